This is an optimization exercise on Yosys and OpenROAD, whose aim is small area, a short achievable clock period and few clock cycles per item, not a production implementation.
RTL that was checked went through simulation tests only; none was proved equivalent to the original.
Runs are listed by start time; runs that overlapped did not see each other's results, and the first one shown may already differ from the original design.
Some runs may be left out. An edit can pass the tests and still lose a function that they never use.
For runs 5 to 7, only the layout was checked, not whether the RTL still works.
Power figures rest on the tool's default switching activity, not on a simulated workload.

$ cat flow/constraint.sdc
create_clock -name core_clock -period 8.5 [get_ports {clk}]
set_input_delay 1.7000 -clock core_clock [delete_from_list [all_inputs] [get_ports {clk}]]
set_output_delay 1.7000 -clock core_clock [all_outputs]
set_load 0.01 [all_outputs]
$ cat flow/design.v
package rlfe_pkg;
  localparam logic CMD_COLOR = 1'b0;
  localparam logic CMD_TICK  = 1'b1;
  localparam logic [7:0] FADE_INTERVAL_RESET = 8'd15;
  localparam int         NUM_CH              = 4;
  typedef enum logic [1:0] {
    S_IDLE,
    S_MUL,
    S_DIV,
    S_EMIT
  } rlfe_state_t;
  typedef struct packed {
    logic accept;
    logic mul;
    logic div_step;
    logic load_out;
  } rlfe_cmd_t;
  typedef struct packed {
    logic emits;
    logic direct;
  } rlfe_status_t;
endpackage
import rlfe_pkg::*;
module rlfe_ctrl #(
  parameter int LEVEL_BITS = 10
) (
  input  logic                  clk,
  input  logic                  rst,
  input  logic                  in_valid,
  output logic                  in_ready,
  output logic                  out_valid,
  input  logic                  out_ready,
  input  rlfe_pkg::rlfe_status_t status,
  output rlfe_pkg::rlfe_cmd_t   cmd
);
  localparam int CW = $clog2(LEVEL_BITS);
  rlfe_pkg::rlfe_state_t state, state_next;
  logic [CW-1:0] div_count;
  always_ff @(posedge clk) begin
    if (rst) begin
      state     <= S_IDLE;
      div_count <= '0;
      out_valid <= 1'b0;
    end else begin
      state <= state_next;
      if (state == S_DIV) begin
        div_count <= div_count + CW'(1);
      end else begin
        div_count <= '0;
      end
      if (cmd.load_out) begin
        out_valid <= 1'b1;
      end else if (out_ready) begin
        out_valid <= 1'b0;
      end
    end
  end
  always_comb begin
    state_next = state;
    cmd        = '0;
    in_ready   = 1'b0;
    unique case (state)
      S_IDLE: begin
        in_ready = 1'b1;
        if (in_valid) begin
          cmd.accept = 1'b1;
          if (status.emits) state_next = S_MUL;
        end
      end
      S_MUL: begin
        cmd.mul    = 1'b1;
        state_next = status.direct ? S_EMIT : S_DIV;
      end
      S_DIV: begin
        cmd.div_step = 1'b1;
        if (div_count == CW'(LEVEL_BITS - 1)) state_next = S_EMIT;
      end
      S_EMIT: begin
        if (!out_valid || out_ready) begin
          cmd.load_out = 1'b1;
          state_next   = S_IDLE;
        end
      end
      default: state_next = S_IDLE;
    endcase
  end
endmodule
import rlfe_pkg::*;
module rlfe_datapath #(
  parameter int LEVEL_BITS = 10
) (
  input  logic                  clk,
  input  logic                  rst,
  input  rlfe_pkg::rlfe_cmd_t   cmd,
  output rlfe_pkg::rlfe_status_t status,
  input  logic                  cfg_we,
  input  logic [7:0]            cfg_data,
  input  logic                  in_cmd,
  input  logic [LEVEL_BITS-1:0] in_ch0,
  input  logic [LEVEL_BITS-1:0] in_ch1,
  input  logic [LEVEL_BITS-1:0] in_ch2,
  input  logic [LEVEL_BITS-1:0] in_ch3,
  input  logic                  in_fade,
  output logic [LEVEL_BITS-1:0] drive_0,
  output logic [LEVEL_BITS-1:0] drive_1,
  output logic [LEVEL_BITS-1:0] drive_2,
  output logic [LEVEL_BITS-1:0] drive_3,
  output logic                  fade_done
);
  localparam int LB = LEVEL_BITS;
  localparam int PW = 2 * LEVEL_BITS;
  logic [7:0]    fade_interval;
  logic [LB-1:0] start_level  [NUM_CH];
  logic [LB-1:0] target_level [NUM_CH];
  logic [LB-1:0] diff_mag     [NUM_CH];
  logic          diff_neg     [NUM_CH];
  logic [LB-1:0] step_index;
  logic [LB-1:0] step_total;
  logic [7:0]    tick_count;
  logic          fading;
  logic          direct;
  logic [LB-1:0] rem          [NUM_CH];
  logic [LB-1:0] low          [NUM_CH];
  logic [LB-1:0] quo          [NUM_CH];
  logic [LB-1:0] drive        [NUM_CH];
  logic [LB-1:0] in_lv        [NUM_CH];
  logic [LB-1:0] new_mag      [NUM_CH];
  logic [LB-1:0] max01, max23, max_diff;
  logic [PW-1:0] prod         [NUM_CH];
  logic [LB:0]   shifted      [NUM_CH];
  logic          ge           [NUM_CH];
  logic [LB-1:0] rem_next     [NUM_CH];
  logic [LB-1:0] level_next   [NUM_CH];
  logic [7:0]    interval_eff;
  logic [7:0]    tick_inc;
  logic          tick_hit;
  assign in_lv[0] = in_ch0;
  assign in_lv[1] = in_ch1;
  assign in_lv[2] = in_ch2;
  assign in_lv[3] = in_ch3;
  always_comb begin
    for (int ch = 0; ch < NUM_CH; ch++) begin
      new_mag[ch] = (in_lv[ch] > target_level[ch]) ? in_lv[ch] - target_level[ch]
                                                  : target_level[ch] - in_lv[ch];
      prod[ch]    = PW'(step_index) * PW'(diff_mag[ch]);
      shifted[ch] = {rem[ch], low[ch][LB-1]};
      ge[ch]      = shifted[ch] >= {1'b0, step_total};
      rem_next[ch] = ge[ch] ? LB'(shifted[ch] - {1'b0, step_total}) : LB'(shifted[ch]);
      level_next[ch] = direct      ? target_level[ch] :
                       diff_neg[ch] ? start_level[ch] - quo[ch] :
                                      start_level[ch] + quo[ch];
    end
    max01    = (new_mag[0] > new_mag[1]) ? new_mag[0] : new_mag[1];
    max23    = (new_mag[2] > new_mag[3]) ? new_mag[2] : new_mag[3];
    max_diff = (max01 > max23) ? max01 : max23;
  end
  assign interval_eff  = (fade_interval == 8'd0) ? 8'd1 : fade_interval;
  assign tick_inc      = tick_count + 8'd1;
  assign tick_hit      = tick_inc >= interval_eff;
  assign status.emits  = (in_cmd == CMD_COLOR) || (fading && tick_hit);
  assign status.direct = step_index >= step_total;
  always_ff @(posedge clk) begin
    if (rst) begin
      fade_interval <= FADE_INTERVAL_RESET;
      step_index    <= '0;
      step_total    <= '0;
      tick_count    <= '0;
      fading        <= 1'b0;
      for (int ch = 0; ch < NUM_CH; ch++) begin
        start_level[ch]  <= '0;
        target_level[ch] <= '0;
        diff_mag[ch]     <= '0;
        diff_neg[ch]     <= 1'b0;
      end
    end else begin
      if (cfg_we) fade_interval <= cfg_data;
      if (cmd.accept) begin
        if (in_cmd == CMD_COLOR) begin
          for (int ch = 0; ch < NUM_CH; ch++) begin
            start_level[ch]  <= target_level[ch];
            target_level[ch] <= in_lv[ch];
            diff_mag[ch]     <= new_mag[ch];
            diff_neg[ch]     <= in_lv[ch] < target_level[ch];
          end
          tick_count <= '0;
          step_index <= '0;
          step_total <= in_fade ? max_diff : '0;
          fading     <= 1'b1;
        end else if (fading) begin
          if (tick_hit) begin
            tick_count <= '0;
            if (step_index < step_total) step_index <= step_index + LB'(1);
          end else begin
            tick_count <= tick_inc;
          end
        end
      end
      if (cmd.mul && status.direct) fading <= 1'b0;
    end
  end
  always_ff @(posedge clk) begin
    if (cmd.mul) begin
      direct <= status.direct;
      for (int ch = 0; ch < NUM_CH; ch++) begin
        rem[ch] <= prod[ch][PW-1:LB];
        low[ch] <= prod[ch][LB-1:0];
        quo[ch] <= '0;
      end
    end
    if (cmd.div_step) begin
      for (int ch = 0; ch < NUM_CH; ch++) begin
        rem[ch] <= rem_next[ch];
        low[ch] <= {low[ch][LB-2:0], 1'b0};
        quo[ch] <= {quo[ch][LB-2:0], ge[ch]};
      end
    end
    if (cmd.load_out) begin
      for (int ch = 0; ch < NUM_CH; ch++) drive[ch] <= level_next[ch];
      fade_done <= direct;
    end
  end
  assign drive_0 = drive[0];
  assign drive_1 = drive[1];
  assign drive_2 = drive[2];
  assign drive_3 = drive[3];
endmodule
import rlfe_pkg::*;
module rgbw_linear_fade_engine #(
  parameter int LEVEL_BITS = 10
) (
  input  logic                  clk,
  input  logic                  rst,
  input  logic                  in_valid,
  output logic                  in_ready,
  input  logic                  cmd,
  input  logic [LEVEL_BITS-1:0] channel_0,
  input  logic [LEVEL_BITS-1:0] channel_1,
  input  logic [LEVEL_BITS-1:0] channel_2,
  input  logic [LEVEL_BITS-1:0] channel_3,
  input  logic                  fade_on,
  output logic                  out_valid,
  input  logic                  out_ready,
  output logic [LEVEL_BITS-1:0] drive_0,
  output logic [LEVEL_BITS-1:0] drive_1,
  output logic [LEVEL_BITS-1:0] drive_2,
  output logic [LEVEL_BITS-1:0] drive_3,
  output logic                  fade_done,
  input  logic                  cfg_valid,
  output logic                  cfg_ready,
  input  logic [7:0]            cfg_data
);
  rlfe_pkg::rlfe_cmd_t    ctl_cmd;
  rlfe_pkg::rlfe_status_t ctl_status;
  assign cfg_ready = 1'b1;
  rlfe_ctrl #(.LEVEL_BITS(LEVEL_BITS)) u_ctrl (
    .clk       (clk),
    .rst       (rst),
    .in_valid  (in_valid),
    .in_ready  (in_ready),
    .out_valid (out_valid),
    .out_ready (out_ready),
    .status    (ctl_status),
    .cmd       (ctl_cmd)
  );
  rlfe_datapath #(.LEVEL_BITS(LEVEL_BITS)) u_dp (
    .clk       (clk),
    .rst       (rst),
    .cmd       (ctl_cmd),
    .status    (ctl_status),
    .cfg_we    (cfg_valid && cfg_ready),
    .cfg_data  (cfg_data),
    .in_cmd    (cmd),
    .in_ch0    (channel_0),
    .in_ch1    (channel_1),
    .in_ch2    (channel_2),
    .in_ch3    (channel_3),
    .in_fade   (fade_on),
    .drive_0   (drive_0),
    .drive_1   (drive_1),
    .drive_2   (drive_2),
    .drive_3   (drive_3),
    .fade_done (fade_done)
  );
endmodule
$ cat flow/run.sh
#!/bin/bash
# synth_recipe.tcl (not shown) runs the flow's synth.tcl, then flattens the netlist and writes it again
# the make line also repeats each setting of config.mk as NAME=value (left out here)
make -C /OpenROAD-flow-scripts/flow DESIGN_CONFIG=/design/flow/config.mk WORK_HOME=/design/flow/orfs CLKGATE_MAP_FILE= SYNTH_SCRIPT=/design/flow/synth_recipe.tcl finish
$ cat flow/config.mk
export PLATFORM = sky130hd
export DESIGN_NAME = rgbw_linear_fade_engine
export DESIGN_NICKNAME = rgbw_linear_fade_engine
export VERILOG_FILES = /design/flow/design.v
export SDC_FILE = /design/flow/constraint.sdc
export NUM_CORES = 4
export LEC_CHECK = 0
export CAP_MARGIN = 20
export CORE_MARGIN = 2
export CORE_UTILIZATION = 40
export SLEW_MARGIN = 20
==> summary.md, run 1 <==
| Metric | Value |
|---|---|
| Post-synth top flop | dfxtp_1 |
| Proportion of layout cells with a drive suffix above 1 | 4.73% |
| Width of the die | ~300 µm |
| Register share of total power | approximately 34% |
| Crit-path max FO | 10 |
| Residual DRC | 0 |
| CP max-delay cell | clkdlybuf4s50_1 |
| Switch share | about a third |
| Fin crit share | between 90 and 100% |
| CTS buffer count | 42 |
| DR iter-0 viols | between 1000 and 1500 |
| Initial antenna violation count | 2 |
| Setup tns final | 0 ps |
| Final WL | 85.3 mm |
| Sw Pwr | approximately 2000 µW |
| Slew headroom | between 30% and 40% |
| WL/cell | around 17 µm |
| Critical Path Most Common Cell | ha_1 |
| Worst-case clock buffer depth | 3 |
| Via density | 5.18 |
| Flops & latches, synth | 330 |
| Critical path required time | roughly 9000 ps |
| First-pass GRT wire length | about 140 mm |
| Port bufs | 97 |
| Fin cells | 5122 |
| Top-level I/O count | 99 |
| CTS Hold Buffers Added | 0 |
| Clock sink total | 330 |
| Max Slew Vio Count | 0 |
| Nets | about 4700 |
| Vias in the first global route | ~27000 |
| Mapped Cells | about 3900 |
| RSZ-0062 raised after global routing | no |
| Yosys top cell area share | between 10% and 20% |
| Internal power | around 3700 µW |
| Clk_skew | between 40 and 50 ps |
| Logic gate share of total power | a little under a third |
| Status | no timing/DRC/antenna violations |
| Startpoint Class | primary input |
| Max-cap violations | 0 |
| Clock-pin slew on the worst setup and hold paths | about 60 ps |
| Row count | 107 |
| Routability cong. | ~0.88 |
| Multi-input gate area | ~24000 µm² |
| CTS tree | done |
| Area contributors post-synth | ha_1 (16%), fa_1 (15%), edfxtp_1 (14%), dfxtp_1 (10%), nand2_1 (6.7%) |
| Fin crit period | a little under 8000 ps |
| Die area | 88000 µm² |
| Critical path class | in2reg |
| Mapped Area | 34200 µm² |
| Core region area | 85000 µm² |
| Fillers | roughly 8400 |
| Setup Fix Bufs, Post-CTS | 0 |
| Post-synth EDFFs | 158 |
| Synth Warn # | 17 |
| Grt ovf | 0 |
| Post-DP HPWL | roughly 65 mm |
| P_leak | around 0.018 µW |
| Min-Delay Path Class | reg2reg |
| Dpl cells | between 5000 and 6000 |
| Skew-Pair Late Insertion Delay | 610 ps |
| Max stage delay on crit path | between 500 and 600 ps |
| Max Fclk | around 0.13 GHz |
| Pin count of the biggest net entering global routing | 79 |
| Post-synth ARST share | 0% |
| VDD IR max | approximately 0.13 mV |
| DR pass1 iterations | 8 |
| Clock Power Share | approximately a third |
| Synth unique cells | 75 |
| Slew @ Worst Pin | 1040 ps |
| Worst path arrival time | 8280 ps |
| Family with the most delay on the worst path | simple AND/OR/NAND/NOR gates |
| Final Hold Violating Endpoints | 0 |
| Die height | ~300 µm |
| Clock Tree Root | clkbuf_16 |
| Reg area | approximately 8200 µm² |
| Cell accounting for the most synthesized area | ha_1 |
| WP buf/inv | 4 |
| Tot GR Track Use | between 10% and 20% |
| Synth Net Count | ~4700 |
| Initial Util | between 40% and 50% |
| Final setup violation count | 0 |
| P&R area growth vs syn | 10.7% |
| Crit end category | register |
| Antenna violation net count after detailed routing | 0 |
| Power density over cell area | between 100 and 150 nW/µm² |
| Post-cts repair resize count | 0 |
| Post-synthesis sequential area ratio | a little under a quarter |
| Via count | approximately 27000 |
| Avg Cell Area, Syn | roughly 8.7 µm² |
| H-tree levels | 2 |
## cells in the final DEF, fill, tap and decap left out, drive strengths merged, types with 32 or more instances in the layout
cell           instances
xnor2                112
fa                   264
o21ai                145
buf                   54
dfxtp                172
xor2                  60
a21oi                263
clkdlybuf4s50         96
nor3                  34
and2                 190
nor2                 183
inv                  484
clkbuf                61
edfxtp               158
nor2b                 46
nand3                 48
nand2                608
ha                   433
mux2i                 81
a21o                  52
nand2b                33
a211oi                32
## Yosys cell counts, types with 60 or more instances
cell,number
nor2_1,183
ha_1,433
clkbuf_1,161
edfxtp_1,158
a21oi_1,262
inv_1,481
and2_1,190
o21ai_0,144
mux2i_1,81
nand2_1,608
dfxtp_1,172
xor2_1,60
fa_1,264
xnor2_1,112
## final cells by class
type	count	share of cell area (%)
multi-input cells	2937	62.3
flip-flops and latches	330	21.6
inverters	482	4.77
well taps	1144	3.78
repair buffers	150	3.60
clock buffers	61	3.26
clock inverters	17	0.690
diodes	1	0.00660
## final timing paths
check / from / end / slack (ps) / depth (start not counted)
hold reg to reg: u_dp.start_level[0][0]$_SDFFE_PP0P_ / u_dp.start_level[0][0]$_SDFFE_PP0P_ / 460 / 2
hold / removal: u_dp.start_level[0][0]$_SDFFE_PP0P_ / u_dp.start_level[0][0]$_SDFFE_PP0P_ / 460 / 2
setup / recovery: channel_0[7] / u_dp.step_total[3]$_SDFFE_PP0P_ / 670 / 27
setup reg to reg: u_dp.target_level[0][7]$_SDFFE_PP0P_ / u_dp.step_total[3]$_SDFFE_PP0P_ / 2010 / 25
## metrics by stage
| stage | utilization [%] | power (µW) | hold WS [ps] | area [µm²] | setup slack, ps |
|---|---|---|---|---|---|
| floorplan | - | 3220 | 424 | 34200 | 1160 |
| global placement | 42.8 | 3750 | 444 | 36400 | 237 |
| detailed placement | 42.8 | 3760 | 450 | 36400 | 161 |
| CTS | 44.6 | 5730 | 458 | 37900 | 759 |
| global route | 44.6 | 6020 | 472 | 37900 | 70.0 |
| finish | 44.6 | 5680 | 456 | 37900 | 671 |
## flip-flops by register name, summed over array words and instances (netlist names), 10 cells and up
name / count
u_dp.diff_mag: 40
u_dp.drive: 40
u_dp.low: 40
u_dp.quo: 40
u_dp.rem: 40
u_dp.start_level: 40
u_dp.target_level: 40
u_dp.step_index: 10
u_dp.step_total: 10
## per-layer routing
metal  up-vias  GRT usage [%]  routed length, µm
li1      13100              -                  -
met1     12800           26.3              39400
met2       425           34.2              40400
met3       113           2.20               3190
met4         0           6.04               2330
met5         -              0                  0
## tightest hold or removal path: cells and delay by family, from the launching register on
kind	cells	cell delay (ps)
AND/OR/NAND/NOR	1	50
AO/OA/AOI/OAI	1	50
flip-flops	1	310
## cells by family (layout without fill, tap and decap cells)
| group | after synthesis | after routing | share of synthesized area, % |
|---|---|---|---|
| AO/OA/AOI/OAI | 704 | 704 | 12.8 |
| other | 1 | 2 | 0.0110 |
| multiplexers | 108 | 108 | 3.28 |
| XOR/XNOR | 172 | 172 | 4.40 |
| flip-flops | 330 | 330 | 23.9 |
| adder cells (fa/ha/maj) | 697 | 697 | 31.3 |
| buffers and inverters | 662 | 710 | 7.30 |
| AND/OR/NAND/NOR | 1255 | 1255 | 17.0 |
## power groups by stage
stage	registers, µW	logic (µW)	clock network (µW)
2_1_floorplan	1870	1350	0
3_3_place_gp	1960	1790	0
3_5_place_dp	1960	1800	0
4_1_cts	1930	1810	1990
5_1_grt	1940	2030	2050
6_report	1930	1810	1940
Testbench counts, summed over its fixed seeds: cycles 200,227, results 13,995.
==> run 2: changes to the inputs <==
==> flow/design.v (replaced) <==
package rlfe_pkg;
  localparam logic CMD_COLOR = 1'b0;
  localparam logic CMD_TICK  = 1'b1;
  localparam logic [7:0] FADE_INTERVAL_RESET = 8'd15;
  localparam int         NUM_CH              = 4;
endpackage
import rlfe_pkg::*;
module rgbw_linear_fade_engine #(
  parameter int LEVEL_BITS = 10
) (
  input  logic                  clk,
  input  logic                  rst,
  input  logic                  in_valid,
  output logic                  in_ready,
  input  logic                  cmd,
  input  logic [LEVEL_BITS-1:0] channel_0,
  input  logic [LEVEL_BITS-1:0] channel_1,
  input  logic [LEVEL_BITS-1:0] channel_2,
  input  logic [LEVEL_BITS-1:0] channel_3,
  input  logic                  fade_on,
  output logic                  out_valid,
  input  logic                  out_ready,
  output logic [LEVEL_BITS-1:0] drive_0,
  output logic [LEVEL_BITS-1:0] drive_1,
  output logic [LEVEL_BITS-1:0] drive_2,
  output logic [LEVEL_BITS-1:0] drive_3,
  output logic                  fade_done,
  input  logic                  cfg_valid,
  output logic                  cfg_ready,
  input  logic [7:0]            cfg_data
);
  localparam int LB = LEVEL_BITS;
  logic [7:0]    interval_q;
  logic [7:0]    tick_q;
  logic [LB-1:0] target_q [NUM_CH];
  logic [LB-1:0] r_q      [NUM_CH];
  logic [LB-1:0] mag_q    [NUM_CH];
  logic          dir_q    [NUM_CH];    
  logic [LB-1:0] level_q  [NUM_CH];
  logic [LB-1:0] n_q;
  logic [LB-1:0] i_q;
  logic          fading_q;
  logic          out_valid_q;
  logic          done_q;
  logic          in_ready_q;
  logic          pcolor_q;             
  logic          pstep_q;              
  logic          pfade_q;
  logic          pdone_q;
  logic          magv_q;               
  logic [1:0]    win_q;                
  logic [LB-1:0] in_lv    [NUM_CH];
  logic [LB-1:0] r_step   [NUM_CH];
  logic [LB-1:0] lvl_step [NUM_CH];
  logic [LB-1:0] mag_new  [NUM_CH];
  logic          dir_new  [NUM_CH];
  logic [LB-1:0] max01, max23, max_mag;
  logic          same;
  assign in_lv[0] = channel_0;
  assign in_lv[1] = channel_1;
  assign in_lv[2] = channel_2;
  assign in_lv[3] = channel_3;
  assign cfg_ready = 1'b1;
  assign in_ready  = in_ready_q;
  assign out_valid = out_valid_q;
  assign fade_done = done_q;
  assign drive_0   = level_q[0];
  assign drive_1   = level_q[1];
  assign drive_2   = level_q[2];
  assign drive_3   = level_q[3];
  logic       accept, acc_color, acc_tick, out_free, hit, step_acc;
  logic [7:0] tick_inc, interval_eff, interval_next;
  logic [LB-1:0] i_inc;
  logic       step_done, color_done;
  logic       app_color_now, app_pcolor, app_step, app_color;
  logic       fading_next, pcolor_next, pstep_next, stall_next;
  logic [1:0] win_next;
  assign accept    = in_valid & in_ready_q;
  assign acc_color = accept & (cmd == CMD_COLOR);
  assign acc_tick  = accept & (cmd == CMD_TICK);
  assign out_free  = ~out_valid_q | out_ready;
  assign interval_eff = (interval_q == 8'd0) ? 8'd1 : interval_q;
  assign tick_inc     = tick_q + 8'd1;
  assign hit          = tick_inc >= interval_eff;
  assign step_acc     = acc_tick & fading_q & hit;
  assign i_inc        = i_q + LB'(1);
  assign step_done    = i_inc == n_q;
  always_comb begin
    same = 1'b1;
    for (int c = 0; c < NUM_CH; c++)
      if (in_lv[c] != target_q[c]) same = 1'b0;
  end
  assign color_done = ~fade_on | same;
  assign app_color_now = acc_color & out_free;
  assign app_pcolor    = pcolor_q & out_free;
  assign app_color     = app_color_now | app_pcolor;
  assign app_step      = (step_acc | pstep_q) & out_free;
  assign pcolor_next = (acc_color | pcolor_q) & ~out_free;
  assign pstep_next  = (step_acc | pstep_q) & ~out_free;
  always_comb begin
    fading_next = fading_q;
    if (acc_color) fading_next = ~color_done;
    else if (step_acc) fading_next = ~step_done;
  end
  assign win_next      = app_color ? 2'd2 : (win_q != 2'd0) ? win_q - 2'd1 : 2'd0;
  assign interval_next = cfg_valid ? cfg_data : interval_q;
  assign stall_next    = (win_next != 2'd0) & fading_next & (interval_next <= 8'd2);
  always_comb begin
    for (int c = 0; c < NUM_CH; c++) begin
      logic [LB:0]   t;
      logic [LB+1:0] u;
      logic          ge;
      t  = {1'b0, r_q[c]} + {1'b0, mag_q[c]};
      u  = {1'b0, t} - {2'b00, n_q};
      ge = ~u[LB+1];
      r_step[c]   = ge ? u[LB-1:0] : t[LB-1:0];
      lvl_step[c] = ~ge ? level_q[c] :
                    dir_q[c] ? level_q[c] - LB'(1) : level_q[c] + LB'(1);
      dir_new[c]  = target_q[c] < r_q[c];
      mag_new[c]  = dir_new[c] ? r_q[c] - target_q[c] : target_q[c] - r_q[c];
    end
    max01   = (mag_q[0] > mag_q[1]) ? mag_q[0] : mag_q[1];
    max23   = (mag_q[2] > mag_q[3]) ? mag_q[2] : mag_q[3];
    max_mag = (max01 > max23) ? max01 : max23;
  end
  always_ff @(posedge clk) begin
    if (rst) begin
      interval_q  <= FADE_INTERVAL_RESET;
      tick_q      <= '0;
      fading_q    <= 1'b0;
      out_valid_q <= 1'b0;
      in_ready_q  <= 1'b1;
      pcolor_q    <= 1'b0;
      pstep_q     <= 1'b0;
      magv_q      <= 1'b0;
      win_q       <= '0;
      for (int c = 0; c < NUM_CH; c++) target_q[c] <= '0;
    end else begin
      if (cfg_valid) interval_q <= cfg_data;
      fading_q <= fading_next;
      if (acc_color) tick_q <= '0;
      else if (acc_tick & fading_q) tick_q <= hit ? 8'd0 : tick_inc;
      for (int c = 0; c < NUM_CH; c++)
        if (acc_color) target_q[c] <= in_lv[c];
      if (app_color | app_step) out_valid_q <= 1'b1;
      else if (out_ready) out_valid_q <= 1'b0;
      pcolor_q   <= pcolor_next;
      pstep_q    <= pstep_next;
      magv_q     <= app_color;
      win_q      <= win_next;
      in_ready_q <= ~(pcolor_next | pstep_next) & ~stall_next;
    end
  end
  always_ff @(posedge clk) begin
    if (acc_color) i_q <= '0;
    else if (step_acc) i_q <= i_inc;
    if (acc_color) begin
      pfade_q <= fade_on;
      pdone_q <= color_done;
    end else if (step_acc) begin
      pdone_q <= step_done;
    end
    for (int c = 0; c < NUM_CH; c++) begin
      if (acc_color) r_q[c] <= target_q[c];
      else if (magv_q) r_q[c] <= '0;
      else if (app_step) r_q[c] <= r_step[c];
      if (magv_q) begin
        mag_q[c] <= mag_new[c];
        dir_q[c] <= dir_new[c];
      end
      if (app_color_now) level_q[c] <= fade_on ? target_q[c] : in_lv[c];
      else if (app_pcolor) level_q[c] <= pfade_q ? r_q[c] : target_q[c];
      else if (app_step) level_q[c] <= lvl_step[c];
    end
    if (app_color_now) done_q <= color_done;
    else if (step_acc & out_free) done_q <= step_done;
    else if (app_color | app_step) done_q <= pdone_q;
    n_q <= max_mag;
  end
endmodule
==> run 2 against run 1 <==
Net effect:
- worst setup slack better by 3100 ps
- synthesized cell count shrank 43%
- clock skew fell by 28 ps
- register-to-register slack better by 2200 ps
- non-clock buffer count is 35 lower
- critical path depth fell by 21
- synthesized area shrank 43%
- routed wire length fell by 28%
- sequential share of layout area rose by 3.6 points
==> summary.md, run 2 <==
| Metric | Value |
|---|---|
| Post-cts repair resize count | 0 (unchanged) |
| CTS tree | done |
| Skew-Pair Late Insertion Delay | 540 ps (-70 ps) |
| Max-cap violations | 0 (unchanged) |
| Row count | 80 (-25%) |
| H-tree levels | 1 (-1) |
| WL/cell | 21.0 µm (+26%) |
| Post-synth EDFFs | 127 (-20%) |
| Clk_skew | 15.3 ps (-27.6 ps) |
| DR iter-0 viols | 1293 (-8.5%) |
| Min-Delay Path Class | reg2reg |
| First-pass GRT wire length | 93.2 mm (-34%) |
| Post-synth ARST share | 0% (unchanged) |
| Fin crit share | 55.3% (-37 points) |
| Critical path required time | 8730 ps (-230 ps) |
| Mapped Cells | 2236 (-43%) |
| Antenna violation net count after detailed routing | 0 (unchanged) |
| Port bufs | 97 (unchanged) |
| RSZ-0062 raised after global routing | no |
| Worst path arrival time | 4940 ps (-3340 ps) |
| Startpoint Class | primary input |
| Yosys top cell area share | 19.6% (+3.8 points) |
| Residual DRC | 0 (unchanged) |
| Grt ovf | 0 (unchanged) |
| Synth Warn # | 11 (-6) |
| Initial Util | 40.6% (+0.36 points) |
| RR Startpoint | mag_q[1][0]$_DFFE_PP_ |
| CP max-delay cell | nand2_1 |
| CTS Hold Buffers Added | 0 (unchanged) |
| Initial antenna violation count | 1 (-1) |
| Crit-path max FO | 42 (+32) |
| Vias in the first global route | 16000 (-41%) |
| Proportion of layout cells with a drive suffix above 1 | 3.94% (-0.79 points) |
| Crit end category | register |
| Max Slew Vio Count | 0 (unchanged) |
| Post-synthesis sequential area ratio | 28.2% (+4.3 points) |
| Slew @ Worst Pin | 1180 ps (+139 ps) |
| R2R setup slack | 4190 ps (+2180 ps) |
| Family with the most delay on the worst path | simple AND/OR/NAND/NOR gates |
| Pin count of the biggest net entering global routing | 61 (-23%) |
| Critical path class | in2reg |
| Reg area | 5500 µm² (-33%) |
| Fillers | 4603 (-45%) |
| P&R area growth vs syn | 12.0% |
| Cell accounting for the most synthesized area | edfxtp_1 |
| Tot GR Track Use | 23.9% (+4.0 points) |
| Final WL | 61.3 mm (-28%) |
| Post-synth top flop | edfxtp_1 |
| DR pass1 iterations | 6 (-2) |
| Final Hold Violating Endpoints | 0 (unchanged) |
| Slew headroom | 21.3% (-9.3 points) |
| Setup Fix Bufs, Post-CTS | 0 (unchanged) |
| ANT cells | 0 (-1) |
| Max Fclk | 0.213 GHz (+66%) |
| Commonest non-fill, non-tap cells in the layout | ha_1 (228), nand2_1 (198), inv_1 (191) |
| Mapped Area | 19500 µm² (-43%) |
| Clock Tree Root | clkbuf_16 |
| Fin crit period | 4700 ps (-3120 ps) |
| Worst hold path startpoint | win_q[0]$_SDFF_PP0_ |
| Worst-case clock buffer depth | 3 (unchanged) |
| WP buf/inv | 2 (-2) |
| Synth Net Count | 2539 (-46%) |
| Via density | 5.77 (+11%) |
| Area contributors post-synth | edfxtp_1 (20%), ha_1 (15%), dfxtp_1 (8.6%), mux2i_1 (6.7%), xnor2_1 (4.5%) |
| Die area | 50500 µm² (-43%) |
| Top-count cell post-synth | ha_1 |
| Die height | 225 µm (-24%) |
| Via count | 16900 (-36%) |
| Width of the die | 225 µm (-24%) |
| Post-DP HPWL | 48.1 mm (-26%) |
| Clock-pin slew on the worst setup and hold paths | 60 ps (about the same) |
| Setup tns final | 0 ps (unchanged) |
| Status | no timing/DRC/antenna violations |
| Synth unique cells | 83 (+11%) |
| Post-synth top cells | ha_1 (228), nand2_1 (200), inv_1 (192) |
| CP Cell Sequence | clkdlybuf4s50_1 -> nand3b_4 -> inv_2 -> nand2_1 -> nand2_1 -> o221ai_1 |
| Final setup violation count | 0 (unchanged) |
| Multi-input gate area | 12900 µm² (-45%) |
| Critical Path Most Common Cell | nand2_1 |
| Routability cong. | 0.889 (+0.68%) |
| Avg Cell Area, Syn | 8.71 µm² (about the same) |
| Critical path origin | in_valid |
| Core region area | 47900 µm² (-44%) |
| Clock sink total | 211 (-36%) |
| Top-level I/O count | 99 (unchanged) |
| Flops & latches, synth | 211 (-36%) |
| Nets | 2596 (-45%) |
| Max stage delay on crit path | 730 ps (+170 ps) |
| Commonest non-fill, non-tap cell in the layout | ha_1 |
| CTS buffer count | 25 (-40%) |
run 2: cell count changes in the layout (fill, tap and decap cells not counted), sizes merged, moves of 33 or more:
cell,change
a211oi,+33
a21oi,-97
and2,-183
buf,-34
dfxtp,-88
fa,-244
ha,-205
inv,-292
mux2i,+49
nand2,-408
nor2,-38
o21ai,-56
run 2: area by class of cell:
class / count / share of cell area, %
well taps: 615 / 3.53
clock buffers: 30 / 2.95
flip-flops and latches: 211 / 25.2
clock inverters: 15 / 0.797
repair buffers: 115 / 5.02
inverters: 192 / 3.30
multi-input cells: 1748 / 59.2
run 2: logic make-up after synthesis:
family | count (synthesis) | synth area share, %
AOI/OAI and AO/OA | 578 | 19.5
other | 1 | 0.0192
adders and majority gates | 248 | 16.7
xor gates and xnor gates | 185 | 8.32
buffers and inverters | 277 | 5.63
DFF | 211 | 28.2
muxes | 136 | 7.03
and+or+nand+nor | 600 | 14.6
run 2: metal layers:
layer | up-vias | track usage, % | routed length (µm)
met1 | 8036 | 32.7 | 27800
li1 | 8198 | - | -
met2 | 540 | 37.3 | 26800
met5 | - | 0 | 0
met4 | 0 | 8.55 | 2240
met3 | 99 | 4.79 | 4530
run 2: worst paths after layout:
kind | to | cells past startpoint
worst max register to register | r_q[1][7]$_DFFE_PP_ | 15
worst min register to register | win_q[0]$_SDFF_PP0_ | 1
worst min-delay path | win_q[0]$_SDFF_PP0_ | 1
worst max-delay path | level_q[1][6]$_DFFE_PP_ | 6
run 2: worst register-to-register path, stage by stage, from the launching register on:
cell and delay (ps):
edfxtp_1 490, ha_1 280, inv_1 80, fa_1 190, nor2b_1 70, o31a_1 280, o41a_1 360, a21oi_1 240
xnor2_1 190, ha_1 310, nand2_1 110, a211oi_1 60, o31ai_1 410, nand2_1 440, mux2i_1 400, o22ai_1 120
run 2: stage by stage:
step | instances | instance area (µm²) | setup WS (ps) | util, % | hold slack (ps)
finish | 2926 | 21800 | 3800 | 45.5 | 424
global route | 2926 | 21800 | 3580 | 45.5 | 443
CTS | 2926 | 21800 | 3790 | 45.5 | 422
detailed placement | 2881 | 21000 | 3220 | 43.8 | 412
global placement | 2881 | 21000 | 3320 | 43.8 | 411
floorplan | 2236 | 19500 | 4390 | - | 399
Testbench counts for the RTL of run 2, summed over its fixed seeds: cycles 40,151, results 13,995.
Power of run 2 is not shown: the default activity estimate is doubtful for this run.
==> run 3: changes to the inputs <==
--- a/flow/config.mk
+++ b/flow/config.mk
@@ -10,2 +10,3 @@
 export CORE_UTILIZATION = 40
+export SETUP_SLACK_MARGIN = 3
 export SLEW_MARGIN = 20
==> run 3 against run 2 <==
Net effect:
- utilization unchanged
- final area unchanged
- register-to-register slack hardly changed
- clock-buffer cell count stayed put
- routed wire length stayed put
- still clean
==> summary.md, run 3 <==
| Metric | Value |
|---|---|
| Commonest non-fill, non-tap cell in the layout | ha_1 |
| Avg Cell Area, Syn | 8.71 µm² (unchanged) |
| Via density | 5.77 (unchanged) |
| Min-Delay Path Class | reg2reg |
| Skew-Pair Late Insertion Delay | 540 ps (about the same) |
| CTS Hold Buffers Added | 0 (unchanged) |
| Max Fclk | 0.213 GHz (unchanged) |
| Family with the most delay on the worst path | simple AND/OR/NAND/NOR gates |
| Synth unique cells | 83 (unchanged) |
| DR iter-0 viols | 1293 (unchanged) |
| Max Slew Vio Count | 0 (unchanged) |
| Port bufs | 97 (unchanged) |
| Commonest non-fill, non-tap cells in the layout | ha_1 (228), nand2_1 (198), inv_1 (191) |
| Antenna violation net count after detailed routing | 0 (unchanged) |
| Initial antenna violation count | 1 (unchanged) |
| Via count | 16900 (unchanged) |
| Yosys top cell area share | 19.6% (unchanged) |
| Residual DRC | 0 (unchanged) |
| Critical path class | in2reg |
| H-tree levels | 1 (unchanged) |
| Post-synth EDFFs | 127 (unchanged) |
| Pin count of the biggest net entering global routing | 61 (unchanged) |
| Nets | 2596 (unchanged) |
| Post-DP HPWL | 48.1 mm (unchanged) |
| Setup tns final | 0 ps (unchanged) |
| Critical Path Most Common Cell | nand2_1 |
| Clk_skew | 15.3 ps (unchanged) |
| Post-synth ARST share | 0% (unchanged) |
| Width of the die | 225 µm (unchanged) |
| ANT cells | 0 (unchanged) |
| Final Hold Violating Endpoints | 0 (unchanged) |
| Flops & latches, synth | 211 (unchanged) |
| Crit-path max FO | 42 (unchanged) |
| Mapped Cells | 2236 (unchanged) |
| Proportion of layout cells with a drive suffix above 1 | 3.94% (unchanged) |
| Final setup violation count | 0 (unchanged) |
| Fin crit share | 55.3% (unchanged) |
| Status | no timing/DRC/antenna violations |
| CTS buffer count | 25 (unchanged) |
| DR pass1 iterations | 6 (unchanged) |
| Crit end category | register |
| Cell accounting for the most synthesized area | edfxtp_1 |
| Setup Fix Bufs, Post-CTS | 0 (unchanged) |
| WP buf/inv | 2 (unchanged) |
| P&R area growth vs syn | 12.0% (unchanged) |
| Top-count cell post-synth | ha_1 |
| Max-cap violations | 0 (unchanged) |
| Startpoint Class | primary input |
| CTS tree | done |
| Post-synth top flop | edfxtp_1 |
| CP Cell Sequence | clkdlybuf4s50_1 -> nand3b_4 -> inv_2 -> nand2_1 -> nand2_1 -> o221ai_1 |
| Routability cong. | 0.889 (unchanged) |
| Die area | 50500 µm² (unchanged) |
| Synth Net Count | 2539 (unchanged) |
| WL/cell | 21.0 µm (unchanged) |
| Area contributors post-synth | edfxtp_1 (20%), ha_1 (15%), dfxtp_1 (8.6%), mux2i_1 (6.7%), xnor2_1 (4.5%) |
| Post-cts repair resize count | 0 (unchanged) |
| Mapped Area | 19500 µm² (unchanged) |
| Tot GR Track Use | 23.9% (unchanged) |
| Post-synthesis sequential area ratio | 28.2% (unchanged) |
| Die height | 225 µm (unchanged) |
| Synth Warn # | 11 (unchanged) |
| Grt ovf | 0 (unchanged) |
| Slew headroom | 21.3% (unchanged) |
| Final WL | 61.3 mm (unchanged) |
| Initial Util | 40.6% (unchanged) |
| First-pass GRT wire length | 93.2 mm (unchanged) |
| Clock sink total | 211 (unchanged) |
| Clock Tree Root | clkbuf_16 |
| CP max-delay cell | nand2_1 |
| Fin crit period | 4700 ps (unchanged) |
| Worst path arrival time | 4940 ps (about the same) |
| Slew @ Worst Pin | 1180 ps (unchanged) |
| Row count | 80 (unchanged) |
| Vias in the first global route | 16000 (unchanged) |
| Core region area | 47900 µm² (unchanged) |
| Max stage delay on crit path | 730 ps (about the same) |
| Top-level I/O count | 99 (unchanged) |
| Worst-case clock buffer depth | 3 (unchanged) |
| RSZ-0062 raised after global routing | no |
| Critical path required time | 8730 ps (about the same) |
| Clock-pin slew on the worst setup and hold paths | 60 ps (about the same) |
| Post-synth top cells | ha_1 (228), nand2_1 (200), inv_1 (192) |
## run 3: cells by family (layout without fill, tap and decap cells)
family	count (synthesis)	after routing	synth area share [%]
and+or+nand+nor	600	600	14.6
xor gates and xnor gates	185	185	8.32
adders and majority gates	248	248	16.7
DFF	211	211	28.2
buffers and inverters	277	352	5.63
muxes	136	136	7.03
AOI/OAI and AO/OA	578	578	19.5
other	1	1	0.0192
## run 3: path summary, 6_finish.rpt
kind | to | startpoint | cells after the start | slack, ps
min | win_q[0]$_SDFF_PP0_ | win_q[0]$_SDFF_PP0_ | 1 | 420
max reg2reg | r_q[1][7]$_DFFE_PP_ | mag_q[1][0]$_DFFE_PP_ | 15 | 4190
min reg2reg | win_q[0]$_SDFF_PP0_ | win_q[0]$_SDFF_PP0_ | 1 | 420
max | level_q[1][6]$_DFFE_PP_ | in_valid | 6 | 3800
## run 3: per-stage QoR
step	setup slack (ps)	instance area [µm²]	util, %	std cells	hold WS [ps]
after floorplan	4390	19500	-	2236	399
after global placement	3320	21000	43.8	2881	411
after detailed placement	3220	21000	43.8	2881	412
after CTS	3790	21800	45.5	2926	422
after global routing	3580	21800	45.5	2926	443
final	3800	21800	45.5	2926	424
## run 3: cell type report
| cell class | count | area [µm²] |
|---|---|---|
| clock inverters | 15 | 174 |
| flip-flops and latches | 211 | 5500 |
| repair buffers | 115 | 1100 |
| clock buffers | 30 | 644 |
| multi-input cells | 1748 | 12900 |
| fillers | 4603 | 26100 |
| well taps | 615 | 769 |
| inverters | 192 | 721 |
## run 3: per-layer routing
| metal | routed length [µm] | vias up | GRT usage, % |
|---|---|---|---|
| met5 | 0 | - | 0 |
| met4 | 2240 | 0 | 8.55 |
| met3 | 4530 | 99 | 4.79 |
| met2 | 26800 | 540 | 37.3 |
| met1 | 27800 | 8036 | 32.7 |
| li1 | - | 8198 | - |
Power of run 3 is not shown: the default activity estimate is doubtful for this run.
==> run 4: changes to the inputs <==
--- a/flow/config.mk
+++ b/flow/config.mk
@@ -10,3 +10,3 @@
 export CORE_UTILIZATION = 40
-export SETUP_SLACK_MARGIN = 3
+export SETUP_SLACK_MARGIN = 5
 export SLEW_MARGIN = 20
==> run 4 against run 3 <==
Net effect:
- still clean on timing, DRC and antenna
- non-clock buffer count up 110
- clock-buffer cell count down 1
- via count up 5.7%
- cell count up 4.0%
- maximum frequency up 29%
- routed wire length up 7.1%
- register-to-register slack better by 650 ps
- global-route usage up 1.2 points
- first-iteration DRC count up 9.1%
- critical endpoint is now r_q[3][2]$_DFFE_PP_
- largest cell class unchanged
==> summary.md, run 4 <==
| Metric | Value |
|---|---|
| Synth Net Count | 2539 (unchanged) |
| Initial antenna violation count | 1 (unchanged) |
| Crit-path max FO | 5 (-88%) |
| Pin count of the biggest net entering global routing | 77 (+26%) |
| Core region area | 47900 µm² (unchanged) |
| Max Fclk | 0.273 GHz (+29%) |
| Die height | 225 µm (unchanged) |
| Post-synth top cells | ha_1 (228), nand2_1 (200), inv_1 (192) |
| Slew @ Worst Pin | 841 ps (-340 ps) |
| Synth unique cells | 83 (unchanged) |
| Status | no timing/DRC/antenna violations |
| Post-synthesis sequential area ratio | 28.2% (unchanged) |
| Proportion of layout cells with a drive suffix above 1 | 16.0% (+12 points) |
| Cell accounting for the most synthesized area | edfxtp_1 |
| Width of the die | 225 µm (unchanged) |
| RSZ-0062 raised after global routing | yes |
| Setup tns final | 0 ps (unchanged) |
| Mapped Cells | 2236 (unchanged) |
| Nets | 2710 (+4.4%) |
| Initial Util | 40.6% (unchanged) |
| Clock sink total | 211 (unchanged) |
| Worst-case clock buffer depth | 3 (unchanged) |
| Post-synth ARST share | 0% (unchanged) |
| Final setup violation count | 0 (unchanged) |
| Clock Tree Root | clkbuf_16 |
| Max-cap violations | 0 (unchanged) |
| Min-Delay Path Class | reg2reg |
| Fin crit share | 43.1% (-12 points) |
| P&R area growth vs syn | 24.2% |
| CTS Hold Buffers Added | 0 (unchanged) |
| Crit end category | register |
| Commonest non-fill, non-tap cell in the layout | ha_1 |
| Port bufs | 97 (unchanged) |
| Tot GR Track Use | 25.1% (+1.2 points) |
| Top-level I/O count | 99 (unchanged) |
| Skew-Pair Late Insertion Delay | 540 ps (about the same) |
| CP max-delay cell | edfxtp_1 |
| Yosys top cell area share | 19.6% (unchanged) |
| DR pass1 iterations | 6 (unchanged) |
| Avg Cell Area, Syn | 8.71 µm² (unchanged) |
| Slew headroom | 43.9% (+23 points) |
| Post-synth EDFFs | 127 (unchanged) |
| Fin crit period | 3660 ps (-1050 ps) |
| Final WL | 65.7 mm (+7.1%) |
| DR iter-0 viols | 1411 (+9.1%) |
| Fillers | 4342 (-5.7%) |
| Post-DP HPWL | 47.8 mm (-0.61%) |
| Clk_skew | 11.6 ps (-3.66 ps) |
| Vias in the first global route | 17000 (+6.2%) |
| Post-synth top flop | edfxtp_1 |
| Grt ovf | 0 (unchanged) |
| WP buf/inv | 2 (unchanged) |
| Worst path arrival time | 3930 ps (-1010 ps) |
| Synth Warn # | 11 (unchanged) |
| Family with the most delay on the worst path | compound AO/OA/AOI/OAI gates |
| Via density | 5.86 (+1.7%) |
| First-pass GRT wire length | 98.4 mm (+5.6%) |
| Routability cong. | 0.901 (+1.4%) |
| CP Cell Sequence | inv_2 -> fa_2 -> nor2b_4 -> o2111ai_4 -> nand3_2 -> o21ai_0 -> xnor2_1 -> ha_1 -> and3_1 -> a221o_1 -> buf_6 -> a21bo_4 -> mux2i_1 -> o22ai_1 |
| Final Hold Violating Endpoints | 0 (unchanged) |
| Commonest non-fill, non-tap cells in the layout | ha_1 (200), nand2_1 (193), inv_1 (177) |
| CTS tree | done |
| Fin util | 50.5% (+4.9 points) |
| Flops & latches, synth | 211 (unchanged) |
| Hold slack | 436 ps (+11.8 ps) |
| Critical path required time | 8770 ps (+40 ps) |
| CTS buffer count | 25 (unchanged) |
| Antenna violation net count after detailed routing | 0 (unchanged) |
| Max stage delay on crit path | 520 ps (-210 ps) |
| Clock-pin slew on the worst setup and hold paths | 70 ps (about the same) |
| Die area | 50500 µm² (unchanged) |
| Dpl cell area | 21000 µm² (about the same) |
| Post-route cell area | 24200 µm² (+11%) |
| Top-count cell post-synth | ha_1 |
| Critical path class | reg2reg |
| Row count | 80 (unchanged) |
| H-tree levels | 1 (unchanged) |
| Mapped Area | 19500 µm² (unchanged) |
| Via count | 17800 (+5.7%) |
| Area contributors post-synth | edfxtp_1 (20%), ha_1 (15%), dfxtp_1 (8.6%), mux2i_1 (6.7%), xnor2_1 (4.5%) |
| WL/cell | 21.6 µm (+3.0%) |
| Max Slew Vio Count | 0 (unchanged) |
| Residual DRC | 0 (unchanged) |
| Startpoint Class | register |
run 4: cell counts after synthesis:
No cell type changed its count.
run 4: final cells by class:
cell class                      instances  area (µm²)  share of cell area (%)
Clock buffer                           29         661                    2.73
Antenna cell                            2        5.00                  0.0207
Inverter                              192         731                    3.02
Multi-Input combinational cell       1752       14200                    58.5
Timing Repair Buffer                  225        2200                    9.09
Clock inverter                         16         176                   0.729
Tap cell                              615         769                    3.18
Sequential cell                       211        5500                    22.7
run 4: repair_timing:
item | in CTS | in global routing
gates cloned | 8 | 1
endpoints found under the setup margin | 146 | 166
gates resized for setup | 120 | 165
setup buffers | 64 | 45
pin swaps | 32 | 68
run 4: metrics by stage:
step                setup WS [ps]  instances
floorplan                    4850       2236
global placement             3410       2876
detailed placement           3360       2877
CTS                          4900       2994
global route                 4750       3040
finish                       4840       3042
run 4: worst paths after layout:
kind	endpoint	slack, ps	cells past startpoint	start
hold / removal	win_q[0]$_SDFF_PP0_	440	1	win_q[0]$_SDFF_PP0_
hold reg to reg	win_q[0]$_SDFF_PP0_	440	1	win_q[0]$_SDFF_PP0_
setup / recovery	r_q[3][2]$_DFFE_PP_	4840	14	mag_q[3][1]$_DFFE_PP_
setup reg to reg	r_q[3][2]$_DFFE_PP_	4840	14	mag_q[3][1]$_DFFE_PP_
run 4: per-layer routing:
| metal | part of all wire [%] | wire (µm) | track usage, % | up-vias |
|---|---|---|---|---|
| li1 | - | - | - | 8450 |
| met1 | 44 | 29100 | 34.5 | 8640 |
| met2 | 45 | 29300 | 39.9 | 629 |
| met3 | 7.5 | 4950 | 4.48 | 113 |
| met4 | 3.6 | 2370 | 8.27 | 0 |
| met5 | 0 | 0 | 0 | - |
run 4: kinds of logic (layout without fill, tap and decap cells):
group                      count (synthesis)  count (layout)  share of synthesized area, %
and+or+nand+nor                          600             602                          14.6
buffers and inverters                    277             462                          5.63
AOI/OAI and AO/OA                        578             580                          19.5
xor gates and xnor gates                 185             185                          8.32
other                                      1               3                        0.0192
adders and majority gates                248             248                          16.7
muxes                                    136             136                          7.03
DFF                                      211             211                          28.2
run 4: worst register-to-register path, stage by stage, from the launching register on:
cell       delay (ps)
edfxtp_1          520
inv_2             120
fa_2              410
nor2b_4           150
o2111ai_4         130
nand3_2           130
o21ai_0           110
xnor2_1           310
ha_1              320
and3_1            160
a221o_1           380
buf_6             140
a21bo_4           230
mux2i_1           190
o22ai_1            90
Power of run 4 is not shown: the default activity estimate is doubtful for this run.
==> run 5: changes to the inputs <==
==> flow/design.v (replaced) <==
package rlfe_pkg;
  localparam logic CMD_COLOR = 1'b0;
  localparam logic CMD_TICK  = 1'b1;
  localparam logic [7:0] FADE_INTERVAL_RESET = 8'd15;
  localparam int         NUM_CH              = 4;
endpackage
import rlfe_pkg::*;
module rgbw_linear_fade_engine #(
  parameter int LEVEL_BITS = 10
) (
  input  logic                  clk,
  input  logic                  rst,
  input  logic                  in_valid,
  output logic                  in_ready,
  input  logic                  cmd,
  input  logic [LEVEL_BITS-1:0] channel_0,
  input  logic [LEVEL_BITS-1:0] channel_1,
  input  logic [LEVEL_BITS-1:0] channel_2,
  input  logic [LEVEL_BITS-1:0] channel_3,
  input  logic                  fade_on,
  output logic                  out_valid,
  input  logic                  out_ready,
  output logic [LEVEL_BITS-1:0] drive_0,
  output logic [LEVEL_BITS-1:0] drive_1,
  output logic [LEVEL_BITS-1:0] drive_2,
  output logic [LEVEL_BITS-1:0] drive_3,
  output logic                  fade_done,
  input  logic                  cfg_valid,
  output logic                  cfg_ready,
  input  logic [7:0]            cfg_data
);
  localparam int LB = LEVEL_BITS;
  logic [7:0]    interval_q;
  logic [7:0]    tick_q;
  logic [LB-1:0] target_q [NUM_CH];
  logic [LB-1:0] mag_q    [NUM_CH];    
  logic          dir_q    [NUM_CH];    
  logic [LB:0]   d_q      [NUM_CH];    
  logic [LB-1:0] level_q  [NUM_CH];
  logic [LB-1:0] nc_q;                 
  logic          nd_q;
  logic [LB-1:0] rem_q;                
  logic          s1_q;                 
  logic          ini_q;                
  logic          fading_q;
  logic          out_valid_q;
  logic          done_q;
  logic          in_ready_q;
  logic          pcolor_q;             
  logic          pfade_q;
  logic          pstep_q;              
  logic          pdone_q;
  logic [1:0]    win_q;                
  logic          hit_q;                
  logic [LB-1:0] in_lv    [NUM_CH];
  logic [LB:0]   sum      [NUM_CH];
  logic [LB-1:0] lvl_step [NUM_CH];
  logic          zero     [NUM_CH];
  logic [LB:0]   key      [NUM_CH];
  logic [LB:0]   max01, max23, max_key;
  logic          same;
  assign in_lv[0] = channel_0;
  assign in_lv[1] = channel_1;
  assign in_lv[2] = channel_2;
  assign in_lv[3] = channel_3;
  assign cfg_ready = 1'b1;
  assign in_ready  = in_ready_q;
  assign out_valid = out_valid_q;
  assign fade_done = done_q;
  assign drive_0   = level_q[0];
  assign drive_1   = level_q[1];
  assign drive_2   = level_q[2];
  assign drive_3   = level_q[3];
  logic       accept, acc_color, acc_tick, out_free, step_acc;
  logic [7:0] tick_inc, interval_eff;
  logic       step_done, color_done;
  logic       app_color, app_step, app_step_now;
  logic       fading_next, pcolor_next, pstep_next, out_valid_next, stall_next;
  logic [1:0] win_next;
  assign accept    = in_valid & in_ready_q;
  assign acc_color = accept & (cmd == CMD_COLOR);
  assign acc_tick  = accept & (cmd == CMD_TICK);
  assign out_free  = ~out_valid_q | out_ready;
  assign interval_eff = (interval_q == 8'd0) ? 8'd1 : interval_q;
  assign tick_inc     = tick_q + 8'd1;
  assign step_acc     = acc_tick & fading_q & hit_q;
  assign step_done    = nd_q ? (rem_q == LB'(0)) : (rem_q == LB'(1));
  always_comb begin
    same = 1'b1;
    for (int c = 0; c < NUM_CH; c++)
      if (!zero[c]) same = 1'b0;
  end
  assign color_done = ~pfade_q | same;
  assign app_color    = pcolor_q & out_free;
  assign app_step_now = step_acc & out_free;
  assign app_step     = (step_acc | pstep_q) & out_free;
  assign pcolor_next    = acc_color | (pcolor_q & ~out_free);
  assign pstep_next     = (step_acc | pstep_q) & ~out_free;
  assign out_valid_next = (app_color | app_step) | (out_valid_q & ~out_ready);
  always_comb begin
    fading_next = fading_q;
    if (acc_color) fading_next = fade_on;
    else if (app_color) fading_next = ~color_done;
    else if (step_acc) fading_next = ~step_done;
  end
  logic [8:0] tick_p1, tick_p2;
  logic       h_same, h_inc, h_zero, hit_next, fading_cons;
  assign tick_p1  = {1'b0, tick_q} + 9'd1;
  assign tick_p2  = {1'b0, tick_q} + 9'd2;
  assign h_same   = tick_p1 >= {1'b0, interval_eff};
  assign h_inc    = tick_p2 >= {1'b0, interval_eff};
  assign h_zero   = interval_q <= 8'd1;
  always_comb begin
    if (acc_color) hit_next = h_zero;
    else if (acc_tick & fading_q) hit_next = hit_q ? h_zero : h_inc;
    else hit_next = h_same;
  end
  assign fading_cons = acc_color ? fade_on : app_color ? pfade_q : fading_next;
  assign win_next    = acc_color ? 2'd3 : app_color ? 2'd2 :
                       (win_q != 2'd0) ? win_q - 2'd1 : 2'd0;
  assign stall_next  = (win_next != 2'd0) & fading_cons & hit_next;
  always_comb begin
    for (int c = 0; c < NUM_CH; c++) begin
      logic          ge;
      logic [LB:0]   p, q, r, cs, cc;
      logic          cin;
      logic [LB-1:0] x;
      logic          run;
      ge = ~d_q[c][LB];
      p   = pcolor_q ? {1'b0, target_q[c]} : ini_q ? '0 : d_q[c];
      q   = {1'b0, mag_q[c]} ^ {(LB+1){pcolor_q}};
      r   = ((ini_q | ge) & ~pcolor_q) ? {1'b1, ~nc_q} : '0;
      cs  = p ^ q ^ r;
      cc  = {(p[LB-1:0] & q[LB-1:0]) | (p[LB-1:0] & r[LB-1:0]) | (q[LB-1:0] & r[LB-1:0]),
             pcolor_q | dir_q[c]};
      cin = (ini_q | ge) & ~pcolor_q & ~nd_q;
      sum[c]  = cs + cc + (LB+1)'(cin);
      zero[c] = sum[c] == '0;
      x   = level_q[c] ^ {LB{dir_q[c]}};
      run = ge;
      for (int b = 0; b < LB; b++) begin
        lvl_step[c][b] = level_q[c][b] ^ run;
        run = run & x[b];
      end
      key[c] = {mag_q[c], dir_q[c]};
    end
    max01   = (key[0] > key[1]) ? key[0] : key[1];
    max23   = (key[2] > key[3]) ? key[2] : key[3];
    max_key = (max01 > max23) ? max01 : max23;
  end
  always_ff @(posedge clk) begin
    if (rst) begin
      interval_q  <= FADE_INTERVAL_RESET;
      tick_q      <= '0;
      fading_q    <= 1'b0;
      out_valid_q <= 1'b0;
      in_ready_q  <= 1'b1;
      pcolor_q    <= 1'b0;
      pstep_q     <= 1'b0;
      win_q       <= '0;
      hit_q       <= 1'b0;
      for (int c = 0; c < NUM_CH; c++) target_q[c] <= '0;
    end else begin
      if (cfg_valid) interval_q <= cfg_data;
      fading_q <= fading_next;
      if (acc_color) tick_q <= '0;
      else if (acc_tick & fading_q) tick_q <= hit_q ? 8'd0 : tick_inc;
      hit_q <= hit_next;
      for (int c = 0; c < NUM_CH; c++)
        if (acc_color) target_q[c] <= in_lv[c];
      out_valid_q <= out_valid_next;
      pcolor_q    <= pcolor_next;
      pstep_q     <= pstep_next;
      win_q       <= win_next;
      in_ready_q  <= ~pstep_next & ~(pcolor_next & out_valid_next) & ~stall_next & ~cfg_valid;
    end
  end
  always_ff @(posedge clk) begin
    s1_q  <= app_color;
    ini_q <= s1_q;
    if (ini_q) rem_q <= nc_q;
    else if (step_acc) rem_q <= rem_q - LB'(1);
    if (acc_color) pfade_q <= fade_on;
    if (step_acc) pdone_q <= step_done;
    for (int c = 0; c < NUM_CH; c++) begin
      if (acc_color) mag_q[c] <= target_q[c];
      else if (app_color) mag_q[c] <= sum[c][LB-1:0] ^ {LB{sum[c][LB]}};
      if (app_color) dir_q[c] <= sum[c][LB];
      if (ini_q | app_step) d_q[c] <= sum[c];
      if (app_color) level_q[c] <= pfade_q ? mag_q[c] : target_q[c];
      else if (app_step) level_q[c] <= lvl_step[c];
    end
    if (app_color) done_q <= color_done;
    else if (app_step_now) done_q <= step_done;
    else if (app_step) done_q <= pdone_q;
    nc_q <= max_key[LB:1];
    nd_q <= max_key[0];
  end
endmodule
==> run 5 against run 4 <==
Net effect:
- final area decreased by 20%
- critical endpoint is now done_q$_DFFE_PP_
- clock-buffer cell count increased by 12
- register-to-register slack got worse by 380 ps
- worst hold slack got worse by 110 ps
- critical path type unchanged
- flip-flop and latch count increased by 7
- cell count decreased by 23%
- still clean
- via count decreased by 26%
- sequential share of layout area increased by 7.0 points
- worst setup slack got worse by 380 ps
- maximum frequency decreased by 9.3%
- global-route usage about the same
- critical path depth increased by 1
==> summary.md, run 5 <==
| Metric | Value |
|---|---|
| Critical path class | reg2reg |
| Cell accounting for the most synthesized area | edfxtp_1 |
| Vias in the first global route | 12700 (-25%) |
| Clock-pin slew on the worst setup and hold paths | 60 ps (about the same) |
| CTS tree | done |
| Row count | 71 (-11%) |
| Worst path arrival time | 4440 ps (+510 ps) |
| Fin crit period | 4040 ps (+377 ps) |
| Clock sink total | 218 (+3.3%) |
| Post-synth ARST share | 0% (unchanged) |
| Post-DP HPWL | 35.0 mm (-27%) |
| Core region area | 37800 µm² (-21%) |
| RSZ-0062 raised after global routing | yes |
| Die height | 200 µm (-11%) |
| Slew @ Worst Pin | 1010 ps (+170 ps) |
| Area contributors post-synth | edfxtp_1 (28%), dfxtp_1 (10%), ha_1 (7.2%), fa_1 (6.2%), xnor2_1 (5.5%) |
| CTS Hold Buffers Added | 0 (unchanged) |
| ANT cells | 0 (-2) |
| Post-synth EDFFs | 141 (+11%) |
| DR iter-0 viols | 1133 (-20%) |
| WL/cell | 21.8 µm (+0.84%) |
| Fin crit share | 47.5% (+4.4 points) |
| Via count | 13200 (-26%) |
| CTS buffer count | 25 (unchanged) |
| Antenna violation net count after detailed routing | 0 (unchanged) |
| Final WL | 51.2 mm (-22%) |
| Slew headroom | 32.6% (-11 points) |
| Final setup violation count | 0 (unchanged) |
| Worst-case clock buffer depth | 3 (unchanged) |
| Yosys top cell area share | 27.5% (+7.9 points) |
| H-tree levels | 1 (unchanged) |
| Register-to-Register Path Depth | 15 (+1) |
| Initial antenna violation count | 0 (-1) |
| Max Slew Vio Count | 0 (unchanged) |
| Via density | 5.61 (-4.2%) |
| Port bufs | 97 (unchanged) |
| Max Fclk | 0.248 GHz (-9.3%) |
| Post-synth top cells | nand2_1 (205), a21oi_1 (146), edfxtp_1 (141) |
| Crit end category | register |
| Tot GR Track Use | 25.1% (-0.047 points) |
| DR pass1 iterations | 6 (unchanged) |
| Nets | 2016 (-26%) |
| Mapped Cells | 1679 (-25%) |
| Commonest non-fill, non-tap cell in the layout | nand2_1 |
| Mapped Area | 15400 µm² (-21%) |
| Clk_skew | 10.4 ps (-1.21 ps) |
| Width of the die | 200 µm (-11%) |
| Post-synth top flop | edfxtp_1 |
| End of the critical path | done_q$_DFFE_PP_ |
| Status | no timing/DRC/antenna violations |
| Clock Tree Root | clkbuf_16 |
| Min-Delay Path Class | reg2reg |
| Max reg flops | 44 |
| Skew-Pair Late Insertion Delay | 540 ps (about the same) |
| Biggest register | d_q |
| Setup tns final | 0 ps (unchanged) |
| Die area | 40100 µm² (-21%) |
| P&R area growth vs syn | 26.4% |
| Critical path origin | ini_q$_DFF_P_ |
| R2R setup slack | 4460 ps (-380 ps) |
| First-pass GRT wire length | 77.6 mm (-21%) |
| Critical path required time | 8900 ps (+130 ps) |
| Post-synthesis sequential area ratio | 37.5% (+9.3 points) |
| Proportion of layout cells with a drive suffix above 1 | 15.9% (-0.19 points) |
| Commonest non-fill, non-tap cells in the layout | nand2_1 (200), edfxtp_1 (141), a21oi_1 (134) |
| Top-level I/O count | 99 (unchanged) |
| Synth Net Count | 1871 (-26%) |
| Top-count cell post-synth | nand2_1 |
| Initial Util | 40.8% (+0.14 points) |
| Routability cong. | 0.918 (+1.8%) |
| Startpoint Class | register |
| Avg Cell Area, Syn | 9.17 µm² (+5.2%) |
| Grt ovf | 0 (unchanged) |
| Final Hold Violating Endpoints | 0 (unchanged) |
| FF-to-FF End | done_q$_DFFE_PP_ |
| RR Startpoint | ini_q$_DFF_P_ |
| Residual DRC | 0 (unchanged) |
| Pin count of the biggest net entering global routing | 67 (-13%) |
| Crit-path max FO | 4 (-1) |
| Flops & latches, synth | 218 (+3.3%) |
| Max-cap violations | 0 (unchanged) |
| Synth Warn # | 11 (unchanged) |
| Synth unique cells | 62 (-25%) |
run 5: final cells by class:
cell class / instances / area [µm²]
tap: 511 / 639
multi-input combinational: 1290 / 9890
inverter: 89 / 344
clock buffer: 41 / 757
clock inverter: 4 / 22.5
timing repair buffer: 200 / 2020
sequential: 218 / 5780
fill: 3400 / 18300
run 5: worst max-delay path, stage by stage (launching register included):
cell	delay, ps
dfxtp_4	370
clkinvlp_4	140
buf_6	160
a21o_4	200
or2_4	230
fa_1	480
fa_2	370
fa_2	390
nor2b_4	170
o22ai_2	90
xnor2_2	150
or4_1	400
nor4_1	170
and4_1	210
and4_4	230
a31o_1	130
run 5: worst min path at each step:
stage,from,end,slack [ps],cells past startpoint
2_1_floorplan,s1_q$_DFF_P_,ini_q$_DFF_P_,310,0
3_3_place_gp,s1_q$_DFF_P_,ini_q$_DFF_P_,310,0
3_5_place_dp,s1_q$_DFF_P_,ini_q$_DFF_P_,320,0
4_1_cts,s1_q$_DFF_P_,ini_q$_DFF_P_,330,0
5_1_grt,s1_q$_DFF_P_,ini_q$_DFF_P_,330,0
6_report,s1_q$_DFF_P_,ini_q$_DFF_P_,330,0
run 5: logic make-up (layout without fill, tap and decap cells):
family,after synthesis,count (layout),share of synthesized area [%]
multiplexers,48,48,3.14
flip-flops,218,218,37.5
other,1,1,0.0244
AO/OA/AOI/OAI,403,403,15.8
adder cells (fa/ha/maj),137,137,13.5
AND/OR/NAND/NOR,512,516,15.2
buffers and inverters,175,334,4.36
XOR/XNOR,185,185,10.5
run 5: what timing repair did:
item | CTS | global route
setup buffers | 62 | 21
setup endpoints to repair | 263 | 84
hold endpoints to repair | 0 | 0
pin swaps | 44 | 43
cloned | 8 | 1
gates resized for setup | 109 | 83
run 5: per-stage QoR:
| step | utilization (%) | std cells | setup WS, ps | hold slack, ps | area, µm² |
|---|---|---|---|---|---|
| 6_report | 51.5 | 2353 | 4460 | 329 | 19500 |
| 5_1_grt | 51.5 | 2353 | 4370 | 330 | 19500 |
| 4_1_cts | 49.9 | 2331 | 4500 | 328 | 18800 |
| 3_5_place_dp | 44.8 | 2216 | 3290 | 317 | 16900 |
| 3_3_place_gp | 44.8 | 2216 | 3500 | 313 | 16900 |
| 2_1_floorplan | - | 1679 | 4700 | 310 | 15600 |
run 5: metal layers:
metal	global-route usage (%)	share of wire, %	up-vias
li1	-	-	6155
met4	11.9	5.1	0
met3	4.82	9.2	130
met1	35.1	43	6322
met2	37.2	43	602
met5	0	0	-
Power of run 5 is not shown: default switching activity piles up to over one toggle a cycle in this logic, so the estimate is an artifact.
==> run 6: changes to the inputs <==
--- a/flow/design.v
+++ b/flow/design.v
@@ -39,4 +39,4 @@
   logic [LB-1:0] level_q  [NUM_CH];
-  logic [LB-1:0] nc_q;                 
-  logic          nd_q;
+  logic [LB:0]   nneg_q;               
+  logic          nd_q;                 
   logic [LB-1:0] rem_q;                
@@ -57,3 +57,3 @@
   logic [LB-1:0] lvl_step [NUM_CH];
-  logic          zero     [NUM_CH];
+  logic          zero     [NUM_CH];    
   logic [LB:0]   key      [NUM_CH];
@@ -125,3 +125,2 @@
       logic [LB:0]   p, q, r, cs, cc;
-      logic          cin;
       logic [LB-1:0] x;
@@ -129,5 +128,5 @@
       ge = ~d_q[c][LB];
-      p   = pcolor_q ? {1'b0, target_q[c]} : ini_q ? '0 : d_q[c];
-      q   = {1'b0, mag_q[c]} ^ {(LB+1){pcolor_q}};
-      r   = ((ini_q | ge) & ~pcolor_q) ? {1'b1, ~nc_q} : '0;
+      p   = d_q[c];
+      q   = {pcolor_q, mag_q[c]};
+      r   = ((ini_q | ge) & ~pcolor_q) ? nneg_q : '0;
       cs  = p ^ q ^ r;
@@ -135,5 +134,4 @@
              pcolor_q | dir_q[c]};
-      cin = (ini_q | ge) & ~pcolor_q & ~nd_q;
-      sum[c]  = cs + cc + (LB+1)'(cin);
-      zero[c] = sum[c] == '0;
+      sum[c]  = cs + cc;
+      zero[c] = &cs[LB-1:0];    
       x   = level_q[c] ^ {LB{dir_q[c]}};
@@ -180,4 +178,10 @@
     ini_q <= s1_q;
-    if (ini_q) rem_q <= nc_q;
-    else if (step_acc) rem_q <= rem_q - LB'(1);
+    if (s1_q) begin
+      rem_q  <= max_key[LB:1];
+      nd_q   <= max_key[0];
+      nneg_q <= ~{1'b0, max_key[LB:1]};
+    end else begin
+      if (step_acc) rem_q <= rem_q - LB'(1);
+      if (ini_q) nneg_q <= nneg_q + {{LB{1'b0}}, ~nd_q};
+    end
     if (acc_color) pfade_q <= fade_on;
@@ -185,7 +189,9 @@
     for (int c = 0; c < NUM_CH; c++) begin
-      if (acc_color) mag_q[c] <= target_q[c];
+      if (acc_color) mag_q[c] <= ~target_q[c];
       else if (app_color) mag_q[c] <= sum[c][LB-1:0] ^ {LB{sum[c][LB]}};
       if (app_color) dir_q[c] <= sum[c][LB];
-      if (ini_q | app_step) d_q[c] <= sum[c];
-      if (app_color) level_q[c] <= pfade_q ? mag_q[c] : target_q[c];
+      if (acc_color) d_q[c] <= {1'b0, in_lv[c]};
+      else if (s1_q & ~pcolor_q) d_q[c] <= {{LB{1'b0}}, ~max_key[0]};
+      else if ((ini_q & ~pcolor_q) | app_step) d_q[c] <= sum[c];
+      if (app_color) level_q[c] <= pfade_q ? ~mag_q[c] : target_q[c];
       else if (app_step) level_q[c] <= lvl_step[c];
@@ -195,4 +201,2 @@
     else if (app_step) done_q <= pdone_q;
-    nc_q <= max_key[LB:1];
-    nd_q <= max_key[0];
   end
==> run 6 against run 5 <==
Net effect:
- clock skew increased by 13 ps
- still clean on timing, DRC and antenna
- register-to-register slack improved by 60 ps
- clock-buffer cell count is 6 lower
- synthesized area down 2.0%
- worst hold slack better by 140 ps
- worst setup slack gained 57 ps
- cell count rose by 1.7%
==> summary.md, run 6 <==
| Metric | Value |
|---|---|
| Worst path arrival time | 4380 ps (-60 ps) |
| Yosys top cell area share | 29.7% (+2.2 points) |
| Skew-Pair Late Insertion Delay | 550 ps (about the same) |
| Grt ovf | 0 (unchanged) |
| Post-DP HPWL | 32.7 mm (-6.4%) |
| Min-Delay Path Depth | 2 (+2) |
| Routed wl met3 | 4.94 mm (+5.2%) |
| Width of the die | 198 µm (-0.98%) |
| DR pass1 iterations | 6 (unchanged) |
| Post-synth top flop | edfxtp_1 |
| Max reg flops | 44 (unchanged) |
| CTS Hold Buffers Added | 0 (unchanged) |
| Crit-path max FO | 6 (+2) |
| Crit end category | register |
| Initial Util | 40.3% (-0.44 points) |
| Clock sink total | 219 (+0.46%) |
| Clock-pin slew on the worst setup and hold paths | 60 ps (about the same) |
| First-pass GRT wire length | 75.4 mm (-2.9%) |
| Top-level I/O count | 99 (unchanged) |
| Min-Delay Path Class | reg2reg |
| CTS buffer count | 26 (+4.0%) |
| Dpl cells | 2191 (-1.1%) |
| Commonest non-fill, non-tap cell in the layout | nand2_1 |
| FF-to-FF End | d_q[0][0]$_DFFE_PP_ |
| Commonest non-fill, non-tap cells in the layout | nand2_1 (199), a21oi_1 (193), nor2_1 (181) |
| Fillers | 3266 (-3.9%) |
| Die area | 39300 µm² (-2.0%) |
| Avg Cell Area, Syn | 9.18 µm² (about the same) |
| Setup tns final | 0 ps (unchanged) |
| Routability cong. | 0.956 (+4.2%) |
| Clk_skew | 23.4 ps (+13.0 ps) |
| RSZ-0062 raised after global routing | yes |
| Flops & latches, synth | 219 (+0.46%) |
| Met2 wire length | 22.4 mm (+2.4%) |
| Max Slew Vio Count | 0 (unchanged) |
| Status | no timing/DRC/antenna violations |
| Critical path required time | 8900 ps (about the same) |
| Die height | 198 µm (-0.98%) |
| Final WL | 51.1 mm (-0.29%) |
| Tot GR Track Use | 25.2% (+0.10 points) |
| Register-to-Register Path Depth | 15 (unchanged) |
| DR iter-0 viols | 1136 (+0.26%) |
| Mapped Cells | 1644 (-2.1%) |
| Post-synth EDFFs | 149 (+5.7%) |
| WL/cell | 21.4 µm (-2.0%) |
| Core region area | 37400 µm² (-0.94%) |
| Max-cap violations | 0 (unchanged) |
| Slew headroom | 26.6% (-6.0 points) |
| Post-synthesis sequential area ratio | 38.9% (+1.4 points) |
| Antenna violation net count after detailed routing | 0 (unchanged) |
| CTS tree | done |
| Max Fclk | 0.251 GHz (+1.4%) |
| Fin crit share | 46.8% (-0.67 points) |
| Port bufs | 97 (unchanged) |
| Biggest register | d_q |
| RR Startpoint | mag_q[1][7]$_DFFE_PP_ |
| Top-count cell post-synth | a21oi_1 |
| Fin util | 53.7% (+2.2 points) |
| Uppermost layer routed | met4 |
| Row count | 71 (unchanged) |
| Pin count of the biggest net entering global routing | 90 (+34%) |
| H-tree levels | 1 (unchanged) |
| Critical path class | reg2reg |
| Initial antenna violation count | 0 (unchanged) |
| Hold EP | interval_q[0]$_SDFFE_PP1P_ |
| Worst hold path startpoint | interval_q[0]$_SDFFE_PP1P_ |
| Vias in the first global route | 12700 (+0.047%) |
| Proportion of layout cells with a drive suffix above 1 | 21.4% (+5.5 points) |
| Via density | 5.56 (-0.95%) |
| Post-synth top cells | a21oi_1 (202), nand2_1 (201), nor2_1 (185) |
| Residual DRC | 0 (unchanged) |
| R2R setup slack | 4520 ps (+60 ps) |
| Slew @ Worst Pin | 1090 ps (+79.6 ps) |
| Startpoint Class | register |
| Area contributors post-synth | edfxtp_1 (30%), dfxtp_1 (9.3%), ha_1 (7.9%), a21oi_1 (6.7%), fa_1 (5.8%) |
| Mapped Area | 15100 µm² (-2.0%) |
| Synth Warn # | 11 (unchanged) |
| Fin cells | 2393 (+1.7%) |
| P&R area growth vs syn | 33.2% |
| Post-synth ARST share | 0% (unchanged) |
| Synth unique cells | 62 (unchanged) |
| Fin crit period | 3980 ps (-56.8 ps) |
| Worst-case clock buffer depth | 3 (unchanged) |
| Nets | 2055 (+1.9%) |
| Synth Net Count | 1838 (-1.8%) |
| Final Hold Violating Endpoints | 0 (unchanged) |
| Cell accounting for the most synthesized area | edfxtp_1 |
| Via count | 13300 (+0.73%) |
| Final setup violation count | 0 (unchanged) |
| Clock Tree Root | clkbuf_16 |
| Metal1 wirelength | 21.9 mm (-0.87%) |
## run 6: cell count changes in the layout (fill, tap and decap cells not counted), sizes merged, moves of 17 or more
cell	delta
a21oi	+58
o21ai	-57
buf	+53
nor2	+53
and2	+46
a22oi	-24
nand2b	-21
a22o	-20
nor2b	-20
inv	-17
## run 6: final cells by class
class	instances	area [µm²]	share of cell area [%]
Antenna cell	1	2.50	0.0124
Clock buffer	35	716	3.56
Clock inverter	13	87.6	0.436
Inverter	72	292	1.45
Multi-Input combinational cell	1291	10000	49.9
Sequential cell	219	5890	29.3
Tap cell	511	639	3.18
Timing Repair Buffer	251	2440	12.2
## run 6: logic make-up after synthesis
| logic type | share of synthesized area (%) |
|---|---|
| mux | 2.44 |
| buf+inv | 3.92 |
| fa+ha+maj | 13.7 |
| flops | 38.9 |
| compound gates | 13.9 |
| xor+xnor | 9.34 |
| other cells | 0.0249 |
| simple gates | 17.7 |
## run 6: worst max-delay path by stage
stage          slack, ps             endpoint  cells past startpoint             startpoint
2_1_floorplan       4560  nneg_q[5]$_DFFE_PP_                     19  mag_q[0][0]$_DFFE_PP_
3_3_place_gp        3370  nneg_q[2]$_DFFE_PP_                     18     dir_q[0]$_DFFE_PP_
3_5_place_dp        3260  nneg_q[8]$_DFFE_PP_                     18     dir_q[0]$_DFFE_PP_
4_1_cts             4570  d_q[0][0]$_DFFE_PP_                     19  mag_q[1][0]$_DFFE_PP_
5_1_grt             4480  d_q[0][0]$_DFFE_PP_                     19  mag_q[1][0]$_DFFE_PP_
6_report            4520  d_q[0][0]$_DFFE_PP_                     15  mag_q[1][7]$_DFFE_PP_
## run 6: layer usage
metal	GRT usage, %	vias to the layer above
met5	0	-
met4	8.49	0
met3	3.83	123
met2	38.4	588
met1	36.3	6365
li1	-	6230
## run 6: what timing repair did
action | in CTS | in global routing
endpoints found under the setup margin | 278 | 198
pin swaps | 68 | 72
gates cloned | 13 | 5
setup buffers | 73 | 62
gates resized for setup | 154 | 129
## run 6: through the flow
step	worst slack, ps	hold WS [ps]	instance area [µm²]
after floorplan	4560	355	15200
after global placement	3370	453	16600
after detailed placement	3260	459	16600
after CTS	4570	473	18800
after global routing	4480	500	20100
final	4520	465	20100
## run 6: worst max-delay path, cell delays in order (launching register included)
cell	delay, ps
edfxtp_1	540
inv_1	80
ha_1	320
o21a_1	210
o21ai_1	290
a221oi_4	140
buf_6	160
buf_6	130
o21ai_2	320
ha_1	210
and3_2	250
o221ai_1	120
o21a_2	260
a21o_4	230
nand4b_1	370
nand4_1	200
Power of run 6 is left out for the same reason.
==> run 7: changes to the inputs <==
--- a/flow/config.mk
+++ b/flow/config.mk
@@ -10,3 +10,3 @@
 export CORE_UTILIZATION = 40
-export SETUP_SLACK_MARGIN = 5
+export SETUP_SLACK_MARGIN = 4
 export SLEW_MARGIN = 20
==> run 7 against run 6 <==
Net effect:
- flip-flop and latch count unchanged
- cell count down 5.3%
- via count down 7.5%
- largest cell class unchanged
- highest routed layer unchanged
==> summary.md, run 7 <==
| Metric | Value |
|---|---|
| Fillers | 3607 (+10%) |
| Biggest register | d_q |
| Die height | 198 µm (unchanged) |
| Post-synthesis sequential area ratio | 38.9% (unchanged) |
| Critical Path Most Common Cell | fa_1 |
| Die area | 39300 µm² (unchanged) |
| Crit end category | register |
| Commonest non-fill, non-tap cells in the layout | nand2_1 (199), a21oi_1 (198), nor2_1 (183) |
| Slew headroom | 27.3% (+0.68 points) |
| Post-DP HPWL | 33.0 mm (+0.95%) |
| Final WL | 45.7 mm (-11%) |
| CTS tree | done |
| Routability cong. | 0.912 (-4.7%) |
| Width of the die | 198 µm (unchanged) |
| Proportion of layout cells with a drive suffix above 1 | 7.02% (-14 points) |
| Fin util | 47.4% (-6.3 points) |
| Core region area | 37400 µm² (unchanged) |
| Dpl cell area | 16500 µm² (-0.51%) |
| Max-cap violations | 0 (unchanged) |
| Flops & latches, synth | 219 (unchanged) |
| DR iter-0 viols | 1057 (-7.0%) |
| Met2 wire length | 20.0 mm (-11%) |
| First-pass GRT wire length | 70.2 mm (-6.8%) |
| Max stage delay on crit path | 610 ps (+70 ps) |
| Row count | 71 (unchanged) |
| Mapped Area | 15100 µm² (unchanged) |
| Setup tns final | 0 ps (unchanged) |
| Top-count cell post-synth | a21oi_1 |
| RSZ-0062 raised after global routing | yes |
| Crit-path max FO | 10 (+4) |
| Fin crit period | 4330 ps (+347 ps) |
| Commonest non-fill, non-tap cell in the layout | nand2_1 |
| Synth Net Count | 1838 (unchanged) |
| Metal1 wirelength | 20.7 mm (-5.5%) |
| CP max-delay cell | dfxtp_1 |
| Yosys top cell area share | 29.7% (unchanged) |
| Avg Cell Area, Syn | 9.18 µm² (unchanged) |
| Slew @ Worst Pin | 1080 ps (-10.1 ps) |
| H-tree levels | 1 (unchanged) |
| Grt ovf | 0 (unchanged) |
| Synth Warn # | 11 (unchanged) |
| Mapped Cells | 1644 (unchanged) |
| Worst-case clock buffer depth | 3 (unchanged) |
| Synth unique cells | 62 (unchanged) |
| Routed wl met3 | 3.71 mm (-25%) |
| Min-Delay Path Class | reg2reg |
| Vias in the first global route | 12100 (-5.4%) |
| Clock sink total | 219 (unchanged) |
| P&R area growth vs syn | 17.6% |
| Via count | 12300 (-7.5%) |
| Clock-pin slew on the worst setup and hold paths | 60 ps (about the same) |
| Final setup violation count | 0 (unchanged) |
| Critical path required time | 8770 ps (-130 ps) |
| Clk_skew | 11.0 ps (-12.5 ps) |
| CP Cell Sequence | a21oi_4 -> and2_1 -> fa_1 -> ha_1 -> fa_1 -> a21o_1 -> a221o_1 -> a31o_1 -> a21oi_2 -> xnor2_2 -> buf_4 -> xor2_1 -> nand2_1 -> o21ai_0 |
| Via density | 5.43 (-2.3%) |
| Post-synth EDFFs | 149 (unchanged) |
| Post-route cell area | 17700 µm² (-12%) |
| Skew-Pair Late Insertion Delay | 550 ps (about the same) |
| Area contributors post-synth | edfxtp_1 (30%), dfxtp_1 (9.3%), ha_1 (7.9%), a21oi_1 (6.7%), fa_1 (5.8%) |
| Antenna violation net count after detailed routing | 0 (unchanged) |
| Startpoint Class | register |
| Max Fclk | 0.231 GHz (-8.0%) |
| Uppermost layer routed | met4 |
| WL/cell | 20.2 µm (-5.6%) |
| Fin crit share | 50.9% (+4.1 points) |
| Initial antenna violation count | 1 (+1) |
| Critical path class | reg2reg |
| Post-synth top flop | edfxtp_1 |
| Initial Util | 40.3% (unchanged) |
| Post-synth ARST share | 0% (unchanged) |
| Status | no timing/DRC/antenna violations |
| CTS buffer count | 26 (unchanged) |
| Clock Tree Root | clkbuf_16 |
| Nets | 1927 (-6.2%) |
| Residual DRC | 0 (unchanged) |
| Port bufs | 97 (unchanged) |
| DR pass1 iterations | 5 (-1) |
| Pin count of the biggest net entering global routing | 89 (-1.1%) |
| Final Hold Violating Endpoints | 0 (unchanged) |
| Post-synth top cells | a21oi_1 (202), nand2_1 (201), nor2_1 (185) |
| Max Slew Vio Count | 0 (unchanged) |
| Cell accounting for the most synthesized area | edfxtp_1 |
| Tot GR Track Use | 23.5% (-1.7 points) |
| Top-level I/O count | 99 (unchanged) |
| Max reg flops | 44 (unchanged) |
| Worst path arrival time | 4600 ps (+220 ps) |
run 7: cell types whose count changed in the layout (fill, tap and decap cells not counted), moves of 11 or more:
cell     before  now
xnor2_1      64   84
ha_1         60   95
fa_2         14    0
and2_4       12    1
fa_1         30   44
buf_4       110   36
ha_4         28    0
o21ai_0      30   42
buf_6        26    1
xnor2_2      21    2
mux2i_1      13   29
mux2i_4      13    0
run 7: critical path: cells and delay by family, from the launching register on:
family | cells | cell delay (ps)
xor gates and xnor gates | 2 | 340
buffers and inverters | 1 | 300
AOI/OAI and AO/OA | 6 | 1260
DFF | 1 | 610
and+or+nand+nor | 2 | 290
adders and majority gates | 3 | 1230
run 7: repair_timing:
item	CTS	global route
endpoints found under the setup margin	114	74
pin swaps	2	3
hold buffers	0	0
cloned	1	0
resized for setup	16	14
setup buffers	5	19
run 7: final timing paths:
path | from | to | slack [ps] | cells after the start
worst max-delay path | d_q[2][10]$_SDFFE_PP0P_ | mag_q[2][7]$_DFFE_PP_ | 4170 | 14
worst min register to register | target_q[3][7]$_SDFFE_PP0P_ | target_q[3][7]$_SDFFE_PP0P_ | 480 | 2
worst max register to register | d_q[2][10]$_SDFFE_PP0P_ | mag_q[2][7]$_DFFE_PP_ | 4170 | 14
worst min-delay path | target_q[3][7]$_SDFFE_PP0P_ | target_q[3][7]$_SDFFE_PP0P_ | 480 | 2
run 7: per-layer routing:
layer / vias up / track usage [%]
met5: - / 0
met3: 69 / 4.53
met4: 0 / 7.69
met1: 5890 / 33.4
li1: 5937 / -
met2: 409 / 35.9
run 7: logic make-up (layout without fill, tap and decap cells):
group / Yosys count / in the layout / synth area share, %
XOR/XNOR: 160 / 160 / 9.34
flip-flops: 219 / 219 / 38.9
other: 1 / 2 / 0.0249
AO/OA/AOI/OAI: 357 / 357 / 13.9
AND/OR/NAND/NOR: 585 / 586 / 17.7
multiplexers: 36 / 36 / 2.44
adder cells (fa/ha/maj): 139 / 139 / 13.7
buffers and inverters: 147 / 255 / 3.92
run 7: area by class of cell:
class | count | area (µm²) | share of cell area (%)
clock inverters | 10 | 133 | 0.747
inverters | 72 | 275 | 1.55
clock buffers | 38 | 772 | 4.35
repair buffers | 135 | 1270 | 7.14
multi-input cells | 1279 | 8780 | 49.5
flip-flops and latches | 219 | 5880 | 33.1
diodes | 1 | 2.50 | 0.0141
well taps | 511 | 639 | 3.60
run 7: per-stage QoR:
stage,worst slack [ps],hold slack [ps],cells
after floorplan,4020,355,1644
after global placement,3060,455,2191
after detailed placement,3020,466,2191
after CTS,3850,476,2245
after global routing,3950,493,2264
final,4170,478,2265
Power of run 7 is not shown: the default activity estimate is doubtful for this run.
==> run 8: changes to the inputs <==
--- a/flow/design.v
+++ b/flow/design.v
@@ -39,4 +39,4 @@
   logic [LB-1:0] level_q  [NUM_CH];
-  logic [LB:0]   nneg_q;               
-  logic          nd_q;                 
+  logic [LB-1:0] nc_q;                 
+  logic          nd_q;
   logic [LB-1:0] rem_q;                
@@ -125,2 +125,3 @@
       logic [LB:0]   p, q, r, cs, cc;
+      logic          cin;
       logic [LB-1:0] x;
@@ -128,5 +129,5 @@
       ge = ~d_q[c][LB];
-      p   = d_q[c];
-      q   = {pcolor_q, mag_q[c]};
-      r   = ((ini_q | ge) & ~pcolor_q) ? nneg_q : '0;
+      p   = pcolor_q ? {1'b0, target_q[c]} : ini_q ? '0 : d_q[c];
+      q   = {1'b0, mag_q[c]} ^ {(LB+1){pcolor_q}};
+      r   = ((ini_q | ge) & ~pcolor_q) ? {1'b1, ~nc_q} : '0;
       cs  = p ^ q ^ r;
@@ -134,3 +135,4 @@
              pcolor_q | dir_q[c]};
-      sum[c]  = cs + cc;
+      cin = (ini_q | ge) & ~pcolor_q & ~nd_q;
+      sum[c]  = cs + cc + (LB+1)'(cin);
       zero[c] = &cs[LB-1:0];    
@@ -178,10 +180,4 @@
     ini_q <= s1_q;
-    if (s1_q) begin
-      rem_q  <= max_key[LB:1];
-      nd_q   <= max_key[0];
-      nneg_q <= ~{1'b0, max_key[LB:1]};
-    end else begin
-      if (step_acc) rem_q <= rem_q - LB'(1);
-      if (ini_q) nneg_q <= nneg_q + {{LB{1'b0}}, ~nd_q};
-    end
+    if (ini_q) rem_q <= nc_q;
+    else if (step_acc) rem_q <= rem_q - LB'(1);
     if (acc_color) pfade_q <= fade_on;
@@ -189,9 +185,7 @@
     for (int c = 0; c < NUM_CH; c++) begin
-      if (acc_color) mag_q[c] <= ~target_q[c];
+      if (acc_color) mag_q[c] <= target_q[c];
       else if (app_color) mag_q[c] <= sum[c][LB-1:0] ^ {LB{sum[c][LB]}};
       if (app_color) dir_q[c] <= sum[c][LB];
-      if (acc_color) d_q[c] <= {1'b0, in_lv[c]};
-      else if (s1_q & ~pcolor_q) d_q[c] <= {{LB{1'b0}}, ~max_key[0]};
-      else if ((ini_q & ~pcolor_q) | app_step) d_q[c] <= sum[c];
-      if (app_color) level_q[c] <= pfade_q ? ~mag_q[c] : target_q[c];
+      if (ini_q | app_step) d_q[c] <= sum[c];
+      if (app_color) level_q[c] <= pfade_q ? mag_q[c] : target_q[c];
       else if (app_step) level_q[c] <= lvl_step[c];
@@ -201,2 +195,4 @@
     else if (app_step) done_q <= pdone_q;
+    nc_q <= max_key[LB:1];
+    nd_q <= max_key[0];
   end
--- a/flow/config.mk
+++ b/flow/config.mk
@@ -10,3 +10,3 @@
 export CORE_UTILIZATION = 40
-export SETUP_SLACK_MARGIN = 4
+export SETUP_SLACK_MARGIN = 5
 export SLEW_MARGIN = 20
==> run 8 against run 7 <==
Net effect:
- sequential share of layout area is 3.1 points lower
- flip-flop and latch count is 1 lower
- first-iteration DRC count is 6.9% lower
- clock-buffer cell count is 2 lower
- critical path depth is 4 higher
- utilization is 3.9 points higher
- cell count is 0.31% lower
- clock skew is 12 ps higher
- register-to-register slack better by 420 ps
- die area is 0.26% higher
- critical path type unchanged
- largest cell class unchanged
==> summary.md, run 8 <==
| Metric | Value |
|---|---|
| Flops & latches, synth | 218 (-0.46%) |
| Critical path class | reg2reg |
| Critical path origin | pcolor_q$_SDFF_PP0_ |
| CTS buffer count | 28 (+7.7%) |
| WP buf/inv | 8 (+7) |
| RR Startpoint | pcolor_q$_SDFF_PP0_ |
| Die height | 198 µm (+0.13%) |
| CP Cell Sequence | buf_6 -> nor2_4 -> buf_12 -> buf_4 -> a22o_4 -> fa_2 -> fa_2 -> inv_2 -> fa_2 -> nor2b_4 -> o2111ai_2 -> a31oi_2 -> o41ai_2 -> xnor2_2 -> buf_4 -> buf_8 -> buf_4 -> buf_6 |
| Nets | 1917 (-0.52%) |
| Uppermost layer routed | met4 |
| Clk_skew | 22.5 ps (+11.5 ps) |
| Reg area | 5780 µm² (-1.6%) |
| Final Hold Violating Endpoints | 0 (unchanged) |
| Max reg flops | 44 (unchanged) |
| Width of the die | 198 µm (+0.13%) |
| Row count | 71 (unchanged) |
| Commonest non-fill, non-tap cell in the layout | nand2_1 |
| Slew @ Worst Pin | 866 ps (-214 ps) |
| Initial Util | 40.4% (about the same) |
| Max-cap violations | 0 (unchanged) |
| Fin crit share | 46.0% (-4.9 points) |
| Slew headroom | 42.2% (+15 points) |
| Min-Delay Path Class | reg2reg |
| Via density | 5.38 (-1.1%) |
| Fin crit period | 3910 ps (-418 ps) |
| Routability cong. | 0.916 (+0.44%) |
| Core region area | 37500 µm² (+0.24%) |
| Startpoint Class | register |
| Vias in the first global route | 11900 (-1.6%) |
| DR iter-0 viols | 984 (-6.9%) |
| Critical path required time | 8820 ps (+50 ps) |
| Area contributors post-synth | edfxtp_1 (28%), dfxtp_1 (10%), ha_1 (7.4%), fa_1 (6.4%), xnor2_1 (6.2%) |
| Post-synth ARST share | 0% (unchanged) |
| Mapped Cells | 1567 (-4.7%) |
| Via count | 12100 (-1.4%) |
| Status | no timing/DRC/antenna violations |
| Worst hold path startpoint | s1_q$_DFF_P_ |
| Biggest register | d_q |
| Skew-Pair Late Insertion Delay | 560 ps (about the same) |
| Pin count of the biggest net entering global routing | 62 (-30%) |
| Post-synthesis sequential area ratio | 38.2% (-0.76 points) |
| CTS tree | done |
| CP max-delay cell | fa_2 |
| Clock-pin slew on the worst setup and hold paths | 60 ps (about the same) |
| Port bufs | 97 (unchanged) |
| Metal1 wirelength | 21.1 mm (+1.9%) |
| Family with the most delay on the worst path | adder cells |
| Top-count cell post-synth | nand2_1 |
| Synth Net Count | 1759 (-4.3%) |
| Top-level I/O count | 99 (unchanged) |
| Synth unique cells | 69 (+11%) |
| RSZ-0062 raised after global routing | yes |
| Final setup violation count | 0 (unchanged) |
| Tot GR Track Use | 23.3% (-0.20 points) |
| Final WL | 45.5 mm (-0.39%) |
| Grt ovf | 0 (unchanged) |
| P&R area growth vs syn | 27.3% |
| Multi-input gate area | 9530 µm² (+8.6%) |
| ANT cells | 0 (-1) |
| Initial antenna violation count | 0 (-1) |
| Clock Tree Root | clkbuf_16 |
| Max stage delay on crit path | 590 ps (-20 ps) |
| Residual DRC | 0 (unchanged) |
| Post-synth EDFFs | 141 (-5.4%) |
| First-pass GRT wire length | 70.0 mm (-0.27%) |
| Max Slew Vio Count | 0 (unchanged) |
| Commonest non-fill, non-tap cells in the layout | nand2_1 (200), edfxtp_1 (141), nor2_1 (118) |
| Crit-path max FO | 5 (-5) |
| DR pass1 iterations | 5 (unchanged) |
| Post-synth top cells | nand2_1 (202), edfxtp_1 (141), nor2_1 (123) |
| Die area | 39400 µm² (+0.26%) |
| Setup tns final | 0 ps (unchanged) |
| Mapped Area | 15100 µm² (+0.27%) |
| Routed wl met3 | 3.01 mm (-19%) |
| Synth Warn # | 11 (unchanged) |
| Max Fclk | 0.256 GHz (+11%) |
| Fillers | 3398 (-5.8%) |
| Clock sink total | 218 (-0.46%) |
| H-tree levels | 1 (unchanged) |
| Avg Cell Area, Syn | 9.65 µm² (+5.2%) |
| Proportion of layout cells with a drive suffix above 1 | 18.3% (+11 points) |
| Met2 wire length | 20.2 mm (+1.2%) |
| Cell accounting for the most synthesized area | edfxtp_1 |
| Crit end category | register |
| WL/cell | 20.1 µm (about the same) |
| Yosys top cell area share | 28.0% (-1.7 points) |
| Post-synth top flop | edfxtp_1 |
| Antenna violation net count after detailed routing | 0 (unchanged) |
| Post-DP HPWL | 30.3 mm (-8.3%) |
| Worst-case clock buffer depth | 3 (unchanged) |
| Worst path arrival time | 4230 ps (-370 ps) |
run 8: repair_timing:
item	4_1_cts	5_1_grt
setup endpoints to repair	235	157
cloned	6	0
resized for setup	87	46
hold buffers	0	0
setup buffers	72	10
pin swaps	54	23
run 8: worst paths after layout:
path / endpoint / slack (ps) / cells after the start
max reg2reg: dir_q[2]$_DFFE_PP_ / 4590 / 18
min reg2reg: ini_q$_DFF_P_ / 340 / 0
max: dir_q[2]$_DFFE_PP_ / 4590 / 18
min: ini_q$_DFF_P_ / 340 / 0
run 8: area by class of cell:
cell class | instances | area share, %
Sequential cell | 218 | 30.0
Clock inverter | 16 | 0.916
Multi-Input combinational cell | 1188 | 49.5
Clock buffer | 36 | 4.12
Tap cell | 511 | 3.32
Inverter | 90 | 1.88
Timing Repair Buffer | 199 | 10.2
run 8: routing by layer:
metal | track usage (%) | up-vias
met3 | 3.20 | 70
met5 | 0 | -
met2 | 36.2 | 390
met1 | 33.8 | 5869
met4 | 7.13 | 0
li1 | - | 5809
run 8: cells by family after synthesis:
| logic type | synth area share, % |
|---|---|
| compound gates | 13.9 |
| xor+xnor | 11.6 |
| fa+ha+maj | 13.7 |
| buf+inv | 4.25 |
| flops | 38.2 |
| mux | 4.64 |
| other cells | 0.0248 |
| simple gates | 13.7 |
run 8: per-stage QoR:
step                util, %  hold slack, ps  worst slack [ps]  cell area [µm²]  std cells
global route           51.4             350              4490            19300       2258
floorplan                 -             310              4630            15600       1567
detailed placement     45.0             314              3150            16900       2118
CTS                    50.5             339              4640            18900       2248
finish                 51.4             340              4590            19300       2258
global placement       45.0             312              3240            16900       2118
Testbench counts for the RTL of run 8, summed over its fixed seeds: cycles 40,554, results 13,995.
Power of run 8 is not shown: the default activity estimate is doubtful for this run.
==> run 9: changes to the inputs <==
--- a/flow/config.mk
+++ b/flow/config.mk
@@ -10,2 +10,3 @@
 export CORE_UTILIZATION = 40
+export CTS_BUF_LIST = sky130_fd_sc_hd__clkbuf_4 sky130_fd_sc_hd__clkbuf_8
 export SETUP_SLACK_MARGIN = 5
==> run 9 against run 8 <==
Net effect:
- cell count up 1.8%
- worst hold slack worse by 19 ps
- via count up 1.4%
- critical path depth unchanged
- die area unchanged
- register-to-register slack about the same
- critical path type unchanged
- critical endpoint is now mag_q[2][7]$_DFFE_PP_
- largest cell class unchanged
==> summary.md, run 9 <==
| Metric | Value |
|---|---|
| Via count | 12300 (+1.4%) |
| Synth Net Count | 1759 (unchanged) |
| Fin crit period | 3920 ps (+9.80 ps) |
| Status | no timing/DRC/antenna violations |
| Proportion of layout cells with a drive suffix above 1 | 20.6% (+2.4 points) |
| Initial antenna violation count | 0 (unchanged) |
| Nets | 1947 (+1.6%) |
| Post-synth top flop | edfxtp_1 |
| H-tree levels | 2 (+1) |
| Worst path arrival time | 4210 ps (-20 ps) |
| Post-synth top cells | nand2_1 (202), edfxtp_1 (141), nor2_1 (123) |
| Routability cong. | 0.916 (unchanged) |
| Fin crit share | 46.1% (+0.12 points) |
| First-pass GRT wire length | 70.5 mm (+0.61%) |
| Multi-input gate area | 9610 µm² (+0.89%) |
| CP max-delay cell | fa_1 |
| Core region area | 37500 µm² (unchanged) |
| Post-synth ARST share | 0% (unchanged) |
| Post-synthesis sequential area ratio | 38.2% (unchanged) |
| Via density | 5.35 (-0.44%) |
| Biggest register | d_q |
| Max-cap violations | 0 (unchanged) |
| Post-route cell area | 19400 µm² (+0.93%) |
| Avg Cell Area, Syn | 9.65 µm² (unchanged) |
| Grt ovf | 0 (unchanged) |
| RSZ-0062 raised after global routing | yes |
| Pin count of the biggest net entering global routing | 62 (unchanged) |
| Die height | 198 µm (unchanged) |
| Synth Warn # | 11 (unchanged) |
| Top-count cell post-synth | nand2_1 |
| Final setup violation count | 0 (unchanged) |
| Yosys top cell area share | 28.0% (unchanged) |
| Antenna violation net count after detailed routing | 0 (unchanged) |
| Cell accounting for the most synthesized area | edfxtp_1 |
| Skew-Pair Late Insertion Delay | 570 ps (about the same) |
| Residual DRC | 0 (unchanged) |
| Mapped Cells | 1567 (unchanged) |
| Clock-pin slew on the worst setup and hold paths | 60 ps (about the same) |
| CTS buffer count | 41 (+46%) |
| Final Hold Violating Endpoints | 0 (unchanged) |
| Slew @ Worst Pin | 856 ps (-10.2 ps) |
| Dpl cell area | 16900 µm² (unchanged) |
| Initial Util | 40.4% (unchanged) |
| Max reg flops | 44 (unchanged) |
| Mapped Area | 15100 µm² (unchanged) |
| Post-synth EDFFs | 141 (unchanged) |
| Area contributors post-synth | edfxtp_1 (28%), dfxtp_1 (10%), ha_1 (7.4%), fa_1 (6.4%), xnor2_1 (6.2%) |
| Startpoint Class | register |
| Hold slack | 322 ps (-18.5 ps) |
| Clk_skew | 28.3 ps (+5.77 ps) |
| DR pass1 iterations | 7 (+2) |
| Vias in the first global route | 12100 (+1.9%) |
| Setup tns final | 0 ps (unchanged) |
| Min-Delay Path Class | reg2reg |
| Flops & latches, synth | 218 (unchanged) |
| Critical path required time | 8800 ps (-20 ps) |
| Commonest non-fill, non-tap cell in the layout | nand2_1 |
| CTS Hold Buffers Added | 0 (unchanged) |
| ANT cells | 0 (unchanged) |
| Fin util | 51.8% (+0.48 points) |
| CTS tree | done |
| Final WL | 45.8 mm (+0.80%) |
| Clock sink total | 218 (unchanged) |
| Die area | 39400 µm² (unchanged) |
| Post-DP HPWL | 30.3 mm (unchanged) |
| Clock Tree Root | clkbuf_8 |
| Commonest non-fill, non-tap cells in the layout | nand2_1 (200), edfxtp_1 (141), nor2_1 (118) |
| Reg area | 5780 µm² (unchanged) |
| Slew headroom | 42.9% (+0.68 points) |
| Top-level I/O count | 99 (unchanged) |
| Worst-case clock buffer depth | 3 (unchanged) |
| Width of the die | 198 µm (unchanged) |
| Max Slew Vio Count | 0 (unchanged) |
| DR iter-0 viols | 867 (-12%) |
| Port bufs | 97 (unchanged) |
| Max stage delay on crit path | 550 ps (-40 ps) |
| Crit-path max FO | 5 (unchanged) |
| CP Cell Sequence | buf_6 -> nor2_4 -> buf_12 -> buf_12 -> buf_4 -> a22o_1 -> fa_1 -> inv_1 -> fa_2 -> nor2b_4 -> o2111ai_2 -> a31oi_2 -> o41ai_2 -> xnor2_2 -> buf_4 -> buf_8 -> xnor2_2 -> a21oi_2 |
| Row count | 71 (unchanged) |
| Max Fclk | 0.255 GHz (-0.25%) |
| Synth unique cells | 69 (unchanged) |
| Crit end category | register |
| WL/cell | 19.9 µm (-1.0%) |
| P&R area growth vs syn | 28.4% |
| Tot GR Track Use | 23.5% (+0.17 points) |
| Fillers | 3407 (+0.26%) |
| Critical path class | reg2reg |
==> run 9: repair_timing <==
action / 4_1_cts / 5_1_grt
hold endpoints to repair: 0 / 0
pin swaps: 57 / 30
setup endpoints to repair: 236 / 170
setup buffers: 75 / 24
resized for setup: 104 / 47
cloned: 6 / 0
==> run 9: critical path, delay by kind of cell (launching register included) <==
| kind | cells | cell delay [ps] |
|---|---|---|
| DFF | 1 | 410 |
| buffers and inverters | 7 | 920 |
| adders and majority gates | 2 | 980 |
| and+or+nand+nor | 2 | 190 |
| xor gates and xnor gates | 2 | 330 |
| AOI/OAI and AO/OA | 5 | 820 |
==> run 9: layer usage <==
layer / GRT usage [%] / up-vias / routed length [µm]
met5: 0 / - / 0
met4: 8.82 / 0 / 1420
met3: 4.29 / 91 / 3340
met2: 35.8 / 419 / 20200
met1: 33.3 / 5896 / 20900
li1: - / 5898 / -
==> run 9: final timing paths <==
check | start | endpoint | slack [ps] | depth (start not counted)
worst max-delay path | pcolor_q$_SDFF_PP0_ | mag_q[2][7]$_DFFE_PP_ | 4580 | 18
worst min-delay path | s1_q$_DFF_P_ | ini_q$_DFF_P_ | 320 | 0
worst max register to register | pcolor_q$_SDFF_PP0_ | mag_q[2][7]$_DFFE_PP_ | 4580 | 18
worst min register to register | s1_q$_DFF_P_ | ini_q$_DFF_P_ | 320 | 0
==> run 9: cell type report <==
cell class / count / share of cell area (%)
Clock inverter: 8 / 0.187
Clock buffer: 68 / 4.46
Sequential cell: 218 / 29.8
Tap cell: 511 / 3.29
Inverter: 90 / 1.87
Multi-Input combinational cell: 1188 / 49.5
Timing Repair Buffer: 216 / 11.0
==> run 9: through the flow <==
step                      setup slack (ps)  std cells
final                                 4580       2299
after global routing                  4460       2299
after CTS                             4620       2275
after detailed placement              3150       2118
after global placement                3240       2118
after floorplan                       4630       1567
==> run 9: cell families after synthesis <==
group,Yosys count,synth area share [%]
mux,70,4.64
fa+ha+maj,137,13.7
buf+inv,163,4.25
simple gates,456,13.7
flops,218,38.2
other cells,1,0.0248
compound gates,331,13.9
xor+xnor,191,11.6
Power of run 9 is not shown: the default activity estimate is doubtful for this run.
==> run 10: changes to the inputs <==
--- a/flow/design.v
+++ b/flow/design.v
@@ -39,6 +39,6 @@
   logic [LB-1:0] level_q  [NUM_CH];
-  logic [LB-1:0] nc_q;                 
-  logic          nd_q;
+  logic [LB-1:0] n_q;                  
   logic [LB-1:0] rem_q;                
   logic          s1_q;                 
+  logic          s2_q;                 
   logic          ini_q;                
@@ -52,3 +52,3 @@
   logic          pdone_q;
-  logic [1:0]    win_q;                
+  logic [2:0]    win_q;                
   logic          hit_q;                
@@ -58,4 +58,3 @@
   logic          zero     [NUM_CH];    
-  logic [LB:0]   key      [NUM_CH];
-  logic [LB:0]   max01, max23, max_key;
+  logic [LB-1:0] max01, max23, max_mag;
   logic          same;
@@ -78,3 +77,3 @@
   logic       fading_next, pcolor_next, pstep_next, out_valid_next, stall_next;
-  logic [1:0] win_next;
+  logic [2:0] win_next;
   assign accept    = in_valid & in_ready_q;
@@ -86,3 +85,3 @@
   assign step_acc     = acc_tick & fading_q & hit_q;
-  assign step_done    = nd_q ? (rem_q == LB'(0)) : (rem_q == LB'(1));
+  assign step_done    = rem_q == LB'(1);
   always_comb begin
@@ -118,21 +117,24 @@
   assign fading_cons = acc_color ? fade_on : app_color ? pfade_q : fading_next;
-  assign win_next    = acc_color ? 2'd3 : app_color ? 2'd2 :
-                       (win_q != 2'd0) ? win_q - 2'd1 : 2'd0;
-  assign stall_next  = (win_next != 2'd0) & fading_cons & hit_next;
+  assign win_next    = acc_color ? 3'd4 : app_color ? 3'd3 :
+                       (win_q != 3'd0) ? win_q - 3'd1 : 3'd0;
+  assign stall_next  = (win_next != 3'd0) & fading_cons & hit_next;
+  logic s1m, inim;
+  assign s1m  = s1_q & ~pcolor_q;
+  assign inim = ini_q & ~pcolor_q & ~s1_q;
   always_comb begin
     for (int c = 0; c < NUM_CH; c++) begin
-      logic          ge;
+      logic          ge, sel, x_s1;
       logic [LB:0]   p, q, r, cs, cc;
-      logic          cin;
       logic [LB-1:0] x;
       logic          run;
-      ge = ~d_q[c][LB];
-      p   = pcolor_q ? {1'b0, target_q[c]} : ini_q ? '0 : d_q[c];
-      q   = {1'b0, mag_q[c]} ^ {(LB+1){pcolor_q}};
-      r   = ((ini_q | ge) & ~pcolor_q) ? {1'b1, ~nc_q} : '0;
+      ge   = ~d_q[c][LB];
+      sel  = (inim | ge) & ~pcolor_q & ~s1_q;
+      x_s1 = s1m & dir_q[c];
+      p   = d_q[c];
+      q   = {pcolor_q, mag_q[c] ^ {LB{x_s1}}};
+      r   = sel ? {1'b1, ~n_q} : '0;
       cs  = p ^ q ^ r;
       cc  = {(p[LB-1:0] & q[LB-1:0]) | (p[LB-1:0] & r[LB-1:0]) | (q[LB-1:0] & r[LB-1:0]),
-             pcolor_q | dir_q[c]};
-      cin = (ini_q | ge) & ~pcolor_q & ~nd_q;
-      sum[c]  = cs + cc + (LB+1)'(cin);
+             pcolor_q | x_s1 | sel};
+      sum[c]  = cs + cc;
       zero[c] = &cs[LB-1:0];    
@@ -144,7 +146,6 @@
       end
-      key[c] = {mag_q[c], dir_q[c]};
     end
-    max01   = (key[0] > key[1]) ? key[0] : key[1];
-    max23   = (key[2] > key[3]) ? key[2] : key[3];
-    max_key = (max01 > max23) ? max01 : max23;
+    max01   = (mag_q[0] > mag_q[1]) ? mag_q[0] : mag_q[1];
+    max23   = (mag_q[2] > mag_q[3]) ? mag_q[2] : mag_q[3];
+    max_mag = (max01 > max23) ? max01 : max23;
   end
@@ -179,4 +180,6 @@
     s1_q  <= app_color;
-    ini_q <= s1_q;
-    if (ini_q) rem_q <= nc_q;
+    s2_q  <= s1_q & ~app_color;
+    ini_q <= s2_q & ~app_color;
+    n_q   <= max_mag;
+    if (inim) rem_q <= n_q;
     else if (step_acc) rem_q <= rem_q - LB'(1);
@@ -185,7 +188,9 @@
     for (int c = 0; c < NUM_CH; c++) begin
-      if (acc_color) mag_q[c] <= target_q[c];
-      else if (app_color) mag_q[c] <= sum[c][LB-1:0] ^ {LB{sum[c][LB]}};
+      if (acc_color) mag_q[c] <= ~target_q[c];
+      else if (app_color | s1m) mag_q[c] <= sum[c][LB-1:0];
       if (app_color) dir_q[c] <= sum[c][LB];
-      if (ini_q | app_step) d_q[c] <= sum[c];
-      if (app_color) level_q[c] <= pfade_q ? mag_q[c] : target_q[c];
+      if (acc_color) d_q[c] <= {1'b0, in_lv[c]};
+      else if (app_color) d_q[c] <= '0;
+      else if (inim | app_step) d_q[c] <= sum[c];
+      if (app_color) level_q[c] <= pfade_q ? ~mag_q[c] : target_q[c];
       else if (app_step) level_q[c] <= lvl_step[c];
@@ -195,4 +200,2 @@
     else if (app_step) done_q <= pdone_q;
-    nc_q <= max_key[LB:1];
-    nd_q <= max_key[0];
   end
--- a/flow/config.mk
+++ b/flow/config.mk
@@ -9,4 +9,3 @@
 export CORE_MARGIN = 2
-export CORE_UTILIZATION = 40
-export CTS_BUF_LIST = sky130_fd_sc_hd__clkbuf_4 sky130_fd_sc_hd__clkbuf_8
+export CORE_UTILIZATION = 65
 export SETUP_SLACK_MARGIN = 5
==> run 10 against run 9 <==
Net effect:
- still clean on timing, DRC and antenna
- synthesized cell count is 9.1% higher
- first-iteration DRC count is 79% higher
- worst hold slack better by 150 ps
- maximum frequency is 5.5% higher
- final area is 4.8% lower
- register-to-register slack better by 200 ps
- clock skew is 11 ps lower
- critical endpoint is now n_q[5]$_DFF_P_
- largest cell class unchanged
==> summary.md, run 10 <==
| Metric | Value |
|---|---|
| Via density | 6.17 (+15%) |
| CTS Hold Buffers Added | 0 (unchanged) |
| Post-DP HPWL | 29.0 mm (-4.4%) |
| Crit end category | register |
| Commonest non-fill, non-tap cell in the layout | inv_1 |
| Clock-pin slew on the worst setup and hold paths | 60 ps (about the same) |
| WL/cell | 21.2 µm (+6.4%) |
| P&R area growth vs syn | 21.8% |
| Core region area | 22800 µm² (-39%) |
| Port bufs | 97 (unchanged) |
| Initial Util | 66.7% (+26 points) |
| Residual DRC | 0 (unchanged) |
| Proportion of layout cells with a drive suffix above 1 | 14.1% (-6.5 points) |
| Final WL | 46.1 mm (+0.57%) |
| Worst path arrival time | 4160 ps (-50 ps) |
| Vias in the first global route | 12300 (+1.7%) |
| Pin count of the biggest net entering global routing | 84 (+35%) |
| Initial antenna violation count | 2 (+2) |
| First-pass GRT wire length | 65.2 mm (-7.4%) |
| Area contributors post-synth | edfxtp_1 (27%), dfxtp_1 (11%), ha_1 (7.6%), fa_1 (5.8%), a21oi_1 (5.5%) |
| Nets | 2032 (+4.4%) |
| Critical path required time | 8940 ps (+140 ps) |
| Mapped Area | 15200 µm² (+0.41%) |
| DR iter-0 viols | 1554 (+79%) |
| Crit-path max FO | 5 (unchanged) |
| Max Fclk | 0.269 GHz (+5.5%) |
| Status | no timing/DRC/antenna violations |
| Synth Warn # | 10 (-1) |
| Synth unique cells | 57 (-17%) |
| Via count | 13400 (+9.0%) |
| CTS tree | done |
| Fin crit period | 3720 ps (-203 ps) |
| Post-synth ARST share | 0% (unchanged) |
| Max-cap violations | 0 (unchanged) |
| Grt ovf | 0 (unchanged) |
| Final Hold Violating Endpoints | 0 (unchanged) |
| Max Slew Vio Count | 0 (unchanged) |
| Post-synth EDFFs | 137 (-2.8%) |
| RSZ-0062 raised after global routing | yes |
| H-tree levels | 1 (-1) |
| Slew @ Worst Pin | 937 ps (+80.6 ps) |
| Clock sink total | 219 (+0.46%) |
| Startpoint Class | register |
| Dpl cell area | 16400 µm² (-2.9%) |
| Tot GR Track Use | 34.4% (+11 points) |
| Clock Tree Root | clkbuf_16 |
| Worst-case clock buffer depth | 3 (unchanged) |
| Fillers | 1456 (-57%) |
| Clk_skew | 17.5 ps (-10.7 ps) |
| Post-synth top flop | edfxtp_1 |
| Post-synthesis sequential area ratio | 37.9% (-0.29 points) |
| Top-level I/O count | 99 (unchanged) |
| Die height | 157 µm (-21%) |
| Top-count cell post-synth | nand2_1 |
| Yosys top cell area share | 27.1% (-0.91 points) |
| Routability cong. | 0.957 (+4.5%) |
| Skew-Pair Late Insertion Delay | 540 ps (-30 ps) |
| Final setup violation count | 0 (unchanged) |
| Row count | 55 (-23%) |
| Setup tns final | 0 ps (unchanged) |
| Biggest register | d_q |
| Flops & latches, synth | 219 (+0.46%) |
| Max reg flops | 44 (unchanged) |
| Fin crit share | 43.7% (-2.4 points) |
| Avg Cell Area, Syn | 8.88 µm² (-8.0%) |
| Mapped Cells | 1710 (+9.1%) |
| Cell accounting for the most synthesized area | edfxtp_1 |
| Min-Delay Path Class | reg2reg |
| Post-synth top cells | nand2_1 (188), inv_1 (186), a21oi_1 (166) |
| Synth Net Count | 1901 (+8.1%) |
| Slew headroom | 37.5% (-5.4 points) |
| Critical path class | reg2reg |
| CTS buffer count | 25 (-39%) |
| DR pass1 iterations | 5 (-2) |
| Antenna violation net count after detailed routing | 0 (unchanged) |
| Commonest non-fill, non-tap cells in the layout | inv_1 (182), nand2_1 (181), a21oi_1 (160) |
| Post-route cell area | 18500 µm² (-4.8%) |
| R2R setup slack | 4780 ps (+200 ps) |
| Width of the die | 157 µm (-21%) |
| Die area | 24600 µm² (-38%) |
## run 10: cell types whose count changed in the layout (fill, tap and decap cells not counted), moves of 13 or more
cell	previous run	this run
a211oi_1	14	1
a21oi_1	106	160
a22o_1	24	0
buf_4	83	59
buf_6	24	9
clkbuf_16	0	26
clkbuf_8	57	1
inv_1	75	182
nand2_1	200	181
nor2_1	118	157
o21ai_0	29	71
o21ai_1	53	13
or2_2	18	43
xnor2_2	40	2
## run 10: cell families after synthesis
kind of cell / share of synthesized area (%)
AND/OR/NAND/NOR: 16.5
AO/OA/AOI/OAI: 13.0
buffers and inverters: 6.50
flip-flops: 37.9
XOR/XNOR: 8.65
adder cells (fa/ha/maj): 13.4
multiplexers: 4.02
other: 0.0247
## run 10: metal layers
metal  up-vias  GRT usage (%)  share of wire, %
met5         -              0                 0
met3       162           6.09                12
met1      6342           48.2                38
li1       6076              -                 -
met2       827           55.2                45
met4         0           9.70               4.4
## run 10: cell type report
class | instances | area, µm² | share of cell area, %
multi-input combinational | 1239 | 9270 | 50.1
sequential | 219 | 5770 | 31.2
clock buffer | 33 | 666 | 3.60
tap | 313 | 392 | 2.12
antenna | 1 | 2.50 | 0.0135
inverter | 187 | 702 | 3.79
timing repair buffer | 169 | 1600 | 8.63
clock inverter | 12 | 108 | 0.582
## run 10: timing repair
action / 4_1_cts / 5_1_grt
gates cloned: 4 / 4
setup buffers: 20 / 38
pin swaps: 14 / 33
endpoints found under the setup margin: 213 / 92
resized for setup: 67 / 104
## run 10: final timing paths
kind	from	to	cells past startpoint
worst max-delay path	mag_q[1][3]$_DFFE_PP_	n_q[5]$_DFF_P_	16
worst min-delay path	interval_q[0]$_SDFFE_PP1P_	interval_q[0]$_SDFFE_PP1P_	2
worst max register to register	mag_q[1][3]$_DFFE_PP_	n_q[5]$_DFF_P_	16
worst min register to register	interval_q[0]$_SDFFE_PP1P_	interval_q[0]$_SDFFE_PP1P_	2
## run 10: worst max-delay path: stages, from the launching register on
cell	delay, ps
edfxtp_1	440
inv_2	70
ha_1	330
and3_1	200
o21ai_2	120
a31oi_2	130
o2bb2ai_4	290
buf_8	200
mux2i_4	260
inv_1	70
ha_1	310
nand4_1	160
nor3_2	90
or3_4	350
o22ai_4	190
buf_6	160
mux2i_1	250
## run 10: metrics by stage
| stage | std cells | setup slack [ps] | util (%) | hold slack [ps] |
|---|---|---|---|---|
| final | 2173 | 4780 | 81.2 | 471 |
| after global placement | 2061 | 3700 | 71.9 | 409 |
| after detailed placement | 2061 | 3580 | 71.9 | 436 |
| after global routing | 2173 | 4740 | 81.2 | 482 |
| after CTS | 2130 | 4960 | 77.2 | 453 |
| after floorplan | 1710 | 5020 | - | 406 |
Testbench counts for the RTL of run 10, summed over its fixed seeds: cycles 41,136, results 13,995.
Power of run 10 is not shown: the default activity estimate is doubtful for this run.
==> run 11: changes to the inputs <==
--- a/flow/config.mk
+++ b/flow/config.mk
@@ -9,3 +9,3 @@
 export CORE_MARGIN = 2
-export CORE_UTILIZATION = 65
+export CORE_UTILIZATION = 40
 export SETUP_SLACK_MARGIN = 5
==> run 11 against run 10 <==
Net effect:
- routed wire length up 1.2%
- critical path depth grew 1
- clock-buffer cell count increased by 3
- clock skew grew 14 ps
- synthesized area unchanged
- maximum frequency rose by 4.2%
- critical path type unchanged
- global-route usage decreased by 12 points
- via count decreased by 4.0%
- highest routed layer unchanged
- cell count is 11% higher
- non-clock buffer count up 37
- final area rose by 4.9%
- register-to-register slack better by 150 ps
==> summary.md, run 11 <==
| Metric | Value |
|---|---|
| Min-Delay Path Class | reg2reg |
| Post-DP HPWL | 30.8 mm (+6.2%) |
| Avg Cell Area, Syn | 8.88 µm² (unchanged) |
| Grt ovf | 0 (unchanged) |
| Flops & latches, synth | 219 (unchanged) |
| DR pass1 iterations | 5 (unchanged) |
| Worst path arrival time | 4000 ps (-160 ps) |
| Fin crit period | 3570 ps (-149 ps) |
| Commonest non-fill, non-tap cell in the layout | nand2_1 |
| Post-synth EDFFs | 137 (unchanged) |
| Max Slew Vio Count | 0 (unchanged) |
| Die height | 199 µm (+27%) |
| Clock Tree Root | clkbuf_16 |
| Via count | 12900 (-4.0%) |
| Clock sink total | 219 (unchanged) |
| Initial antenna violation count | 0 (-2) |
| Width of the die | 199 µm (+27%) |
| Die area | 39500 µm² (+61%) |
| Top-count cell post-synth | nand2_1 |
| Fin crit share | 42.0% (-1.8 points) |
| Cell accounting for the most synthesized area | edfxtp_1 |
| Crit-path max FO | 8 (+3) |
| Hold EP | ini_q$_DFF_P_ |
| Setup tns final | 0 ps (unchanged) |
| Post-synth top cells | nand2_1 (188), inv_1 (186), a21oi_1 (166) |
| Mapped Cells | 1710 (unchanged) |
| Startpoint Class | register |
| Synth Warn # | 10 (unchanged) |
| Tot GR Track Use | 22.6% (-12 points) |
| Yosys top cell area share | 27.1% (unchanged) |
| Residual DRC | 0 (unchanged) |
| Via density | 5.35 (-13%) |
| RR Startpoint | mag_q[1][1]$_DFFE_PP_ |
| CTS tree | done |
| Post-synthesis sequential area ratio | 37.9% (unchanged) |
| Top-level I/O count | 99 (unchanged) |
| DR iter-0 viols | 1035 (-33%) |
| Slew @ Worst Pin | 943 ps (+6.04 ps) |
| Post-synth top flop | edfxtp_1 |
| Clock-pin slew on the worst setup and hold paths | 60 ps (about the same) |
| Final Hold Violating Endpoints | 0 (unchanged) |
| Post-synth ARST share | 0% (unchanged) |
| First-pass GRT wire length | 68.6 mm (+5.1%) |
| R2R setup slack | 4930 ps (+150 ps) |
| P&R area growth vs syn | 27.8% |
| Synth Net Count | 1901 (unchanged) |
| Row count | 71 (+29%) |
| Port bufs | 97 (unchanged) |
| Worst hold path startpoint | s2_q$_DFF_P_ |
| Antenna violation net count after detailed routing | 0 (unchanged) |
| Routability cong. | 0.876 (-8.4%) |
| Biggest register | d_q |
| Synth unique cells | 57 (unchanged) |
| Max reg flops | 44 (unchanged) |
| FF-to-FF End | n_q[5]$_DFF_P_ |
| Skew-Pair Late Insertion Delay | 570 ps (+30 ps) |
| Max Fclk | 0.280 GHz (+4.2%) |
| Mapped Area | 15200 µm² (unchanged) |
| H-tree levels | 1 (unchanged) |
| Nets | 2067 (+1.7%) |
| Critical path class | reg2reg |
| WL/cell | 19.4 µm (-8.7%) |
| Final WL | 46.6 mm (+1.2%) |
| Slew headroom | 37.1% (-0.40 points) |
| Core region area | 37500 µm² (+65%) |
| Max-cap violations | 0 (unchanged) |
| RSZ-0062 raised after global routing | yes |
| ANT cells | 0 (-1) |
| CTS buffer count | 27 (+8.0%) |
| Register-to-Register Path Depth | 17 (+1) |
| Commonest non-fill, non-tap cells in the layout | nand2_1 (179), inv_1 (171), a21oi_1 (157) |
| Final setup violation count | 0 (unchanged) |
| Proportion of layout cells with a drive suffix above 1 | 18.5% (+4.3 points) |
| Crit end category | register |
| Pin count of the biggest net entering global routing | 94 (+12%) |
| Initial Util | 40.5% (-26 points) |
| Worst-case clock buffer depth | 3 (unchanged) |
| Clk_skew | 31.7 ps (+14.2 ps) |
| Critical path required time | 8940 ps (about the same) |
| Status | no timing/DRC/antenna violations |
| Min-Delay Path Depth | 1 (-1) |
| Vias in the first global route | 12300 (-0.081%) |
| Area contributors post-synth | edfxtp_1 (27%), dfxtp_1 (11%), ha_1 (7.6%), fa_1 (5.8%), a21oi_1 (5.5%) |
-- run 11: worst max-delay path: stages (launching register included) --
cell and delay [ps]:
edfxtp_1 480, inv_2 140, ha_4 200, nor2b_1 120
o21ai_1 160, a31oi_2 130, o2bb2ai_4 200, buf_12 160
buf_12 130, mux2i_4 260, inv_2 60, ha_4 160
nor4_1 390, nand2_1 130, a31oi_2 270, o22ai_4 130
buf_6 170, mux2i_1 130
-- run 11: area by class of cell --
| type | count | area (µm²) |
|---|---|---|
| clock buffers | 36 | 739 |
| clock inverters | 13 | 130 |
| fillers | 3461 | 18100 |
| inverters | 187 | 706 |
| multi-input cells | 1235 | 9510 |
| flip-flops and latches | 219 | 5770 |
| well taps | 511 | 639 |
| repair buffers | 206 | 1930 |
-- run 11: worst max path at each step --
stage,startpoint,end,slack [ps],depth (start not counted)
finish,mag_q[1][1]$_DFFE_PP_,n_q[5]$_DFF_P_,4930,17
CTS,pcolor_q$_SDFF_PP0_,mag_q[3][8]$_DFFE_PP_,4960,14
global route,pcolor_q$_SDFF_PP0_,d_q[1][8]$_DFFE_PP_,4840,17
detailed placement,out_ready,d_q[1][8]$_DFFE_PP_,2910,6
floorplan,dir_q[3]$_DFFE_PP_,d_q[3][10]$_SDFFE_PP0P_,5020,13
global placement,out_ready,d_q[1][6]$_DFFE_PP_,2970,6
-- run 11: cell families (layout without fill, tap and decap cells) --
logic type,count (synthesis),count (layout),share of synthesized area (%)
AOI/OAI and AO/OA,346,346,13.0
adders and majority gates,137,137,13.4
muxes,61,61,4.02
DFF,219,219,37.9
other,1,1,0.0247
and+or+nand+nor,537,540,16.5
xor gates and xnor gates,150,150,8.65
buffers and inverters,259,442,6.50
-- run 11: metrics by stage --
stage | setup WS, ps | util, % | hold WS, ps | instance area, µm² | cells
after floorplan | 5020 | - | 406 | 15200 | 1710
after global placement | 2970 | 44.4 | 416 | 16600 | 2259
after detailed placement | 2910 | 44.4 | 415 | 16600 | 2259
after CTS | 4960 | 48.3 | 434 | 18100 | 2341
after global routing | 4840 | 51.8 | 449 | 19400 | 2407
final | 4930 | 51.8 | 433 | 19400 | 2407
-- run 11: routing by layer --
metal | routed length [µm] | track usage [%] | vias to the layer above | part of all wire, %
li1 | - | - | 6126 | -
met2 | 21800 | 37.2 | 424 | 47
met4 | 1350 | 5.83 | 0 | 2.9
met3 | 3000 | 3.12 | 83 | 6.4
met1 | 20500 | 31.2 | 6242 | 44
met5 | 0 | 0 | - | 0
-- run 11: what timing repair did --
action / 4_1_cts / 5_1_grt
setup buffers: 31 / 61
gates resized for setup: 80 / 143
hold buffers: 0 / 0
pin swaps: 13 / 63
cloned: 2 / 4
setup endpoints to repair: 214 / 124
Power of run 11 is not shown: the default activity estimate is doubtful for this run.
==> run 12: changes to the inputs <==
--- a/flow/config.mk
+++ b/flow/config.mk
@@ -10,3 +10,3 @@
 export CORE_UTILIZATION = 40
-export SETUP_SLACK_MARGIN = 5
+export SETUP_SLACK_MARGIN = 4.5
 export SLEW_MARGIN = 20
==> run 12 against run 11 <==
Net effect:
- first-iteration DRC count decreased by 10%
- clock-buffer cell count increased by 2
- non-clock buffer count fell by 87
- worst setup slack got worse by 310 ps
- flip-flop and latch count unchanged
- cell count down 3.7%
- die area stayed put
- routed wire length decreased by 9.1%
- register-to-register slack got worse by 310 ps
- sequential share of layout area increased by 2.8 points
- worst hold slack improved by 4.9 ps
==> summary.md, run 12 <==
| Metric | Value |
|---|---|
| Residual DRC | 0 (unchanged) |
| Main combinational cell family by area after synthesis | simple AND/OR/NAND/NOR gates |
| Initial Util | 40.5% (unchanged) |
| Cell accounting for the most synthesized area | edfxtp_1 |
| Post-synth ARST share | 0% (unchanged) |
| Simple-gate share of the synthesized area | 16.5% (unchanged) |
| Slew @ Worst Pin | 907 ps (-36.1 ps) |
| Final Hold Violating Endpoints | 0 (unchanged) |
| Post-synthesis sequential area ratio | 37.9% (unchanged) |
| Post-synthesis adder-cell area fraction | 13.4% (unchanged) |
| Area contributors post-synth | edfxtp_1 (27%), dfxtp_1 (11%), ha_1 (7.6%), fa_1 (5.8%), a21oi_1 (5.5%) |
| RSZ-0062 raised after global routing | yes |
| XOR/XNOR Fraction of Synth Area | 8.65% (unchanged) |
| Final WL | 42.4 mm (-9.1%) |
| R2R setup slack | 4620 ps (-310 ps) |
| Commonest non-fill, non-tap cells in the layout | inv_1 (186), nand2_1 (181), a21oi_1 (162) |
| Port bufs | 97 (unchanged) |
| Mapped Area | 15200 µm² (unchanged) |
| Via count | 12100 (-6.4%) |
| Worst path arrival time | 4170 ps (+170 ps) |
| Via density | 5.20 (-2.8%) |
| Setup tns final | 0 ps (unchanged) |
| Crit end category | register |
| Flops & latches, synth | 219 (unchanged) |
| Skew-Pair Late Insertion Delay | 560 ps (about the same) |
| Max reg flops | 44 (unchanged) |
| Yosys top cell area share | 27.1% (unchanged) |
| Clock Tree Root | clkbuf_16 |
| Post-synth EDFFs | 137 (unchanged) |
| Min-Delay Path Class | reg2reg |
| CTS tree | done |
| Clock sink total | 219 (unchanged) |
| WL/cell | 18.3 µm (-5.6%) |
| Initial antenna violation count | 0 (unchanged) |
| Die height | 199 µm (unchanged) |
| Synth Net Count | 1901 (unchanged) |
| Post-synthesis compound-gate area fraction | 13.0% (unchanged) |
| Biggest register | d_q |
| Slew headroom | 39.6% (+2.4 points) |
| DR iter-0 viols | 932 (-10%) |
| Tot GR Track Use | 21.8% (-0.79 points) |
| Row count | 71 (unchanged) |
| Post-synth top cells | nand2_1 (188), inv_1 (186), a21oi_1 (166) |
| Crit-path max FO | 11 (+3) |
| ANT cells | 0 (unchanged) |
| Proportion of layout cells with a drive suffix above 1 | 8.02% (-10 points) |
| Dpl ws | 3020 ps (+114 ps) |
| Final setup violation count | 0 (unchanged) |
| Synth unique cells | 57 (unchanged) |
| Post-DP HPWL | 31.2 mm (+1.4%) |
| Mapped Cells | 1710 (unchanged) |
| Max-cap violations | 0 (unchanged) |
| Fin crit period | 3880 ps (+310 ps) |
| Max Fclk | 0.258 GHz (-8.0%) |
| First-pass GRT wire length | 66.4 mm (-3.1%) |
| Critical path class | reg2reg |
| Clock-pin slew on the worst setup and hold paths | 60 ps (about the same) |
| Synth Warn # | 10 (unchanged) |
| Antenna violation net count after detailed routing | 0 (unchanged) |
| Setup ws final | 4620 ps (-310 ps) |
| DR pass1 iterations | 5 (unchanged) |
| Post-synthesis mux area share | 4.02% (unchanged) |
| Width of the die | 199 µm (unchanged) |
| Core region area | 37500 µm² (unchanged) |
| Hold slack | 438 ps (+4.94 ps) |
| Die area | 39500 µm² (unchanged) |
| Fin crit share | 45.6% (+3.7 points) |
| Nets | 1977 (-4.4%) |
| Clk_skew | 25.6 ps (-6.13 ps) |
| Routability cong. | 0.888 (+1.4%) |
| Startpoint Class | register |
| Avg Cell Area, Syn | 8.88 µm² (unchanged) |
| Status | no timing/DRC/antenna violations |
| Top-count cell post-synth | nand2_1 |
| Post-synth top flop | edfxtp_1 |
| H-tree levels | 1 (unchanged) |
| P&R area growth vs syn | 16.6% |
| Pin count of the biggest net entering global routing | 88 (-6.4%) |
| CTS buffer count | 27 (unchanged) |
| Top-level I/O count | 99 (unchanged) |
| Critical path required time | 8800 ps (-140 ps) |
| Worst-case clock buffer depth | 3 (unchanged) |
| Max Slew Vio Count | 0 (unchanged) |
| Vias in the first global route | 11900 (-3.1%) |
| Commonest non-fill, non-tap cell in the layout | inv_1 |
| Grt ovf | 0 (unchanged) |
run 12: cell counts after synthesis:
Identical to the previous run, type by type.
run 12: area by class of cell:
class | instances | area, µm²
fill | 3606 | 19800
multi-input combinational | 1232 | 8600
sequential | 219 | 5760
timing repair buffer | 119 | 1150
clock buffer | 38 | 790
inverter | 187 | 702
tap | 511 | 639
clock inverter | 12 | 83.8
run 12: layer usage:
metal  vias to the layer above  global-route usage [%]  wire length [µm]
met5                         -                       0                 0
met2                       312                    35.1             19300
met1                      5725                    30.3             19600
met4                         0                    6.77              1270
li1                       5944                       -                 -
met3                        71                    3.07              2230
run 12: what timing repair did:
action,in CTS,in global routing
pin swaps,0,1
setup endpoints to repair,116,93
setup buffers,1,8
hold buffers,0,0
resized for setup,18,19
cloned,0,0
run 12: path summary, 6_finish.rpt:
path | to | start | depth (start not counted)
max | d_q[3][8]$_DFFE_PP_ | s1_q$_DFF_P_ | 13
min | ini_q$_DFF_P_ | s2_q$_DFF_P_ | 1
max reg2reg | d_q[3][8]$_DFFE_PP_ | s1_q$_DFF_P_ | 13
min reg2reg | ini_q$_DFF_P_ | s2_q$_DFF_P_ | 1
run 12: kinds of logic after synthesis:
family,after synthesis
other,1
adders and majority gates,137
AOI/OAI and AO/OA,346
and+or+nand+nor,537
xor gates and xnor gates,150
muxes,61
DFF,219
buffers and inverters,259
run 12: metrics by stage:
| stage | std cells | util [%] | cell area [µm²] |
|---|---|---|---|
| 3_5_place_dp | 2259 | 44.4 | 16600 |
| 6_report | 2318 | 47.3 | 17700 |
| 3_3_place_gp | 2258 | 44.3 | 16600 |
| 4_1_cts | 2310 | 46.9 | 17600 |
| 5_1_grt | 2318 | 47.3 | 17700 |
| 2_1_floorplan | 1710 | - | 15200 |
run 12: worst max-delay path: stages, from the launching register on:
cell and delay (ps):
dfxtp_1 430, nor2b_4 360, nand2_4 180, xor2_1 200, fa_1 630, inv_1 80
ha_1 230, fa_1 420, a21oi_2 190, o211ai_1 140, or2_2 320, nand2_1 100
xor2_2 220, o21ai_0 120
Power of run 12 is not shown: the default activity estimate is doubtful for this run.
==> run 13: changes to the inputs <==
--- a/flow/config.mk
+++ b/flow/config.mk
@@ -10,3 +10,4 @@
 export CORE_UTILIZATION = 40
-export SETUP_SLACK_MARGIN = 4.5
+export SETUP_SLACK_MARGIN = 5
 export SLEW_MARGIN = 20
+export TNS_END_PERCENT = 20
==> run 13 against run 12 <==
Net effect:
- routed wire length is 5.0% higher
- non-clock buffer count grew 37
- clock skew barely moved
- synthesized cell count unchanged
- critical endpoint is now done_q$_DFFE_PP_
- largest cell class unchanged
==> summary.md, run 13 <==
| Metric | Value |
|---|---|
| Row count | 71 (unchanged) |
| Proportion of layout cells with a drive suffix above 1 | 13.2% (+5.2 points) |
| ANT cells | 0 (unchanged) |
| Worst path arrival time | 4080 ps (-90 ps) |
| Synth Warn # | 10 (unchanged) |
| Top-count cell post-synth | nand2_1 |
| P&R area growth vs syn | 22.1% |
| Pin count of the biggest net entering global routing | 83 (-5.7%) |
| CP Cell Sequence | nor2_4 -> o21ai_0 -> buf_4 -> or2_2 -> fa_1 -> nor4_1 -> nand4_1 -> o311ai_0 -> o21ai_0 -> a21oi_1 |
| Post-synthesis sequential area ratio | 37.9% (unchanged) |
| Tot GR Track Use | 22.4% (+0.55 points) |
| Initial antenna violation count | 0 (unchanged) |
| Slew @ Worst Pin | 923 ps (+16.3 ps) |
| Clock-pin slew on the worst setup and hold paths | 60 ps (about the same) |
| CP max-delay cell | o311ai_0 |
| R2R setup slack | 4810 ps (+190 ps) |
| CTS tree | done |
| Critical path class | reg2reg |
| DR pass1 iterations | 7 (+2) |
| Via count | 12400 (+3.1%) |
| Slew headroom | 38.5% (-1.1 points) |
| Width of the die | 199 µm (unchanged) |
| Status | no timing/DRC/antenna violations |
| Critical Path Most Common Cell | o21ai_0 |
| Area contributors post-synth | edfxtp_1 (27%), dfxtp_1 (11%), ha_1 (7.6%), fa_1 (5.8%), a21oi_1 (5.5%) |
| Avg Cell Area, Syn | 8.88 µm² (unchanged) |
| FF-to-FF End | done_q$_DFFE_PP_ |
| Port bufs | 97 (unchanged) |
| Startpoint Class | register |
| Mapped Cells | 1710 (unchanged) |
| Critical path required time | 8890 ps (+90 ps) |
| Max reg flops | 44 (unchanged) |
| Fin crit share | 43.4% (-2.2 points) |
| Top-level I/O count | 99 (unchanged) |
| Via density | 5.27 (+1.4%) |
| Post-synth EDFFs | 137 (unchanged) |
| Cell accounting for the most synthesized area | edfxtp_1 |
| WL/cell | 18.9 µm (+3.3%) |
| First-pass GRT wire length | 67.4 mm (+1.4%) |
| Max-cap violations | 0 (unchanged) |
| Skew-Pair Late Insertion Delay | 560 ps (about the same) |
| RSZ-0062 raised after global routing | yes |
| Min-Delay Path Class | reg2reg |
| Post-synth top cells | nand2_1 (188), inv_1 (186), a21oi_1 (166) |
| Post-synth ARST share | 0% (unchanged) |
| Grt ovf | 0 (unchanged) |
| Final WL | 44.5 mm (+5.0%) |
| Antenna violation net count after detailed routing | 0 (unchanged) |
| Crit end category | register |
| Routability cong. | 0.888 (about the same) |
| Uppermost layer routed | met4 |
| Max Fclk | 0.271 GHz (+5.2%) |
| Commonest non-fill, non-tap cells in the layout | nand2_1 (180), inv_1 (178), a21oi_1 (159) |
| Clock Tree Root | clkbuf_16 |
| RR Startpoint | pcolor_q$_SDFF_PP0_ |
| Flops & latches, synth | 219 (unchanged) |
| Residual DRC | 0 (unchanged) |
| Core region area | 37500 µm² (unchanged) |
| Commonest non-fill, non-tap cell in the layout | nand2_1 |
| Critical path origin | pcolor_q$_SDFF_PP0_ |
| Nets | 2016 (+2.0%) |
| Synth unique cells | 57 (unchanged) |
| Final setup violation count | 0 (unchanged) |
| Worst hold path startpoint | s2_q$_DFF_P_ |
| Post-synth top flop | edfxtp_1 |
| Max stage delay on crit path | 730 ps (+100 ps) |
| H-tree levels | 1 (unchanged) |
| Register-to-Register Path Depth | 10 (-3) |
| Clock sink total | 219 (unchanged) |
| Metal1 wirelength | 20.1 mm (+2.6%) |
| Die height | 199 µm (unchanged) |
| Max Slew Vio Count | 0 (unchanged) |
| Biggest register | d_q |
| Die area | 39500 µm² (unchanged) |
| Post-DP HPWL | 31.5 mm (+0.90%) |
| Final Hold Violating Endpoints | 0 (unchanged) |
| Routed wl met3 | 2.75 mm (+23%) |
| Vias in the first global route | 12000 (+1.0%) |
| Synth Net Count | 1901 (unchanged) |
| Fin crit period | 3690 ps (-191 ps) |
| Met2 wire length | 20.1 mm (+3.7%) |
| CTS buffer count | 27 (unchanged) |
| DR iter-0 viols | 787 (-16%) |
| Yosys top cell area share | 27.1% (unchanged) |
| Clk_skew | 25.5 ps (-0.0870 ps) |
| Initial Util | 40.5% (unchanged) |
| Setup tns final | 0 ps (unchanged) |
| Worst-case clock buffer depth | 3 (unchanged) |
| End of the critical path | done_q$_DFFE_PP_ |
| Mapped Area | 15200 µm² (unchanged) |
| Crit-path max FO | 11 (unchanged) |
-- run 13: timing repair --
action | in CTS | in global routing
cloned | 3 | 0
pin swaps | 6 | 29
hold buffers | 0 | 0
setup endpoints to repair | 219 | 185
gates resized for setup | 43 | 103
setup buffers | 12 | 29
-- run 13: layout make-up --
type | instances | area (µm²)
fillers | 3558 | 18900
repair buffers | 156 | 1480
clock inverters | 11 | 109
clock buffers | 38 | 747
multi-input cells | 1234 | 9090
flip-flops and latches | 219 | 5770
inverters | 187 | 706
well taps | 511 | 639
-- run 13: worst min-delay path by stage --
stage                          to  slack (ps)  cells past startpoint
floorplan           ini_q$_DFF_P_         410                      1
global placement    ini_q$_DFF_P_         410                      1
detailed placement  ini_q$_DFF_P_         430                      1
CTS                 ini_q$_DFF_P_         440                      1
global route        ini_q$_DFF_P_         460                      1
finish              ini_q$_DFF_P_         440                      1
-- run 13: layer usage --
layer | track usage, % | up-vias
li1 | - | 6031
met1 | 31.1 | 5954
met2 | 35.5 | 354
met3 | 2.92 | 81
met4 | 8.29 | 0
met5 | 0 | -
-- run 13: through the flow --
step	hold slack (ps)	instances	cell area [µm²]	worst slack, ps	util [%]
2_1_floorplan	406	1710	15200	4910	-
3_3_place_gp	412	2262	16600	3170	44.4
3_5_place_dp	427	2263	16700	3110	44.5
4_1_cts	440	2327	17800	4850	47.5
5_1_grt	455	2356	18500	4760	49.5
6_report	445	2356	18500	4810	49.5
-- run 13: cell families (layout without fill, tap and decap cells) --
kind of cell	after synthesis	count (layout)	share of synthesized area, %
and+or+nand+nor	537	539	16.5
AOI/OAI and AO/OA	346	346	13.0
buffers and inverters	259	392	6.50
DFF	219	219	37.9
xor gates and xnor gates	150	150	8.65
adders and majority gates	137	137	13.4
muxes	61	61	4.02
other	1	1	0.0247
-- run 13: worst max-delay path: cells and delay by family, from the launching register on --
| family | cells | cell delay, ps |
|---|---|---|
| adders and majority gates | 1 | 500 |
| buffers and inverters | 1 | 180 |
| and+or+nand+nor | 4 | 1310 |
| AOI/OAI and AO/OA | 4 | 1180 |
| DFF | 1 | 380 |
Power of run 13 is not shown: the default activity estimate is doubtful for this run.
==> run 14: changes to the inputs <==
--- a/flow/config.mk
+++ b/flow/config.mk
@@ -10,4 +10,4 @@
 export CORE_UTILIZATION = 40
-export SETUP_SLACK_MARGIN = 5
+export SETUP_SLACK_MARGIN = 4
 export SLEW_MARGIN = 20
-export TNS_END_PERCENT = 20
+export TNS_END_PERCENT = 100
==> run 14 against run 13 <==
Net effect:
- die area unchanged
- clock-buffer cell count increased by 3
- via count is 3.0% lower
- still clean
- critical endpoint is now d_q[0][7]$_DFFE_PP_
- synthesized cell count did not move
- highest routed layer unchanged
- first-iteration DRC count increased by 4.8%
- sequential share of layout area increased by 1.7 points
- largest cell class unchanged
==> summary.md, run 14 <==
| Metric | Value |
|---|---|
| Top-level I/O count | 99 (unchanged) |
| Biggest register | d_q |
| Post-synth top flop | edfxtp_1 |
| Residual DRC | 0 (unchanged) |
| Fin util | 46.9% (-2.6 points) |
| Startpoint Class | register |
| Commonest non-fill, non-tap cells in the layout | inv_1 (186), nand2_1 (184), a21oi_1 (165) |
| Top-count cell post-synth | nand2_1 |
| P&R area growth vs syn | 15.7% |
| Antenna violation net count after detailed routing | 0 (unchanged) |
| Core region area | 37500 µm² (unchanged) |
| Slew headroom | 37.7% (-0.72 points) |
| Port bufs | 97 (unchanged) |
| Max Fclk | 0.229 GHz (-15%) |
| Initial antenna violation count | 1 (+1) |
| Vias in the first global route | 12000 (-0.32%) |
| DR pass1 iterations | 5 (-2) |
| Worst-case clock buffer depth | 3 (unchanged) |
| Worst path arrival time | 4650 ps (+570 ps) |
| Die height | 199 µm (unchanged) |
| Register-to-Register Path Depth | 12 (+2) |
| CTS buffer count | 26 (-3.7%) |
| Routability cong. | 0.885 (-0.35%) |
| WL/cell | 18.3 µm (-3.4%) |
| Commonest non-fill, non-tap cell in the layout | inv_1 |
| Clock sink total | 219 (unchanged) |
| Tot GR Track Use | 21.8% (-0.58 points) |
| Nets | 1965 (-2.5%) |
| Post-synthesis sequential area ratio | 37.9% (unchanged) |
| Post-synth EDFFs | 137 (unchanged) |
| Slew @ Worst Pin | 934 ps (+10.8 ps) |
| Skew-Pair Late Insertion Delay | 560 ps (about the same) |
| DR iter-0 viols | 825 (+4.8%) |
| Crit end category | register |
| Max-cap violations | 0 (unchanged) |
| Setup ws final | 4140 ps (-672 ps) |
| End of the critical path | d_q[0][7]$_DFFE_PP_ |
| Row count | 71 (unchanged) |
| Post-synth ARST share | 0% (unchanged) |
| Clock-pin slew on the worst setup and hold paths | 60 ps (about the same) |
| Max reg flops | 44 (unchanged) |
| Synth Net Count | 1901 (unchanged) |
| Final Hold Violating Endpoints | 0 (unchanged) |
| Min-Delay Path Depth | 1 (unchanged) |
| Pin count of the biggest net entering global routing | 97 (+17%) |
| Max Slew Vio Count | 0 (unchanged) |
| FF-to-FF End | d_q[0][7]$_DFFE_PP_ |
| Status | no timing/DRC/antenna violations |
| ANT cells | 0 (unchanged) |
| Yosys top cell area share | 27.1% (unchanged) |
| Final setup violation count | 0 (unchanged) |
| Grt ovf | 0 (unchanged) |
| Cell accounting for the most synthesized area | edfxtp_1 |
| Clk_skew | 34.1 ps (+8.56 ps) |
| Initial Util | 40.5% (unchanged) |
| Critical path origin | pcolor_q$_SDFF_PP0_ |
| Min-Delay Path Class | reg2reg |
| Critical path required time | 8790 ps (-100 ps) |
| R2R setup slack | 4140 ps (-670 ps) |
| Avg Cell Area, Syn | 8.88 µm² (unchanged) |
| Die area | 39500 µm² (unchanged) |
| Clock Tree Root | clkbuf_16 |
| First-pass GRT wire length | 66.6 mm (-1.1%) |
| Post-synth top cells | nand2_1 (188), inv_1 (186), a21oi_1 (166) |
| Synth unique cells | 57 (unchanged) |
| Mapped Cells | 1710 (unchanged) |
| Via density | 5.23 (-0.87%) |
| Setup Fix Bufs, Post-CTS | 0 (-12) |
| Fin crit share | 51.3% (+7.9 points) |
| Area contributors post-synth | edfxtp_1 (27%), dfxtp_1 (11%), ha_1 (7.6%), fa_1 (5.8%), a21oi_1 (5.5%) |
| Critical path class | reg2reg |
| Crit-path max FO | 11 (unchanged) |
| RR Startpoint | pcolor_q$_SDFF_PP0_ |
| Proportion of layout cells with a drive suffix above 1 | 6.47% (-6.8 points) |
| Final WL | 42.1 mm (-5.5%) |
| Via count | 12000 (-3.0%) |
| Dpl ws | 3110 ps (-1.08 ps) |
| Mapped Area | 15200 µm² (unchanged) |
| Width of the die | 199 µm (unchanged) |
| RSZ-0062 raised after global routing | yes |
| CTS tree | done |
| H-tree levels | 1 (unchanged) |
| Post-DP HPWL | 30.8 mm (-2.2%) |
| Setup tns final | 0 ps (unchanged) |
| Hold slack | 428 ps (-16.5 ps) |
| Fin crit period | 4360 ps (+672 ps) |
| Synth Warn # | 10 (unchanged) |
| Flops & latches, synth | 219 (unchanged) |
run 14: layout make-up:
cell class	instances	area (µm²)
Timing Repair Buffer	108	1050
Clock buffer	41	810
Clock inverter	7	121
Tap cell	511	639
Inverter	187	702
Fill cell	3682	19900
Sequential cell	219	5760
Multi-Input combinational cell	1232	8490
run 14: worst max-delay path: stages (launching register included):
cell	delay, ps
dfxtp_1	440
nor2b_1	480
nand2_1	530
xor2_1	310
fa_1	630
inv_1	60
ha_1	280
a21o_1	170
a21oi_1	380
o21ai_0	160
a31oi_1	220
xor2_1	310
o21ai_0	140
run 14: metal layers:
metal | global-route usage (%) | share of wire [%] | vias to the layer above
met5 | 0 | 0 | -
met4 | 6.00 | 3.0 | 0
met3 | 3.24 | 5.1 | 67
met2 | 35.8 | 46 | 284
met1 | 29.8 | 46 | 5785
li1 | - | - | 5909
run 14: logic make-up (layout without fill, tap and decap cells):
kind of cell	Yosys count	after routing	synth area share [%]
fa+ha+maj	137	137	13.4
mux	61	61	4.02
other cells	1	1	0.0247
flops	219	219	37.9
simple gates	537	537	16.5
xor+xnor	150	150	8.65
compound gates	346	346	13.0
buf+inv	259	343	6.50
run 14: metrics by stage:
step                cell area [µm²]  std cells
global route                  17600       2305
finish                        17600       2305
floorplan                     15200       1710
CTS                           17600       2305
global placement              16600       2257
detailed placement            16600       2257
run 14: worst min path at each step:
| stage | startpoint | end | slack [ps] |
|---|---|---|---|
| after floorplan | s2_q$_DFF_P_ | ini_q$_DFF_P_ | 410 |
| after global routing | s2_q$_DFF_P_ | ini_q$_DFF_P_ | 450 |
| after detailed placement | s2_q$_DFF_P_ | ini_q$_DFF_P_ | 420 |
| after global placement | s2_q$_DFF_P_ | ini_q$_DFF_P_ | 410 |
| after CTS | s2_q$_DFF_P_ | ini_q$_DFF_P_ | 430 |
| final | s2_q$_DFF_P_ | ini_q$_DFF_P_ | 430 |
run 14: what timing repair did:
action / in CTS / in global routing
resized for setup: 1 / 2
hold buffers: 0 / 0
endpoints found under the setup margin: 40 / 17
Power of run 14 is not shown: the default activity estimate is doubtful for this run.
==> run 15: changes to the inputs <==
--- a/flow/config.mk
+++ b/flow/config.mk
@@ -10,4 +10,4 @@
 export CORE_UTILIZATION = 40
-export SETUP_SLACK_MARGIN = 4
+export SETUP_SLACK_MARGIN = 4.5
 export SLEW_MARGIN = 20
-export TNS_END_PERCENT = 100
+export TNS_END_PERCENT = 20
==> run 15 against run 14 <==
Net effect:
- still clean
- clock-buffer cell count is 3 lower
- worst setup slack improved by 430 ps
- worst hold slack improved by 9.9 ps
- final area increased by 0.85%
- flip-flop and latch count unchanged
==> summary.md, run 15 <==
| Metric | Value |
|---|---|
| Commonest non-fill, non-tap cell in the layout | inv_1 |
| Biggest register | d_q |
| Critical path class | in2reg |
| Met1 GRT Util | 30.3% (+0.45 points) |
| Top-count cell post-synth | nand2_1 |
| Multi-input gate area | 8590 µm² (+1.3%) |
| Fin crit share | 46.3% (-5.0 points) |
| Fin crit period | 3930 ps (-425 ps) |
| Width of the die | 199 µm (unchanged) |
| Via count | 12100 (+0.40%) |
| Port bufs | 97 (unchanged) |
| Critical path required time | 8680 ps (-110 ps) |
| Synth unique cells | 57 (unchanged) |
| Status | no timing/DRC/antenna violations |
| First-pass GRT wire length | 66.2 mm (-0.55%) |
| Fin cells | 2319 (+0.61%) |
| Max reg flops | 44 (unchanged) |
| Slew @ Worst Pin | 917 ps (-16.5 ps) |
| Grt ovf | 0 (unchanged) |
| Clock Tree Root | clkbuf_16 |
| Area contributors post-synth | edfxtp_1 (27%), dfxtp_1 (11%), ha_1 (7.6%), fa_1 (5.8%), a21oi_1 (5.5%) |
| P&R area growth vs syn | 16.6% |
| Post-synth ARST share | 0% (unchanged) |
| Pin count of the biggest net entering global routing | 88 (-9.3%) |
| Mapped Cells | 1710 (unchanged) |
| Slew headroom | 38.8% (+1.1 points) |
| GRT met3 Usage | 3.02% (-0.22 points) |
| Routability cong. | 0.888 (+0.37%) |
| Cell accounting for the most synthesized area | edfxtp_1 |
| Hold slack | 438 ps (+9.89 ps) |
| Nets | 1978 (+0.66%) |
| DR iter-0 viols | 933 (+13%) |
| Core region area | 37500 µm² (unchanged) |
| Final Hold Violating Endpoints | 0 (unchanged) |
| Global Route met2 Usage | 35.0% (-0.83 points) |
| Setup tns final | 0 ps (unchanged) |
| R2R setup slack | 4620 ps (+480 ps) |
| CTS tree | done |
| Post-synth top flop | edfxtp_1 |
| Antenna violation net count after detailed routing | 0 (unchanged) |
| Dpl cell area | 16600 µm² (about the same) |
| Worst path arrival time | 4110 ps (-540 ps) |
| Clock-pin slew on the worst setup and hold paths | 60 ps (about the same) |
| Max Fclk | 0.254 GHz (+11%) |
| Die height | 199 µm (unchanged) |
| Final setup violation count | 0 (unchanged) |
| Vias in the first global route | 11900 (-1.1%) |
| Commonest non-fill, non-tap cells in the layout | inv_1 (186), nand2_1 (181), a21oi_1 (163) |
| Clock sink total | 219 (unchanged) |
| Max Slew Vio Count | 0 (unchanged) |
| Post-synth top cells | nand2_1 (188), inv_1 (186), a21oi_1 (166) |
| Mapped Area | 15200 µm² (unchanged) |
| Post-synth EDFFs | 137 (unchanged) |
| Row count | 71 (unchanged) |
| Via density | 5.21 (-0.21%) |
| Most used routing layer | met2 |
| RSZ-0062 raised after global routing | yes |
| Crit end category | register |
| Startpoint Class | primary input |
| Final WL | 42.5 mm (+0.89%) |
| CTS buffer count | 27 (+3.8%) |
| Synth Warn # | 10 (unchanged) |
| Top-level I/O count | 99 (unchanged) |
| Skew-Pair Late Insertion Delay | 570 ps (about the same) |
| Tot GR Track Use | 21.7% (-0.036 points) |
| Initial antenna violation count | 0 (-1) |
| Dpl cells | 2259 (+0.089%) |
| ANT cells | 0 (unchanged) |
| Yosys top cell area share | 27.1% (unchanged) |
| Die area | 39500 µm² (unchanged) |
| Fillers | 3610 (-2.0%) |
| Synth Net Count | 1901 (unchanged) |
| Proportion of layout cells with a drive suffix above 1 | 7.96% (+1.5 points) |
| Crit-path max FO | 87 (+76) |
| Post-route cell area | 17700 µm² (+0.85%) |
| Avg Cell Area, Syn | 8.88 µm² (unchanged) |
| Post-synthesis sequential area ratio | 37.9% (unchanged) |
| WL/cell | 18.3 µm (+0.28%) |
| Flops & latches, synth | 219 (unchanged) |
| Worst-case clock buffer depth | 3 (unchanged) |
| Post-DP HPWL | 31.2 mm (+1.4%) |
| Clk_skew | 28.3 ps (-5.77 ps) |
| H-tree levels | 1 (unchanged) |
| Max-cap violations | 0 (unchanged) |
| Residual DRC | 0 (unchanged) |
| Reg area | 5760 µm² (about the same) |
| Min-Delay Path Class | reg2reg |
| Initial Util | 40.5% (unchanged) |
| DR pass1 iterations | 6 (+1) |
==> run 15: cell counts after synthesis <==
Identical to the previous run, type by type.
==> run 15: final timing paths <==
path                                          start                   to  cells after the start
worst max register to register  pcolor_q$_SDFF_PP0_  d_q[3][7]$_DFFE_PP_                     13
worst min-delay path                   s2_q$_DFF_P_        ini_q$_DFF_P_                      1
worst max-delay path                      out_ready  d_q[3][3]$_DFFE_PP_                      6
worst min register to register         s2_q$_DFF_P_        ini_q$_DFF_P_                      1
==> run 15: kinds of logic (layout without fill, tap and decap cells) <==
logic type | after synthesis | after routing | synth area share (%)
simple gates | 537 | 537 | 16.5
compound gates | 346 | 346 | 13.0
buf+inv | 259 | 357 | 6.50
flops | 219 | 219 | 37.9
xor+xnor | 150 | 150 | 8.65
fa+ha+maj | 137 | 137 | 13.4
mux | 61 | 61 | 4.02
other cells | 1 | 1 | 0.0247
==> run 15: final cells by class <==
class                      instances  share of cell area (%)
multi-input combinational       1232                    48.5
sequential                       219                    32.5
timing repair buffer             120                    6.49
clock buffer                      38                    4.46
inverter                         187                    3.96
tap                              511                    3.61
clock inverter                    12                   0.473
==> run 15: through the flow <==
step	setup WS, ps	utilization (%)
final	4570	47.3
after floorplan	4540	-
after global routing	4420	47.3
after CTS	4220	46.7
after detailed placement	3020	44.4
after global placement	3040	44.3
==> run 15: repair_timing <==
item / CTS / global route
hold buffers: 0 / 0
setup endpoints to repair: 116 / 149
setup buffers: 0 / 10
pin swaps: 0 / 3
resized for setup: 4 / 29
==> run 15: routing by layer <==
metal,routed length [µm],part of all wire [%]
met1,19600,46
met5,0,0
met2,19400,46
met4,1260,3.0
met3,2220,5.2
==> run 15: critical path, cell delays in order <==
cell and delay [ps]:
clkdlybuf4s50_1 480, nand2b_1 250, nand2_2 80, clkbuf_8 310, nand2_2 540, or2_4 700
Power of run 15 is not shown: the default activity estimate is doubtful for this run.
==> run 16: changes to the inputs <==
--- a/flow/config.mk
+++ b/flow/config.mk
@@ -9,5 +9,4 @@
 export CORE_MARGIN = 2
-export CORE_UTILIZATION = 40
+export CORE_UTILIZATION = 50
 export SETUP_SLACK_MARGIN = 4.5
 export SLEW_MARGIN = 20
-export TNS_END_PERCENT = 20
==> run 16 against run 15 <==
Net effect:
- still clean on timing, DRC and antenna
- die area down 20%
- global-route usage up 5.0 points
- first-iteration DRC count down 5.6%
- routed wire length down 2.0%
- register-to-register slack better by 20 ps
- clock skew down 8.0 ps
- synthesized cell count unchanged
- clock-buffer cell count down 1
- critical endpoint is now n_q[6]$_DFF_P_
==> summary.md, run 16 <==
| Metric | Value |
|---|---|
| Max Fclk | 0.259 GHz (+2.0%) |
| Worst-case clock buffer depth | 3 (unchanged) |
| Min-Delay Path Class | reg2reg |
| Max reg flops | 44 (unchanged) |
| Mapped Area | 15200 µm² (unchanged) |
| R2R setup slack | 4640 ps (+20 ps) |
| Post-synth EDFFs | 137 (unchanged) |
| Top-level I/O count | 99 (unchanged) |
| Residual DRC | 0 (unchanged) |
| Width of the die | 178 µm (-10%) |
| Post-route cell area | 17600 µm² (-0.72%) |
| WL/cell | 18.9 µm (+3.3%) |
| Top-count cell post-synth | nand2_1 |
| Nets | 1980 (+0.10%) |
| Clock Tree Root | clkbuf_16 |
| CTS tree | done |
| Slew headroom | 37.6% (-1.2 points) |
| Reg area | 5760 µm² (about the same) |
| H-tree levels | 1 (unchanged) |
| Initial Util | 51.0% (+10 points) |
| Post-synthesis sequential area ratio | 37.9% (unchanged) |
| Port bufs | 97 (unchanged) |
| Routability cong. | 0.914 (+2.9%) |
| Skew-Pair Late Insertion Delay | 550 ps (-20 ps) |
| Yosys top cell area share | 27.1% (unchanged) |
| Row count | 63 (-11%) |
| Fin crit share | 45.4% (-0.91 points) |
| Fin cells | 2200 (-5.1%) |
| Final WL | 41.6 mm (-2.0%) |
| Final setup violation count | 0 (unchanged) |
| Dpl cell area | 16500 µm² (-0.79%) |
| Family with the most delay on the worst path | compound AO/OA/AOI/OAI gates |
| Die area | 31800 µm² (-20%) |
| RSZ-0062 raised after global routing | no |
| Via count | 12200 (+1.1%) |
| Post-synth top cells | nand2_1 (188), inv_1 (186), a21oi_1 (166) |
| Crit end category | register |
| Die height | 178 µm (-10%) |
| Critical path class | reg2reg |
| Worst path arrival time | 4330 ps (+220 ps) |
| CP Cell Sequence | ha_1 -> and3_1 -> o21ai_0 -> a31oi_1 -> o2bb2ai_4 -> buf_4 -> mux2i_1 -> inv_1 -> ha_1 -> o21ai_0 -> nand2b_1 -> a21oi_1 -> or3_1 -> o22ai_2 -> buf_4 -> mux2i_1 |
| Status | no timing/DRC/antenna violations |
| Max Slew Vio Count | 0 (unchanged) |
| WP buf/inv | 3 (+1) |
| Post-synth ARST share | 0% (unchanged) |
| Crit-path max FO | 8 (-91%) |
| Avg Cell Area, Syn | 8.88 µm² (unchanged) |
| CP max-delay cell | edfxtp_1 |
| Biggest register | d_q |
| DR pass1 iterations | 5 (-1) |
| First-pass GRT wire length | 65.4 mm (-1.2%) |
| Synth Warn # | 10 (unchanged) |
| Synth unique cells | 57 (unchanged) |
| Dpl cells | 2141 (-5.2%) |
| Slew @ Worst Pin | 936 ps (+18.6 ps) |
| Fin util | 59.0% (+12 points) |
| Synth Net Count | 1901 (unchanged) |
| Startpoint Class | register |
| ANT cells | 0 (unchanged) |
| Proportion of layout cells with a drive suffix above 1 | 7.96% (-0.0088 points) |
| Pin count of the biggest net entering global routing | 88 (unchanged) |
| CTS Hold Buffers Added | 0 (unchanged) |
| Cell accounting for the most synthesized area | edfxtp_1 |
| Final Hold Violating Endpoints | 0 (unchanged) |
| CTS buffer count | 27 (unchanged) |
| Area contributors post-synth | edfxtp_1 (27%), dfxtp_1 (11%), ha_1 (7.6%), fa_1 (5.8%), a21oi_1 (5.5%) |
| Critical path required time | 8970 ps (+290 ps) |
| DR iter-0 viols | 881 (-5.6%) |
| Fin crit period | 3860 ps (-77.0 ps) |
| Clock sink total | 219 (unchanged) |
| Fillers | 2704 (-25%) |
| Grt ovf | 0 (unchanged) |
| Antenna violation net count after detailed routing | 0 (unchanged) |
| Post-synth top flop | edfxtp_1 |
| Core region area | 29800 µm² (-21%) |
| Via density | 5.56 (+6.6%) |
| Max-cap violations | 0 (unchanged) |
| Multi-input gate area | 8570 µm² (-0.29%) |
| Initial antenna violation count | 0 (unchanged) |
| Commonest non-fill, non-tap cells in the layout | inv_1 (186), nand2_1 (181), a21oi_1 (163) |
| Mapped Cells | 1710 (unchanged) |
| Clock-pin slew on the worst setup and hold paths | 60 ps (about the same) |
| Clk_skew | 20.3 ps (-7.97 ps) |
| Post-DP HPWL | 30.8 mm (-1.2%) |
| Max stage delay on crit path | 480 ps (-220 ps) |
| Flops & latches, synth | 219 (unchanged) |
| P&R area growth vs syn | 15.8% |
| Commonest non-fill, non-tap cell in the layout | inv_1 |
| Vias in the first global route | 11800 (-0.19%) |
| Tot GR Track Use | 26.7% (+5.0 points) |
| Setup tns final | 0 ps (unchanged) |
run 16: cell types whose count changed in the layout (fill, tap and decap cells not counted), moves of 2 or more:
cell	change
buf_6	-2
buf_4	+5
clkinv_1	+2
clkinvlp_4	-3
bufinv_16	+2
o21ai_0	+2
clkinv_4	+2
run 16: kinds of logic after synthesis:
kind of cell | Yosys count | share of synthesized area [%]
flip-flops | 219 | 37.9
adder cells (fa/ha/maj) | 137 | 13.4
multiplexers | 61 | 4.02
buffers and inverters | 259 | 6.50
AO/OA/AOI/OAI | 346 | 13.0
XOR/XNOR | 150 | 8.65
AND/OR/NAND/NOR | 537 | 16.5
other | 1 | 0.0247
run 16: what timing repair did:
| item | 4_1_cts | 5_1_grt |
|---|---|---|
| setup buffers | 3 | 6 |
| resized for setup | 18 | 11 |
| endpoints found under the setup margin | 137 | 41 |
| pin swaps | 1 | 3 |
run 16: cell type report:
cell class / count / area share, %
clock inverter: 13 / 0.690
multi-input combinational: 1232 / 48.7
inverter: 187 / 3.99
clock buffer: 37 / 4.47
tap: 390 / 2.77
timing repair buffer: 122 / 6.60
sequential: 219 / 32.8
run 16: metal layers:
metal  wire, µm  GRT usage [%]  part of all wire (%)  vias to the layer above
met2      18300           41.6                    44                      329
met5          0              0                     0                        -
met1      19700           39.5                    47                     5877
met3       2490           2.96                   6.0                       69
met4       1030           7.08                   2.5                        0
li1           -              -                     -                     5954
run 16: per-stage QoR:
| stage | hold slack [ps] | worst slack [ps] |
|---|---|---|
| final | 451 | 4640 |
| after global routing | 479 | 4470 |
| after CTS | 449 | 4510 |
| after detailed placement | 420 | 2970 |
| after global placement | 410 | 3110 |
| after floorplan | 406 | 4540 |
run 16: worst reg2reg max path: stages, from the launching register on:
cell	delay, ps
edfxtp_1	480
ha_1	350
and3_1	170
o21ai_0	190
a31oi_1	170
o2bb2ai_4	270
buf_4	220
mux2i_1	280
inv_1	70
ha_1	290
o21ai_0	80
nand2b_1	70
a21oi_1	70
or3_1	390
o22ai_2	200
buf_4	260
mux2i_1	240
run 16: final timing paths:
kind,start,to,depth (start not counted)
worst max-delay path,mag_q[0][3]$_DFFE_PP_,n_q[6]$_DFF_P_,16
worst min-delay path,s2_q$_DFF_P_,ini_q$_DFF_P_,1
worst max register to register,mag_q[0][3]$_DFFE_PP_,n_q[6]$_DFF_P_,16
worst min register to register,s2_q$_DFF_P_,ini_q$_DFF_P_,1
Power of run 16 is not shown: the default activity estimate is doubtful for this run.
==> run 17: changes to the inputs <==
--- a/flow/config.mk
+++ b/flow/config.mk
@@ -9,4 +9,4 @@
 export CORE_MARGIN = 2
-export CORE_UTILIZATION = 50
-export SETUP_SLACK_MARGIN = 4.5
+export CORE_UTILIZATION = 40
+export SETUP_SLACK_MARGIN = 4.75
 export SLEW_MARGIN = 20
==> run 17 against run 16 <==
Net effect:
- non-clock buffer count up 25
- cell count is 6.5% higher
- first-iteration DRC count rose by 1.6%
- routed wire length rose by 3.6%
- synthesized cell count unchanged
- worst hold slack lost 21 ps
- synthesized area is the same
- critical path type unchanged
- critical endpoint is now d_q[3][8]$_DFFE_PP_
==> summary.md, run 17 <==
| Metric | Value |
|---|---|
| Post-DP HPWL | 31.2 mm (+1.3%) |
| Slew @ Worst Pin | 942 ps (+6.32 ps) |
| Fin crit share | 42.9% (-2.5 points) |
| Routability cong. | 0.901 (-1.5%) |
| DR iter-0 viols | 895 (+1.6%) |
| Residual DRC | 0 (unchanged) |
| Antenna violation net count after detailed routing | 0 (unchanged) |
| Clock Tree Root | clkbuf_16 |
| FF-to-FF End | d_q[3][8]$_DFFE_PP_ |
| Startpoint Class | register |
| Die height | 199 µm (+12%) |
| Vias in the first global route | 12100 (+2.2%) |
| CTS tree | done |
| Post-synth ARST share | 0% (unchanged) |
| P&R area growth vs syn | 20.6% |
| WP buf/inv | 2 (-1) |
| R2R setup slack | 4860 ps (+210 ps) |
| Final setup violation count | 0 (unchanged) |
| Max reg flops | 44 (unchanged) |
| Clock-pin slew on the worst setup and hold paths | 60 ps (about the same) |
| Slew headroom | 37.2% (-0.42 points) |
| Commonest non-fill, non-tap cell in the layout | inv_1 |
| Flops & latches, synth | 219 (unchanged) |
| Hold slack | 430 ps (-20.9 ps) |
| Initial antenna violation count | 0 (unchanged) |
| Post-synth top cells | nand2_1 (188), inv_1 (186), a21oi_1 (166) |
| Fin cells | 2344 (+6.5%) |
| ANT cells | 0 (unchanged) |
| CP Cell Sequence | nor2_4 -> o21ai_0 -> buf_4 -> or2_2 -> fa_2 -> inv_1 -> ha_1 -> fa_2 -> a21oi_2 -> o211ai_1 -> or2_2 -> nand2_1 -> xor2_2 -> o21ai_0 |
| Pin count of the biggest net entering global routing | 88 (unchanged) |
| Post-synth top flop | edfxtp_1 |
| Min-Delay Path Class | reg2reg |
| Clock sink total | 219 (unchanged) |
| Worst hold path startpoint | s2_q$_DFF_P_ |
| Commonest non-fill, non-tap cells in the layout | inv_1 (182), nand2_1 (181), a21oi_1 (160) |
| Die area | 39500 µm² (+24%) |
| Cell accounting for the most synthesized area | edfxtp_1 |
| CTS buffer count | 26 (-3.7%) |
| RR Startpoint | pcolor_q$_SDFF_PP0_ |
| Setup tns final | 0 ps (unchanged) |
| Fillers | 3595 (+33%) |
| Final Hold Violating Endpoints | 0 (unchanged) |
| Max Slew Vio Count | 0 (unchanged) |
| H-tree levels | 1 (unchanged) |
| Tot GR Track Use | 21.8% (-4.9 points) |
| Mapped Cells | 1710 (unchanged) |
| Crit end category | register |
| Synth Warn # | 10 (unchanged) |
| Hold EP | ini_q$_DFF_P_ |
| Grt ovf | 0 (unchanged) |
| Top-level I/O count | 99 (unchanged) |
| Via count | 12400 (+1.3%) |
| Worst-case clock buffer depth | 3 (unchanged) |
| Via density | 5.29 (-4.9%) |
| Port bufs | 97 (unchanged) |
| Post-synth EDFFs | 137 (unchanged) |
| CP max-delay cell | fa_2 |
| Proportion of layout cells with a drive suffix above 1 | 11.5% (+3.5 points) |
| Status | no timing/DRC/antenna violations |
| Critical path class | reg2reg |
| Register-to-Register Path Depth | 14 (-2) |
| Top-count cell post-synth | nand2_1 |
| Worst path arrival time | 3950 ps (-380 ps) |
| Crit-path max FO | 11 (+3) |
| Final WL | 43.1 mm (+3.6%) |
| Biggest register | d_q |
| Width of the die | 199 µm (+12%) |
| Core region area | 37500 µm² (+26%) |
| RSZ-0062 raised after global routing | yes |
| Dpl cells | 2258 (+5.5%) |
| Clk_skew | 49.3 ps (+28.9 ps) |
| Mapped Area | 15200 µm² (unchanged) |
| Post-synthesis sequential area ratio | 37.9% (unchanged) |
| Area contributors post-synth | edfxtp_1 (27%), dfxtp_1 (11%), ha_1 (7.6%), fa_1 (5.8%), a21oi_1 (5.5%) |
| Max-cap violations | 0 (unchanged) |
| Avg Cell Area, Syn | 8.88 µm² (unchanged) |
| Critical path required time | 8800 ps (-170 ps) |
| Synth unique cells | 57 (unchanged) |
| Nets | 2004 (+1.2%) |
| Yosys top cell area share | 27.1% (unchanged) |
| Row count | 71 (+13%) |
| CTS Hold Buffers Added | 0 (unchanged) |
| WL/cell | 18.4 µm (-2.8%) |
| Skew-Pair Late Insertion Delay | 560 ps (about the same) |
| DR pass1 iterations | 5 (unchanged) |
| Synth Net Count | 1901 (unchanged) |
| Max Fclk | 0.274 GHz (+5.8%) |
| Family with the most delay on the worst path | adder cells |
| Fin crit period | 3640 ps (-211 ps) |
| Min-Delay Path Depth | 1 (unchanged) |
| First-pass GRT wire length | 66.6 mm (+1.9%) |
| Initial Util | 40.5% (-10 points) |
| Max stage delay on crit path | 540 ps (+60 ps) |
## run 17: cell counts after synthesis
Identical to the previous run, type by type.
## run 17: worst max path at each step
stage,from,to,cells after the start
2_1_floorplan,in_valid,level_q[0][0]$_DFFE_PP_,4
3_3_place_gp,out_ready,d_q[1][7]$_DFFE_PP_,7
3_5_place_dp,out_ready,d_q[1][7]$_DFFE_PP_,7
4_1_cts,out_ready,d_q[3][6]$_DFFE_PP_,7
5_1_grt,pcolor_q$_SDFF_PP0_,d_q[3][8]$_DFFE_PP_,14
6_report,pcolor_q$_SDFF_PP0_,d_q[3][8]$_DFFE_PP_,14
## run 17: worst reg2reg max path: stages, from the launching register on
cell and delay [ps]:
dfxtp_4 400, nor2_4 150, o21ai_0 100, buf_4 170, or2_2 290, fa_2 540, inv_1 50, ha_1 220
fa_2 370, a21oi_2 190, o211ai_1 140, or2_2 330, nand2_1 110, xor2_2 230, o21ai_0 140
## run 17: per-layer routing
metal | GRT usage (%) | part of all wire, % | vias to the layer above
met4 | 5.86 | 2.8 | 0
met3 | 2.54 | 6.3 | 71
li1 | - | - | 5995
met2 | 35.9 | 46 | 366
met1 | 30.2 | 45 | 5961
met5 | 0 | 0 | -
## run 17: final cells by class
class	count	area (µm²)	share of cell area (%)
Clock buffer	31	679	3.71
Clock inverter	17	270	1.48
Inverter	187	702	3.83
Multi-Input combinational cell	1232	8860	48.4
Sequential cell	219	5770	31.5
Tap cell	511	639	3.49
Timing Repair Buffer	147	1400	7.65
## run 17: stage by stage
| step | setup slack (ps) | area [µm²] | utilization, % |
|---|---|---|---|
| floorplan | 4840 | 15200 | - |
| detailed placement | 2950 | 16600 | 44.4 |
| finish | 4860 | 18300 | 48.9 |
| global placement | 3120 | 16600 | 44.3 |
| global route | 4700 | 18300 | 48.9 |
| CTS | 4740 | 17800 | 47.6 |
## run 17: cells by family (layout without fill, tap and decap cells)
group / Yosys count / count (layout) / share of synthesized area, %
AND/OR/NAND/NOR: 537 / 537 / 16.5
AO/OA/AOI/OAI: 346 / 346 / 13.0
buffers and inverters: 259 / 382 / 6.50
flip-flops: 219 / 219 / 37.9
XOR/XNOR: 150 / 150 / 8.65
adder cells (fa/ha/maj): 137 / 137 / 13.4
multiplexers: 61 / 61 / 4.02
other: 1 / 1 / 0.0247
## run 17: what timing repair did
item,in CTS,in global routing
pin swaps,5,8
gates resized for setup,30,67
setup buffers,13,25
setup endpoints to repair,202,154
Power of run 17 is not shown: the default activity estimate is doubtful for this run.
==> run 18: changes to the inputs <==
--- a/flow/config.mk
+++ b/flow/config.mk
@@ -10,2 +10,4 @@
 export CORE_UTILIZATION = 40
+export CTS_CLUSTER_DIAMETER = 60
+export CTS_CLUSTER_SIZE = 30
 export SETUP_SLACK_MARGIN = 4.75
==> run 18 against run 17 <==
Net effect:
- critical path depth unchanged
- register-to-register slack hardly changed
- global-route usage down 0.10 points
- maximum frequency decreased by 0.24%
- clock-buffer cell count fell by 7
- utilization shrank 0.48 points
- first-iteration DRC count grew 12%
- sequential share of layout area grew 0.31 points
- critical endpoint unchanged
- largest cell class unchanged
==> summary.md, run 18 <==
| Metric | Value |
|---|---|
| CTS tree | done |
| Mapped Area | 15200 µm² (unchanged) |
| Startpoint Class | register |
| Fin util | 48.4% (-0.48 points) |
| Final Hold Violating Endpoints | 0 (unchanged) |
| Proportion of layout cells with a drive suffix above 1 | 11.5% (+0.086 points) |
| Die area | 39500 µm² (unchanged) |
| Critical path required time | 8780 ps (-20 ps) |
| Clk_skew | 33.4 ps (-15.8 ps) |
| RR Startpoint | pcolor_q$_SDFF_PP0_ |
| CTS Hold Buffers Added | 0 (unchanged) |
| Width of the die | 199 µm (unchanged) |
| Synth unique cells | 57 (unchanged) |
| Die height | 199 µm (unchanged) |
| Skew-Pair Late Insertion Delay | 550 ps (about the same) |
| Dpl ws | 2950 ps (unchanged) |
| Vias in the first global route | 12000 (-0.73%) |
| DR iter-0 viols | 998 (+12%) |
| Worst-case clock buffer depth | 3 (unchanged) |
| Commonest non-fill, non-tap cells in the layout | inv_1 (182), nand2_1 (180), a21oi_1 (160) |
| Clock sink total | 219 (unchanged) |
| RSZ-0062 raised after global routing | yes |
| Cell accounting for the most synthesized area | edfxtp_1 |
| Pin count of the biggest net entering global routing | 88 (unchanged) |
| Fin crit share | 43.0% (+0.10 points) |
| Crit-path max FO | 11 (unchanged) |
| Top-level I/O count | 99 (unchanged) |
| Worst path arrival time | 3930 ps (-20 ps) |
| Biggest register | d_q |
| Core region area | 37500 µm² (unchanged) |
| Slew @ Worst Pin | 925 ps (-17.3 ps) |
| Antenna violation net count after detailed routing | 0 (unchanged) |
| Tot GR Track Use | 21.7% (-0.10 points) |
| Grt ovf | 0 (unchanged) |
| Clock Tree Root | clkbuf_16 |
| Min-Delay Path Class | reg2reg |
| Final setup violation count | 0 (unchanged) |
| Avg Cell Area, Syn | 8.88 µm² (unchanged) |
| Fin crit period | 3650 ps (+8.76 ps) |
| Clock-pin slew on the worst setup and hold paths | 70 ps (about the same) |
| DR pass1 iterations | 5 (unchanged) |
| Setup ws final | 4850 ps (-8.76 ps) |
| Initial Util | 40.5% (unchanged) |
| Post-synthesis sequential area ratio | 37.9% (unchanged) |
| Fillers | 3588 (-0.19%) |
| Crit end category | register |
| Post-synth EDFFs | 137 (unchanged) |
| Setup tns final | 0 ps (unchanged) |
| Post-synth ARST share | 0% (unchanged) |
| Top-count cell post-synth | nand2_1 |
| Post-synth top cells | nand2_1 (188), inv_1 (186), a21oi_1 (166) |
| Commonest non-fill, non-tap cell in the layout | inv_1 |
| Via density | 5.27 (-0.27%) |
| Area contributors post-synth | edfxtp_1 (27%), dfxtp_1 (11%), ha_1 (7.6%), fa_1 (5.8%), a21oi_1 (5.5%) |
| FF-to-FF End | d_q[3][8]$_DFFE_PP_ |
| WL/cell | 18.3 µm (-0.22%) |
| CTS buffer count | 23 (-12%) |
| First-pass GRT wire length | 66.3 mm (-0.46%) |
| Max Fclk | 0.274 GHz (-0.24%) |
| P&R area growth vs syn | 19.4% |
| Initial antenna violation count | 1 (+1) |
| Synth Net Count | 1901 (unchanged) |
| Multi-input gate area | 8840 µm² (-0.21%) |
| Nets | 2002 (-0.10%) |
| Final WL | 42.9 mm (-0.39%) |
| Post-DP HPWL | 31.2 mm (unchanged) |
| Worst hold path startpoint | s2_q$_DFF_P_ |
| Max Slew Vio Count | 0 (unchanged) |
| Min-Delay Path Depth | 1 (unchanged) |
| Max-cap violations | 0 (unchanged) |
| H-tree levels | 1 (unchanged) |
| Max reg flops | 44 (unchanged) |
| Hold EP | ini_q$_DFF_P_ |
| Status | no timing/DRC/antenna violations |
| Slew headroom | 38.3% (+1.2 points) |
| Fin cells | 2340 (-0.17%) |
| Yosys top cell area share | 27.1% (unchanged) |
| Port bufs | 97 (unchanged) |
| Post-synth top flop | edfxtp_1 |
| Synth Warn # | 10 (unchanged) |
| Dpl cells | 2258 (unchanged) |
| Residual DRC | 0 (unchanged) |
| Row count | 71 (unchanged) |
| Mapped Cells | 1710 (unchanged) |
| Reg area | 5770 µm² (unchanged) |
| Flops & latches, synth | 219 (unchanged) |
| Register-to-Register Path Depth | 14 (unchanged) |
| Routability cong. | 0.901 (unchanged) |
| Critical path class | reg2reg |
| R2R setup slack | 4850 ps (about the same) |
| Via count | 12300 (-0.44%) |
run 18: cell counts after synthesis:
Identical to the previous run, type by type.
run 18: metal layers:
metal  global-route usage (%)  share of wire [%]  up-vias  routed length, µm
met1                     30.4                 45     5955              19500
met3                     2.66                5.6       55               2390
met4                     5.31                2.4        0               1010
met5                        0                  0        -                  0
met2                     35.5                 47      345              20000
li1                         -                  -     5984                  -
run 18: cell type report:
cell class              count  area share (%)
multi-input cells        1232            48.7
flip-flops and latches    219            31.8
repair buffers            148            7.68
inverters                 187            3.87
well taps                 511            3.53
clock buffers              24            3.19
clock inverters            18            1.19
diodes                      1          0.0138
run 18: timing repair:
item,CTS,global route
setup buffers,13,26
pin swaps,6,12
endpoints found under the setup margin,206,133
resized for setup,32,63
run 18: how the worst max path moves through the flow:
stage | startpoint | end | slack (ps) | depth (start not counted)
3_3_place_gp | out_ready | d_q[1][7]$_DFFE_PP_ | 3120 | 7
4_1_cts | ini_q$_DFF_P_ | d_q[3][8]$_DFFE_PP_ | 4720 | 13
3_5_place_dp | out_ready | d_q[1][7]$_DFFE_PP_ | 2950 | 7
6_report | pcolor_q$_SDFF_PP0_ | d_q[3][8]$_DFFE_PP_ | 4850 | 14
2_1_floorplan | in_valid | level_q[0][0]$_DFFE_PP_ | 4840 | 4
5_1_grt | out_ready | d_q[0][2]$_DFFE_PP_ | 4660 | 9
run 18: stage by stage:
stage          hold slack (ps)  instance area [µm²]
3_3_place_gp               410                16600
3_5_place_dp               415                16600
4_1_cts                    400                17700
6_report                   406                18100
5_1_grt                    449                18100
2_1_floorplan              406                15200
run 18: worst max-delay path: stages (launching register included):
cell      delay (ps)
dfxtp_4          380
nor2_4           170
o21ai_0          100
buf_4            170
or2_2            300
fa_2             590
inv_1             50
ha_1             220
fa_2             420
a21oi_4          160
o211ai_1         140
or2_4            260
nand2_2          100
xor2_4           200
o21ai_0          120
run 18: kinds of logic (layout without fill, tap and decap cells):
logic type | Yosys count | after routing | share of synthesized area (%)
other | 1 | 2 | 0.0247
DFF | 219 | 219 | 37.9
and+or+nand+nor | 537 | 537 | 16.5
muxes | 61 | 61 | 4.02
adders and majority gates | 137 | 137 | 13.4
buffers and inverters | 259 | 377 | 6.50
xor gates and xnor gates | 150 | 150 | 8.65
AOI/OAI and AO/OA | 346 | 346 | 13.0
Power of run 18 is not shown: the default activity estimate is doubtful for this run.
==> run 19: changes to the inputs <==
--- a/flow/config.mk
+++ b/flow/config.mk
@@ -10,4 +10,4 @@
 export CORE_UTILIZATION = 40
-export CTS_CLUSTER_DIAMETER = 60
-export CTS_CLUSTER_SIZE = 30
+export CTS_CLUSTER_DIAMETER = 100
+export CTS_CLUSTER_SIZE = 40
 export SETUP_SLACK_MARGIN = 4.75
==> run 19 against run 18 <==
Net effect:
- still clean
- critical path depth shrank 8
- utilization shrank 0.67 points
- worst hold slack gained 36 ps
- routed wire length shrank 0.42%
- worst setup slack gained 40 ps
- critical endpoint is now level_q[2][7]$_DFFE_PP_
- largest cell class unchanged
==> summary.md, run 19 <==
| Metric | Value |
|---|---|
| Synth unique cells | 57 (unchanged) |
| Post-DP HPWL | 31.2 mm (unchanged) |
| Slew @ Worst Pin | 944 ps (+18.8 ps) |
| Die area | 39500 µm² (unchanged) |
| FF-to-FF End | mag_q[3][8]$_DFFE_PP_ |
| R2R setup slack | 4920 ps (+70 ps) |
| Via density | 5.31 (+0.67%) |
| Worst-case clock buffer depth | 3 (unchanged) |
| First-pass GRT wire length | 66.3 mm (about the same) |
| Register-to-Register Path Depth | 14 (unchanged) |
| DR iter-0 viols | 939 (-5.9%) |
| Via count | 12300 (+0.065%) |
| Vias in the first global route | 12000 (-0.13%) |
| DR pass1 iterations | 5 (unchanged) |
| Post-synth EDFFs | 137 (unchanged) |
| Top-level I/O count | 99 (unchanged) |
| Crit-path max FO | 40 (+29) |
| RSZ-0062 raised after global routing | no |
| Simple-gate share of the synthesized area | 16.5% (unchanged) |
| Area contributors post-synth | edfxtp_1 (27%), dfxtp_1 (11%), ha_1 (7.6%), fa_1 (5.8%), a21oi_1 (5.5%) |
| Critical path class | in2reg |
| Width of the die | 199 µm (unchanged) |
| Fin crit share | 42.5% (-0.47 points) |
| Row count | 71 (unchanged) |
| ANT cells | 0 (-1) |
| Max stage delay on crit path | 510 ps (-80 ps) |
| Crit end category | register |
| Initial Util | 40.5% (unchanged) |
| Max reg flops | 44 (unchanged) |
| CTS tree | done |
| Worst hold path startpoint | s2_q$_DFF_P_ |
| Setup ws final | 4890 ps (+39.8 ps) |
| Max-cap violations | 0 (unchanged) |
| Synth Net Count | 1901 (unchanged) |
| Proportion of layout cells with a drive suffix above 1 | 11.0% (-0.52 points) |
| Clk_skew | 34.4 ps (+0.947 ps) |
| CTS Hold Buffers Added | 0 (unchanged) |
| Worst path arrival time | 3770 ps (-160 ps) |
| Main combinational cell family by area after synthesis | simple AND/OR/NAND/NOR gates |
| Pin count of the biggest net entering global routing | 88 (unchanged) |
| Post-synthesis adder-cell area fraction | 13.4% (unchanged) |
| Yosys top cell area share | 27.1% (unchanged) |
| Biggest register | d_q |
| Port bufs | 97 (unchanged) |
| Mapped Cells | 1710 (unchanged) |
| RR Startpoint | pcolor_q$_SDFF_PP0_ |
| Final WL | 42.7 mm (-0.42%) |
| Critical path required time | 8650 ps (-130 ps) |
| Slew headroom | 37.1% (-1.3 points) |
| Post-synthesis mux area share | 4.02% (unchanged) |
| Startpoint Class | primary input |
| WL/cell | 18.4 µm (+0.18%) |
| Final Hold Violating Endpoints | 0 (unchanged) |
| Antenna violation net count after detailed routing | 0 (unchanged) |
| P&R area growth vs syn | 17.8% |
| Initial antenna violation count | 2 (+1) |
| Max Slew Vio Count | 0 (unchanged) |
| Residual DRC | 0 (unchanged) |
| Min-Delay Path Depth | 1 (unchanged) |
| Dpl ws | 2950 ps (unchanged) |
| Routability cong. | 0.901 (unchanged) |
| Post-synth top flop | edfxtp_1 |
| Fillers | 3635 (+1.3%) |
| Post-synth top cells | nand2_1 (188), inv_1 (186), a21oi_1 (166) |
| Clock-pin slew on the worst setup and hold paths | 100 ps (+30 ps) |
| Cell accounting for the most synthesized area | edfxtp_1 |
| Final setup violation count | 0 (unchanged) |
| Clock Tree Root | clkbuf_16 |
| Setup tns final | 0 ps (unchanged) |
| Max Fclk | 0.277 GHz (+1.1%) |
| Hold slack | 443 ps (+36.4 ps) |
| Status | no timing/DRC/antenna violations |
| Post-synthesis compound-gate area fraction | 13.0% (unchanged) |
| H-tree levels | 1 (unchanged) |
| CP max-delay cell | clkdlybuf4s50_1 |
| Post-synth ARST share | 0% (unchanged) |
| Hold EP | ini_q$_DFF_P_ |
| Nets | 1998 (-0.20%) |
| XOR/XNOR Fraction of Synth Area | 8.65% (unchanged) |
| CTS buffer count | 14 (-39%) |
| Commonest non-fill, non-tap cells in the layout | nand2_1 (181), inv_1 (181), a21oi_1 (160) |
| Mapped Area | 15200 µm² (unchanged) |
| Fin crit period | 3610 ps (-39.8 ps) |
| CP Cell Sequence | clkdlybuf4s50_1 -> nand4_1 -> nor2_2 -> nor3_1 -> nor2_4 -> buf_6 |
| Min-Delay Path Class | reg2reg |
| Tot GR Track Use | 21.7% (about the same) |
| Skew-Pair Late Insertion Delay | 510 ps (-40 ps) |
| Post-synthesis sequential area ratio | 37.9% (unchanged) |
| Flops & latches, synth | 219 (unchanged) |
| Top-count cell post-synth | nand2_1 |
| Core region area | 37500 µm² (unchanged) |
| Die height | 199 µm (unchanged) |
| Avg Cell Area, Syn | 8.88 µm² (unchanged) |
| Clock sink total | 219 (unchanged) |
| Grt ovf | 0 (unchanged) |
| Synth Warn # | 10 (unchanged) |
## run 19: cell counts after synthesis
Identical to the previous run, type by type.
## run 19: metrics by stage
stage | util [%] | area [µm²] | instances
2_1_floorplan | - | 15200 | 1710
3_3_place_gp | 44.3 | 16600 | 2258
3_5_place_dp | 44.4 | 16600 | 2258
4_1_cts | 46.2 | 17300 | 2293
5_1_grt | 47.7 | 17900 | 2326
6_report | 47.7 | 17900 | 2326
## run 19: metal layers
metal  track usage [%]  up-vias  share of wire (%)
li1                  -     5974                  -
met1              30.3     5988                 46
met2              35.9      321                 46
met3              2.63       64                5.1
met4              4.89        0                2.6
met5                 0        -                  0
## run 19: logic make-up after synthesis
kind of cell               after synthesis
adders and majority gates              137
AOI/OAI and AO/OA                      346
buffers and inverters                  259
muxes                                   61
xor gates and xnor gates               150
DFF                                    219
other                                    1
and+or+nand+nor                        537
## run 19: repair_timing
| item | in CTS | in global routing |
|---|---|---|
| gates resized for setup | 31 | 70 |
| endpoints found under the setup margin | 207 | 130 |
| pin swaps | 4 | 13 |
| setup buffers | 11 | 33 |
## run 19: worst max-delay path, delay by kind of cell
kind | cells | cell delay [ps]
and+or+nand+nor | 4 | 1130
buffers and inverters | 2 | 840
## run 19: how the worst max path moves through the flow
stage / from / endpoint / slack [ps] / cells past startpoint
final: cmd / level_q[2][7]$_DFFE_PP_ / 4890 / 6
after detailed placement: out_ready / d_q[1][7]$_DFFE_PP_ / 2950 / 7
after global routing: s1_q$_DFF_P_ / d_q[0][8]$_DFFE_PP_ / 4750 / 15
after floorplan: in_valid / level_q[0][0]$_DFFE_PP_ / 4840 / 4
after CTS: s1_q$_DFF_P_ / mag_q[2][9]$_DFFE_PP_ / 4750 / 12
after global placement: out_ready / d_q[1][7]$_DFFE_PP_ / 3120 / 7
## run 19: final cells by class
type | instances | area [µm²] | share of cell area [%]
multi-input cells | 1232 | 8860 | 49.5
repair buffers | 153 | 1440 | 8.07
flip-flops and latches | 219 | 5770 | 32.2
clock inverters | 8 | 91.3 | 0.511
well taps | 511 | 639 | 3.57
clock buffers | 16 | 379 | 2.12
inverters | 187 | 706 | 3.95
Power of run 19 is not shown: the default activity estimate is doubtful for this run.
==> run 20: changes to the inputs <==
--- a/flow/config.mk
+++ b/flow/config.mk
@@ -11,3 +11,3 @@
 export CTS_CLUSTER_DIAMETER = 100
-export CTS_CLUSTER_SIZE = 40
+export CTS_CLUSTER_SIZE = 30
 export SETUP_SLACK_MARGIN = 4.75
==> run 20 against run 19 <==
Net effect:
- register-to-register slack got worse by 30 ps
- synthesized cell count stayed put
- synthesized area is the same
- first-iteration DRC count decreased by 8.7%
- critical path depth is the same
- still clean on timing, DRC and antenna
- critical endpoint unchanged
- sequential share of layout area decreased by 0.11 points
- clock skew fell by 3.9 ps
- final area is 0.36% higher
==> summary.md, run 20 <==
| Metric | Value |
|---|---|
| First-pass GRT wire length | 66.4 mm (+0.14%) |
| DR pass1 iterations | 6 (+1) |
| Uppermost layer routed | met4 |
| Final WL | 42.7 mm (about the same) |
| Post-synthesis sequential area ratio | 37.9% (unchanged) |
| Row count | 71 (unchanged) |
| Initial Util | 40.5% (unchanged) |
| Top-level I/O count | 99 (unchanged) |
| CTS buffer count | 14 (unchanged) |
| Metal1 wirelength | 19.4 mm (-1.3%) |
| XOR/XNOR Fraction of Synth Area | 8.65% (unchanged) |
| Clock-pin slew on the worst setup and hold paths | 100 ps (about the same) |
| Port bufs | 97 (unchanged) |
| Synth Warn # | 10 (unchanged) |
| Flops & latches, synth | 219 (unchanged) |
| Post-synthesis compound-gate area fraction | 13.0% (unchanged) |
| Post-synth EDFFs | 137 (unchanged) |
| Fin cells | 2329 (+0.13%) |
| Worst path arrival time | 3770 ps (about the same) |
| Avg Cell Area, Syn | 8.88 µm² (unchanged) |
| Top-count cell post-synth | nand2_1 |
| Mapped Cells | 1710 (unchanged) |
| Core region area | 37500 µm² (unchanged) |
| Final Hold Violating Endpoints | 0 (unchanged) |
| Critical path class | in2reg |
| Width of the die | 199 µm (unchanged) |
| DR iter-0 viols | 857 (-8.7%) |
| Clk_skew | 30.5 ps (-3.91 ps) |
| Commonest non-fill, non-tap cell in the layout | inv_1 |
| Clock sink total | 219 (unchanged) |
| Residual DRC | 0 (unchanged) |
| Commonest non-fill, non-tap cells in the layout | inv_1 (181), nand2_1 (180), a21oi_1 (160) |
| Max reg flops | 44 (unchanged) |
| Startpoint Class | primary input |
| Pin count of the biggest net entering global routing | 88 (unchanged) |
| Max Slew Vio Count | 0 (unchanged) |
| Routed wl met3 | 2.43 mm (+12%) |
| Post-synthesis adder-cell area fraction | 13.4% (unchanged) |
| R2R setup slack | 4890 ps (-30 ps) |
| Crit end category | register |
| Fin crit share | 42.6% (+0.045 points) |
| Area contributors post-synth | edfxtp_1 (27%), dfxtp_1 (11%), ha_1 (7.6%), fa_1 (5.8%), a21oi_1 (5.5%) |
| Initial antenna violation count | 2 (unchanged) |
| WL/cell | 18.3 µm (-0.11%) |
| Antenna violation net count after detailed routing | 0 (unchanged) |
| Main combinational cell family by area after synthesis | simple AND/OR/NAND/NOR gates |
| ANT cells | 0 (unchanged) |
| Routability cong. | 0.901 (unchanged) |
| Dpl cells | 2258 (unchanged) |
| Post-synth top cells | nand2_1 (188), inv_1 (186), a21oi_1 (166) |
| Slew headroom | 37.3% (+0.20 points) |
| H-tree levels | 1 (unchanged) |
| CTS tree | done |
| Nets | 2001 (+0.15%) |
| P&R area growth vs syn | 18.2% |
| Yosys top cell area share | 27.1% (unchanged) |
| Clock Tree Root | clkbuf_16 |
| Proportion of layout cells with a drive suffix above 1 | 11.2% (+0.20 points) |
| Grt ovf | 0 (unchanged) |
| Via count | 12200 (-0.80%) |
| Post-DP HPWL | 31.2 mm (unchanged) |
| Simple-gate share of the synthesized area | 16.5% (unchanged) |
| Critical path required time | 8650 ps (about the same) |
| Met2 wire length | 19.8 mm (about the same) |
| Vias in the first global route | 12000 (+0.12%) |
| Worst-case clock buffer depth | 3 (unchanged) |
| Max Fclk | 0.276 GHz (-0.10%) |
| Max-cap violations | 0 (unchanged) |
| Fillers | 3627 (-0.22%) |
| Mapped Area | 15200 µm² (unchanged) |
| Final setup violation count | 0 (unchanged) |
| Post-synth top flop | edfxtp_1 |
| Setup tns final | 0 ps (unchanged) |
| Status | no timing/DRC/antenna violations |
| Skew-Pair Late Insertion Delay | 510 ps (about the same) |
| Synth Net Count | 1901 (unchanged) |
| Fin crit period | 3620 ps (+3.80 ps) |
| Post-synth ARST share | 0% (unchanged) |
| Tot GR Track Use | 21.7% (+0.040 points) |
| Die height | 199 µm (unchanged) |
| Post-synthesis mux area share | 4.02% (unchanged) |
| RSZ-0062 raised after global routing | no |
| Crit-path max FO | 40 (unchanged) |
| Biggest register | d_q |
| Min-Delay Path Class | reg2reg |
| Synth unique cells | 57 (unchanged) |
| Slew @ Worst Pin | 941 ps (-2.95 ps) |
| Die area | 39500 µm² (unchanged) |
| Via density | 5.26 (-0.93%) |
| Cell accounting for the most synthesized area | edfxtp_1 |
==> run 20: area by class of cell <==
type	instances	area (µm²)	area share [%]
Multi-Input combinational cell	1232	8870	49.4
Timing Repair Buffer	156	1470	8.17
Clock inverter	7	104	0.579
Tap cell	511	639	3.56
Sequential cell	219	5770	32.1
Clock buffer	17	393	2.19
Inverter	187	706	3.93
==> run 20: stage by stage <==
stage                     setup slack (ps)  instance area [µm²]  util (%)  hold WS (ps)
after CTS                             4750                17400      46.3           452
after global placement                3120                16600      44.3           410
after detailed placement              2950                16600      44.4           415
after global routing                  4720                17900      47.9           493
final                                 4880                17900      47.9           442
after floorplan                       4840                15200         -           406
==> run 20: timing repair <==
action	in CTS	in global routing
endpoints found under the hold margin	0	0
hold buffers	0	0
endpoints found under the setup margin	207	130
setup buffers	11	36
pin swaps	4	13
gates resized for setup	31	72
gates cloned	0	0
==> run 20: kinds of logic (layout without fill, tap and decap cells) <==
| kind of cell | after synthesis | count (layout) |
|---|---|---|
| AOI/OAI and AO/OA | 346 | 346 |
| xor gates and xnor gates | 150 | 150 |
| adders and majority gates | 137 | 137 |
| buffers and inverters | 259 | 367 |
| DFF | 219 | 219 |
| muxes | 61 | 61 |
| other | 1 | 1 |
| and+or+nand+nor | 537 | 537 |
==> run 20: path summary, 6_finish.rpt <==
| kind | startpoint | to | cells past startpoint |
|---|---|---|---|
| min | s2_q$_DFF_P_ | ini_q$_DFF_P_ | 1 |
| max reg2reg | pcolor_q$_SDFF_PP0_ | mag_q[3][8]$_DFFE_PP_ | 14 |
| min reg2reg | s2_q$_DFF_P_ | ini_q$_DFF_P_ | 1 |
| max | cmd | level_q[2][7]$_DFFE_PP_ | 6 |
==> run 20: worst max-delay path: stages <==
cell	delay [ps]
clkdlybuf4s50_1	520
nand4_1	460
nor2_2	390
nor3_1	180
nor2_4	110
buf_6	330
==> run 20: layer usage <==
layer / vias up / GRT usage, %
met1: 5908 / 30.3
met3: 57 / 2.59
met5: - / 0
met4: 0 / 5.31
met2: 306 / 35.9
li1: 5977 / -
Power of run 20 is not shown: the default activity estimate is doubtful for this run.
==> run 21: changes to the inputs <==
--- a/flow/config.mk
+++ b/flow/config.mk
@@ -10,4 +10,4 @@
 export CORE_UTILIZATION = 40
-export CTS_CLUSTER_DIAMETER = 100
-export CTS_CLUSTER_SIZE = 30
+export CTS_CLUSTER_DIAMETER = 60
+export CTS_CLUSTER_SIZE = 40
 export SETUP_SLACK_MARGIN = 4.75
==> run 21 against run 20 <==
Net effect:
- cell count is 0.47% higher
- routed wire length up 0.40%
- maximum frequency is 0.99% lower
- worst setup slack worse by 36 ps
- critical path type is now reg2reg
- critical endpoint is now d_q[3][8]$_DFFE_PP_
- largest cell class unchanged
==> summary.md, run 21 <==
| Metric | Value |
|---|---|
| Slew @ Worst Pin | 925 ps (-15.9 ps) |
| Fillers | 3588 (-1.1%) |
| Max Fclk | 0.274 GHz (-0.99%) |
| DR iter-0 viols | 998 (+16%) |
| Flops & latches, synth | 219 (unchanged) |
| Crit end category | register |
| Biggest register | d_q |
| Max-cap violations | 0 (unchanged) |
| Status | no timing/DRC/antenna violations |
| Synth Warn # | 10 (unchanged) |
| Area contributors post-synth | edfxtp_1 (27%), dfxtp_1 (11%), ha_1 (7.6%), fa_1 (5.8%), a21oi_1 (5.5%) |
| Clock Tree Root | clkbuf_16 |
| Final Hold Violating Endpoints | 0 (unchanged) |
| Via density | 5.27 (+0.27%) |
| CTS Hold Buffers Added | 0 (unchanged) |
| CTS tree | done |
| Clock sink total | 219 (unchanged) |
| First-pass GRT wire length | 66.3 mm (-0.11%) |
| RSZ-0062 raised after global routing | yes |
| Post-synthesis mux area share | 4.02% (unchanged) |
| Clock-pin slew on the worst setup and hold paths | 70 ps (-30 ps) |
| Mapped Area | 15200 µm² (unchanged) |
| Post-synthesis adder-cell area fraction | 13.4% (unchanged) |
| CTS buffer count | 23 (+9) |
| Min-Delay Path Depth | 1 (unchanged) |
| Final WL | 42.9 mm (+0.40%) |
| Min-Delay Path Class | reg2reg |
| Pin count of the biggest net entering global routing | 88 (unchanged) |
| Reg area | 5770 µm² (unchanged) |
| Initial Util | 40.5% (unchanged) |
| Register-to-Register Path Depth | 14 (unchanged) |
| Max Slew Vio Count | 0 (unchanged) |
| Post-synth top flop | edfxtp_1 |
| Post-synthesis compound-gate area fraction | 13.0% (unchanged) |
| Row count | 71 (unchanged) |
| Mapped Cells | 1710 (unchanged) |
| Top-level I/O count | 99 (unchanged) |
| Cell accounting for the most synthesized area | edfxtp_1 |
| Setup ws final | 4850 ps (-36.0 ps) |
| Avg Cell Area, Syn | 8.88 µm² (unchanged) |
| Initial antenna violation count | 1 (-1) |
| Critical path required time | 8780 ps (+130 ps) |
| Fin crit period | 3650 ps (+36.0 ps) |
| Dpl ws | 2950 ps (unchanged) |
| Post-synth top cells | nand2_1 (188), inv_1 (186), a21oi_1 (166) |
| Core region area | 37500 µm² (unchanged) |
| Simple-gate share of the synthesized area | 16.5% (unchanged) |
| Critical path class | reg2reg |
| Main combinational cell family by area after synthesis | simple AND/OR/NAND/NOR gates |
| Die height | 199 µm (unchanged) |
| Post-synth ARST share | 0% (unchanged) |
| XOR/XNOR Fraction of Synth Area | 8.65% (unchanged) |
| Die area | 39500 µm² (unchanged) |
| Nets | 2002 (+0.050%) |
| Worst path arrival time | 3930 ps (+160 ps) |
| Skew-Pair Late Insertion Delay | 550 ps (+40 ps) |
| Proportion of layout cells with a drive suffix above 1 | 11.5% (+0.32 points) |
| WL/cell | 18.3 µm (about the same) |
| Commonest non-fill, non-tap cell in the layout | inv_1 |
| Grt ovf | 0 (unchanged) |
| Post-synthesis sequential area ratio | 37.9% (unchanged) |
| Worst-case clock buffer depth | 3 (unchanged) |
| Synth Net Count | 1901 (unchanged) |
| DR pass1 iterations | 5 (-1) |
| Multi-input gate area | 8840 µm² (-0.41%) |
| Antenna violation net count after detailed routing | 0 (unchanged) |
| Port bufs | 97 (unchanged) |
| Startpoint Class | register |
| Post-synth EDFFs | 137 (unchanged) |
| Commonest non-fill, non-tap cells in the layout | inv_1 (182), nand2_1 (180), a21oi_1 (160) |
| Clk_skew | 33.4 ps (+2.96 ps) |
| Top-count cell post-synth | nand2_1 |
| Final setup violation count | 0 (unchanged) |
| Tot GR Track Use | 21.7% (-0.039 points) |
| Setup tns final | 0 ps (unchanged) |
| Fin crit share | 43.0% (+0.42 points) |
| Via count | 12300 (+0.74%) |
| Vias in the first global route | 12000 (+0.017%) |
| Post-DP HPWL | 31.2 mm (unchanged) |
| Width of the die | 199 µm (unchanged) |
| Synth unique cells | 57 (unchanged) |
| P&R area growth vs syn | 19.4% |
| Routability cong. | 0.901 (unchanged) |
| H-tree levels | 1 (unchanged) |
| Crit-path max FO | 11 (-73%) |
| Residual DRC | 0 (unchanged) |
| Max reg flops | 44 (unchanged) |
| Yosys top cell area share | 27.1% (unchanged) |
| Slew headroom | 38.3% (+1.1 points) |
run 21: cell counts after synthesis:
Identical to the previous run, type by type.
run 21: worst max-delay path: stages, from the launching register on:
cell and delay [ps]:
dfxtp_4 380, nor2_4 170, o21ai_0 100, buf_4 170, or2_2 300, fa_2 590, inv_1 50, ha_1 220
fa_2 420, a21oi_4 160, o211ai_1 140, or2_4 260, nand2_2 100, xor2_4 200, o21ai_0 120
run 21: cells by family (layout without fill, tap and decap cells):
family / after synthesis / after routing
AND/OR/NAND/NOR: 537 / 537
AO/OA/AOI/OAI: 346 / 346
buffers and inverters: 259 / 377
flip-flops: 219 / 219
XOR/XNOR: 150 / 150
adder cells (fa/ha/maj): 137 / 137
multiplexers: 61 / 61
other: 1 / 2
run 21: worst paths after layout:
path	slack (ps)	end	from
max	4850	d_q[3][8]$_DFFE_PP_	pcolor_q$_SDFF_PP0_
max reg2reg	4850	d_q[3][8]$_DFFE_PP_	pcolor_q$_SDFF_PP0_
min reg2reg	410	ini_q$_DFF_P_	s2_q$_DFF_P_
min	410	ini_q$_DFF_P_	s2_q$_DFF_P_
run 21: per-stage QoR:
| step | area [µm²] | hold slack (ps) | utilization, % | instances |
|---|---|---|---|---|
| 2_1_floorplan | 15200 | 406 | - | 1710 |
| 3_3_place_gp | 16600 | 410 | 44.3 | 2258 |
| 3_5_place_dp | 16600 | 415 | 44.4 | 2258 |
| 4_1_cts | 17700 | 400 | 47.1 | 2313 |
| 5_1_grt | 18100 | 449 | 48.4 | 2339 |
| 6_report | 18100 | 406 | 48.4 | 2340 |
run 21: layout make-up:
cell class                 count  area share, %
clock inverter                18           1.19
sequential                   219           31.8
multi-input combinational   1232           48.7
tap                          511           3.53
antenna                        1         0.0138
timing repair buffer         148           7.68
inverter                     187           3.87
clock buffer                  24           3.19
run 21: per-layer routing:
layer / part of all wire [%] / up-vias / track usage (%)
li1: - / 5984 / -
met1: 45 / 5955 / 30.4
met2: 47 / 345 / 35.5
met3: 5.6 / 55 / 2.66
met4: 2.4 / 0 / 5.31
met5: 0 / - / 0
run 21: what timing repair did:
action                     in CTS  in global routing
gates resized for setup        32                 63
setup buffers                  13                 26
pin swaps                       6                 12
hold endpoints to repair        0                  0
setup endpoints to repair     206                133
Power of run 21 is not shown: the default activity estimate is doubtful for this run.
==> run 22: changes to the inputs <==
--- a/flow/config.mk
+++ b/flow/config.mk
@@ -10,4 +10,4 @@
 export CORE_UTILIZATION = 40
-export CTS_CLUSTER_DIAMETER = 60
-export CTS_CLUSTER_SIZE = 40
+export CTS_CLUSTER_DIAMETER = 80
+export CTS_CLUSTER_SIZE = 30
 export SETUP_SLACK_MARGIN = 4.75
==> run 22 against run 21 <==
Net effect:
- clock-buffer cell count down 7
- worst hold slack improved by 64 ps
- clock skew is 1.7 ps lower
- critical path type unchanged
- critical path depth unchanged
==> summary.md, run 22 <==
| Metric | Value |
|---|---|
| Status | no timing/DRC/antenna violations |
| DR iter-0 viols | 902 (-9.6%) |
| Via density | 5.26 (-0.18%) |
| Synth Net Count | 1901 (unchanged) |
| Post-synthesis sequential area ratio | 37.9% (unchanged) |
| Area contributors post-synth | edfxtp_1 (27%), dfxtp_1 (11%), ha_1 (7.6%), fa_1 (5.8%), a21oi_1 (5.5%) |
| Synth Warn # | 10 (unchanged) |
| Commonest non-fill, non-tap cell in the layout | inv_1 |
| Max-cap violations | 0 (unchanged) |
| First-pass GRT wire length | 66.7 mm (+0.50%) |
| RSZ-0062 raised after global routing | yes |
| Critical path required time | 8750 ps (-30 ps) |
| CTS Hold Buffers Added | 0 (unchanged) |
| Dpl cells | 2258 (unchanged) |
| Via count | 12300 (-0.61%) |
| CP Cell Sequence | nor2_4 -> o21ai_0 -> buf_4 -> or2_2 -> fa_2 -> inv_1 -> ha_2 -> fa_2 -> a21oi_4 -> o211ai_1 -> or2_4 -> nand2_1 -> xor2_2 -> o21ai_0 |
| Commonest non-fill, non-tap cells in the layout | inv_1 (182), nand2_1 (181), a21oi_1 (162) |
| Final WL | 42.6 mm (-0.68%) |
| Initial Util | 40.5% (unchanged) |
| WL/cell | 18.3 µm (-0.25%) |
| Max stage delay on crit path | 580 ps (about the same) |
| Post-synth top flop | edfxtp_1 |
| Avg Cell Area, Syn | 8.88 µm² (unchanged) |
| Final setup violation count | 0 (unchanged) |
| Slew @ Worst Pin | 929 ps (+4.02 ps) |
| Core region area | 37500 µm² (unchanged) |
| Die height | 199 µm (unchanged) |
| Top-level I/O count | 99 (unchanged) |
| CTS tree | done |
| Post-synth ARST share | 0% (unchanged) |
| Mapped Cells | 1710 (unchanged) |
| Max Fclk | 0.275 GHz (+0.32%) |
| Max Slew Vio Count | 0 (unchanged) |
| Die area | 39500 µm² (unchanged) |
| Clock-pin slew on the worst setup and hold paths | 110 ps (+40 ps) |
| Post-synth top cells | nand2_1 (188), inv_1 (186), a21oi_1 (166) |
| Tot GR Track Use | 21.7% (about the same) |
| Pin count of the biggest net entering global routing | 88 (unchanged) |
| DR pass1 iterations | 5 (unchanged) |
| H-tree levels | 1 (unchanged) |
| Row count | 71 (unchanged) |
| Clk_skew | 31.8 ps (-1.67 ps) |
| Crit-path max FO | 11 (unchanged) |
| Worst hold path startpoint | s2_q$_DFF_P_ |
| Vias in the first global route | 12100 (+0.30%) |
| Slew headroom | 38.1% (-0.27 points) |
| Setup tns final | 0 ps (unchanged) |
| Worst-case clock buffer depth | 3 (unchanged) |
| RR Startpoint | pcolor_q$_SDFF_PP0_ |
| Fin cells | 2330 (-0.43%) |
| Nets | 2000 (-0.10%) |
| Worst path arrival time | 3900 ps (-30 ps) |
| Biggest register | d_q |
| ANT cells | 0 (-1) |
| Startpoint Class | register |
| Fin crit period | 3640 ps (-11.5 ps) |
| Mapped Area | 15200 µm² (unchanged) |
| Fin util | 48.1% (-0.26 points) |
| Residual DRC | 0 (unchanged) |
| Clock sink total | 219 (unchanged) |
| Post-synth EDFFs | 137 (unchanged) |
| Clock Tree Root | clkbuf_16 |
| Cell accounting for the most synthesized area | edfxtp_1 |
| Initial antenna violation count | 1 (unchanged) |
| Width of the die | 199 µm (unchanged) |
| Flops & latches, synth | 219 (unchanged) |
| Antenna violation net count after detailed routing | 0 (unchanged) |
| Family with the most delay on the worst path | adder cells |
| Min-Delay Path Class | reg2reg |
| Synth unique cells | 57 (unchanged) |
| CP max-delay cell | fa_2 |
| CTS buffer count | 16 (-30%) |
| Skew-Pair Late Insertion Delay | 520 ps (-30 ps) |
| P&R area growth vs syn | 18.8% |
| Critical path origin | pcolor_q$_SDFF_PP0_ |
| Final Hold Violating Endpoints | 0 (unchanged) |
| Grt ovf | 0 (unchanged) |
| Critical path class | reg2reg |
| Proportion of layout cells with a drive suffix above 1 | 11.1% (-0.49 points) |
| Port bufs | 97 (unchanged) |
| Crit end category | register |
| Top-count cell post-synth | nand2_1 |
| WP buf/inv | 2 (unchanged) |
| Routability cong. | 0.901 (unchanged) |
| Post-DP HPWL | 31.2 mm (unchanged) |
| Max reg flops | 44 (unchanged) |
| Fin crit share | 42.8% (-0.14 points) |
| Yosys top cell area share | 27.1% (unchanged) |
## run 22: cell count changes in the layout (fill, tap and decap cells not counted), sizes merged
cell	before	now
buf	52	57
clkinv	6	2
inv	194	193
clkinvlp	2	1
clkbuf	24	17
bufinv	3	2
diode	1	0
## run 22: cells by family (layout without fill, tap and decap cells)
group	after synthesis	in the layout	synth area share (%)
AND/OR/NAND/NOR	537	537	16.5
AO/OA/AOI/OAI	346	346	13.0
buffers and inverters	259	368	6.50
flip-flops	219	219	37.9
XOR/XNOR	150	150	8.65
adder cells (fa/ha/maj)	137	137	13.4
multiplexers	61	61	4.02
other	1	1	0.0247
## run 22: cell type report
type	count	area [µm²]
fillers	3607	19400
flip-flops and latches	219	5770
clock inverters	11	213
repair buffers	153	1450
clock buffers	17	425
inverters	187	702
well taps	511	639
multi-input cells	1232	8850
## run 22: stage by stage
stage	hold WS (ps)	area, µm²	worst slack, ps
6_report	471	18000	4860
5_1_grt	490	18000	4690
4_1_cts	476	17500	4680
3_5_place_dp	415	16600	2950
3_3_place_gp	410	16600	3120
2_1_floorplan	406	15200	4840
## run 22: final timing paths
check,endpoint,slack [ps],cells after the start
setup / recovery,d_q[3][8]$_DFFE_PP_,4860,14
hold / removal,ini_q$_DFF_P_,470,1
setup reg to reg,d_q[3][8]$_DFFE_PP_,4860,14
hold reg to reg,ini_q$_DFF_P_,470,1
## run 22: what timing repair did
action | in CTS | in global routing
setup buffers | 14 | 30
resized for setup | 36 | 59
pin swaps | 6 | 11
endpoints found under the setup margin | 207 | 124
## run 22: worst register-to-register path, delay by kind of cell, from the launching register on
kind            cells  cell delay, ps
buf+inv             2             220
compound gates      4             550
flops               1             390
xor+xnor            1             230
simple gates        4             800
fa+ha+maj           3            1170
## run 22: per-layer routing
metal  global-route usage, %  routed length, µm  vias to the layer above
met5                       0                  0                        -
met1                    30.4              19600                     5917
met4                    4.81                949                        0
met3                    2.42               2170                       51
li1                        -                  -                     5969
met2                    36.0              19900                      327
Power of run 22 is not shown: the default activity estimate is doubtful for this run.
==> run 23: changes to the inputs <==
--- a/flow/config.mk
+++ b/flow/config.mk
@@ -11,3 +11,3 @@
 export CTS_CLUSTER_DIAMETER = 80
-export CTS_CLUSTER_SIZE = 30
+export CTS_CLUSTER_SIZE = 40
 export SETUP_SLACK_MARGIN = 4.75
==> run 23 against run 22 <==
Net effect:
- sequential share of layout area hardly changed
- flip-flop and latch count stayed put
- critical path depth stayed put
- utilization hardly changed
- clock-buffer cell count is 1 higher
- die area stayed put
- clock skew is 12 ps lower
- cell count hardly changed
- worst hold slack worse by 25 ps
- synthesized area stayed put
- critical endpoint is now mag_q[3][8]$_DFFE_PP_
- largest cell class unchanged
- highest routed layer unchanged
==> summary.md, run 23 <==
| Metric | Value |
|---|---|
| Worst hold path startpoint | s2_q$_DFF_P_ |
| Area contributors post-synth | edfxtp_1 (27%), dfxtp_1 (11%), ha_1 (7.6%), fa_1 (5.8%), a21oi_1 (5.5%) |
| XOR/XNOR Fraction of Synth Area | 8.65% (unchanged) |
| Status | no timing/DRC/antenna violations |
| Max reg flops | 44 (unchanged) |
| Main combinational cell family by area after synthesis | simple AND/OR/NAND/NOR gates |
| Max Slew Vio Count | 0 (unchanged) |
| Mapped Cells | 1710 (unchanged) |
| Post-synthesis mux area share | 4.02% (unchanged) |
| Family with the most delay on the worst path | adder cells |
| Critical path origin | pcolor_q$_SDFF_PP0_ |
| Cell accounting for the most synthesized area | edfxtp_1 |
| Critical Path Most Common Cell | fa_2 |
| Reg area | 5770 µm² (unchanged) |
| Row count | 71 (unchanged) |
| Post-synthesis adder-cell area fraction | 13.4% (unchanged) |
| Simple-gate share of the synthesized area | 16.5% (unchanged) |
| Post-synthesis sequential area ratio | 37.9% (unchanged) |
| Antenna violation net count after detailed routing | 0 (unchanged) |
| ANT cells | 0 (unchanged) |
| Post-synth top flop | edfxtp_1 |
| Port bufs | 97 (unchanged) |
| Post-DP HPWL | 31.2 mm (unchanged) |
| Die area | 39500 µm² (unchanged) |
| Avg Cell Area, Syn | 8.88 µm² (unchanged) |
| Initial Util | 40.5% (unchanged) |
| WP buf/inv | 2 (unchanged) |
| Fin crit period | 3660 ps (+15.1 ps) |
| Biggest register | d_q |
| Core region area | 37500 µm² (unchanged) |
| Clock sink total | 219 (unchanged) |
| Post-synth ARST share | 0% (unchanged) |
| Slew @ Worst Pin | 928 ps (-0.683 ps) |
| Synth Net Count | 1901 (unchanged) |
| CTS tree | done |
| Slew headroom | 38.1% (+0.046 points) |
| RR Startpoint | pcolor_q$_SDFF_PP0_ |
| Clock Tree Root | clkbuf_16 |
| Nets | 2002 (+0.10%) |
| Commonest non-fill, non-tap cells in the layout | inv_1 (182), nand2_1 (180), a21oi_1 (161) |
| Max-cap violations | 0 (unchanged) |
| H-tree levels | 1 (unchanged) |
| Mapped Area | 15200 µm² (unchanged) |
| Multi-input gate area | 8880 µm² (+0.33%) |
| WL/cell | 18.3 µm (+0.19%) |
| Commonest non-fill, non-tap cell in the layout | inv_1 |
| Tot GR Track Use | 21.7% (-0.025 points) |
| Fin crit share | 43.0% (+0.18 points) |
| Grt ovf | 0 (unchanged) |
| Startpoint Class | register |
| Post-synthesis compound-gate area fraction | 13.0% (unchanged) |
| Yosys top cell area share | 27.1% (unchanged) |
| Pin count of the biggest net entering global routing | 88 (unchanged) |
| Min-Delay Path Class | reg2reg |
| Width of the die | 199 µm (unchanged) |
| DR iter-0 viols | 774 (-14%) |
| Via count | 12400 (+0.95%) |
| Crit-path max FO | 11 (unchanged) |
| CP Cell Sequence | nor2_4 -> o21ai_0 -> buf_4 -> or2_2 -> fa_2 -> inv_1 -> ha_1 -> fa_2 -> a21oi_2 -> o211ai_1 -> or2_4 -> nand2_2 -> xor2_4 -> mux2i_1 |
| Max Fclk | 0.273 GHz (-0.41%) |
| Final setup violation count | 0 (unchanged) |
| Residual DRC | 0 (unchanged) |
| P&R area growth vs syn | 18.7% (about the same) |
| Crit end category | register |
| Setup tns final | 0 ps (unchanged) |
| Synth unique cells | 57 (unchanged) |
| Setup ws final | 4840 ps (-15.1 ps) |
| Routability cong. | 0.901 (unchanged) |
| Proportion of layout cells with a drive suffix above 1 | 11.3% (+0.26 points) |
| CTS buffer count | 16 (unchanged) |
| Top-level I/O count | 99 (unchanged) |
| Via density | 5.31 (+0.87%) |
| Critical path required time | 8740 ps (about the same) |
| Die height | 199 µm (unchanged) |
| RSZ-0062 raised after global routing | no |
| Critical path class | reg2reg |
| Synth Warn # | 10 (unchanged) |
| Fillers | 3637 (+0.83%) |
| Skew-Pair Late Insertion Delay | 510 ps (about the same) |
| Vias in the first global route | 12000 (-0.18%) |
| Worst-case clock buffer depth | 3 (unchanged) |
| DR pass1 iterations | 5 (unchanged) |
| Initial antenna violation count | 0 (-1) |
| First-pass GRT wire length | 66.3 mm (-0.54%) |
| Max stage delay on crit path | 580 ps (about the same) |
| Final Hold Violating Endpoints | 0 (unchanged) |
| Flops & latches, synth | 219 (unchanged) |
| Post-synth top cells | nand2_1 (188), inv_1 (186), a21oi_1 (166) |
| Worst path arrival time | 3900 ps (about the same) |
| Final WL | 42.7 mm (+0.28%) |
| Post-synth EDFFs | 137 (unchanged) |
| Clock-pin slew on the worst setup and hold paths | 90 ps (-20 ps) |
| Clk_skew | 20.3 ps (-11.5 ps) |
| CP max-delay cell | fa_2 |
| Dpl ws | 2950 ps (unchanged) |
| Top-count cell post-synth | nand2_1 |
-- run 23: cell type report --
class / instances / area share, %
Tap cell: 511 / 3.55
Multi-Input combinational cell: 1232 / 49.3
Sequential cell: 219 / 32.0
Clock buffer: 18 / 2.44
Timing Repair Buffer: 155 / 8.09
Inverter: 187 / 3.92
Clock inverter: 10 / 0.757
-- run 23: what timing repair did --
action                     CTS  global route
hold buffers                 0             0
setup buffers               11            35
resized for setup           32            70
setup endpoints to repair  207           131
pin swaps                    4            15
-- run 23: routing by layer --
layer | vias to the layer above | global-route usage (%) | part of all wire, %
li1 | 5979 | - | -
met1 | 5984 | 30.1 | 45
met2 | 354 | 36.0 | 47
met3 | 64 | 2.70 | 5.8
met4 | 0 | 5.09 | 2.4
met5 | - | 0 | 0
-- run 23: final timing paths --
| path | end | slack (ps) | cells after the start |
|---|---|---|---|
| setup / recovery | mag_q[3][8]$_DFFE_PP_ | 4840 | 14 |
| hold / removal | ini_q$_DFF_P_ | 450 | 1 |
| setup reg to reg | mag_q[3][8]$_DFFE_PP_ | 4840 | 14 |
| hold reg to reg | ini_q$_DFF_P_ | 450 | 1 |
-- run 23: cell families after synthesis --
family	count (synthesis)
AOI/OAI and AO/OA	346
and+or+nand+nor	537
xor gates and xnor gates	150
adders and majority gates	137
buffers and inverters	259
other	1
muxes	61
DFF	219
-- run 23: metrics by stage --
step                cell area (µm²)  util (%)  cells  hold WS [ps]
floorplan                     15200         -   1710           406
global placement              16600      44.3   2258           410
detailed placement            16600      44.4   2258           415
CTS                           17400      46.5   2297           451
global route                  18000      48.1   2332           489
finish                        18000      48.1   2332           446
Power of run 23 is not shown: the default activity estimate is doubtful for this run.

[afterwards: timing with drivers on the ports]
The flow's constraints put no driver on any port. The routed layouts listed below were extracted and timed again, unchanged, in two steps.
Step 1, drivers: a clkbuf_16 drives clk and a buf_2 each remaining input, both assumed.
Step 2 times the ports against the registers' clock, not the clock port: input delays grow and output delays shrink by t, the midpoint of the rising clock arrivals with the driver on.
a / b / c = ideal ports / drivers / drivers and shift; a / b = the first two.
run	t (ns)	setup WS [ns]	worst data-port slew with drivers (ns)
run 1	0.659	0.671 / 0.719 / 0.060	0.08
run 2	0.581	3.795 / 3.823 / 3.242	0.07
run 3	0.581	3.795 / 3.823 / 3.242	0.07
run 4	0.586	4.841 / 4.841 / 4.450	0.07
run 5	0.587	4.464 / 4.464 / 4.464	0.07
run 6	0.586	4.521 / 4.521 / 4.451	0.07
run 7	0.597	4.174 / 4.174 / 3.779	0.05
run 8	0.604	4.591 / 4.591 / 4.589	0.05
run 9	0.601	4.582 / 4.582 / 4.416	0.05
run 10	0.585	4.784 / 4.784 / 4.506	0.04
run 11	0.601	4.934 / 4.934 / 4.395	0.05
run 12	0.605	4.623 / 4.623 / 4.101	0.04
run 13	0.595	4.814 / 4.814 / 4.420	0.04
run 14	0.593	4.142 / 4.142 / 3.852	0.05
run 15	0.604	4.567 / 4.584 / 3.980	0.04
run 16	0.591	4.644 / 4.644 / 4.164	0.04
run 17	0.593	4.856 / 4.856 / 4.298	0.04
run 18	0.590	4.847 / 4.847 / 4.300	0.04
run 19	0.548	4.887 / 4.918 / 4.369	0.04
run 20	0.549	4.883 / 4.887 / 4.363	0.04
run 21	0.590	4.847 / 4.847 / 4.300	0.04
run 22	0.558	4.858 / 4.858 / 4.339	0.04
run 23	0.557	4.843 / 4.843 / 4.333	0.04
After both steps setup and hold are still met in every run listed. The setup slack of run 1, which loses most, moves by +0.048 ns with the drivers and by -0.611 ns with both steps.
